This design comes from an exercise in tuning for small area and a short achievable clock period on the open sky130 flow, not from production work.
Where RTL was checked, it was by simulation tests only, not by an equivalence proof against the original.
Runs are listed by start time; runs that overlapped did not see each other's results, and the first one shown may already differ from the original design.
The series may have gaps, and a smaller design here may also do less where the tests do not look.
The RTL of runs 6 to 8 was laid out without a check of its function.
Power is estimated from default activity; no workload was simulated.

--- flow/design.v ---
package matrix_mul_pkg;
  localparam int N  = 4;
  localparam int DW = 4;
  localparam int OW = 16;
  typedef logic [DW-1:0] elem_t;
  typedef logic [OW-1:0] res_t;
  function automatic integer idx(input integer i, input integer j);
    idx = i * N + j;
  endfunction
endpackage
module matrix_mul_dot
#(
  parameter int N  = matrix_mul_pkg::N,
  parameter int DW = matrix_mul_pkg::DW,
  parameter int OW = matrix_mul_pkg::OW
) (
  input  logic [N*DW-1:0] row_i,
  input  logic [N*DW-1:0] col_i,
  output logic [OW-1:0]   dot_o
);
  always_comb begin
    dot_o = '0;
    for (int k = 0; k < N; k++)
      dot_o = dot_o + OW'({{DW{1'b0}}, row_i[k*DW +: DW]} * {{DW{1'b0}}, col_i[k*DW +: DW]});
  end
endmodule
module matrix_mul
#(
  parameter int N  = matrix_mul_pkg::N,
  parameter int DW = matrix_mul_pkg::DW,
  parameter int OW = matrix_mul_pkg::OW
) (
  input  logic              clk,
  input  logic              rst_n,
  input  logic              in_valid,
  input  logic [N*N*DW-1:0] a_i,
  input  logic [N*N*DW-1:0] b_i,
  output logic              out_valid,
  output logic [N*N*OW-1:0] y_o
);
  localparam int MW = N * N * DW;
  localparam int YW = N * N * OW;
  logic          v1_q, v2_q;
  logic [MW-1:0] a_q, b_q;
  logic [YW-1:0] y_d, y2_q;
  always_ff @(posedge clk or negedge rst_n) begin
    if (!rst_n) begin
      v1_q <= 1'b0;
      v2_q <= 1'b0;
      a_q  <= '0;
      b_q  <= '0;
      y2_q <= '0;
    end else begin
      v1_q <= in_valid;
      v2_q <= v1_q;
      if (in_valid) begin
        a_q <= a_i;
        b_q <= b_i;
      end
      if (v1_q) y2_q <= y_d;
    end
  end
  for (genvar i = 0; i < N; i++) begin : g_row
    for (genvar j = 0; j < N; j++) begin : g_col
      logic [N*DW-1:0] col;
      for (genvar k = 0; k < N; k++) begin : g_k
        assign col[k*DW +: DW] = b_q[(k*N+j)*DW +: DW];
      end
      matrix_mul_dot #(.N(N), .DW(DW), .OW(OW)) u_dot (
        .row_i(a_q[i*N*DW +: N*DW]),
        .col_i(col),
        .dot_o(y_d[(i*N+j)*OW +: OW])
      );
    end
  end
  assign out_valid = v2_q;
  assign y_o       = y2_q;
endmodule
--- flow/run.sh ---
#!/bin/bash
# synth_recipe.tcl (not shown) runs the flow's synth.tcl, then flattens the netlist and writes it again
# the make line also repeats each setting of config.mk as NAME=value (left out here)
make -C /OpenROAD-flow-scripts/flow DESIGN_CONFIG=/design/flow/config.mk WORK_HOME=/design/flow/orfs CLKGATE_MAP_FILE= SYNTH_SCRIPT=/design/flow/synth_recipe.tcl finish
--- flow/config.mk ---
export PLATFORM = sky130hd
export DESIGN_NAME = matrix_mul
export DESIGN_NICKNAME = matrix_mul
export VERILOG_FILES = /design/flow/design.v
export SDC_FILE = /design/flow/constraint.sdc
export NUM_CORES = 4
export LEC_CHECK = 0
export CAP_MARGIN = 20
export CORE_MARGIN = 2
export CORE_UTILIZATION = 40
export SLEW_MARGIN = 20
--- flow/constraint.sdc ---
create_clock -name core_clock -period 5.5 [get_ports {clk}]
set_input_delay 1.1000 -clock core_clock [delete_from_list [all_inputs] [get_ports {clk}]]
set_output_delay 1.1000 -clock core_clock [all_outputs]
set_load 0.01 [all_outputs]
==> impl_metrics.tcl, run 1 <==
set metrics [dict create \
    grt_pass1_vias 39400 \
    slew_headroom_pct 36.7 \
    crit_required_ns 6.03 \
    area_growth_pct 14.0 \
    antenna_found_initial 18 \
    die_h_microns 362 \
    setup_violations 0 \
    drtIter0Drc 2835 \
    p_leak_nw 29.8 \
    powerDensity_nw_per_um2 701 \
    grt_use_total_pct 25.1 \
    fp.coreArea_sq_um 127000 \
    syn_area_sq_um 51200 \
    yosysUniqueCellTypes 40 \
    drv_slew 0 \
    r2r_end "y2_q[136]$_DFFE_PN0P_" \
    grt_pass1_wl_mm 247 \
    period_share_pct 95.5 \
    hold_viol_final 0 \
    seq_area_frac_synth_pct 14.2 \
    holdWs_ns 0.417 \
    placed_cells 7618 \
    clk_pin_slew_ns 0.06 \
    cts_made_buffers 41 \
    final_nets 7563 \
    rows 131 \
    drcViolationCount 0 \
    vdd_ir_drop_max_uv 499 \
    max_cap_viol_count 0 \
    ioPinCount 388 \
    crit_end "y2_q[136]$_DFFE_PN0P_" \
    ant_nets 0 \
    regToRegSetupSlack_ns 0.25 \
    wl_per_cell_microns 21.3 \
    synth_top_cell_area_share_pct 22.3 \
    h-tree-depth 2 \
    max_freq_ghz 0.190 \
    hold_class "in -> async" \
    die_w_microns 362 \
    root_buffer "clkbuf_16" \
    crit_path_start "b_q[18]$_DFFE_PN0P_" \
    synth.area.top_cells "ha_1 22%, fa_1 20%, dfrtp_1 14%" \
    place.port_buffers 291 \
    post-route-min-period_ns 5.25 \
    finish.utilization_pct 45.8 \
    drive_gt1_share_pct 9.06 \
    endpoint_kind "register" \
    fin_skew_ns 0.0367 \
    via_count 39700 \
    dp_hpwl_mm 138 \
    numClockSinks 290 \
    gp_congestion 0.931 \
    syn-instance-count 5642 \
    synth_area_per_cell_sq_um 9.08 \
    dieArea_sq_um 131000 \
    worst_pin_slew_ns 0.950 \
    final_cells 7703 \
    clock_path_buffers 3 \
    start_util_pct 40.2 \
    grt_max_degree 164 \
    crit_path_max_fanout 7 \
    arrival_ns 5.79 \
    status "finished clean" \
    cts_tree "built" \
    synth_area_leader_cell "ha_1" \
    clkLatencyLatePin_ns 0.64 \
    reg2regPathDepth 18 \
    critPathLaunchType "register" \
    yosys_warnings 2 \
    crit_type "reg -> reg" \
    rr_startpoint "b_q[18]$_DFFE_PN0P_" \
    dr.pass1.iters 6 \
    overflow 0 \
    ys_ff_latch 290 \
    routed_via_density 5.15 \
    cts_hold_buf 0 \
    wl_mm 164 \
]
[timing repair]
item | 4_1_cts | 5_1_grt
setup endpoints to repair | 5 | 48
gates resized for setup | 2 | 55
endpoints found under the hold margin | 0 | 0
setup buffers | 0 | 9
[through the flow]
stage,cell area [sq um],TNS (ns),total power [W],setup slack [ns]
after CTS,58200,0,0.0408,0.0148
after global placement,56900,-0.0151,0.0372,-0.0151
after floorplan,51600,0,0.0269,0.466
after global routing,58400,-0.0174,0.0454,-0.0174
after detailed placement,56900,-0.240,0.0377,-0.0763
final,58400,0,0.0409,0.246
[cell type report]
type | instances | area, sq um
Antenna cell | 3 | 7.51
Clock buffer | 54 | 1140
Clock inverter | 19 | 204
Fill cell | 12200 | 69000
Inverter | 812 | 3050
Multi-Input combinational cell | 4347 | 39800
Sequential cell | 290 | 7330
Tap cell | 1662 | 2080
Timing Repair Buffer | 516 | 4740
[how the worst min path moves through the flow]
| stage | startpoint | endpoint | slack (ns) | depth (start not counted) |
|---|---|---|---|---|
| after global routing | rst_n | y2_q[201]$_DFFE_PN0P_ | 0.50 | 1 |
| after detailed placement | y2_q[179]$_DFFE_PN0P_ | y2_q[179]$_DFFE_PN0P_ | 0.50 | 1 |
| after floorplan | v1_q$_DFF_PN0_ | v2_q$_DFF_PN0_ | 0.35 | 0 |
| final | rst_n | y2_q[200]$_DFFE_PN0P_ | 0.42 | 1 |
| after CTS | rst_n | y2_q[201]$_DFFE_PN0P_ | 0.50 | 1 |
| after global placement | y2_q[195]$_DFFE_PN0P_ | y2_q[195]$_DFFE_PN0P_ | 0.49 | 1 |
[registers in the layout, summed over array words and instances, names as in the netlist]
| name | flops |
|---|---|
| b_q | 64 |
| y2_q | 160 |
| a_q | 64 |
| v1_q | 1 |
| v2_q | 1 |
[cell families (layout without fill, tap and decap cells)]
logic type	Yosys count	count (layout)	synth area share [%]
and+or+nand+nor	1608	1608	16.5
adders and majority gates	1424	1424	42.3
buffers and inverters	1100	1401	8.87
AOI/OAI and AO/OA	698	698	8.18
DFF	290	290	14.2
xor gates and xnor gates	288	288	4.92
muxes	233	233	5.03
other	1	99	0.00732
[layout by cell type, fill, tap and decap left out, drive strengths merged, types with 6 or more instances in the layout]
master         instances
o32ai                 16
o31a                  16
nand4b                16
xor2                 166
or3                   10
nor2                 146
and2                 712
o211ai                79
a21oi                268
clkdlybuf4s50        289
xnor2                122
clkinv                 9
o21a                  26
ha                   912
buf                  226
inv                  816
conb                  96
o2111ai                6
a211oi                32
fa                   512
mux2i                 37
a21o                  58
nor2b                119
nand2                523
nand3                 29
dfrtp                290
o21ai                162
nor3b                 17
mux2                 196
clkbuf                55
o22ai                 17
nand3b                28
o31ai                 16
[routing by layer]
layer  up-vias  part of all wire, %  global-route usage (%)
met5         -                0.056                       0
met4        14                  2.1                    5.00
met3       162                  6.8                    4.64
met2      1117                   41                    37.1
met1     19600                   50                    37.8
li1      18800                    -                       -
[power by group]
part	total, W	switching [W]	internal [W]
sequential	0.00389	0.000875	0.00302
clock	0.00282	0.00121	0.00161
combinational	0.0342	0.0190	0.0152
[cell usage after synthesis (all sizes together)]
cell type and n:
mux2i 37, buf 135, nand3 29, o22ai 17, xnor2 122, nand4b 16
nor2b 119, dfrtp 290, o31ai 16, clkbuf 153, xor2 166, nand3b 28
inv 812, or3 10, nand2 523, nor3 2, o31a 16, nor2 146
a21oi 268, or4 3, a21o 58, o21a 26, conb 1, o21ai 162
mux2 196, o311ai 1, o211ai 79, o2111ai 6, ha 912, and2 712
nand2b 1, a211oi 32, fa 512, nor3b 17, o32ai 16, o221ai 1
or3b 2
[worst max-delay path: stages, from the launching register on]
cell	delay, ns
dfrtp_1	0.45
buf_4	0.22
nand2_1	0.09
fa_1	0.53
inv_1	0.11
fa_1	0.54
ha_1	0.31
a21oi_1	0.20
o211ai_1	0.12
a21oi_1	0.18
xor2_1	0.25
fa_1	0.51
fa_1	0.56
inv_1	0.04
ha_1	0.39
nand3_1	0.11
o32ai_1	0.31
nand3b_1	0.12
o211ai_1	0.12
==> run 2: changes to the inputs <==
==> flow/design.v (replaced) <==
package matrix_mul_pkg;
  localparam int N  = 4;
  localparam int DW = 4;
  localparam int OW = 16;
  typedef logic [DW-1:0] elem_t;
  typedef logic [OW-1:0] res_t;
  function automatic integer idx(input integer i, input integer j);
    idx = i * N + j;
  endfunction
endpackage
module matrix_mul_dot (
  input  logic        clk,
  input  logic [15:0] row_i,
  input  logic [15:0] col_i,
  output logic [9:0]  dot_o
);
  wire p1 = ~(row_i[0] & col_i[0]);
  wire p2 = ~(row_i[0] & col_i[1]);
  wire p3 = ~(row_i[0] & col_i[2]);
  wire p4 = ~(row_i[0] & col_i[3]);
  wire p5 = ~(row_i[1] & col_i[0]);
  wire p6 = ~(row_i[1] & col_i[1]);
  wire p7 = ~(row_i[1] & col_i[2]);
  wire p8 = ~(row_i[1] & col_i[3]);
  wire p9 = ~(row_i[2] & col_i[0]);
  wire p10 = ~(row_i[2] & col_i[1]);
  wire p11 = ~(row_i[2] & col_i[2]);
  wire p12 = ~(row_i[2] & col_i[3]);
  wire p13 = ~(row_i[3] & col_i[0]);
  wire p14 = ~(row_i[3] & col_i[1]);
  wire p15 = ~(row_i[3] & col_i[2]);
  wire p16 = ~(row_i[3] & col_i[3]);
  wire p17 = ~(row_i[4] & col_i[4]);
  wire p18 = ~(row_i[4] & col_i[5]);
  wire p19 = ~(row_i[4] & col_i[6]);
  wire p20 = ~(row_i[4] & col_i[7]);
  wire p21 = ~(row_i[5] & col_i[4]);
  wire p22 = ~(row_i[5] & col_i[5]);
  wire p23 = ~(row_i[5] & col_i[6]);
  wire p24 = ~(row_i[5] & col_i[7]);
  wire p25 = ~(row_i[6] & col_i[4]);
  wire p26 = ~(row_i[6] & col_i[5]);
  wire p27 = ~(row_i[6] & col_i[6]);
  wire p28 = ~(row_i[6] & col_i[7]);
  wire p29 = ~(row_i[7] & col_i[4]);
  wire p30 = ~(row_i[7] & col_i[5]);
  wire p31 = ~(row_i[7] & col_i[6]);
  wire p32 = ~(row_i[7] & col_i[7]);
  wire p33 = ~(row_i[8] & col_i[8]);
  wire p34 = ~(row_i[8] & col_i[9]);
  wire p35 = ~(row_i[8] & col_i[10]);
  wire p36 = ~(row_i[8] & col_i[11]);
  wire p37 = ~(row_i[9] & col_i[8]);
  wire p38 = ~(row_i[9] & col_i[9]);
  wire p39 = ~(row_i[9] & col_i[10]);
  wire p40 = ~(row_i[9] & col_i[11]);
  wire p41 = ~(row_i[10] & col_i[8]);
  wire p42 = ~(row_i[10] & col_i[9]);
  wire p43 = ~(row_i[10] & col_i[10]);
  wire p44 = ~(row_i[10] & col_i[11]);
  wire p45 = ~(row_i[11] & col_i[8]);
  wire p46 = ~(row_i[11] & col_i[9]);
  wire p47 = ~(row_i[11] & col_i[10]);
  wire p48 = ~(row_i[11] & col_i[11]);
  wire p49 = ~(row_i[12] & col_i[12]);
  wire p50 = ~(row_i[12] & col_i[13]);
  wire p51 = ~(row_i[12] & col_i[14]);
  wire p52 = ~(row_i[12] & col_i[15]);
  wire p53 = ~(row_i[13] & col_i[12]);
  wire p54 = ~(row_i[13] & col_i[13]);
  wire p55 = ~(row_i[13] & col_i[14]);
  wire p56 = ~(row_i[13] & col_i[15]);
  wire p57 = ~(row_i[14] & col_i[12]);
  wire p58 = ~(row_i[14] & col_i[13]);
  wire p59 = ~(row_i[14] & col_i[14]);
  wire p60 = ~(row_i[14] & col_i[15]);
  wire p61 = ~(row_i[15] & col_i[12]);
  wire p62 = ~(row_i[15] & col_i[13]);
  wire p63 = ~(row_i[15] & col_i[14]);
  wire p64 = ~(row_i[15] & col_i[15]);
  logic s65, c66;
  matrix_mul_fa u_s65 (.a(p1), .b(p17), .c(p33), .s(s65), .co(c66));
  logic s67, c68;
  matrix_mul_xnor2 u_s67 (.a(p49), .b(s65), .y(s67));
  matrix_mul_or2 u_c68 (.a(p49), .b(s65), .y(c68));
  logic s69, c70;
  matrix_mul_fa u_s69 (.a(p2), .b(p5), .c(p18), .s(s69), .co(c70));
  logic s71, c72;
  matrix_mul_fa u_s71 (.a(p21), .b(p34), .c(p37), .s(s71), .co(c72));
  logic s73, c74;
  matrix_mul_fa u_s73 (.a(p50), .b(p53), .c(c66), .s(s73), .co(c74));
  logic s75, c76;
  matrix_mul_fa u_s75 (.a(s69), .b(s71), .c(c68), .s(s75), .co(c76));
  logic s77, c78;
  matrix_mul_xnor2 u_s77 (.a(s73), .b(s75), .y(s77));
  matrix_mul_or2 u_c78 (.a(s73), .b(s75), .y(c78));
  logic s79, c80;
  matrix_mul_fa u_s79 (.a(p3), .b(p6), .c(p9), .s(s79), .co(c80));
  logic s81, c82;
  matrix_mul_fa u_s81 (.a(p19), .b(p22), .c(p25), .s(s81), .co(c82));
  logic s83, c84;
  matrix_mul_fa u_s83 (.a(p35), .b(p38), .c(p41), .s(s83), .co(c84));
  logic s85, c86;
  matrix_mul_fa u_s85 (.a(p51), .b(p54), .c(p57), .s(s85), .co(c86));
  logic s87, c88;
  matrix_mul_fa u_s87 (.a(c70), .b(c72), .c(s79), .s(s87), .co(c88));
  logic s89, c90;
  matrix_mul_fa u_s89 (.a(s81), .b(s83), .c(s85), .s(s89), .co(c90));
  logic s91, c92;
  matrix_mul_fa u_s91 (.a(c74), .b(s87), .c(s89), .s(s91), .co(c92));
  logic s93, c94;
  matrix_mul_fa u_s93 (.a(p4), .b(p7), .c(p10), .s(s93), .co(c94));
  logic s95, c96;
  matrix_mul_fa u_s95 (.a(p13), .b(p20), .c(p23), .s(s95), .co(c96));
  logic s97, c98;
  matrix_mul_fa u_s97 (.a(p26), .b(p29), .c(p36), .s(s97), .co(c98));
  logic s99, c100;
  matrix_mul_fa u_s99 (.a(p39), .b(p42), .c(p45), .s(s99), .co(c100));
  logic s101, c102;
  matrix_mul_fa u_s101 (.a(p52), .b(p55), .c(p58), .s(s101), .co(c102));
  logic s103, c104;
  matrix_mul_fa u_s103 (.a(p61), .b(c80), .c(c82), .s(s103), .co(c104));
  logic s105, c106;
  matrix_mul_fa u_s105 (.a(c84), .b(c86), .c(s93), .s(s105), .co(c106));
  logic s107, c108;
  matrix_mul_fa u_s107 (.a(s95), .b(s97), .c(s99), .s(s107), .co(c108));
  logic s109, c110;
  matrix_mul_fa u_s109 (.a(s101), .b(c88), .c(c90), .s(s109), .co(c110));
  logic s111, c112;
  matrix_mul_fa u_s111 (.a(s103), .b(s105), .c(s107), .s(s111), .co(c112));
  logic s113, c114;
  matrix_mul_fa u_s113 (.a(p8), .b(p11), .c(p14), .s(s113), .co(c114));
  logic s115, c116;
  matrix_mul_fa u_s115 (.a(p24), .b(p27), .c(p30), .s(s115), .co(c116));
  logic s117, c118;
  matrix_mul_fa u_s117 (.a(p40), .b(p43), .c(p46), .s(s117), .co(c118));
  logic s119, c120;
  matrix_mul_fa u_s119 (.a(p56), .b(p59), .c(p62), .s(s119), .co(c120));
  logic s121, c122;
  matrix_mul_fa u_s121 (.a(c94), .b(c96), .c(c98), .s(s121), .co(c122));
  logic s123, c124;
  matrix_mul_fa u_s123 (.a(c100), .b(c102), .c(s113), .s(s123), .co(c124));
  logic s125, c126;
  matrix_mul_fa u_s125 (.a(s115), .b(s117), .c(s119), .s(s125), .co(c126));
  logic s127, c128;
  matrix_mul_fa u_s127 (.a(c104), .b(c106), .c(c108), .s(s127), .co(c128));
  logic s129, c130;
  matrix_mul_fa u_s129 (.a(s121), .b(s123), .c(s125), .s(s129), .co(c130));
  logic s131, c132;
  matrix_mul_fa u_s131 (.a(p12), .b(p15), .c(p28), .s(s131), .co(c132));
  logic s133, c134;
  matrix_mul_fa u_s133 (.a(p31), .b(p44), .c(p47), .s(s133), .co(c134));
  logic s135, c136;
  matrix_mul_fa u_s135 (.a(p60), .b(p63), .c(c114), .s(s135), .co(c136));
  logic s137, c138;
  matrix_mul_fa u_s137 (.a(c116), .b(c118), .c(c120), .s(s137), .co(c138));
  logic s139, c140;
  matrix_mul_fa u_s139 (.a(s131), .b(s133), .c(c122), .s(s139), .co(c140));
  logic s141, c142;
  matrix_mul_fa u_s141 (.a(c124), .b(c126), .c(s135), .s(s141), .co(c142));
  logic s143, c144;
  matrix_mul_fa u_s143 (.a(p16), .b(p32), .c(p48), .s(s143), .co(c144));
  logic s145, c146;
  matrix_mul_fa u_s145 (.a(p64), .b(c132), .c(c134), .s(s145), .co(c146));
  logic s147, c148;
  matrix_mul_fa u_s147 (.a(s143), .b(c136), .c(c138), .s(s147), .co(c148));
  logic r149;
  logic r150;
  logic r151;
  logic r152;
  logic r153;
  logic r154;
  logic r155;
  logic r156;
  logic r157;
  logic r158;
  logic r159;
  logic r160;
  logic r161;
  logic r162;
  logic r163;
  logic r164;
  logic r165;
  logic r166;
  logic r167;
  logic r168;
  logic r169;
  logic r170;
  logic r171;
  logic r172;
  logic s173, c174;
  matrix_mul_fa u_s173 (.a(r151), .b(r152), .c(r153), .s(s173), .co(c174));
  logic s175, c176;
  matrix_mul_fa u_s175 (.a(r154), .b(r155), .c(r156), .s(s175), .co(c176));
  logic s177, c178;
  matrix_mul_xnor2 u_s177 (.a(c174), .b(s175), .y(s177));
  matrix_mul_or2 u_c178 (.a(c174), .b(s175), .y(c178));
  logic s179, c180;
  matrix_mul_fa u_s179 (.a(r157), .b(r158), .c(r159), .s(s179), .co(c180));
  logic s181, c182;
  matrix_mul_fa u_s181 (.a(r160), .b(c176), .c(s179), .s(s181), .co(c182));
  logic s183, c184;
  matrix_mul_xnor2 u_s183 (.a(c178), .b(s181), .y(s183));
  matrix_mul_or2 u_c184 (.a(c178), .b(s181), .y(c184));
  logic s185, c186;
  matrix_mul_fa u_s185 (.a(r161), .b(r162), .c(r163), .s(s185), .co(c186));
  logic s187, c188;
  matrix_mul_fa u_s187 (.a(r164), .b(r165), .c(c180), .s(s187), .co(c188));
  logic s189, c190;
  matrix_mul_fa u_s189 (.a(s185), .b(c182), .c(s187), .s(s189), .co(c190));
  logic s191, c192;
  matrix_mul_fa u_s191 (.a(r166), .b(r167), .c(r168), .s(s191), .co(c192));
  logic s193, c194;
  matrix_mul_fa u_s193 (.a(r169), .b(c186), .c(s191), .s(s193), .co(c194));
  logic s195, c196;
  matrix_mul_fa u_s195 (.a(r170), .b(r171), .c(r172), .s(s195), .co(c196));
  logic s197, c198;
  matrix_mul_fa u_s197 (.a(c192), .b(s195), .c(c194), .s(s197), .co(c198));
  logic s199, c200;
  matrix_mul_xnor2 u_s199 (.a(c196), .b(c198), .y(s199));
  matrix_mul_or2 u_c200 (.a(c196), .b(c198), .y(c200));
  logic r201;
  logic r202;
  logic r203;
  logic r204;
  logic r205;
  logic r206;
  logic r207;
  logic r208;
  logic r209;
  logic r210;
  logic r211;
  logic r212;
  logic r213;
  logic s214, c215;
  matrix_mul_xnor2 u_s214 (.a(r206), .b(r207), .y(s214));
  matrix_mul_or2 u_c215 (.a(r206), .b(r207), .y(c215));
  logic s216, c217;
  matrix_mul_fa u_s216 (.a(r208), .b(r209), .c(r210), .s(s216), .co(c217));
  logic s218, c219;
  matrix_mul_xnor2 u_s218 (.a(c215), .b(s216), .y(s218));
  matrix_mul_or2 u_c219 (.a(c215), .b(s216), .y(c219));
  logic s220, c221;
  matrix_mul_fa u_s220 (.a(r211), .b(c217), .c(c219), .s(s220), .co(c221));
  logic s222, c223;
  matrix_mul_xnor2 u_s222 (.a(r212), .b(c221), .y(s222));
  matrix_mul_or2 u_c223 (.a(r212), .b(c221), .y(c223));
  wire x224 = r213 ^ c223;
  assign dot_o[0] = ~r201;
  assign dot_o[1] = ~r202;
  assign dot_o[2] = ~r203;
  assign dot_o[3] = ~r204;
  assign dot_o[4] = ~r205;
  assign dot_o[5] = ~s214;
  assign dot_o[6] = ~s218;
  assign dot_o[7] = ~s220;
  assign dot_o[8] = ~s222;
  assign dot_o[9] = x224;
  always_ff @(posedge clk) begin
    r149 <= s67;
    r150 <= s77;
    r151 <= c76;
    r152 <= c78;
    r153 <= s91;
    r154 <= c92;
    r155 <= s109;
    r156 <= s111;
    r157 <= c110;
    r158 <= c112;
    r159 <= s127;
    r160 <= s129;
    r161 <= s137;
    r162 <= c128;
    r163 <= s139;
    r164 <= c130;
    r165 <= s141;
    r166 <= s145;
    r167 <= c140;
    r168 <= c142;
    r169 <= s147;
    r170 <= c144;
    r171 <= c146;
    r172 <= c148;
    r201 <= r149;
    r202 <= r150;
    r203 <= s173;
    r204 <= s177;
    r205 <= s183;
    r206 <= c184;
    r207 <= s189;
    r208 <= c188;
    r209 <= s193;
    r210 <= c190;
    r211 <= s197;
    r212 <= s199;
    r213 <= c200;
  end
endmodule
module matrix_mul_fa (input logic a, b, c, output logic s, co);
  assign s  = a ^ b ^ c;
  assign co = (a & b) | (a & c) | (b & c);
endmodule
module matrix_mul_ha (input logic a, b, output logic s, co);
  assign s  = a ^ b;
  assign co = a & b;
endmodule
module matrix_mul_xnor2 (input logic a, b, output logic y);
  assign y = ~(a ^ b);
endmodule
module matrix_mul_or2 (input logic a, b, output logic y);
  assign y = a | b;
endmodule
module matrix_mul
#(
  parameter int N  = matrix_mul_pkg::N,
  parameter int DW = matrix_mul_pkg::DW,
  parameter int OW = matrix_mul_pkg::OW
) (
  input  logic              clk,
  input  logic              rst_n,
  input  logic              in_valid,
  input  logic [N*N*DW-1:0] a_i,
  input  logic [N*N*DW-1:0] b_i,
  output logic              out_valid,
  output logic [N*N*OW-1:0] y_o
);
  localparam int MW = N * N * DW;
  localparam int RW = 10;   
  localparam int LAT = 3;
  logic [LAT-1:0] v_q;
  always_ff @(posedge clk or negedge rst_n) begin
    if (!rst_n) v_q <= '0;
    else        v_q <= {v_q[LAT-2:0], in_valid};
  end
  assign out_valid = v_q[LAT-1];
  logic [MW-1:0] a_q, b_q;
  assign a_q = a_i;
  assign b_q = b_i;
  for (genvar i = 0; i < N; i++) begin : g_row
    for (genvar j = 0; j < N; j++) begin : g_col
      logic [N*DW-1:0] col;
      logic [RW-1:0]   dot;
      logic [RW-1:0]   y_q;
      for (genvar k = 0; k < N; k++) begin : g_k
        assign col[k*DW +: DW] = b_q[(k*N+j)*DW +: DW];
      end
      matrix_mul_dot u_dot (.clk(clk), .row_i(a_q[i*N*DW +: N*DW]), .col_i(col), .dot_o(dot));
      always_ff @(posedge clk) y_q <= dot;
      assign y_o[(i*N+j)*OW +: OW] = {{(OW-RW){1'b0}}, y_q};
    end
  end
endmodule
--- a/flow/config.mk
+++ b/flow/config.mk
@@ -9,3 +9,5 @@
 export CORE_MARGIN = 2
 export CORE_UTILIZATION = 40
 export SLEW_MARGIN = 20
+export SYNTH_HIERARCHICAL = 1
+export SYNTH_MINIMUM_KEEP_SIZE = 0
==> run 2 against run 1 <==
Net effect:
- area after synthesis fell by 23%
- critical path depth is 13 lower
- combinational power is 76% lower
- maximum frequency grew 45%
- global-route usage is 2.2 points lower
- count of clock-buffer cells in the layout increased by 61
- hold slack worse by 0.090 ns
- cell count shrank 36%
- register-to-register slack better by 3.0 ns
- setup slack better by 1.6 ns
- clock skew shrank 0.0028 ns
- critical path type is now in -> reg
- critical endpoint is now g_row[1].g_col[0].u_dot.r156$_DFF_P_
==> impl_metrics.tcl, run 2 <==
set metrics [dict create \
    cts_made_buffers 85 \
    clk_pin_slew_ns 0.06 \
    numClockSinks 755 \
    cp_cell_sequence "clkdlybuf4s50_1 -> nand2_1 -> fa_1 -> fa_1 -> fa_1" \
    regMostFlops "g_row.g_col.y_q" \
    hold_viol_final 0 \
    start_util_pct 40.2 \
    crit_path_frequent_cell "fa_1" \
    grt_use_total_pct 22.9 \
    synth_area_leader_cell "fa_1" \
    clock_path_buffers 3 \
    crit_path_max_fanout 14 \
    worst-path-buf-inv 1 \
    max_freq_ghz 0.277 \
    switchingPower_w 0.00749 \
    dr.pass1.iters 5 \
    post-route-min-period_ns 3.62 \
    drcViolationCount 0 \
    dieArea_sq_um 101000 \
    setup_violations 0 \
    die_w_microns 318 \
    overflow 0 \
    synth_most_common_cell "nand2_1" \
    gp_congestion 0.844 \
    critPathLaunchType "input port" \
    yosys_warnings 8 \
    syn_area_sq_um 39400 \
    ioPinCount 388 \
    arrival_ns 4.14 \
    die_h_microns 318 \
    power_frac_seq_pct 38.3 \
    synthArstFlopShare_pct 0.397 \
    grt_pass1_vias 27400 \
    fp.coreArea_sq_um 98000 \
    cp_top_family "adder cells" \
    diodes 0 \
    setup_tns_ns 0 \
    cts_resized 0 \
    synth_top_cell_area_share_pct 43.1 \
    ant_nets 0 \
    antenna_found_initial 2 \
    worst_pin_slew_ns 1.18 \
    drv_slew 0 \
    final_nets 4583 \
    cell_internal_pwr_w 0.0153 \
    cts_tree "built" \
    reg2regPathDepth 5 \
    drive_gt1_share_pct 6.24 \
    syn-instance-count 3156 \
    slowest_delay_ns 1.24 \
    routed_via_density 4.91 \
    area_growth_pct 19.3 \
    fin_skew_ns 0.0339 \
    p_leak_nw 17.7 \
    yosysUniqueCellTypes 10 \
    root_buffer "clkbuf_16" \
    worstHoldPathCells 0 \
    synth_edf_count 0 \
    place.port_buffers 291 \
    synth.area.top_cells "fa_1 43%, dfxtp_1 38%, nand2_1 9.8%" \
    max_cap_viol_count 0 \
    status "finished clean" \
    rows 115 \
    powerDensity_nw_per_um2 485 \
    slew_headroom_pct 21.1 \
    cts_setup_buffers 0 \
    synth_common_cells "1,024 x nand2_1, 848 x fa_1, 752 x dfxtp_1, 144 x inv_1" \
    holdWs_ns 0.326 \
    h-tree-depth 3 \
    wl_mm 112 \
    seq_area_frac_synth_pct 38.4 \
    p_sw_share_pct 32.9 \
    hold_class "reg -> reg" \
    dp_hpwl_mm 78.4 \
    largest_reg_flops 160 \
    pwr-share-comb_pct 35.7 \
    period_share_pct 65.7 \
    grt_pass1_wl_mm 170 \
    cts_hold_buf 0 \
    final_cell_mix "1,024 x nand2_1, 848 x fa_1, 752 x dfxtp_1, 289 x clkdlybuf4s50_1, 144 x inv_1" \
    vdd_ir_drop_max_uv 313 \
    crit_type "in -> reg" \
    clkLatencyLatePin_ns 0.68 \
    synth_area_per_cell_sq_um 12.5 \
    ys_ff_latch 755 \
    crit_required_ns 6.02 \
    endpoint_kind "register" \
    wl_per_cell_microns 22.7 \
    final_common_cell "nand2_1" \
    via_count 24400 \
    power_frac_clock_pct 25.9 \
    crit_path_top_delay_cell "clkdlybuf4s50_1" \
    drtIter0Drc 1600 \
    cp.depth 5 \
    synth_flop_cell "dfxtp_1" \
    grt_max_degree 17 \
    rsz0062_at_grt "false" \
]
==> run 2: final timing paths <==
path                            slack [ns]                                    to                                 start
worst max register to register        3.26      g_row[2].g_col[1].y_q[9]$_DFF_P_  g_row[2].g_col[1].u_dot.r208$_DFF_P_
worst min register to register        0.33  g_row[0].g_col[3].u_dot.r201$_DFF_P_  g_row[0].g_col[3].u_dot.r149$_DFF_P_
worst max-delay path                  1.88  g_row[1].g_col[0].u_dot.r156$_DFF_P_                               a_i[23]
max in group asynchronous             4.75                      v_q[0]$_DFF_PN0_                                 rst_n
worst min-delay path                  0.33  g_row[0].g_col[3].u_dot.r201$_DFF_P_  g_row[0].g_col[3].u_dot.r149$_DFF_P_
min in group asynchronous             0.62                      v_q[2]$_DFF_PN0_                                 rst_n
==> run 2: cell families after synthesis <==
group / share of synthesized area (%)
simple gates: 11.8
flops: 38.4
other cells: 0.00952
buf+inv: 3.51
fa+ha+maj: 43.1
xor+xnor: 3.20
==> run 2: worst reg2reg max path: cells and delay by family (launching register included) <==
kind                     cells  cell delay, ns
flip-flops                   1            0.32
XOR/XNOR                     1            0.32
AND/OR/NAND/NOR              2            0.53
adder cells (fa/ha/maj)      2            0.93
==> run 2: cell type report <==
type                    instances  area (sq um)
multi-input cells            2240         23200
well taps                    1287          1610
repair buffers                378          3560
flip-flops and latches        755         15100
clock buffers                 115          2400
clock inverters                40           523
fillers                      8709         51000
inverters                     144           541
==> run 2: Yosys stat by module, one instance, submodules excluded <==
module,flops+latches,area [sq um],times used,cells inside
matrix_mul_fa,0,20.0,848,1
matrix_mul_or2,0,6.26,128,1
matrix_mul_dot,37,1030,16,112
matrix_mul,163,4000,1,260
matrix_mul_xnor2,0,8.76,128,1
==> run 2: power groups by stage <==
stage	sequential, W	clock (W)	combinational [W]
after detailed placement	0.00889	0	0.00829
after global placement	0.00887	0	0.00816
final	0.00874	0.00591	0.00815
after floorplan	0.00891	0	0.00471
after CTS	0.00880	0.00608	0.00834
after global routing	0.00899	0.00630	0.00936
==> run 2: metal layers <==
metal  wire, microns  global-route usage (%)
met1           43200                    29.1
met5              21                       0
met2           50400                    35.4
met3           13800                    8.32
met4            4890                    9.51
==> run 2: through the flow <==
step                power, W  area, sq um  setup WS [ns]  instances  util, %
finish                0.0228        47000           1.88       4959     48.0
detailed placement    0.0172        44100           1.27       4804     45.0
floorplan             0.0136        39800           2.76       3251        -
global placement      0.0170        44100           1.28       4804     45.0
global route          0.0247        47000           1.85       4959     48.0
CTS                   0.0232        47000           1.98       4959     48.0
==> run 3: changes to the inputs <==
==> flow/flow/run.sh (new file) <==
#!/bin/bash
export BUFFER_PORTS_ARGS="-buffer_cell sky130_fd_sc_hd__buf_2"
bash standard.sh > standard.log 2>&1
==> flow/standard.sh (new file) <==
#!/bin/bash
# synth_recipe.tcl (not shown) runs the flow's synth.tcl, then flattens the netlist and writes it again
# the make line also repeats each setting of config.mk as NAME=value (left out here)
make -C /OpenROAD-flow-scripts/flow DESIGN_CONFIG=/design/flow/config.mk WORK_HOME=/design/flow/orfs CLKGATE_MAP_FILE= SYNTH_SCRIPT=/design/flow/synth_recipe.tcl "${@:-finish}"
--- a/flow/config.mk
+++ b/flow/config.mk
@@ -8,6 +8,7 @@
 export CAP_MARGIN = 20
 export CORE_MARGIN = 2
 export CORE_UTILIZATION = 40
+export SETUP_SLACK_MARGIN = 3.2
 export SLEW_MARGIN = 20
 export SYNTH_HIERARCHICAL = 1
 export SYNTH_MINIMUM_KEEP_SIZE = 0
removed: flow/run.sh
==> run 3 against run 2 <==
Net effect:
- still clean
- core utilization rose by 5.7 points
- final area rose by 12%
- maximum frequency rose by 54%
- hold slack got worse by 0.10 ns
==> impl_metrics.tcl, run 3 <==
set metrics [dict create \
    grt_use_total_pct 23.7 \
    cts_made_buffers 87 \
    hold_viol_final 0 \
    p_leak_nw 20.1 \
    vdd_ir_drop_max_uv 294 \
    finalPower_w 0.0235 \
    wl_mm 136 \
    arrival_ns 2.89 \
    ys_ff_latch 755 \
    power_frac_clock_pct 26.8 \
    clock_path_buffers 3 \
    cp_top_family "adder cells" \
    cell_internal_pwr_w 0.0156 \
    synth_common_cells "1,024 x nand2_1, 848 x fa_1, 752 x dfxtp_1, 144 x inv_1" \
    grt_max_degree 17 \
    grt_pass1_wl_mm 175 \
    final_cell_mix "772 x nand2_1, 741 x dfxtp_1, 586 x fa_1, 262 x fa_2, 176 x nand2_2" \
    syn-instance-count 3156 \
    seq_area_frac_synth_pct 38.4 \
    dr.pass1.iters 5 \
    ant_nets 0 \
    pre_cts_ws_ns 1.77 \
    crit_path_top_delay_cell "fa_2" \
    drive_gt1_share_pct 30.2 \
    root_buffer "clkbuf_16" \
    routed_via_density 5.13 \
    yosysUniqueCellTypes 10 \
    area_growth_pct 33.5 \
    wl_per_cell_microns 26.9 \
    final_nets 4668 \
    synth.area.top_cells "fa_1 43%, dfxtp_1 38%, nand2_1 9.8%" \
    max_freq_ghz 0.426 \
    synth_area_leader_cell "fa_1" \
    holdWs_ns 0.226 \
    rsz0062_at_grt "true" \
    power_frac_seq_pct 37.5 \
    die_w_microns 318 \
    synthArstFlopShare_pct 0.397 \
    regMostFlops "g_row.g_col.y_q" \
    worst-path-buf-inv 1 \
    h-tree-depth 3 \
    gp_congestion 0.840 \
    fp.coreArea_sq_um 98000 \
    crit_path_max_fanout 16 \
    setup_ws_ns 3.15 \
    dp_hpwl_mm 77.4 \
    pwr-share-comb_pct 35.7 \
    switchingPower_w 0.00790 \
    yosys_warnings 8 \
    synth_edf_count 0 \
    cts_tree "built" \
    hold_class "in -> async" \
    die_h_microns 318 \
    final_common_cell "nand2_1" \
    synth_area_per_cell_sq_um 12.5 \
    start_util_pct 40.2 \
    cp_cell_sequence "buf_16 -> nand2_1 -> fa_2 -> fa_1 -> fa_1" \
    endpoint_kind "register" \
    crit_type "in -> reg" \
    fill_cells 7989 \
    clkLatencyLatePin_ns 0.68 \
    drtIter0Drc 2001 \
    slowest_delay_ns 0.59 \
    drv_slew 0 \
    p_sw_share_pct 33.6 \
    period_share_pct 42.7 \
    drcViolationCount 0 \
    synth_flop_cell "dfxtp_1" \
    overflow 0 \
    grt_pass1_vias 27700 \
    synth_top_cell_area_share_pct 43.1 \
    clk_pin_slew_ns 0.06 \
    dieArea_sq_um 101000 \
    antenna_found_initial 1 \
    post-route-min-period_ns 2.35 \
    via_count 25900 \
    crit_path_frequent_cell "fa_1" \
    place.port_buffers 291 \
    largest_reg_flops 160 \
    syn_area_sq_um 39400 \
    numClockSinks 755 \
    crit_required_ns 6.04 \
    ioPinCount 388 \
    fin_skew_ns 0.0373 \
    rows 115 \
    register_area_sq_um 15100 \
    slew_headroom_pct 63.4 \
    powerDensity_nw_per_um2 446 \
    critPathLaunchType "input port" \
    setup_violations 0 \
    setup_tns_ns 0 \
    synth_most_common_cell "nand2_1" \
    worst_pin_slew_ns 0.545 \
    multiInputGateArea_sq_um 25500 \
    finish.utilization_pct 53.7 \
    cts_hold_buf 0 \
    max_cap_viol_count 0 \
    status "finished clean" \
]
[run 3: cell count changes in the layout (fill, tap and decap cells not counted), sizes merged, moves of 2 or more]
| cell | previous run | this run |
|---|---|---|
| buf | 89 | 409 |
| bufbuf | 0 | 2 |
| bufinv | 9 | 15 |
| clkbuf | 115 | 164 |
| clkdlybuf4s50 | 289 | 0 |
| clkinv | 18 | 21 |
| clkinvlp | 6 | 4 |
| inv | 151 | 153 |
[run 3: kinds of logic after synthesis]
logic type,Yosys count,share of synthesized area [%]
other,1,0.00952
buffers and inverters,256,3.51
xor gates and xnor gates,144,3.20
DFF,755,38.4
adders and majority gates,848,43.1
and+or+nand+nor,1152,11.8
[run 3: through the flow]
stage,area [sq um],instances
6_report,52600,5051
5_1_grt,52600,5050
4_1_cts,49700,4927
3_5_place_dp,43900,4717
3_3_place_gp,43900,4717
2_1_floorplan,41600,3251
[run 3: cell type report]
class | count | area share (%)
Multi-Input combinational cell | 2240 | 48.5
Sequential cell | 755 | 28.8
Timing Repair Buffer | 461 | 12.7
Clock buffer | 114 | 4.52
Tap cell | 1287 | 3.06
Clock inverter | 49 | 1.39
Inverter | 144 | 1.03
Antenna cell | 1 | 0.00476
[run 3: Yosys stat by module (local to each module, per instance)]
module,area (sq um),cells inside,flip-flops and latches,copies in the design
matrix_mul_or2,6.26,1,0,128
matrix_mul_fa,20.0,1,0,848
matrix_mul_xnor2,8.76,1,0,128
matrix_mul,4000,260,163,1
matrix_mul_dot,1030,112,37,16
[run 3: timing repair]
item                       CTS  global route
cloned                      12            50
pin swaps                   19           145
setup buffers               35            73
resized for setup          518           237
setup endpoints to repair  316           103
[run 3: metal layers]
metal / global-route usage [%] / wire length, microns / vias up
met5: 0 / 0 / -
met1: 31.1 / 49400 / 13500
met3: 5.09 / 18000 / 313
li1: - / - / 10400
met2: 38.8 / 62000 / 1675
met4: 8.81 / 6210 / 0
[run 3: power groups by stage]
stage          clock network [W]  registers [W]  logic, W
2_1_floorplan                  0        0.00891   0.00483
3_3_place_gp                   0        0.00890   0.00776
3_5_place_dp                   0        0.00892   0.00790
4_1_cts                  0.00642        0.00883   0.00821
5_1_grt                  0.00666        0.00903   0.00945
6_report                 0.00628        0.00881   0.00838
[run 3: path summary, 6_finish.rpt]
check                                                          start                              endpoint  slack (ns)  depth (start not counted)
min in group core_clock         g_row[1].g_col[0].u_dot.r149$_DFF_P_  g_row[1].g_col[0].u_dot.r201$_DFF_P_        0.32                          0
max in group asynchronous                                      rst_n                      v_q[2]$_DFF_PN0_        5.17                          1
worst max-delay path                                         b_i[59]  g_row[0].g_col[2].u_dot.r160$_DFF_P_        3.15                          5
worst min-delay path                                           rst_n                      v_q[1]$_DFF_PN0_        0.23                          1
worst max register to register  g_row[1].g_col[1].u_dot.r208$_DFF_P_      g_row[1].g_col[1].y_q[9]$_DFF_P_        3.31                          5
worst min register to register  g_row[1].g_col[0].u_dot.r149$_DFF_P_  g_row[1].g_col[0].u_dot.r201$_DFF_P_        0.32                          0
==> run 4: changes to the inputs <==
--- a/flow/config.mk
+++ b/flow/config.mk
@@ -8,7 +8,7 @@
 export CAP_MARGIN = 20
 export CORE_MARGIN = 2
 export CORE_UTILIZATION = 40
-export SETUP_SLACK_MARGIN = 3.2
+export SETUP_SLACK_MARGIN = 2.9
 export SLEW_MARGIN = 20
 export SYNTH_HIERARCHICAL = 1
 export SYNTH_MINIMUM_KEEP_SIZE = 0
==> run 4 against run 3 <==
Net effect:
- still clean on timing, DRC and antenna
- final area decreased by 11%
- global-route usage is 1.1 points lower
- area after synthesis unchanged
- clock skew down 0.020 ns
- first-iteration DRC count fell by 7.3%
- synthesized cell count stayed put
- die area is the same
- critical path depth unchanged
- total power fell by 4.6%
- maximum frequency is 9.7% lower
- core utilization shrank 6.0 points
- critical endpoint is now g_row[3].g_col[3].u_dot.r156$_DFF_P_
==> impl_metrics.tcl, run 4 <==
set metrics [dict create \
    status "finished clean" \
    syn-instance-count 3156 \
    final_nets 4500 \
    syn_area_sq_um 39400 \
    fill_cells 8822 \
    dr.pass1.iters 7 \
    synth_top_cell_area_share_pct 43.1 \
    hold_class "in -> async" \
    synth_edf_count 0 \
    yosysUniqueCellTypes 10 \
    regMostFlops "g_row.g_col.y_q" \
    synth_compound_area_share_pct 0 \
    endpoint_kind "register" \
    critPathLaunchType "input port" \
    yosys-mux-area-fraction_pct 0 \
    routed_via_density 4.99 \
    antenna_found_initial 2 \
    worst_pin_slew_ns 0.504 \
    synth_area_leader_cell "fa_1" \
    max_cap_viol_count 0 \
    die_h_microns 318 \
    grt_use_met1_pct 30.1 \
    crit_path_frequent_cell "fa_1" \
    cp_cell_sequence "buf_2 -> nand2_1 -> fa_1 -> fa_1 -> fa_1" \
    cp.depth 5 \
    ioPinCount 388 \
    fp.coreArea_sq_um 98000 \
    root_buffer "clkbuf_16" \
    grt_pass1_wl_mm 167 \
    crit_path_max_fanout 16 \
    cts_made_buffers 87 \
    finalPower_w 0.0224 \
    rows 115 \
    slowest_delay_ns 0.57 \
    synthArstFlopShare_pct 0.397 \
    setup_tns_ns 0 \
    numClockSinks 755 \
    clock_path_buffers 3 \
    arrival_ns 3.13 \
    drtIter0Drc 1855 \
    rr_startpoint "g_row[1].g_col[3].u_dot.r208$_DFF_P_" \
    grt_use_total_pct 22.6 \
    synth_flop_cell "dfxtp_1" \
    regToRegSetupSlack_ns 3.28 \
    grt_max_degree 17 \
    multiInputGateArea_sq_um 24500 \
    seq_area_frac_synth_pct 38.4 \
    drive_gt1_share_pct 16.8 \
    grt_use_met3_pct 6.65 \
    synth_xor_area_share_pct 3.20 \
    rsz0062_at_grt "false" \
    vdd_ir_drop_max_uv 330 \
    synth-simple-area-share_pct 11.8 \
    busiest_layer "met2" \
    synth_common_cells "1,024 x nand2_1, 848 x fa_1, 752 x dfxtp_1, 144 x inv_1" \
    overflow 0 \
    drcViolationCount 0 \
    ant_nets 0 \
    setup_violations 0 \
    synth_area_per_cell_sq_um 12.5 \
    crit_required_ns 6.03 \
    worst-path-buf-inv 1 \
    final_cell_mix "897 x nand2_1, 813 x fa_1, 752 x dfxtp_1, 165 x buf_2, 144 x inv_1" \
    cp_top_family "adder cells" \
    cts_tree "built" \
    grt_use_met2_pct 35.4 \
    area_growth_pct 18.5 \
    hold_viol_final 0 \
    final_common_cell "nand2_1" \
    powerDensity_nw_per_um2 479 \
    place.port_buffers 291 \
    synth.area.top_cells "fa_1 43%, dfxtp_1 38%, nand2_1 9.8%" \
    gp_congestion 0.843 \
    post-route-min-period_ns 2.60 \
    crit_type "in -> reg" \
    grt_pass1_vias 26900 \
    clk_pin_slew_ns 0.06 \
    max_freq_ghz 0.385 \
    register_area_sq_um 15100 \
    dp_hpwl_mm 76.9 \
    p_leak_nw 17.7 \
    crit_path_top_delay_cell "fa_1" \
    fin_skew_ns 0.0170 \
    synth_most_common_cell "nand2_1" \
    drv_slew 0 \
    cts_setup_buffers 0 \
    die_w_microns 318 \
    period_share_pct 47.3 \
    largest_reg_flops 160 \
    start_util_pct 40.2 \
    wl_per_cell_microns 22.7 \
    dieArea_sq_um 101000 \
    wl_mm 111 \
    synth_comb_area_leader "adder cells" \
    r2r_end "g_row[1].g_col[3].y_q[9]$_DFF_P_" \
    yosys_warnings 8 \
    slew_headroom_pct 66.4 \
    ys_ff_latch 755 \
    via_count 24300 \
    reg2regPathDepth 5 \
    h-tree-depth 3 \
    clkLatencyLatePin_ns 0.65 \
    synth_fa_ha_area_share_pct 43.1 \
]
## run 4: changes by cell type in the layout (fill, tap and decap cells not counted), sizes merged
cell      change
clkinvlp      +5
bufbuf        -2
inv           -5
buf         -136
clkbuf       -36
bufinv        -3
clkinv        +1
## run 4: repair_timing
item | CTS | global route
pin swaps | 0 | 0
hold buffers | 0 | 0
setup endpoints to repair | 264 | 90
gates resized for setup | 115 | 36
## run 4: layout make-up
class | count | share of cell area, %
multi-input combinational | 2240 | 52.5
sequential | 755 | 32.4
clock buffer | 108 | 5.16
timing repair buffer | 293 | 4.03
tap | 1287 | 3.45
clock inverter | 47 | 1.29
inverter | 144 | 1.16
antenna | 1 | 0.00536
## run 4: worst max-delay path by stage
| stage | from | slack [ns] | endpoint |
|---|---|---|---|
| after floorplan | a_i[13] | 2.77 | g_row[0].g_col[0].u_dot.r153$_DFF_P_ |
| after global placement | a_i[46] | 1.89 | g_row[2].g_col[2].u_dot.r160$_DFF_P_ |
| after detailed placement | a_i[46] | 1.85 | g_row[2].g_col[0].u_dot.r160$_DFF_P_ |
| after CTS | b_i[35] | 2.90 | g_row[1].g_col[0].u_dot.r160$_DFF_P_ |
| after global routing | b_i[12] | 2.90 | g_row[1].g_col[3].u_dot.r153$_DFF_P_ |
| final | b_i[31] | 2.90 | g_row[3].g_col[3].u_dot.r156$_DFF_P_ |
## run 4: stage by stage
step / std cells / area [sq um] / util [%] / hold slack, ns / worst slack, ns
after global routing: 4874 / 46700 / 47.7 / 0.196 / 2.90
after CTS: 4874 / 46600 / 47.5 / 0.182 / 2.90
after global placement: 4719 / 43300 / 44.2 / 0.310 / 1.89
after detailed placement: 4719 / 43300 / 44.2 / 0.312 / 1.85
final: 4875 / 46700 / 47.7 / 0.226 / 2.90
after floorplan: 3251 / 41000 / - / 0.310 / 2.77
## run 4: per-module statistics from Yosys (local to each module, per instance)
module            times used  cell area (sq um)  cells inside
matrix_mul                 1               4000           260
matrix_mul_xnor2         128               8.76             1
matrix_mul_dot            16               1030           112
matrix_mul_fa            848               20.0             1
matrix_mul_or2           128               6.26             1
## run 4: cells by family after synthesis
logic type / after synthesis
buf+inv: 256
flops: 755
fa+ha+maj: 848
other cells: 1
xor+xnor: 144
simple gates: 1152
## run 4: per-layer routing
layer  up-vias  share of wire, %
met4         2               3.2
met5         -             0.012
met3       202                11
met2      1347                46
li1       9980                 -
met1     12800                39
## run 4: where the power goes
part	internal, W	switching [W]
Sequential	0.00778	0.000921
Clock	0.00368	0.00237
Combinational	0.00348	0.00415
Total	0.0149	0.00744
==> run 5: changes to the inputs <==
==> flow/flow/run.sh (replaced) <==
#!/bin/bash
export BUFFER_PORTS_ARGS="-buffer_cell sky130_fd_sc_hd__buf_4"
bash standard.sh > standard.log 2>&1
==> run 5 against run 4 <==
Net effect:
- count of clock-buffer cells in the layout is 8 higher
- still clean on timing, DRC and antenna
- critical path depth did not move
- critical endpoint is now g_row[2].g_col[2].u_dot.r153$_DFF_P_
- combinational power up 3.0%
- final area increased by 0.98%
- sequential power up 0.5%
- die area unchanged
- hold slack better by 0.0041 ns
- maximum frequency is 0.32% higher
- sequential cell count unchanged
- synthesized cell count did not move
- largest power group unchanged
- core utilization is 0.46 points higher
- largest cell class unchanged
- highest routed layer is now met4
- cell count unchanged
==> impl_metrics.tcl, run 5 <==
set metrics [dict create \
    regMostFlops "g_row.g_col.y_q" \
    die_h_microns 318 \
    clock_path_buffers 3 \
    setup_tns_ns 0 \
    grt_pass1_vias 26500 \
    place.port_buffers 291 \
    max_freq_ghz 0.386 \
    synth_most_common_cell "nand2_1" \
    largest_reg_flops 160 \
    cp_cell_sequence "buf_6 -> nand2_1 -> fa_1 -> fa_1 -> fa_1" \
    syn-instance-count 3156 \
    ioPinCount 388 \
    hold_viol_final 0 \
    p_leak_nw 17.9 \
    fp.coreArea_sq_um 98000 \
    start_util_pct 40.2 \
    ant_nets 0 \
    via_count 24200 \
    grt_max_degree 17 \
    cts_setup_buffers 0 \
    drive_gt1_share_pct 16.7 \
    syn_area_sq_um 39400 \
    area_growth_pct 19.7 \
    numClockSinks 755 \
    dieArea_sq_um 101000 \
    critPathLaunchType "input port" \
    slowest_delay_ns 0.59 \
    seq_area_frac_synth_pct 38.4 \
    max_cap_viol_count 0 \
    root_buffer "clkbuf_16" \
    drv_slew 0 \
    ys_ff_latch 755 \
    clkLatencyLatePin_ns 0.66 \
    crit_type "in -> reg" \
    final_area_sq_um 47200 \
    placed_cells 4717 \
    cts_made_buffers 87 \
    drcViolationCount 0 \
    grt_use_total_pct 22.5 \
    final_nets 4498 \
    post-route-min-period_ns 2.59 \
    rows 115 \
    routed_via_density 4.96 \
    synth_common_cells "1,024 x nand2_1, 848 x fa_1, 752 x dfxtp_1, 144 x inv_1" \
    grt_pass1_wl_mm 167 \
    drtIter0Drc 1728 \
    crit_path_top_delay_cell "fa_1" \
    place_area_sq_um 44000 \
    yosysUniqueCellTypes 10 \
    crit_path_max_fanout 16 \
    synth_area_per_cell_sq_um 12.5 \
    synth_top_cell_area_share_pct 43.1 \
    antenna_found_initial 3 \
    vdd_ir_drop_max_uv 314 \
    synthArstFlopShare_pct 0.397 \
    wl_mm 110 \
    status "finished clean" \
    crit_path_frequent_cell "fa_1" \
    crit_required_ns 6.01 \
    gp_congestion 0.841 \
    wl_per_cell_microns 22.6 \
    synth_edf_count 0 \
    dr.pass1.iters 5 \
    die_w_microns 318 \
    period_share_pct 47.1 \
    final_common_cell "nand2_1" \
    clk_pin_slew_ns 0.06 \
    arrival_ns 3.10 \
    endpoint_kind "register" \
    synth_flop_cell "dfxtp_1" \
    rsz0062_at_grt "true" \
    fin_skew_ns 0.0333 \
    setup_violations 0 \
    final_cells 4875 \
    fill_cells 8765 \
    synth_area_leader_cell "fa_1" \
    hold_class "in -> async" \
    final_cell_mix "897 x nand2_1, 813 x fa_1, 752 x dfxtp_1, 264 x buf_4, 144 x inv_1" \
    register_area_sq_um 15100 \
    h-tree-depth 3 \
    yosys_warnings 8 \
    synth.area.top_cells "fa_1 43%, dfxtp_1 38%, nand2_1 9.8%" \
    multiInputGateArea_sq_um 24500 \
    dp_hpwl_mm 77.0 \
    powerDensity_nw_per_um2 482 \
    overflow 0 \
    cts_tree "built" \
]
[run 5: path summary, 6_finish.rpt]
kind                                                 startpoint                                   end  slack, ns  cells after the start
max in group asynchronous                                 rst_n                      v_q[0]$_DFF_PN0_       5.18                      1
min in group core_clock    g_row[2].g_col[2].u_dot.r149$_DFF_P_  g_row[2].g_col[2].u_dot.r201$_DFF_P_       0.32                      0
hold reg to reg            g_row[2].g_col[2].u_dot.r149$_DFF_P_  g_row[2].g_col[2].u_dot.r201$_DFF_P_       0.32                      0
hold / removal                                            rst_n                      v_q[2]$_DFF_PN0_       0.23                      1
setup / recovery                                        a_i[40]  g_row[2].g_col[2].u_dot.r153$_DFF_P_       2.91                      5
setup reg to reg           g_row[1].g_col[3].u_dot.r208$_DFF_P_      g_row[1].g_col[3].y_q[9]$_DFF_P_       3.34                      5
[run 5: report_power, final]
part	switching [W]	internal [W]	leakage [nW]
clock	0.00236	0.00376	1.49
combinational	0.00412	0.00374	10.0
sequential	0.000960	0.00778	6.34
[run 5: Yosys stat by module (local to each module, per instance)]
module            cells inside  copies in the design  flip-flops and latches
matrix_mul                 260                     1                     163
matrix_mul_dot             112                    16                      37
matrix_mul_fa                1                   848                       0
matrix_mul_xnor2             1                   128                       0
matrix_mul_or2               1                   128                       0
[run 5: metal layers]
metal | track usage, % | routed length, microns | part of all wire (%) | vias up
met3 | 6.54 | 12400 | 11 | 197
met5 | 0 | 0 | 0 | -
met1 | 30.1 | 43800 | 40 | 12700
li1 | - | - | - | 9982
met2 | 35.2 | 50500 | 46 | 1320
met4 | 7.49 | 3470 | 3.2 | 0
[run 5: cell families after synthesis]
logic type	share of synthesized area [%]
AND/OR/NAND/NOR	11.8
adder cells (fa/ha/maj)	43.1
XOR/XNOR	3.20
other	0.00952
buffers and inverters	3.51
flip-flops	38.4
[run 5: final cells by class]
| type | count | share of cell area, % |
|---|---|---|
| multi-input cells | 2240 | 52.0 |
| flip-flops and latches | 755 | 32.1 |
| diodes | 1 | 0.00531 |
| clock inverters | 41 | 1.21 |
| repair buffers | 291 | 4.85 |
| clock buffers | 116 | 5.28 |
| well taps | 1287 | 3.42 |
| inverters | 144 | 1.15 |
[run 5: critical path: cells and delay by family]
family / cells / cell delay [ns]
AND/OR/NAND/NOR: 1 / 0.14
buffers and inverters: 1 / 0.33
adder cells (fa/ha/maj): 3 / 1.51
[run 5: timing repair]
| action | in CTS | in global routing |
|---|---|---|
| endpoints found under the setup margin | 20 | 42 |
| gates resized for setup | 11 | 16 |
| hold buffers | 0 | 0 |
| endpoints found under the hold margin | 0 | 0 |
[run 5: per-stage QoR]
| stage | hold WS (ns) | setup WS, ns | util [%] | total power (W) |
|---|---|---|---|---|
| after floorplan | 0.310 | 2.77 | - | 0.0137 |
| after global placement | 0.310 | 2.14 | 44.9 | 0.0168 |
| after detailed placement | 0.312 | 2.14 | 44.9 | 0.0170 |
| after CTS | 0.176 | 2.90 | 48.1 | 0.0232 |
| after global routing | 0.197 | 2.89 | 48.1 | 0.0246 |
| final | 0.230 | 2.91 | 48.1 | 0.0227 |
==> run 6: changes to the inputs <==
==> flow/design.v (replaced) <==
package matrix_mul_pkg;
  localparam int N  = 4;
  localparam int DW = 4;
  localparam int OW = 16;
  typedef logic [DW-1:0] elem_t;
  typedef logic [OW-1:0] res_t;
  function automatic integer idx(input integer i, input integer j);
    idx = i * N + j;
  endfunction
endpackage
module matrix_mul_dot (
  input  logic        clk,
  input  logic [15:0] row_i,
  input  logic [15:0] col_i,
  output logic [9:0]  dot_o
);
  wire p1 = ~(row_i[0] & col_i[0]);
  wire p2 = ~(row_i[0] & col_i[1]);
  wire p3 = ~(row_i[0] & col_i[2]);
  wire p4 = ~(row_i[0] & col_i[3]);
  wire p5 = ~(row_i[1] & col_i[0]);
  wire p6 = ~(row_i[1] & col_i[1]);
  wire p7 = ~(row_i[1] & col_i[2]);
  wire p8 = ~(row_i[1] & col_i[3]);
  wire p9 = ~(row_i[2] & col_i[0]);
  wire p10 = ~(row_i[2] & col_i[1]);
  wire p11 = ~(row_i[2] & col_i[2]);
  wire p12 = ~(row_i[2] & col_i[3]);
  wire p13 = ~(row_i[3] & col_i[0]);
  wire p14 = ~(row_i[3] & col_i[1]);
  wire p15 = ~(row_i[3] & col_i[2]);
  wire p16 = ~(row_i[3] & col_i[3]);
  wire p17 = ~(row_i[4] & col_i[4]);
  wire p18 = ~(row_i[4] & col_i[5]);
  wire p19 = ~(row_i[4] & col_i[6]);
  wire p20 = ~(row_i[4] & col_i[7]);
  wire p21 = ~(row_i[5] & col_i[4]);
  wire p22 = ~(row_i[5] & col_i[5]);
  wire p23 = ~(row_i[5] & col_i[6]);
  wire p24 = ~(row_i[5] & col_i[7]);
  wire p25 = ~(row_i[6] & col_i[4]);
  wire p26 = ~(row_i[6] & col_i[5]);
  wire p27 = ~(row_i[6] & col_i[6]);
  wire p28 = ~(row_i[6] & col_i[7]);
  wire p29 = ~(row_i[7] & col_i[4]);
  wire p30 = ~(row_i[7] & col_i[5]);
  wire p31 = ~(row_i[7] & col_i[6]);
  wire p32 = ~(row_i[7] & col_i[7]);
  wire p33 = ~(row_i[8] & col_i[8]);
  wire p34 = ~(row_i[8] & col_i[9]);
  wire p35 = ~(row_i[8] & col_i[10]);
  wire p36 = ~(row_i[8] & col_i[11]);
  wire p37 = ~(row_i[9] & col_i[8]);
  wire p38 = ~(row_i[9] & col_i[9]);
  wire p39 = ~(row_i[9] & col_i[10]);
  wire p40 = ~(row_i[9] & col_i[11]);
  wire p41 = ~(row_i[10] & col_i[8]);
  wire p42 = ~(row_i[10] & col_i[9]);
  wire p43 = ~(row_i[10] & col_i[10]);
  wire p44 = ~(row_i[10] & col_i[11]);
  wire p45 = ~(row_i[11] & col_i[8]);
  wire p46 = ~(row_i[11] & col_i[9]);
  wire p47 = ~(row_i[11] & col_i[10]);
  wire p48 = ~(row_i[11] & col_i[11]);
  wire p49 = ~(row_i[12] & col_i[12]);
  wire p50 = ~(row_i[12] & col_i[13]);
  wire p51 = ~(row_i[12] & col_i[14]);
  wire p52 = ~(row_i[12] & col_i[15]);
  wire p53 = ~(row_i[13] & col_i[12]);
  wire p54 = ~(row_i[13] & col_i[13]);
  wire p55 = ~(row_i[13] & col_i[14]);
  wire p56 = ~(row_i[13] & col_i[15]);
  wire p57 = ~(row_i[14] & col_i[12]);
  wire p58 = ~(row_i[14] & col_i[13]);
  wire p59 = ~(row_i[14] & col_i[14]);
  wire p60 = ~(row_i[14] & col_i[15]);
  wire p61 = ~(row_i[15] & col_i[12]);
  wire p62 = ~(row_i[15] & col_i[13]);
  wire p63 = ~(row_i[15] & col_i[14]);
  wire p64 = ~(row_i[15] & col_i[15]);
  logic s65, c66;
  matrix_mul_fa u_s65 (.a(p1), .b(p17), .c(p33), .s(s65), .co(c66));
  logic s67, c68;
  matrix_mul_xnor2 u_s67 (.a(p49), .b(s65), .y(s67));
  matrix_mul_or2 u_c68 (.a(p49), .b(s65), .y(c68));
  logic s69, c70;
  matrix_mul_fa u_s69 (.a(p2), .b(p5), .c(p18), .s(s69), .co(c70));
  logic s71, c72;
  matrix_mul_fa u_s71 (.a(p21), .b(p34), .c(p37), .s(s71), .co(c72));
  logic s73, c74;
  matrix_mul_fa u_s73 (.a(p50), .b(p53), .c(c66), .s(s73), .co(c74));
  logic s75, c76;
  matrix_mul_fa u_s75 (.a(p3), .b(p6), .c(p9), .s(s75), .co(c76));
  logic s77, c78;
  matrix_mul_fa u_s77 (.a(p19), .b(p22), .c(p25), .s(s77), .co(c78));
  logic s79, c80;
  matrix_mul_fa u_s79 (.a(p35), .b(p38), .c(p41), .s(s79), .co(c80));
  logic s81, c82;
  matrix_mul_fa u_s81 (.a(p51), .b(p54), .c(p57), .s(s81), .co(c82));
  logic s83, c84;
  matrix_mul_fa u_s83 (.a(c70), .b(c72), .c(s75), .s(s83), .co(c84));
  logic s85, c86;
  matrix_mul_fa u_s85 (.a(s77), .b(s79), .c(s81), .s(s85), .co(c86));
  logic s87, c88;
  matrix_mul_fa u_s87 (.a(p4), .b(p7), .c(p10), .s(s87), .co(c88));
  logic s89, c90;
  matrix_mul_fa u_s89 (.a(p13), .b(p20), .c(p23), .s(s89), .co(c90));
  logic s91, c92;
  matrix_mul_fa u_s91 (.a(p26), .b(p29), .c(p36), .s(s91), .co(c92));
  logic s93, c94;
  matrix_mul_fa u_s93 (.a(p39), .b(p42), .c(p45), .s(s93), .co(c94));
  logic s95, c96;
  matrix_mul_fa u_s95 (.a(p52), .b(p55), .c(p58), .s(s95), .co(c96));
  logic s97, c98;
  matrix_mul_fa u_s97 (.a(p61), .b(c76), .c(c78), .s(s97), .co(c98));
  logic s99, c100;
  matrix_mul_fa u_s99 (.a(c80), .b(c82), .c(s87), .s(s99), .co(c100));
  logic s101, c102;
  matrix_mul_fa u_s101 (.a(s89), .b(s91), .c(s93), .s(s101), .co(c102));
  logic s103, c104;
  matrix_mul_fa u_s103 (.a(p8), .b(p11), .c(p14), .s(s103), .co(c104));
  logic s105, c106;
  matrix_mul_fa u_s105 (.a(p24), .b(p27), .c(p30), .s(s105), .co(c106));
  logic s107, c108;
  matrix_mul_fa u_s107 (.a(p40), .b(p43), .c(p46), .s(s107), .co(c108));
  logic s109, c110;
  matrix_mul_fa u_s109 (.a(p56), .b(p59), .c(p62), .s(s109), .co(c110));
  logic s111, c112;
  matrix_mul_fa u_s111 (.a(c88), .b(c90), .c(c92), .s(s111), .co(c112));
  logic s113, c114;
  matrix_mul_fa u_s113 (.a(c94), .b(c96), .c(s103), .s(s113), .co(c114));
  logic s115, c116;
  matrix_mul_fa u_s115 (.a(s105), .b(s107), .c(s109), .s(s115), .co(c116));
  logic s117, c118;
  matrix_mul_fa u_s117 (.a(p12), .b(p15), .c(p28), .s(s117), .co(c118));
  logic s119, c120;
  matrix_mul_fa u_s119 (.a(p31), .b(p44), .c(p47), .s(s119), .co(c120));
  logic s121, c122;
  matrix_mul_fa u_s121 (.a(p60), .b(p63), .c(c104), .s(s121), .co(c122));
  logic s123, c124;
  matrix_mul_fa u_s123 (.a(c106), .b(c108), .c(c110), .s(s123), .co(c124));
  logic s125, c126;
  matrix_mul_fa u_s125 (.a(p16), .b(p32), .c(p48), .s(s125), .co(c126));
  logic s127, c128;
  matrix_mul_fa u_s127 (.a(p64), .b(c118), .c(c120), .s(s127), .co(c128));
  logic s129, c130;
  matrix_mul_xnor2 u_s129 (.a(c126), .b(c128), .y(s129));
  matrix_mul_or2 u_c130 (.a(c126), .b(c128), .y(c130));
  logic r131;
  logic r132;
  logic r133;
  logic r134;
  logic r135;
  logic r136;
  logic r137;
  logic r138;
  logic r139;
  logic r140;
  logic r141;
  logic r142;
  logic r143;
  logic r144;
  logic r145;
  logic r146;
  logic r147;
  logic r148;
  logic r149;
  logic r150;
  logic r151;
  logic r152;
  logic r153;
  logic r154;
  logic r155;
  logic r156;
  logic r157;
  logic r158;
  logic r159;
  logic r160;
  logic r161;
  logic r162;
  logic r163;
  logic s164, c165;
  matrix_mul_fa u_s164 (.a(r132), .b(r133), .c(r134), .s(s164), .co(c165));
  logic s166, c167;
  matrix_mul_xnor2 u_s166 (.a(r135), .b(s164), .y(s166));
  matrix_mul_or2 u_c167 (.a(r135), .b(s164), .y(c167));
  logic s168, c169;
  matrix_mul_fa u_s168 (.a(r136), .b(r137), .c(r138), .s(s168), .co(c169));
  logic s170, c171;
  matrix_mul_fa u_s170 (.a(c165), .b(s168), .c(c167), .s(s170), .co(c171));
  logic s172, c173;
  matrix_mul_fa u_s172 (.a(r139), .b(r140), .c(r141), .s(s172), .co(c173));
  logic s174, c175;
  matrix_mul_fa u_s174 (.a(r142), .b(r143), .c(r144), .s(s174), .co(c175));
  logic s176, c177;
  matrix_mul_fa u_s176 (.a(c169), .b(s172), .c(s174), .s(s176), .co(c177));
  logic s178, c179;
  matrix_mul_xnor2 u_s178 (.a(s176), .b(c171), .y(s178));
  matrix_mul_or2 u_c179 (.a(s176), .b(c171), .y(c179));
  logic s180, c181;
  matrix_mul_fa u_s180 (.a(r145), .b(r146), .c(r147), .s(s180), .co(c181));
  logic s182, c183;
  matrix_mul_fa u_s182 (.a(r148), .b(r149), .c(r150), .s(s182), .co(c183));
  logic s184, c185;
  matrix_mul_fa u_s184 (.a(c173), .b(c175), .c(s180), .s(s184), .co(c185));
  logic s186, c187;
  matrix_mul_fa u_s186 (.a(s182), .b(c177), .c(s184), .s(s186), .co(c187));
  logic s188, c189;
  matrix_mul_xnor2 u_s188 (.a(c179), .b(s186), .y(s188));
  matrix_mul_or2 u_c189 (.a(c179), .b(s186), .y(c189));
  logic s190, c191;
  matrix_mul_fa u_s190 (.a(r151), .b(r152), .c(r153), .s(s190), .co(c191));
  logic s192, c193;
  matrix_mul_fa u_s192 (.a(r154), .b(r155), .c(r156), .s(s192), .co(c193));
  logic s194, c195;
  matrix_mul_fa u_s194 (.a(r157), .b(c181), .c(c183), .s(s194), .co(c195));
  logic s196, c197;
  matrix_mul_fa u_s196 (.a(s190), .b(s192), .c(c185), .s(s196), .co(c197));
  logic s198, c199;
  matrix_mul_fa u_s198 (.a(s194), .b(c187), .c(s196), .s(s198), .co(c199));
  logic s200, c201;
  matrix_mul_fa u_s200 (.a(r158), .b(r159), .c(r160), .s(s200), .co(c201));
  logic s202, c203;
  matrix_mul_fa u_s202 (.a(r161), .b(c191), .c(c193), .s(s202), .co(c203));
  logic s204, c205;
  matrix_mul_fa u_s204 (.a(s200), .b(c195), .c(s202), .s(s204), .co(c205));
  logic s206, c207;
  matrix_mul_fa u_s206 (.a(r162), .b(c201), .c(c203), .s(s206), .co(c207));
  logic s208, c209;
  matrix_mul_xnor2 u_s208 (.a(c205), .b(s206), .y(s208));
  matrix_mul_or2 u_c209 (.a(c205), .b(s206), .y(c209));
  logic r210;
  logic r211;
  logic r212;
  logic r213;
  logic r214;
  logic r215;
  logic r216;
  logic r217;
  logic r218;
  logic r219;
  logic r220;
  logic r221;
  logic r222;
  logic r223;
  logic s224, c225;
  matrix_mul_xnor2 u_s224 (.a(r215), .b(r216), .y(s224));
  matrix_mul_or2 u_c225 (.a(r215), .b(r216), .y(c225));
  logic s226, c227;
  matrix_mul_fa u_s226 (.a(r217), .b(r218), .c(r219), .s(s226), .co(c227));
  logic s228, c229;
  matrix_mul_xnor2 u_s228 (.a(c225), .b(s226), .y(s228));
  matrix_mul_or2 u_c229 (.a(c225), .b(s226), .y(c229));
  logic s230, c231;
  matrix_mul_fa u_s230 (.a(r220), .b(c227), .c(c229), .s(s230), .co(c231));
  logic s232, c233;
  matrix_mul_fa u_s232 (.a(r221), .b(r222), .c(r223), .s(s232), .co(c233));
  logic s234, c235;
  matrix_mul_xnor2 u_s234 (.a(s232), .b(c231), .y(s234));
  matrix_mul_or2 u_c235 (.a(s232), .b(c231), .y(c235));
  wire x236 = c233 ^ c235;
  assign dot_o[0] = ~r210;
  assign dot_o[1] = ~r211;
  assign dot_o[2] = ~r212;
  assign dot_o[3] = ~r213;
  assign dot_o[4] = ~r214;
  assign dot_o[5] = ~s224;
  assign dot_o[6] = ~s228;
  assign dot_o[7] = ~s230;
  assign dot_o[8] = ~s234;
  assign dot_o[9] = x236;
  always_ff @(posedge clk) begin
    r131 <= s67;
    r132 <= s69;
    r133 <= s71;
    r134 <= c68;
    r135 <= s73;
    r136 <= c74;
    r137 <= s83;
    r138 <= s85;
    r139 <= s95;
    r140 <= c84;
    r141 <= c86;
    r142 <= s97;
    r143 <= s99;
    r144 <= s101;
    r145 <= c98;
    r146 <= c100;
    r147 <= c102;
    r148 <= s111;
    r149 <= s113;
    r150 <= s115;
    r151 <= s117;
    r152 <= s119;
    r153 <= c112;
    r154 <= c114;
    r155 <= c116;
    r156 <= s121;
    r157 <= s123;
    r158 <= s125;
    r159 <= c122;
    r160 <= c124;
    r161 <= s127;
    r162 <= s129;
    r163 <= c130;
    r210 <= r131;
    r211 <= s166;
    r212 <= s170;
    r213 <= s178;
    r214 <= s188;
    r215 <= c189;
    r216 <= s198;
    r217 <= c197;
    r218 <= s204;
    r219 <= c199;
    r220 <= s208;
    r221 <= r163;
    r222 <= c207;
    r223 <= c209;
  end
endmodule
module matrix_mul_fa (input logic a, b, c, output logic s, co);
  assign s  = a ^ b ^ c;
  assign co = (a & b) | (a & c) | (b & c);
endmodule
module matrix_mul_ha (input logic a, b, output logic s, co);
  assign s  = a ^ b;
  assign co = a & b;
endmodule
module matrix_mul_xnor2 (input logic a, b, output logic y);
  assign y = ~(a ^ b);
endmodule
module matrix_mul_or2 (input logic a, b, output logic y);
  assign y = a | b;
endmodule
module matrix_mul
#(
  parameter int N  = matrix_mul_pkg::N,
  parameter int DW = matrix_mul_pkg::DW,
  parameter int OW = matrix_mul_pkg::OW
) (
  input  logic              clk,
  input  logic              rst_n,
  input  logic              in_valid,
  input  logic [N*N*DW-1:0] a_i,
  input  logic [N*N*DW-1:0] b_i,
  output logic              out_valid,
  output logic [N*N*OW-1:0] y_o
);
  localparam int MW = N * N * DW;
  localparam int RW = 10;   
  localparam int LAT = 3;
  logic [LAT-1:0] v_q;
  always_ff @(posedge clk or negedge rst_n) begin
    if (!rst_n) v_q <= '0;
    else        v_q <= {v_q[LAT-2:0], in_valid};
  end
  assign out_valid = v_q[LAT-1];
  logic [MW-1:0] a_q, b_q;
  assign a_q = a_i;
  assign b_q = b_i;
  for (genvar i = 0; i < N; i++) begin : g_row
    for (genvar j = 0; j < N; j++) begin : g_col
      logic [N*DW-1:0] col;
      logic [RW-1:0]   dot;
      logic [RW-1:0]   y_q;
      for (genvar k = 0; k < N; k++) begin : g_k
        assign col[k*DW +: DW] = b_q[(k*N+j)*DW +: DW];
      end
      matrix_mul_dot u_dot (.clk(clk), .row_i(a_q[i*N*DW +: N*DW]), .col_i(col), .dot_o(dot));
      always_ff @(posedge clk) y_q <= dot;
      assign y_o[(i*N+j)*OW +: OW] = {{(OW-RW){1'b0}}, y_q};
    end
  end
endmodule
==> flow/flow/run.sh (replaced) <==
#!/bin/bash
# The standard layout (standard.sh), except that the port buffers that
# buffer_ports inserts are buf_4 instead of the default cell (a slow delay buffer).
# Each tool's full output goes to standard.log in this folder.
export BUFFER_PORTS_ARGS="-buffer_cell sky130_fd_sc_hd__buf_4"
bash standard.sh > standard.log 2>&1
--- a/flow/config.mk
+++ b/flow/config.mk
@@ -8,7 +8,7 @@
 export CAP_MARGIN = 20
 export CORE_MARGIN = 2
 export CORE_UTILIZATION = 40
-export SETUP_SLACK_MARGIN = 2.9
+export SETUP_SLACK_MARGIN = 3.15
 export SLEW_MARGIN = 20
 export SYNTH_HIERARCHICAL = 1
 export SYNTH_MINIMUM_KEEP_SIZE = 0
==> run 6 against run 5 <==
Net effect:
- sequential share of layout area rose by 4.6 points
- die area rose by 8.6%
- largest power group unchanged
- clock skew barely moved
- final area rose by 6.0%
- sequential power rose by about 10%
- clock power rose by 18%
- core utilization fell by 1.2 points
==> impl_metrics.tcl, run 6 <==
set metrics [dict create \
    cp_cell_sequence "fa_1 -> fa_2 -> fa_2 -> fa_1" \
    met2_length_mm 54.5 \
    final_common_cell "nand2_1" \
    h-tree-depth 3 \
    register_area_sq_um 18300 \
    max_freq_ghz 0.423 \
    worst-path-buf-inv 0 \
    wl_per_cell_microns 23.1 \
    clock_path_buffers 3 \
    grt_pass1_wl_mm 181 \
    largest_reg_flops 160 \
    arrival_ns 2.89 \
    dr.max_layer_used "met4" \
    synth_flop_cell "dfxtp_1" \
    place.port_buffers 291 \
    ant_nets 0 \
    wl_mm 121 \
    synth_top_cell_area_share_pct 42.6 \
    final_area_sq_um 50000 \
    clk_pin_slew_ns 0.06 \
    crit_path_max_fanout 1 \
    root_buffer "clkbuf_16" \
    worst_pin_slew_ns 0.529 \
    multiInputGateArea_sq_um 23600 \
    cts_hold_buf 0 \
    grt_use_total_pct 22.6 \
    synth_area_per_cell_sq_um 12.8 \
    grt_pass1_vias 28300 \
    syn-instance-count 3348 \
    wl_met3_mm 12.1 \
    syn_area_sq_um 42800 \
    place_area_sq_um 46300 \
    slowest_delay_ns 0.58 \
    critPathLaunchType "register" \
    grt_max_degree 17 \
    fill_cells 9672 \
    setup_tns_ns 0 \
    synth_most_common_cell "nand2_1" \
    p_leak_nw 19.3 \
    post-route-min-period_ns 2.36 \
    final_cell_mix "1,024 x nand2_1, 909 x dfxtp_1, 816 x fa_1, 291 x buf_4" \
    seq_area_frac_synth_pct 42.8 \
    synth_edf_count 0 \
    crit_type "reg -> reg" \
    overflow 0 \
    status "finished clean" \
    via_count 25300 \
    vdd_ir_drop_max_uv 319 \
    start_util_pct 40.2 \
    m1WireLength_mm 50.6 \
    synth_common_cells "1,024 x nand2_1, 912 x dfxtp_1, 848 x fa_1" \
    cp_top_family "adder cells" \
    numClockSinks 915 \
    crit_required_ns 6.03 \
    drv_slew 0 \
    synth_area_leader_cell "dfxtp_1" \
    fin_skew_ns 0.0333 \
    routed_via_density 4.86 \
    powerDensity_nw_per_um2 512 \
    cts_tree "built" \
    period_share_pct 43.0 \
    final_nets 4706 \
    hold_viol_final 0 \
    rsz0062_at_grt "true" \
    synthArstFlopShare_pct 0.328 \
    fp.coreArea_sq_um 107000 \
    cts_setup_buffers 0 \
    ys_ff_latch 915 \
    dp_hpwl_mm 83.4 \
    drcViolationCount 0 \
    die_h_microns 331 \
    dieArea_sq_um 110000 \
    cts_made_buffers 103 \
    synth.area.top_cells "dfxtp_1 43%, fa_1 40%, nand2_1 9.0%" \
    drtIter0Drc 1913 \
    slew_headroom_pct 64.5 \
    area_growth_pct 16.7 \
    clkLatencyLatePin_ns 0.69 \
    max_cap_viol_count 0 \
    yosysUniqueCellTypes 10 \
    finish.utilization_pct 46.9 \
    drive_gt1_share_pct 13.1 \
    antenna_found_initial 6 \
    ioPinCount 388 \
    rows 120 \
    setup_violations 0 \
    regMostFlops "g_row.g_col.y_q" \
    gp_congestion 0.794 \
    yosys_warnings 8 \
    endpoint_kind "register" \
    crit_path_top_delay_cell "fa_1" \
    hold_class "in -> async" \
    die_w_microns 331 \
    dr.pass1.iters 5 \
]
-- run 6: final cells by class --
type	instances	share of cell area, %
flip-flops and latches	915	36.7
well taps	1403	3.51
inverters	144	1.08
repair buffers	291	4.37
clock buffers	141	5.91
clock inverters	47	1.27
multi-input cells	2272	47.2
diodes	1	0.00501
-- run 6: layer usage --
metal | track usage, % | vias to the layer above
met3 | 6.05 | 224
met1 | 30.8 | 13200
met5 | 0 | -
met4 | 6.98 | 0
met2 | 35.2 | 1360
li1 | - | 10600
-- run 6: final timing paths --
| check | from | to | slack, ns | depth (start not counted) |
|---|---|---|---|---|
| max reg2reg | g_row[0].g_col[3].u_dot.r147$_DFF_P_ | g_row[0].g_col[3].u_dot.r216$_DFF_P_ | 3.14 | 4 |
| max in group asynchronous | rst_n | v_q[2]$_DFF_PN0_ | 5.20 | 1 |
| min | rst_n | v_q[1]$_DFF_PN0_ | 0.21 | 1 |
| max | g_row[0].g_col[3].u_dot.r147$_DFF_P_ | g_row[0].g_col[3].u_dot.r216$_DFF_P_ | 3.14 | 4 |
| min in group core_clock | g_row[3].g_col[3].u_dot.r131$_DFF_P_ | g_row[3].g_col[3].u_dot.r210$_DFF_P_ | 0.32 | 0 |
| min reg2reg | g_row[3].g_col[3].u_dot.r131$_DFF_P_ | g_row[3].g_col[3].u_dot.r210$_DFF_P_ | 0.32 | 0 |
-- run 6: per-module statistics from Yosys, one instance, submodules excluded --
module            area (sq um)  copies in the design  cells inside  flops+latches
matrix_mul_fa             20.0                   848             1              0
matrix_mul                4000                     1           260            163
matrix_mul_xnor2          8.76                   144             1              0
matrix_mul_or2            6.26                   144             1              0
matrix_mul_dot            1230                    16           122             47
-- run 6: what timing repair did --
item / CTS / global route
gates resized for setup: 6 / 15
pin swaps: 2 / 0
setup endpoints to repair: 5 / 12
-- run 6: kinds of logic (layout without fill, tap and decap cells) --
logic type / after synthesis / count (layout) / share of synthesized area, %
AND/OR/NAND/NOR: 1168 / 1168 / 11.1
XOR/XNOR: 160 / 160 / 3.27
other: 1 / 97 / 0.00875
buffers and inverters: 256 / 623 / 3.22
flip-flops: 915 / 915 / 42.8
adder cells (fa/ha/maj): 848 / 848 / 39.6
-- run 6: power by group --
part           total (W)  internal, W  switching (W)
Clock            0.00723      0.00437        0.00286
Sequential       0.00961      0.00874       0.000871
Combinational    0.00875      0.00412        0.00463
Total             0.0256       0.0172        0.00836
-- run 6: metrics by stage --
| stage | instances | hold WS, ns | power (W) | setup WS [ns] |
|---|---|---|---|---|
| finish | 5214 | 0.207 | 0.0256 | 3.14 |
| global placement | 5025 | 0.311 | 0.0184 | 2.75 |
| global route | 5213 | 0.168 | 0.0274 | 3.10 |
| floorplan | 3443 | 0.310 | 0.0150 | 3.19 |
| CTS | 5213 | 0.146 | 0.0259 | 3.12 |
| detailed placement | 5025 | 0.312 | 0.0186 | 2.73 |
==> run 7: changes to the inputs <==
==> flow/flow/run.sh (replaced) <==
#!/bin/bash
# The standard layout (standard.sh), except that the port buffers that
# buffer_ports inserts are buf_2 instead of the default cell (a slow delay buffer).
# Each tool's full output goes to standard.log in this folder.
export BUFFER_PORTS_ARGS="-buffer_cell sky130_fd_sc_hd__buf_2"
bash standard.sh > standard.log 2>&1
==> run 7 against run 6 <==
Net effect:
- still clean
- synthesized cell count unchanged
- maximum frequency up 1.2%
- core utilization down 0.60 points
- clock skew down 0.0076 ns
- area after synthesis unchanged
- cell count about the same
- critical path depth unchanged
==> impl_metrics.tcl, run 7 <==
set metrics [dict create \
    ioPinCount 388 \
    final_cell_mix "1,024 x nand2_1, 905 x dfxtp_1, 814 x fa_1, 287 x buf_2" \
    endpoint_kind "register" \
    yosys_warnings 8 \
    rr_startpoint "g_row[2].g_col[1].u_dot.r145$_DFF_P_" \
    setup_violations 0 \
    wl_mm 124 \
    grt_max_degree 17 \
    setup_tns_ns 0 \
    period_share_pct 42.4 \
    r2r_end "g_row[2].g_col[1].u_dot.r216$_DFF_P_" \
    rsz0062_at_grt "true" \
    die_h_microns 331 \
    clk_pin_slew_ns 0.06 \
    drcViolationCount 0 \
    hold_class "in -> async" \
    place_area_sq_um 45600 \
    p_sw_share_pct 33.4 \
    synth_most_common_cell "nand2_1" \
    synth.area.top_cells "dfxtp_1 43%, fa_1 40%, nand2_1 9.0%" \
    clkLatencyLatePin_ns 0.68 \
    yosysUniqueCellTypes 10 \
    arrival_ns 2.89 \
    cts_made_buffers 101 \
    fp.coreArea_sq_um 107000 \
    drive_gt1_share_pct 13.5 \
    synth_common_cells "1,024 x nand2_1, 912 x dfxtp_1, 848 x fa_1" \
    clock_path_buffers 3 \
    final_common_cell "nand2_1" \
    syn-instance-count 3348 \
    pwr-share-comb_pct 33.9 \
    post-route-min-period_ns 2.33 \
    vdd_ir_drop_max_uv 380 \
    die_w_microns 331 \
    crit_path_max_fanout 1 \
    dr.pass1.iters 6 \
    antenna_found_initial 11 \
    worst_pin_slew_ns 0.685 \
    hold_viol_final 0 \
    wl_per_cell_microns 23.8 \
    final_cells 5218 \
    final_area_sq_um 49300 \
    seq_area_frac_synth_pct 42.8 \
    numClockSinks 915 \
    root_buffer "clkbuf_16" \
    h-tree-depth 3 \
    max_cap_viol_count 0 \
    regMostFlops "g_row.g_col.y_q" \
    largest_reg_flops 160 \
    crit_required_ns 6.06 \
    synth_top_cell_area_share_pct 42.6 \
    dp_hpwl_mm 85.7 \
    grt_pass1_wl_mm 187 \
    slew_headroom_pct 54.3 \
    power_frac_seq_pct 37.5 \
    place.port_buffers 291 \
    crit_type "reg -> reg" \
    dieArea_sq_um 110000 \
    fin_skew_ns 0.0257 \
    grt_pass1_vias 28900 \
    cell_internal_pwr_w 0.0170 \
    fill_cells 9650 \
    status "finished clean" \
    gp_congestion 0.832 \
    via_count 25600 \
    synth_flop_cell "dfxtp_1" \
    synth_area_per_cell_sq_um 12.8 \
    critPathLaunchType "register" \
    synthArstFlopShare_pct 0.328 \
    max_freq_ghz 0.428 \
    placed_cells 5025 \
    syn_area_sq_um 42800 \
    ant_nets 0 \
    cts_setup_buffers 0 \
    final_nets 4704 \
    grt_use_total_pct 23.3 \
    switchingPower_w 0.00856 \
    powerDensity_nw_per_um2 519 \
    overflow 0 \
    p_leak_nw 19.1 \
    power_frac_clock_pct 28.6 \
    cts_tree "built" \
    cts_hold_buf 0 \
    area_growth_pct 15.2 \
    drv_slew 0 \
    reg2regPathDepth 4 \
    regToRegSetupSlack_ns 3.17 \
    drtIter0Drc 1680 \
    routed_via_density 4.91 \
    synth_edf_count 0 \
    rows 120 \
    start_util_pct 40.2 \
    ys_ff_latch 915 \
    synth_area_leader_cell "dfxtp_1" \
]
[run 7: cell counts after synthesis]
Identical to the previous run, type by type.
[run 7: repair_timing]
item,CTS,global route
gates cloned,0,0
endpoints found under the hold margin,0,0
resized for setup,11,22
pin swaps,1,3
endpoints found under the setup margin,11,20
[run 7: kinds of logic (layout without fill, tap and decap cells)]
kind of cell | count (synthesis) | count (layout) | synth area share, %
xor gates and xnor gates | 160 | 160 | 3.27
adders and majority gates | 848 | 848 | 39.6
buffers and inverters | 256 | 624 | 3.22
DFF | 915 | 915 | 42.8
other | 1 | 100 | 0.00875
and+or+nand+nor | 1168 | 1168 | 11.1
[run 7: how the worst max path moves through the flow]
stage | start | end | slack (ns) | cells after the start
after floorplan | a_i[2] | g_row[0].g_col[0].u_dot.r163$_DFF_P_ | 3.19 | 4
after global placement | b_i[11] | g_row[0].g_col[2].u_dot.r163$_DFF_P_ | 2.52 | 5
after detailed placement | a_i[3] | g_row[0].g_col[3].u_dot.r163$_DFF_P_ | 2.52 | 5
after CTS | g_row[2].g_col[1].u_dot.r145$_DFF_P_ | g_row[2].g_col[1].u_dot.r216$_DFF_P_ | 3.15 | 4
after global routing | g_row[2].g_col[1].u_dot.r145$_DFF_P_ | g_row[2].g_col[1].u_dot.r216$_DFF_P_ | 3.09 | 4
final | g_row[2].g_col[1].u_dot.r145$_DFF_P_ | g_row[2].g_col[1].u_dot.r216$_DFF_P_ | 3.17 | 4
[run 7: layer usage]
| layer | share of wire (%) | global-route usage, % | vias up |
|---|---|---|---|
| met1 | 42 | 31.5 | 13400 |
| met5 | 0.055 | 0 | - |
| met2 | 46 | 36.8 | 1349 |
| li1 | - | - | 10600 |
| met3 | 9.3 | 6.14 | 259 |
| met4 | 3.1 | 7.59 | 10 |
[run 7: per-module statistics from Yosys (local to each module, per instance)]
module,flops+latches,times used
matrix_mul_dot,47,16
matrix_mul_or2,0,144
matrix_mul_xnor2,0,144
matrix_mul,163,1
matrix_mul_fa,0,848
[run 7: per-stage QoR]
stage | setup slack (ns) | util (%) | hold slack [ns] | power, W
2_1_floorplan | 3.19 | - | 0.310 | 0.0150
3_3_place_gp | 2.52 | 42.8 | 0.314 | 0.0183
3_5_place_dp | 2.52 | 42.8 | 0.313 | 0.0185
4_1_cts | 3.15 | 46.2 | 0.173 | 0.0259
5_1_grt | 3.09 | 46.3 | 0.199 | 0.0275
6_report | 3.17 | 46.3 | 0.224 | 0.0256
[run 7: power by group through the flow]
stage / Combinational [W] / Clock [W] / Sequential [W]
floorplan: 0.00519 / 0 / 0.00981
global placement: 0.00857 / 0 / 0.00976
detailed placement: 0.00867 / 0 / 0.00978
CTS: 0.00878 / 0.00748 / 0.00965
global route: 0.00991 / 0.00776 / 0.00982
finish: 0.00869 / 0.00731 / 0.00961
[run 7: critical path, stage by stage (launching register included)]
cell and delay, ns:
dfxtp_2 0.32, fa_1 0.51, fa_2 0.44, fa_1 0.53, fa_1 0.41
[run 7: final cells by class]
| cell class | count | area, sq um | area share (%) |
|---|---|---|---|
| Multi-Input combinational cell | 2272 | 23600 | 47.8 |
| Sequential cell | 915 | 18300 | 37.2 |
| Clock buffer | 129 | 2850 | 5.77 |
| Tap cell | 1403 | 1760 | 3.56 |
| Timing Repair Buffer | 291 | 1470 | 2.97 |
| Clock inverter | 60 | 777 | 1.57 |
| Inverter | 144 | 541 | 1.10 |
| Antenna cell | 4 | 10.0 | 0.0203 |
==> run 8: changes to the inputs <==
==> flow/flow/run.sh (replaced) <==
#!/bin/bash
# The standard layout (standard.sh), except that the port buffers that
# buffer_ports inserts are buf_4 instead of the default cell (a slow delay buffer).
# Each tool's full output goes to standard.log in this folder.
export BUFFER_PORTS_ARGS="-buffer_cell sky130_fd_sc_hd__buf_4"
bash standard.sh > standard.log 2>&1
--- a/flow/config.mk
+++ b/flow/config.mk
@@ -8,7 +8,7 @@
 export CAP_MARGIN = 20
 export CORE_MARGIN = 2
 export CORE_UTILIZATION = 40
-export SETUP_SLACK_MARGIN = 3.15
+export SETUP_SLACK_MARGIN = 3.25
 export SLEW_MARGIN = 20
 export SYNTH_HIERARCHICAL = 1
 export SYNTH_MINIMUM_KEEP_SIZE = 0
==> run 8 against run 7 <==
Net effect:
- still clean on timing, DRC and antenna
- area after synthesis unchanged
- clock skew increased by 0.0030 ns
- hold slack got worse by 0.032 ns
- core utilization increased by 0.94 points
- maximum frequency increased by 2.1%
- sequential share of layout area decreased by 0.55 points
- final area increased by 2.0%
- critical path depth unchanged
- clock power decreased by 5.6%
- critical path type unchanged
- critical endpoint is now g_row[1].g_col[1].u_dot.r216$_DFF_P_
- largest cell class unchanged
==> impl_metrics.tcl, run 8 <==
set metrics [dict create \
    status "finished clean" \
    grt_pass1_wl_mm 169 \
    area_growth_pct 17.5 \
    max_cap_viol_count 0 \
    regMostFlops "g_row.g_col.y_q" \
    wl_mm 110 \
    crit_path_start "g_row[1].g_col[1].u_dot.r145$_DFF_P_" \
    synth_most_common_cell "nand2_1" \
    fin_skew_ns 0.0287 \
    gp_congestion 0.805 \
    syn-instance-count 3348 \
    seq_area_frac_synth_pct 42.8 \
    drcViolationCount 0 \
    place.port_buffers 291 \
    critPathLaunchType "register" \
    start_util_pct 40.2 \
    syn_area_sq_um 42800 \
    synth_flop_cell "dfxtp_1" \
    arrival_ns 2.90 \
    die_h_microns 331 \
    h-tree-depth 3 \
    yosys_warnings 8 \
    synth_common_cells "1,024 x nand2_1, 912 x dfxtp_1, 848 x fa_1" \
    die_w_microns 331 \
    grt_max_degree 17 \
    slew_headroom_pct 56.6 \
    ioPinCount 388 \
    powerDensity_nw_per_um2 503 \
    place_area_sq_um 46400 \
    cts_setup_buffers 0 \
    final_cells 5206 \
    overflow 0 \
    period_share_pct 41.6 \
    clock_path_buffers 3 \
    vdd_ir_drop_max_uv 262 \
    max_freq_ghz 0.437 \
    synth_edf_count 0 \
    placed_cells 5025 \
    drv_slew 0 \
    synth_top_cell_area_share_pct 42.6 \
    hold_viol_final 0 \
    synth_area_leader_cell "dfxtp_1" \
    grt_use_total_pct 20.6 \
    setup_violations 0 \
    root_buffer "clkbuf_16" \
    crit_required_ns 6.12 \
    numClockSinks 915 \
    final_cell_mix "1,024 x nand2_1, 845 x dfxtp_1, 756 x fa_1, 219 x buf_4" \
    clk_pin_slew_ns 0.06 \
    post-route-min-period_ns 2.29 \
    routed_via_density 4.77 \
    dp_hpwl_mm 78.9 \
    cts_tree "built" \
    crit_type "reg -> reg" \
    synthArstFlopShare_pct 0.328 \
    grt_pass1_vias 27900 \
    cp_top_family "adder cells" \
    final_common_cell "nand2_1" \
    slowest_delay_ns 0.57 \
    crit_path_frequent_cell "fa_2" \
    crit_path_top_delay_cell "fa_1" \
    drive_gt1_share_pct 16.1 \
    endpoint_kind "register" \
    p_leak_nw 19.3 \
    fp.coreArea_sq_um 107000 \
    holdWs_ns 0.192 \
    dieArea_sq_um 110000 \
    ys_ff_latch 915 \
    finish.utilization_pct 47.2 \
    drtIter0Drc 1416 \
    antenna_found_initial 3 \
    worst_pin_slew_ns 0.646 \
    final_area_sq_um 50300 \
    synth.area.top_cells "dfxtp_1 43%, fa_1 40%, nand2_1 9.0%" \
    largest_reg_flops 160 \
    setup_tns_ns 0 \
    cts_hold_buf 0 \
    final_nets 4703 \
    dr.pass1.iters 5 \
    cp_cell_sequence "fa_1 -> fa_2 -> fa_2 -> fa_2" \
    hold_class "in -> async" \
    rr_startpoint "g_row[1].g_col[1].u_dot.r145$_DFF_P_" \
    via_count 24900 \
    synth_area_per_cell_sq_um 12.8 \
    wl_per_cell_microns 21.1 \
    rows 120 \
    crit_path_max_fanout 1 \
    yosysUniqueCellTypes 10 \
    ant_nets 0 \
    worst-path-buf-inv 0 \
    clkLatencyLatePin_ns 0.69 \
    cts_made_buffers 100 \
    rsz0062_at_grt "true" \
]
==> run 8: kinds of logic after synthesis <==
family,synth area share [%]
XOR/XNOR,3.27
adder cells (fa/ha/maj),39.6
flip-flops,42.8
other,0.00875
AND/OR/NAND/NOR,11.1
buffers and inverters,3.22
==> run 8: worst reg2reg max path, cell delays in order (launching register included) <==
cell and delay (ns):
dfxtp_2 0.32, fa_1 0.57, fa_2 0.45, fa_2 0.36, fa_2 0.53
==> run 8: final timing paths <==
path | cells past startpoint | slack (ns) | end
min in group core_clock | 0 | 0.30 | g_row[2].g_col[1].u_dot.r221$_DFF_P_
max in group asynchronous | 1 | 5.22 | v_q[2]$_DFF_PN0_
worst min register to register | 0 | 0.30 | g_row[2].g_col[1].u_dot.r221$_DFF_P_
worst max register to register | 4 | 3.21 | g_row[1].g_col[1].u_dot.r216$_DFF_P_
worst max-delay path | 4 | 3.21 | g_row[1].g_col[1].u_dot.r216$_DFF_P_
worst min-delay path | 1 | 0.19 | v_q[1]$_DFF_PN0_
==> run 8: per-module statistics from Yosys (local to each module, per instance) <==
module | cells | area [sq um] | flip-flops and latches
matrix_mul_fa | 1 | 20.0 | 0
matrix_mul_or2 | 1 | 6.26 | 0
matrix_mul | 260 | 4000 | 163
matrix_mul_xnor2 | 1 | 8.76 | 0
matrix_mul_dot | 122 | 1230 | 47
==> run 8: cell type report <==
type | count | area (sq um)
Antenna cell | 1 | 2.50
Inverter | 144 | 541
Tap cell | 1403 | 1760
Clock inverter | 39 | 524
Timing Repair Buffer | 291 | 2450
Clock buffer | 141 | 2870
Sequential cell | 915 | 18400
Multi-Input combinational cell | 2272 | 23800
Fill cell | 9527 | 56300
==> run 8: routing by layer <==
layer	vias to the layer above	routed length, microns	track usage [%]
li1	10600	-	-
met2	1011	54900	35.0
met4	2	3240	7.07
met3	221	7660	3.58
met1	13100	44200	26.7
met5	-	7	0
==> run 8: per-stage QoR <==
| stage | worst slack [ns] | total power, W |
|---|---|---|
| floorplan | 3.25 | 0.0150 |
| global placement | 2.80 | 0.0181 |
| detailed placement | 2.77 | 0.0183 |
| CTS | 3.18 | 0.0257 |
| global route | 3.17 | 0.0272 |
| finish | 3.21 | 0.0253 |
==> run 8: repair_timing <==
action / 4_1_cts / 5_1_grt
pin swaps: 3 / 8
cloned: 0 / 0
setup endpoints to repair: 89 / 55
resized for setup: 168 / 28
==> run 8: where the power goes <==
group	switching, W	internal [W]
clock network	0.00276	0.00414
logic	0.00438	0.00431
registers	0.000948	0.00880
==> run 9: changes to the inputs <==
--- a/flow/design.v
+++ b/flow/design.v
@@ -244,19 +244,19 @@
   logic r222;
   logic r223;
   logic s224, c225;
-  matrix_mul_xnor2 u_s224 (.a(r215), .b(r216), .y(s224));
+  matrix_mul_xor2 u_s224 (.a(r215), .b(r216), .y(s224));
   matrix_mul_or2 u_c225 (.a(r215), .b(r216), .y(c225));
   logic s226, c227;
   matrix_mul_fa u_s226 (.a(r217), .b(r218), .c(r219), .s(s226), .co(c227));
   logic s228, c229;
-  matrix_mul_xnor2 u_s228 (.a(c225), .b(s226), .y(s228));
+  matrix_mul_xor2 u_s228 (.a(c225), .b(s226), .y(s228));
   matrix_mul_or2 u_c229 (.a(c225), .b(s226), .y(c229));
   logic s230, c231;
   matrix_mul_fa u_s230 (.a(r220), .b(c227), .c(c229), .s(s230), .co(c231));
   logic s232, c233;
   matrix_mul_fa u_s232 (.a(r221), .b(r222), .c(r223), .s(s232), .co(c233));
   logic s234, c235;
-  matrix_mul_xnor2 u_s234 (.a(s232), .b(c231), .y(s234));
+  matrix_mul_xor2 u_s234 (.a(s232), .b(c231), .y(s234));
   matrix_mul_or2 u_c235 (.a(s232), .b(c231), .y(c235));
   wire x236 = c233 ^ c235;
   assign dot_o[0] = ~r210;
@@ -264,10 +264,10 @@
   assign dot_o[2] = ~r212;
   assign dot_o[3] = ~r213;
   assign dot_o[4] = ~r214;
-  assign dot_o[5] = ~s224;
-  assign dot_o[6] = ~s228;
+  assign dot_o[5] = s224;
+  assign dot_o[6] = s228;
   assign dot_o[7] = ~s230;
-  assign dot_o[8] = ~s234;
+  assign dot_o[8] = s234;
   assign dot_o[9] = x236;
   always_ff @(posedge clk) begin
     r131 <= s67;
@@ -330,6 +330,9 @@
 module matrix_mul_xnor2 (input logic a, b, output logic y);
   assign y = ~(a ^ b);
 endmodule
+module matrix_mul_xor2 (input logic a, b, output logic y);
+  assign y = a ^ b;
+endmodule
 module matrix_mul_or2 (input logic a, b, output logic y);
   assign y = a | b;
 endmodule
--- a/flow/config.mk
+++ b/flow/config.mk
@@ -8,6 +8,8 @@
 export CAP_MARGIN = 20
 export CORE_MARGIN = 2
 export CORE_UTILIZATION = 40
+export CTS_CLUSTER_DIAMETER = 100
+export CTS_CLUSTER_SIZE = 30
 export SETUP_SLACK_MARGIN = 3.25
 export SLEW_MARGIN = 20
 export SYNTH_HIERARCHICAL = 1
==> run 9 against run 8 <==
Net effect:
- still clean
- area after synthesis grew 0.42%
- hold slack gained 0.052 ns
- synthesized cell count is the same
- setup slack lost 0.047 ns
- critical path depth is the same
- clock power shrank 45%
- first-iteration DRC count grew 33%
- sequential share of layout area grew 1.9 points
- highest routed layer unchanged
==> impl_metrics.tcl, run 9 <==
set metrics [dict create \
    grt_max_degree 32 \
    die_h_microns 332 \
    synth_area_per_cell_sq_um 12.8 \
    grt_pass1_vias 27300 \
    clk_pin_slew_ns 0.11 \
    synth_top_cell_area_share_pct 42.4 \
    arrival_ns 2.91 \
    gp_congestion 0.836 \
    regToRegSetupSlack_ns 3.17 \
    cp_cell_sequence "fa_2 -> fa_2 -> fa_2 -> fa_2" \
    hold_class "in -> async" \
    yosysUniqueCellTypes 10 \
    ys_ff_latch 915 \
    synth_area_leader_cell "dfxtp_1" \
    die_w_microns 332 \
    rr_startpoint "g_row[2].g_col[0].u_dot.r147$_DFF_P_" \
    critPathLaunchType "register" \
    synthArstFlopShare_pct 0.328 \
    rows 120 \
    clkLatencyLatePin_ns 0.63 \
    setup_violations 0 \
    drcViolationCount 0 \
    dieArea_sq_um 110000 \
    h-tree-depth 2 \
    yosys_warnings 8 \
    dr.pass1.iters 7 \
    overflow 0 \
    ioPinCount 388 \
    area_growth_pct 11.1 \
    antenna_found_initial 10 \
    ant_nets 0 \
    drive_gt1_share_pct 13.3 \
    crit_end "g_row[2].g_col[0].u_dot.r216$_DFF_P_" \
    cts_tree "built" \
    final_cell_mix "1,024 x nand2_1, 875 x dfxtp_1, 757 x fa_1, 274 x buf_4, 143 x or2_1" \
    regMostFlops "g_row.g_col.y_q" \
    post-route-min-period_ns 2.33 \
    cts_hold_buf 0 \
    syn-instance-count 3348 \
    wl_mm 113 \
    fin_skew_ns 0.0261 \
    crit_path_start "g_row[2].g_col[0].u_dot.r147$_DFF_P_" \
    grt_pass1_wl_mm 169 \
    final_nets 4595 \
    crit_path_max_fanout 1 \
    period_share_pct 42.4 \
    routed_via_density 4.90 \
    endpoint_kind "register" \
    powerDensity_nw_per_um2 456 \
    syn_area_sq_um 43000 \
    setup_ws_ns 3.17 \
    cts_setup_buffers 0 \
    synth_flop_cell "dfxtp_1" \
    numClockSinks 915 \
    synth_edf_count 0 \
    finalPower_w 0.0218 \
    pre_cts_ws_ns 2.78 \
    cts_made_buffers 40 \
    slowest_delay_ns 0.60 \
    clock_path_buffers 3 \
    start_util_pct 40.2 \
    crit_path_frequent_cell "fa_2" \
    grt_use_total_pct 20.9 \
    crit_type "reg -> reg" \
    largest_reg_flops 160 \
    max_cap_viol_count 0 \
    final_common_cell "nand2_1" \
    crit_path_top_delay_cell "fa_2" \
    seq_area_frac_synth_pct 42.6 \
    place.port_buffers 291 \
    worst_pin_slew_ns 0.609 \
    hold_viol_final 0 \
    vdd_ir_drop_max_uv 274 \
    wl_per_cell_microns 22.4 \
    crit_required_ns 6.07 \
    drtIter0Drc 1889 \
    synth.area.top_cells "dfxtp_1 42%, fa_1 39%, nand2_1 8.9%" \
    root_buffer "clkbuf_16" \
    setup_tns_ns 0 \
    reg2regPathDepth 4 \
    max_freq_ghz 0.428 \
    drv_slew 0 \
    dp_hpwl_mm 79.5 \
    slew_headroom_pct 59.3 \
    fp.coreArea_sq_um 107000 \
    via_count 24700 \
    synth_common_cells "1,024 x nand2_1, 912 x dfxtp_1, 848 x fa_1, 160 x buf_4, 144 x or2_1" \
    r2r_end "g_row[2].g_col[0].u_dot.r216$_DFF_P_" \
    status "finished clean" \
    finish.utilization_pct 44.7 \
    synth_most_common_cell "nand2_1" \
    p_leak_nw 17.9 \
    rsz0062_at_grt "true" \
]
==> run 9: cell count changes in the layout (fill, tap and decap cells not counted), sizes merged <==
cell | previous run | this run
xor2 | 16 | 64
diode | 1 | 3
clkinvlp | 5 | 3
clkbuf | 141 | 45
clkinv | 21 | 6
xnor2 | 144 | 96
inv | 146 | 101
bufinv | 11 | 2
==> run 9: worst min-delay path by stage <==
stage,startpoint,cells past startpoint,end
after floorplan,g_row[0].g_col[0].u_dot.r131$_DFF_P_,0,g_row[0].g_col[0].u_dot.r210$_DFF_P_
after global placement,g_row[1].g_col[1].u_dot.r131$_DFF_P_,0,g_row[1].g_col[1].u_dot.r210$_DFF_P_
after detailed placement,g_row[1].g_col[0].u_dot.r131$_DFF_P_,0,g_row[1].g_col[0].u_dot.r210$_DFF_P_
after CTS,rst_n,1,v_q[1]$_DFF_PN0_
after global routing,rst_n,1,v_q[1]$_DFF_PN0_
final,rst_n,1,v_q[1]$_DFF_PN0_
==> run 9: kinds of logic after synthesis <==
family,share of synthesized area (%)
buffers and inverters,3.63
other,0.00872
and+or+nand+nor,11.0
DFF,42.6
xor gates and xnor gates,3.26
adders and majority gates,39.5
==> run 9: Yosys stat by module, one instance, submodules excluded <==
module | flip-flops and latches | copies in the design
matrix_mul_fa | 0 | 848
matrix_mul_or2 | 0 | 144
matrix_mul_xor2 | 0 | 48
matrix_mul_xnor2 | 0 | 96
matrix_mul_dot | 47 | 16
matrix_mul | 163 | 1
==> run 9: power breakdown <==
part           total, W  switching [W]  internal (W)
combinational   0.00838        0.00431       0.00406
sequential      0.00962       0.000878       0.00875
clock           0.00377        0.00223       0.00154
total            0.0218        0.00742        0.0144
==> run 9: area by class of cell <==
class / count / area [sq um]
clock buffers: 45 / 1060
flip-flops and latches: 915 / 18400
multi-input cells: 2272 / 23700
fillers: 9710 / 59100
well taps: 1403 / 1760
inverters: 96 / 360
diodes: 3 / 7.51
repair buffers: 291 / 2250
clock inverters: 16 / 218
==> run 9: layer usage <==
| layer | part of all wire, % | track usage [%] | vias up |
|---|---|---|---|
| li1 | - | - | 10300 |
| met1 | 39 | 27.3 | 13000 |
| met2 | 47 | 34.0 | 1215 |
| met3 | 10 | 5.95 | 227 |
| met4 | 2.9 | 5.94 | 10 |
| met5 | 0.056 | 0 | - |
==> run 9: repair_timing <==
item	CTS	global route
pin swaps	4	15
endpoints found under the hold margin	0	0
gates cloned	0	0
gates resized for setup	67	40
setup endpoints to repair	43	46
==> run 9: per-stage QoR <==
| step | std cells | hold slack (ns) | area [sq um] |
|---|---|---|---|
| 3_5_place_dp | 4977 | 0.312 | 46200 |
| 2_1_floorplan | 3443 | 0.310 | 43500 |
| 4_1_cts | 5038 | 0.201 | 47700 |
| 3_3_place_gp | 4977 | 0.311 | 46200 |
| 5_1_grt | 5038 | 0.210 | 47800 |
| 6_report | 5041 | 0.243 | 47800 |
==> run 9: worst max-delay path: cells and delay by family, from the launching register on <==
family                   cells  cell delay, ns
flip-flops                   1            0.35
adder cells (fa/ha/maj)      4            1.93
==> run 10: changes to the inputs <==
--- a/flow/config.mk
+++ b/flow/config.mk
@@ -8,8 +8,6 @@
 export CAP_MARGIN = 20
 export CORE_MARGIN = 2
 export CORE_UTILIZATION = 40
-export CTS_CLUSTER_DIAMETER = 100
-export CTS_CLUSTER_SIZE = 30
 export SETUP_SLACK_MARGIN = 3.25
 export SLEW_MARGIN = 20
 export SYNTH_HIERARCHICAL = 1
==> run 10 against run 9 <==
Net effect:
- die area unchanged
- non-clock buffer count unchanged
- critical path type unchanged
- setup slack better by 0.0034 ns
- largest cell class unchanged
- sequential cell count unchanged
- critical path depth unchanged
- core utilization up 2.5 points
- total power up 17%
==> impl_metrics.tcl, run 10 <==
set metrics [dict create \
    p_sw_share_pct 31.6 \
    cts_tree "built" \
    critPathLaunchType "register" \
    dp_hpwl_mm 79.5 \
    fp.coreArea_sq_um 107000 \
    powerDensity_nw_per_um2 505 \
    switchingPower_w 0.00807 \
    crit_path_start "g_row[2].g_col[0].u_dot.r147$_DFF_P_" \
    slew_headroom_pct 55.6 \
    post-route-min-period_ns 2.33 \
    fin_skew_ns 0.0326 \
    gp_congestion 0.836 \
    max_freq_ghz 0.429 \
    clkLatencyLatePin_ns 0.69 \
    crit_required_ns 6.12 \
    yosysUniqueCellTypes 10 \
    antenna_found_initial 9 \
    numClockSinks 915 \
    status "finished clean" \
    worst_pin_slew_ns 0.664 \
    routed_via_density 4.90 \
    regToRegSetupSlack_ns 3.17 \
    placed_cells 4977 \
    cell_internal_pwr_w 0.0174 \
    h-tree-depth 3 \
    ioPinCount 388 \
    synth_area_per_cell_sq_um 12.8 \
    die_h_microns 332 \
    endpoint_kind "register" \
    drcViolationCount 0 \
    wl_mm 115 \
    arrival_ns 2.96 \
    clk_pin_slew_ns 0.06 \
    power_frac_seq_pct 38.2 \
    clock_path_buffers 3 \
    wl_per_cell_microns 22.2 \
    drv_slew 0 \
    synth_area_leader_cell "dfxtp_1" \
    place.port_buffers 291 \
    synth_most_common_cell "nand2_1" \
    pre_cts_ws_ns 2.78 \
    hold_viol_final 0 \
    pwr-share-comb_pct 33.6 \
    cts_made_buffers 102 \
    setup_violations 0 \
    ys_ff_latch 915 \
    die_w_microns 332 \
    synth_edf_count 0 \
    period_share_pct 42.4 \
    final_cells 5166 \
    syn_area_sq_um 43000 \
    cts_hold_buf 0 \
    max_cap_viol_count 0 \
    start_util_pct 40.2 \
    root_buffer "clkbuf_16" \
    drive_gt1_share_pct 17.6 \
    setup_ws_ns 3.17 \
    hold_class "in -> async" \
    synth_flop_cell "dfxtp_1" \
    grt_pass1_vias 28200 \
    dr.pass1.iters 5 \
    vdd_ir_drop_max_uv 345 \
    synth_top_cell_area_share_pct 42.4 \
    synth_common_cells "1,024 x nand2_1, 912 x dfxtp_1, 848 x fa_1, 160 x buf_4, 144 x or2_1" \
    p_leak_nw 19.1 \
    regMostFlops "g_row.g_col.y_q" \
    rsz0062_at_grt "true" \
    reg2regPathDepth 4 \
    drtIter0Drc 1827 \
    fill_cells 9455 \
    r2r_end "g_row[2].g_col[0].u_dot.r216$_DFF_P_" \
    overflow 0 \
    via_count 25300 \
    crit_type "reg -> reg" \
    syn-instance-count 3348 \
    dieArea_sq_um 110000 \
    ant_nets 0 \
    synth.area.top_cells "dfxtp_1 42%, fa_1 39%, nand2_1 8.9%" \
    area_growth_pct 17.4 \
    grt_max_degree 17 \
    seq_area_frac_synth_pct 42.6 \
    crit_path_max_fanout 1 \
    rows 120 \
    largest_reg_flops 160 \
    final_cell_mix "1,024 x nand2_1, 808 x dfxtp_1, 761 x fa_1, 184 x buf_4, 143 x or2_1" \
    power_frac_clock_pct 28.1 \
    rr_startpoint "g_row[2].g_col[0].u_dot.r147$_DFF_P_" \
    setup_tns_ns 0 \
    grt_pass1_wl_mm 173 \
    yosys_warnings 8 \
    crit_end "g_row[2].g_col[0].u_dot.r216$_DFF_P_" \
    synthArstFlopShare_pct 0.328 \
    final_nets 4657 \
    final_common_cell "nand2_1" \
    holdWs_ns 0.196 \
    grt_use_total_pct 21.3 \
]
## run 10: cell types whose count changed in the layout (fill, tap and decap cells not counted), sizes merged
cell	previous run	this run
clkbuf	45	139
clkinv	6	22
bufinv	2	13
inv	101	103
clkinvlp	3	4
diode	3	4
## run 10: area by class of cell
| class | count | area [sq um] | share of cell area [%] |
|---|---|---|---|
| Antenna cell | 4 | 10.0 | 0.0198 |
| Clock buffer | 139 | 2960 | 5.87 |
| Clock inverter | 46 | 603 | 1.19 |
| Inverter | 96 | 360 | 0.714 |
| Multi-Input combinational cell | 2272 | 23700 | 47.0 |
| Sequential cell | 915 | 18500 | 36.6 |
| Tap cell | 1403 | 1760 | 3.48 |
| Timing Repair Buffer | 291 | 2590 | 5.12 |
## run 10: kinds of logic after synthesis
group / synth area share [%]
adder cells (fa/ha/maj): 39.5
other: 0.00872
XOR/XNOR: 3.26
flip-flops: 42.6
AND/OR/NAND/NOR: 11.0
buffers and inverters: 3.63
## run 10: worst min-delay path by stage
| stage | end | slack [ns] | cells after the start |
|---|---|---|---|
| after floorplan | g_row[0].g_col[0].u_dot.r210$_DFF_P_ | 0.31 | 0 |
| after global placement | g_row[1].g_col[1].u_dot.r210$_DFF_P_ | 0.31 | 0 |
| after detailed placement | g_row[1].g_col[0].u_dot.r210$_DFF_P_ | 0.31 | 0 |
| after CTS | v_q[2]$_DFF_PN0_ | 0.15 | 1 |
| after global routing | v_q[2]$_DFF_PN0_ | 0.17 | 1 |
| final | v_q[1]$_DFF_PN0_ | 0.20 | 1 |
## run 10: repair_timing
item,in CTS,in global routing
pin swaps,6,15
setup buffers,0,0
setup endpoints to repair,127,80
resized for setup,227,33
## run 10: through the flow
| step | instance area, sq um | utilization (%) | total power [W] |
|---|---|---|---|
| detailed placement | 46200 | 43.3 | 0.0181 |
| finish | 50500 | 47.2 | 0.0255 |
| floorplan | 43500 | - | 0.0153 |
| global route | 50500 | 47.2 | 0.0274 |
| global placement | 46200 | 43.3 | 0.0179 |
| CTS | 50400 | 47.2 | 0.0259 |
## run 10: per-module statistics from Yosys (local to each module, per instance)
module	cells inside	area, sq um	copies in the design
matrix_mul	260	4000	1
matrix_mul_dot	122	1240	16
matrix_mul_or2	1	6.26	144
matrix_mul_xnor2	1	8.76	96
matrix_mul_fa	1	20.0	848
matrix_mul_xor2	1	8.76	48
## run 10: power by group through the flow
stage                     logic, W  clock network, W  registers [W]
after floorplan            0.00549                 0        0.00981
after global placement     0.00815                 0        0.00975
after detailed placement   0.00832                 0        0.00977
after CTS                  0.00876           0.00736        0.00978
after global routing       0.00980           0.00763        0.00997
final                      0.00858           0.00717        0.00975
## run 10: per-layer routing
metal	track usage (%)	share of wire [%]
met1	27.1	39
met2	34.4	47
met3	6.93	11
met4	7.25	3.1
met5	0	0.051
## run 10: critical path, cell delays in order, from the launching register on
cell and delay [ns]:
dfxtp_1 0.32, fa_1 0.60, fa_2 0.46, fa_2 0.36
fa_2 0.53
==> run 11: changes to the inputs <==
--- a/flow/config.mk
+++ b/flow/config.mk
@@ -8,6 +8,8 @@
 export CAP_MARGIN = 20
 export CORE_MARGIN = 2
 export CORE_UTILIZATION = 40
+export CTS_CLUSTER_DIAMETER = 80
+export CTS_CLUSTER_SIZE = 20
 export SETUP_SLACK_MARGIN = 3.25
 export SLEW_MARGIN = 20
 export SYNTH_HIERARCHICAL = 1
==> run 11 against run 10 <==
Net effect:
- global-route usage decreased by 0.26 points
- routed wire length down 0.84%
- clock power decreased by 38%
- clock skew is 0.010 ns lower
- count of clock-buffer cells in the layout decreased by 75
- critical path depth unchanged
- via count decreased by 1.5%
- cell count shrank 2.1%
- maximum frequency grew 0.12%
- sequential power rose by 0.5%
- critical path type unchanged
==> impl_metrics.tcl, run 11 <==
set metrics [dict create \
    status "finished clean" \
    p_leak_nw 18.3 \
    dr.pass1.iters 6 \
    ys_ff_latch 915 \
    cts_made_buffers 57 \
    place.port_buffers 291 \
    drv_slew 0 \
    start_util_pct 40.2 \
    syn-instance-count 3348 \
    synth.area.top_cells "dfxtp_1 42%, fa_1 39%, nand2_1 8.9%" \
    synth_top_cell_area_share_pct 42.4 \
    largest_reg_flops 160 \
    numClockSinks 915 \
    drcViolationCount 0 \
    synth_edf_count 0 \
    overflow 0 \
    dieArea_sq_um 110000 \
    die_w_microns 332 \
    cts_hold_buf 0 \
    fin_skew_ns 0.0221 \
    ioPinCount 388 \
    via_count 24900 \
    arrival_ns 2.94 \
    drtIter0Drc 1841 \
    grt_use_total_pct 21.1 \
    clock_path_buffers 3 \
    die_h_microns 332 \
    wl_mm 114 \
    hold_class "in -> async" \
    synth_compound_area_share_pct 0 \
    root_buffer "clkbuf_16" \
    cts_setup_buffers 0 \
    synth_area_per_cell_sq_um 12.8 \
    syn_area_sq_um 43000 \
    synthArstFlopShare_pct 0.328 \
    ant_nets 0 \
    synth_common_cells "1,024 x nand2_1, 912 x dfxtp_1, 848 x fa_1, 160 x buf_4, 144 x or2_1" \
    synth_comb_area_leader "adder cells" \
    rows 120 \
    final_cell_mix "1,024 x nand2_1, 759 x dfxtp_1, 758 x fa_1, 153 x buf_6, 148 x dfxtp_2" \
    gp_congestion 0.836 \
    synth_fa_ha_area_share_pct 39.5 \
    dp_hpwl_mm 79.5 \
    setup_tns_ns 0 \
    synth_xor_area_share_pct 3.26 \
    area_growth_pct 13.5 \
    grt_pass1_wl_mm 171 \
    regMostFlops "g_row.g_col.y_q" \
    setup_violations 0 \
    powerDensity_nw_per_um2 468 \
    wl_per_cell_microns 22.5 \
    crit_required_ns 6.12 \
    regToRegSetupSlack_ns 3.17 \
    yosys_warnings 8 \
    synth_area_leader_cell "dfxtp_1" \
    cts_tree "built" \
    synth_flop_cell "dfxtp_1" \
    finalPower_w 0.0229 \
    vdd_ir_drop_max_uv 355 \
    hold_viol_final 0 \
    drive_gt1_share_pct 16.7 \
    yosys-mux-area-fraction_pct 0 \
    fp.coreArea_sq_um 107000 \
    rsz0062_at_grt "true" \
    max_cap_viol_count 0 \
    antenna_found_initial 9 \
    grt_pass1_vias 27600 \
    clkLatencyLatePin_ns 0.69 \
    yosysUniqueCellTypes 10 \
    seq_area_frac_synth_pct 42.6 \
    clk_pin_slew_ns 0.09 \
    worst_pin_slew_ns 0.615 \
    h-tree-depth 2 \
    routed_via_density 4.92 \
    fill_cells 9622 \
    synth_most_common_cell "nand2_1" \
    post-route-min-period_ns 2.33 \
    endpoint_kind "register" \
    max_freq_ghz 0.430 \
    period_share_pct 42.3 \
    critPathLaunchType "register" \
    final_nets 4612 \
    crit_path_max_fanout 1 \
    slew_headroom_pct 58.9 \
    crit_type "reg -> reg" \
    synth-simple-area-share_pct 11.0 \
    grt_max_degree 22 \
    final_common_cell "nand2_1" \
]
## run 11: cell count changes in the layout (fill, tap and decap cells not counted), moves of 5 or more
cell | before | now
clkbuf_16 | 103 | 57
buf_4 | 184 | 138
bufinv_16 | 13 | 3
clkinv_2 | 22 | 4
dfxtp_1 | 808 | 759
clkbuf_8 | 25 | 0
inv_6 | 6 | 1
dfxtp_2 | 99 | 148
buf_6 | 107 | 153
## run 11: per-stage QoR
stage,cells,worst slack (ns),utilization [%],instance area (sq um),hold WS [ns]
2_1_floorplan,3443,3.25,-,43500,0.310
3_3_place_gp,4977,2.79,43.3,46200,0.311
3_5_place_dp,4977,2.78,43.3,46200,0.312
4_1_cts,5056,3.18,45.6,48700,0.150
5_1_grt,5056,3.12,45.7,48800,0.162
6_report,5059,3.17,45.7,48800,0.204
## run 11: cells by family after synthesis
group	count (synthesis)
adders and majority gates	848
buffers and inverters	256
other	1
xor gates and xnor gates	160
DFF	915
and+or+nand+nor	1168
## run 11: per-layer routing
layer	up-vias	GRT usage, %	part of all wire (%)
met4	10	5.96	3.1
met2	1243	34.2	47
met3	250	6.33	11
met1	13100	27.5	39
li1	10300	-	-
met5	-	0	0.049
## run 11: worst max-delay path: stages, from the launching register on
cell and delay [ns]:
dfxtp_2 0.34, fa_2 0.60, fa_2 0.44, fa_2 0.37
fa_2 0.52
## run 11: final timing paths
check,to,depth (start not counted),start
max reg2reg,g_row[2].g_col[0].u_dot.r216$_DFF_P_,4,g_row[2].g_col[0].u_dot.r147$_DFF_P_
min in group core_clock,g_row[2].g_col[3].u_dot.r221$_DFF_P_,0,g_row[2].g_col[3].u_dot.r163$_DFF_P_
max in group asynchronous,v_q[2]$_DFF_PN0_,1,rst_n
max,g_row[2].g_col[0].u_dot.r216$_DFF_P_,4,g_row[2].g_col[0].u_dot.r147$_DFF_P_
min reg2reg,g_row[2].g_col[3].u_dot.r221$_DFF_P_,0,g_row[2].g_col[3].u_dot.r163$_DFF_P_
min,v_q[1]$_DFF_PN0_,1,rst_n
## run 11: modules after synthesis (local to each module, per instance)
module | area [sq um] | times used
matrix_mul | 4000 | 1
matrix_mul_dot | 1240 | 16
matrix_mul_fa | 20.0 | 848
matrix_mul_or2 | 6.26 | 144
matrix_mul_xnor2 | 8.76 | 96
matrix_mul_xor2 | 8.76 | 48
## run 11: cell type report
class / count / area, sq um / share of cell area (%)
diodes: 3 / 7.51 / 0.0154
clock buffers: 64 / 1450 / 2.97
clock inverters: 15 / 219 / 0.448
inverters: 96 / 360 / 0.738
multi-input cells: 2272 / 23700 / 48.6
flip-flops and latches: 915 / 18500 / 38.0
well taps: 1403 / 1760 / 3.59
repair buffers: 291 / 2760 / 5.65
## run 11: repair_timing
action / 4_1_cts / 5_1_grt
gates resized for setup: 318 / 39
pin swaps: 7 / 17
endpoints found under the setup margin: 174 / 159
endpoints found under the hold margin: 0 / 0
## run 11: report_power, final
group	switching, W	total, W	internal [W]	leakage, nW
registers	0.000962	0.00980	0.00884	7.68
logic	0.00431	0.00863	0.00432	9.75
clock network	0.00239	0.00444	0.00205	0.821
==> run 12: changes to the inputs <==
--- a/flow/config.mk
+++ b/flow/config.mk
@@ -8,8 +8,8 @@
 export CAP_MARGIN = 20
 export CORE_MARGIN = 2
 export CORE_UTILIZATION = 40
-export CTS_CLUSTER_DIAMETER = 80
-export CTS_CLUSTER_SIZE = 20
+export CTS_CLUSTER_DIAMETER = 100
+export CTS_CLUSTER_SIZE = 24
 export SETUP_SLACK_MARGIN = 3.25
 export SLEW_MARGIN = 20
 export SYNTH_HIERARCHICAL = 1
==> run 12 against run 11 <==
Net effect:
- first-iteration DRC count rose by 3.5%
- setup slack got worse by 0.0058 ns
- cell count down 0.36%
- hold slack gained 0.0036 ns
- sequential share of layout area up 0.27 points
- sequential power fell by 0.6%
- combinational power fell by 0.7%
- global-route usage down 0.074 points
- maximum frequency fell by 0.25%
- total power decreased by 2.6%
- area after synthesis did not move
- critical path type unchanged
- largest cell class unchanged
==> impl_metrics.tcl, run 12 <==
set metrics [dict create \
    status "finished clean" \
    grt_pass1_vias 27400 \
    reg2regPathDepth 4 \
    grt_pass1_wl_mm 170 \
    drive_gt1_share_pct 15.2 \
    fp.coreArea_sq_um 107000 \
    dieArea_sq_um 110000 \
    synth.area.top_cells "dfxtp_1 42%, fa_1 39%, nand2_1 8.9%" \
    fin_skew_ns 0.0232 \
    powerDensity_nw_per_um2 461 \
    place.port_buffers 291 \
    start_util_pct 40.2 \
    numClockSinks 915 \
    post-route-min-period_ns 2.33 \
    p_sw_share_pct 33.8 \
    dr.pass1.iters 5 \
    synth_area_leader_cell "dfxtp_1" \
    final_cell_mix "1,024 x nand2_1, 802 x dfxtp_1, 758 x fa_1, 175 x buf_4, 143 x or2_1" \
    synth_area_per_cell_sq_um 12.8 \
    syn_area_sq_um 43000 \
    synth_top_cell_area_share_pct 42.4 \
    power_frac_seq_pct 43.7 \
    critPathLaunchType "register" \
    via_count 24800 \
    wl_per_cell_microns 22.5 \
    die_w_microns 332 \
    rsz0062_at_grt "true" \
    cell_internal_pwr_w 0.0147 \
    rows 120 \
    endpoint_kind "register" \
    die_h_microns 332 \
    hold_viol_final 0 \
    crit_path_max_fanout 1 \
    finalPower_w 0.0223 \
    period_share_pct 42.4 \
    slew_headroom_pct 57.1 \
    arrival_ns 2.86 \
    ioPinCount 388 \
    synth_common_cells "1,024 x nand2_1, 912 x dfxtp_1, 848 x fa_1, 160 x buf_4, 144 x or2_1" \
    clkLatencyLatePin_ns 0.67 \
    max_freq_ghz 0.428 \
    yosysUniqueCellTypes 10 \
    r2r_end "g_row[1].g_col[3].u_dot.r216$_DFF_P_" \
    crit_required_ns 6.03 \
    switchingPower_w 0.00753 \
    pwr-share-comb_pct 38.5 \
    ant_nets 0 \
    rr_startpoint "g_row[1].g_col[3].u_dot.r145$_DFF_P_" \
    synth_most_common_cell "nand2_1" \
    grt_max_degree 26 \
    fill_cells 9653 \
    antenna_found_initial 10 \
    overflow 0 \
    cts_made_buffers 47 \
    synthArstFlopShare_pct 0.328 \
    max_cap_viol_count 0 \
    ys_ff_latch 915 \
    synth_flop_cell "dfxtp_1" \
    h-tree-depth 2 \
    setup_tns_ns 0 \
    final_common_cell "nand2_1" \
    crit_type "reg -> reg" \
    largest_reg_flops 160 \
    hold_class "in -> async" \
    routed_via_density 4.93 \
    worst_pin_slew_ns 0.642 \
    power_frac_clock_pct 17.8 \
    final_area_sq_um 48300 \
    place_area_sq_um 46200 \
    holdWs_ns 0.208 \
    dp_hpwl_mm 79.5 \
    yosys_warnings 8 \
    regMostFlops "g_row.g_col.y_q" \
    regToRegSetupSlack_ns 3.17 \
    cts_setup_buffers 0 \
    synth_edf_count 0 \
    gp_congestion 0.836 \
    drv_slew 0 \
    root_buffer "clkbuf_16" \
    drcViolationCount 0 \
    wl_mm 113 \
    p_leak_nw 18.1 \
    syn-instance-count 3348 \
    seq_area_frac_synth_pct 42.6 \
    cts_tree "built" \
    final_nets 4602 \
    grt_use_total_pct 21.0 \
    clock_path_buffers 3 \
    vdd_ir_drop_max_uv 243 \
    setup_violations 0 \
    area_growth_pct 12.4 \
    drtIter0Drc 1906 \
    clk_pin_slew_ns 0.09 \
]
[run 12: cell counts after synthesis]
Identical to the previous run, type by type.
[run 12: power by group through the flow]
| stage | combinational (W) | clock, W | sequential, W |
|---|---|---|---|
| finish | 0.00857 | 0.00396 | 0.00974 |
| global placement | 0.00815 | 0 | 0.00975 |
| global route | 0.00979 | 0.00434 | 0.00995 |
| CTS | 0.00869 | 0.00412 | 0.00973 |
| floorplan | 0.00549 | 0 | 0.00981 |
| detailed placement | 0.00832 | 0 | 0.00977 |
[run 12: worst max path at each step]
stage	from	endpoint	slack (ns)	cells after the start
after floorplan	b_i[18]	g_row[0].g_col[0].u_dot.r138$_DFF_P_	3.25	3
after CTS	g_row[1].g_col[3].u_dot.r145$_DFF_P_	g_row[1].g_col[3].u_dot.r216$_DFF_P_	3.17	4
after global routing	g_row[1].g_col[3].u_dot.r145$_DFF_P_	g_row[1].g_col[3].u_dot.r216$_DFF_P_	3.13	4
after global placement	a_i[40]	g_row[2].g_col[0].u_dot.r138$_DFF_P_	2.79	4
after detailed placement	a_i[44]	g_row[2].g_col[0].u_dot.r138$_DFF_P_	2.78	4
final	g_row[1].g_col[3].u_dot.r145$_DFF_P_	g_row[1].g_col[3].u_dot.r216$_DFF_P_	3.17	4
[run 12: metrics by stage]
stage          util [%]  worst slack, ns  cells
3_3_place_gp       43.3             2.79   4977
3_5_place_dp       43.3             2.78   4977
6_report           45.2             3.17   5041
5_1_grt            45.2             3.13   5038
2_1_floorplan         -             3.25   3443
4_1_cts            45.0             3.17   5038
[run 12: final cells by class]
cell class	instances	area, sq um	share of cell area [%]
flip-flops and latches	915	18500	38.2
well taps	1403	1760	3.63
clock inverters	9	138	0.285
inverters	96	360	0.745
multi-input cells	2272	23700	49.1
repair buffers	291	2620	5.42
diodes	3	7.51	0.0155
clock buffers	52	1240	2.56
[run 12: layer usage]
metal / routed length [microns] / vias to the layer above / track usage, %
met5: 59 / - / 0
met4: 3400 / 10 / 6.11
met3: 11300 / 231 / 5.45
met2: 53500 / 1245 / 34.0
met1: 45100 / 13100 / 27.9
li1: - / 10300 / -
[run 12: cells by family after synthesis]
kind of cell | count (synthesis) | synth area share [%]
and+or+nand+nor | 1168 | 11.0
DFF | 915 | 42.6
adders and majority gates | 848 | 39.5
buffers and inverters | 256 | 3.63
xor gates and xnor gates | 160 | 3.26
other | 1 | 0.00872
[run 12: critical path, stage by stage (launching register included)]
cell and delay (ns):
dfxtp_1 0.33, fa_1 0.58, fa_2 0.47, fa_2 0.35
fa_1 0.48
[run 12: what timing repair did]
action,in CTS,in global routing
pin swaps,5,17
hold buffers,0,0
gates resized for setup,187,91
gates cloned,0,0
setup endpoints to repair,105,94
[run 12: Yosys stat by module, one instance, submodules excluded]
module            copies in the design  cells inside  area [sq um]  flops+latches
matrix_mul_xnor2                    96             1          8.76              0
matrix_mul                           1           260          4000            163
matrix_mul_or2                     144             1          6.26              0
matrix_mul_fa                      848             1          20.0              0
matrix_mul_dot                      16           122          1240             47
matrix_mul_xor2                     48             1          8.76              0
==> run 13: changes to the inputs <==
--- a/flow/config.mk
+++ b/flow/config.mk
@@ -7,7 +7,7 @@
 export LEC_CHECK = 0
 export CAP_MARGIN = 20
 export CORE_MARGIN = 2
-export CORE_UTILIZATION = 40
+export CORE_UTILIZATION = 60
 export CTS_CLUSTER_DIAMETER = 100
 export CTS_CLUSTER_SIZE = 24
 export SETUP_SLACK_MARGIN = 3.25
==> run 13 against run 12 <==
Net effect:
- still clean
- count of clock-buffer cells in the layout fell by 5
- core utilization rose by 21 points
- critical path depth did not move
- setup slack improved by 0.035 ns
- largest power group unchanged
- sequential share of layout area rose by 0.83 points
- synthesized cell count did not move
==> impl_metrics.tcl, run 13 <==
set metrics [dict create \
    dp_hpwl_mm 81.6 \
    area_growth_pct 9.34 \
    grt_pass1_wl_mm 177 \
    crit_type "reg -> reg" \
    grt_use_total_pct 33.1 \
    antenna_found_initial 3 \
    crit_required_ns 6.05 \
    synth.area.top_cells "dfxtp_1 42%, fa_1 39%, nand2_1 8.9%" \
    wl_mm 117 \
    endpoint_kind "register" \
    wl_per_cell_microns 25.7 \
    regToRegSetupSlack_ns 3.20 \
    critPathLaunchType "register" \
    drive_gt1_share_pct 12.6 \
    final_common_cell "nand2_1" \
    arrival_ns 2.85 \
    setup_tns_ns 0 \
    cts_made_buffers 44 \
    ant_nets 0 \
    worst_pin_slew_ns 0.533 \
    drv_slew 0 \
    synth_flop_cell "dfxtp_1" \
    holdWs_ns 0.262 \
    grt_pass1_vias 29300 \
    clkLatencyLatePin_ns 0.62 \
    dr.pass1.iters 5 \
    ys_ff_latch 915 \
    max_freq_ghz 0.435 \
    overflow 0 \
    period_share_pct 41.8 \
    final_area_sq_um 47000 \
    final_cell_mix "1,024 x nand2_1, 887 x dfxtp_1, 758 x fa_1, 285 x buf_4, 144 x or2_1" \
    p_leak_nw 17.8 \
    synth_area_leader_cell "dfxtp_1" \
    synthArstFlopShare_pct 0.328 \
    cts_hold_buf 0 \
    synth_most_common_cell "nand2_1" \
    syn-instance-count 3348 \
    yosys_warnings 8 \
    clk_pin_slew_ns 0.09 \
    syn_area_sq_um 43000 \
    synth_top_cell_area_share_pct 42.4 \
    synth_edf_count 0 \
    setup_violations 0 \
    hold_viol_final 0 \
    drcViolationCount 0 \
    hold_class "in -> async" \
    fp.coreArea_sq_um 71200 \
    rsz0062_at_grt "true" \
    powerDensity_nw_per_um2 463 \
    vdd_ir_drop_max_uv 309 \
    rows 98 \
    die_h_microns 272 \
    via_count 25400 \
    drtIter0Drc 2194 \
    max_cap_viol_count 0 \
    synth_common_cells "1,024 x nand2_1, 912 x dfxtp_1, 848 x fa_1, 160 x buf_4, 144 x or2_1" \
    gp_congestion 0.859 \
    die_w_microns 272 \
    h-tree-depth 2 \
    root_buffer "clkbuf_16" \
    start_util_pct 60.4 \
    cts_setup_buffers 0 \
    yosysUniqueCellTypes 10 \
    clock_path_buffers 3 \
    status "finished clean" \
    final_nets 4599 \
    grt_max_degree 26 \
    numClockSinks 915 \
    cts_tree "built" \
    synth_area_per_cell_sq_um 12.8 \
    dieArea_sq_um 73900 \
    fin_skew_ns 0.0250 \
    place.port_buffers 291 \
    slew_headroom_pct 64.3 \
    crit_path_max_fanout 1 \
    post-route-min-period_ns 2.30 \
    largest_reg_flops 160 \
    diodes 0 \
    place_area_sq_um 45700 \
    regMostFlops "g_row.g_col.y_q" \
    seq_area_frac_synth_pct 42.6 \
    routed_via_density 5.57 \
    ioPinCount 388 \
]
run 13: logic make-up (layout without fill, tap and decap cells):
| kind of cell | after synthesis | count (layout) | share of synthesized area [%] |
|---|---|---|---|
| AND/OR/NAND/NOR | 1168 | 1168 | 11.0 |
| flip-flops | 915 | 915 | 42.6 |
| adder cells (fa/ha/maj) | 848 | 848 | 39.5 |
| buffers and inverters | 256 | 435 | 3.63 |
| XOR/XNOR | 160 | 160 | 3.26 |
| other | 1 | 96 | 0.00872 |
run 13: critical path, stage by stage (launching register included):
cell and delay (ns):
dfxtp_1 0.33, fa_1 0.57, fa_2 0.45, fa_2 0.36, fa_2 0.53
run 13: worst paths after layout:
kind / startpoint / end / cells after the start
hold reg to reg: g_row[1].g_col[3].u_dot.r163$_DFF_P_ / g_row[1].g_col[3].u_dot.r221$_DFF_P_ / 0
hold / removal: rst_n / v_q[0]$_DFF_PN0_ / 1
setup reg to reg: g_row[0].g_col[0].u_dot.r145$_DFF_P_ / g_row[0].g_col[0].u_dot.r216$_DFF_P_ / 4
max in group asynchronous: rst_n / v_q[2]$_DFF_PN0_ / 1
setup / recovery: g_row[0].g_col[0].u_dot.r145$_DFF_P_ / g_row[0].g_col[0].u_dot.r216$_DFF_P_ / 4
min in group core_clock: g_row[1].g_col[3].u_dot.r163$_DFF_P_ / g_row[1].g_col[3].u_dot.r221$_DFF_P_ / 0
run 13: per-layer routing:
layer	GRT usage, %	routed length, microns	share of wire (%)
met1	44.0	44400	38
met2	51.8	53800	46
met3	9.20	13300	11
met4	14.2	5880	5.0
met5	0.321	81	0.069
run 13: power breakdown:
group / total, W / internal [W] / switching, W
Sequential: 0.00967 / 0.00874 / 0.000929
Clock: 0.00358 / 0.00149 / 0.00209
Combinational: 0.00855 / 0.00410 / 0.00446
Total: 0.0218 / 0.0143 / 0.00747
run 13: stage by stage:
step / setup slack [ns] / cells / power [W] / util [%]
final: 3.20 / 4572 / 0.0218 / 66.0
after global routing: 3.14 / 4572 / 0.0234 / 66.0
after CTS: 3.17 / 4572 / 0.0219 / 65.9
after detailed placement: 2.77 / 4524 / 0.0182 / 64.1
after global placement: 2.80 / 4524 / 0.0179 / 64.1
after floorplan: 3.25 / 3443 / 0.0153 / -
run 13: repair_timing:
action / CTS / global route
endpoints found under the hold margin: 0 / 0
pin swaps: 5 / 7
endpoints found under the setup margin: 38 / 35
resized for setup: 56 / 25
run 13: cell type report:
| class | count | area (sq um) |
|---|---|---|
| fillers | 5387 | 24200 |
| multi-input cells | 2272 | 23700 |
| flip-flops and latches | 915 | 18400 |
| repair buffers | 291 | 2210 |
| well taps | 950 | 1190 |
| clock buffers | 47 | 1140 |
| inverters | 96 | 360 |
| clock inverters | 1 | 20.0 |
run 13: modules after synthesis, one instance, submodules excluded:
module,copies in the design,area [sq um]
matrix_mul_xor2,48,8.76
matrix_mul,1,4000
matrix_mul_xnor2,96,8.76
matrix_mul_dot,16,1240
matrix_mul_or2,144,6.26
matrix_mul_fa,848,20.0
==> run 14: changes to the inputs <==
--- a/flow/config.mk
+++ b/flow/config.mk
@@ -7,7 +7,7 @@
 export LEC_CHECK = 0
 export CAP_MARGIN = 20
 export CORE_MARGIN = 2
-export CORE_UTILIZATION = 60
+export CORE_UTILIZATION = 75
 export CTS_CLUSTER_DIAMETER = 100
 export CTS_CLUSTER_SIZE = 24
 export SETUP_SLACK_MARGIN = 3.25
==> run 14 against run 13 <==
Net effect:
- cell count down 4.1%
- sequential cell count is the same
- first-iteration DRC count is 13% higher
- total power up 2.5%
- synthesized cell count unchanged
- clock power hardly changed
- critical path type unchanged
==> impl_metrics.tcl, run 14 <==
set metrics [dict create \
    syn_area_sq_um 43000 \
    synth_area_leader_cell "dfxtp_1" \
    final_common_cell "nand2_1" \
    powerDensity_nw_per_um2 477 \
    synth_area_per_cell_sq_um 12.8 \
    place.port_buffers 291 \
    fin_skew_ns 0.0273 \
    via_count 26400 \
    grt_pass1_wl_mm 177 \
    seq_area_frac_synth_pct 42.6 \
    wl_mm 117 \
    grt_use_total_pct 41.4 \
    synth_edf_count 0 \
    wl_per_cell_microns 26.7 \
    synth.area.top_cells "dfxtp_1 42%, fa_1 39%, nand2_1 8.9%" \
    cts_hold_buf 0 \
    drive_gt1_share_pct 12.8 \
    ant_nets 0 \
    start_util_pct 76.0 \
    syn-instance-count 3348 \
    endpoint_kind "register" \
    area_growth_pct 8.93 \
    critPathLaunchType "register" \
    h-tree-depth 2 \
    largest_reg_flops 160 \
    dieArea_sq_um 59300 \
    dp_hpwl_mm 80.5 \
    crit_path_start "g_row[3].g_col[2].u_dot.r145$_DFF_P_" \
    status "finished clean" \
    period_share_pct 43.1 \
    crit_path_max_fanout 1 \
    post-route-min-period_ns 2.37 \
    crit_required_ns 6.06 \
    rsz0062_at_grt "true" \
    drv_slew 0 \
    cts_made_buffers 44 \
    max_freq_ghz 0.422 \
    routed_via_density 6.02 \
    root_buffer "clkbuf_16" \
    final_nets 4599 \
    cts_tree "built" \
    synth_top_cell_area_share_pct 42.4 \
    yosysUniqueCellTypes 10 \
    p_leak_nw 17.8 \
    worst_pin_slew_ns 0.515 \
    clkLatencyLatePin_ns 0.63 \
    overflow 0 \
    synth_common_cells "1,024 x nand2_1, 912 x dfxtp_1, 848 x fa_1, 160 x buf_4, 144 x or2_1" \
    cts_setup_buffers 0 \
    drcViolationCount 0 \
    regMostFlops "g_row.g_col.y_q" \
    arrival_ns 2.93 \
    fill_cells 3075 \
    antenna_found_initial 13 \
    rows 87 \
    die_h_microns 244 \
    rr_startpoint "g_row[3].g_col[2].u_dot.r145$_DFF_P_" \
    placed_cells 4330 \
    crit_type "reg -> reg" \
    clk_pin_slew_ns 0.09 \
    grt_max_degree 26 \
    setup_violations 0 \
    hold_class "in -> async" \
    yosys_warnings 8 \
    drtIter0Drc 2476 \
    numClockSinks 915 \
    holdWs_ns 0.254 \
    reg2regPathDepth 4 \
    clock_path_buffers 3 \
    synth_most_common_cell "nand2_1" \
    finalPower_w 0.0223 \
    grt_pass1_vias 30300 \
    regToRegSetupSlack_ns 3.13 \
    gp_congestion 0.912 \
    max_cap_viol_count 0 \
    fp.coreArea_sq_um 56600 \
    dr.pass1.iters 6 \
    slew_headroom_pct 65.6 \
    synthArstFlopShare_pct 0.328 \
    hold_viol_final 0 \
    ioPinCount 388 \
    vdd_ir_drop_max_uv 389 \
    final_cells 4384 \
    die_w_microns 244 \
    setup_tns_ns 0 \
    synth_flop_cell "dfxtp_1" \
    final_cell_mix "1,024 x nand2_1, 893 x dfxtp_1, 750 x fa_1, 290 x buf_4, 143 x or2_1" \
    ys_ff_latch 915 \
]
run 14: cell counts after synthesis:
No cell type changed its count.
run 14: cell families (layout without fill, tap and decap cells):
kind of cell	after synthesis	after routing	synth area share (%)
flops	915	915	42.6
fa+ha+maj	848	848	39.5
simple gates	1168	1168	11.0
other cells	1	101	0.00872
xor+xnor	160	160	3.26
buf+inv	256	436	3.63
run 14: worst max-delay path: stages (launching register included):
cell and delay [ns]:
dfxtp_2 0.33, fa_1 0.56, fa_2 0.46, fa_2 0.36, fa_2 0.60
run 14: cell type report:
class | count | area, sq um | share of cell area [%]
Inverter | 96 | 360 | 0.769
Multi-Input combinational cell | 2272 | 23800 | 50.8
Clock buffer | 47 | 1150 | 2.46
Clock inverter | 2 | 46.3 | 0.0988
Antenna cell | 5 | 12.5 | 0.0267
Timing Repair Buffer | 291 | 2190 | 4.67
Tap cell | 756 | 946 | 2.02
Sequential cell | 915 | 18400 | 39.2
run 14: power by group:
| part | leakage [nW] | internal [W] | switching, W | total [W] |
|---|---|---|---|---|
| combinational | 9.58 | 0.00428 | 0.00485 | 0.00912 |
| sequential | 7.67 | 0.00873 | 0.000895 | 0.00962 |
| clock | 0.586 | 0.00151 | 0.00209 | 0.00360 |
| total | 17.8 | 0.0145 | 0.00783 | 0.0223 |
run 14: layer usage:
layer / vias up / GRT usage, % / wire length, microns
li1: 10300 / - / -
met3: 660 / 13.7 / 16100
met5: - / 0 / 98
met4: 14 / 25.5 / 8920
met1: 13300 / 50.5 / 37600
met2: 2105 / 64.7 / 54400
run 14: stage by stage:
stage                     cell area (sq um)  util, %  worst slack [ns]
after floorplan                       43500        -              3.25
after global placement                45400     80.3              2.81
after detailed placement              45400     80.3              2.77
after CTS                             46800     82.6              3.16
after global routing                  46800     82.8              3.09
final                                 46900     82.8              3.13
run 14: modules after synthesis, one instance, submodules excluded:
module,flops+latches,copies in the design
matrix_mul,163,1
matrix_mul_or2,0,144
matrix_mul_xnor2,0,96
matrix_mul_dot,47,16
matrix_mul_fa,0,848
matrix_mul_xor2,0,48
run 14: worst paths after layout:
check | end
max in group asynchronous | v_q[2]$_DFF_PN0_
worst max-delay path | g_row[3].g_col[2].u_dot.r216$_DFF_P_
worst max register to register | g_row[3].g_col[2].u_dot.r216$_DFF_P_
worst min-delay path | v_q[0]$_DFF_PN0_
min in group core_clock | g_row[1].g_col[2].u_dot.r210$_DFF_P_
worst min register to register | g_row[1].g_col[2].u_dot.r210$_DFF_P_
run 14: timing repair:
action | in CTS | in global routing
endpoints found under the hold margin | 0 | 0
pin swaps | 11 | 9
setup endpoints to repair | 38 | 39
resized for setup | 51 | 28
==> run 15: changes to the inputs <==
--- a/flow/config.mk
+++ b/flow/config.mk
@@ -7,7 +7,7 @@
 export LEC_CHECK = 0
 export CAP_MARGIN = 20
 export CORE_MARGIN = 2
-export CORE_UTILIZATION = 75
+export CORE_UTILIZATION = 68
 export CTS_CLUSTER_DIAMETER = 100
 export CTS_CLUSTER_SIZE = 24
 export SETUP_SLACK_MARGIN = 3.25
==> run 15 against run 14 <==
Net effect:
- still clean on timing, DRC and antenna
- combinational power down 9.6%
- count of clock-buffer cells in the layout down 1
- sequential power about the same
- largest cell class unchanged
- largest power group unchanged
- highest routed layer is now met4
==> impl_metrics.tcl, run 15 <==
set metrics [dict create \
    status "finished clean" \
    h-tree-depth 2 \
    yosysUniqueCellTypes 10 \
    switchingPower_w 0.00713 \
    setup_tns_ns 0 \
    cp_cell_sequence "fa_1 -> fa_2 -> fa_2 -> fa_1" \
    final_cell_mix "1,024 x nand2_1, 899 x dfxtp_1, 753 x fa_1, 288 x buf_4, 144 x or2_1" \
    synth_most_common_cell "nand2_1" \
    antenna_found_initial 2 \
    grt_max_degree 26 \
    via_count 25200 \
    drv_slew 0 \
    synthArstFlopShare_pct 0.328 \
    final_nets 4599 \
    synth_area_leader_cell "dfxtp_1" \
    synth.area.top_cells "dfxtp_1 42%, fa_1 39%, nand2_1 8.9%" \
    crit_path_max_fanout 1 \
    endpoint_kind "register" \
    place.port_buffers 291 \
    arrival_ns 2.80 \
    max_freq_ghz 0.435 \
    grt_use_total_pct 33.5 \
    drive_gt1_share_pct 12.4 \
    rows 92 \
    cell_internal_pwr_w 0.0143 \
    grt_pass1_vias 28900 \
    rsz0062_at_grt "true" \
    synth_edf_count 0 \
    placed_cells 4420 \
    power_frac_seq_pct 44.8 \
    pre_cts_ws_ns 2.79 \
    crit_path_top_delay_cell "fa_1" \
    wl_per_cell_microns 23.3 \
    dieArea_sq_um 65300 \
    yosys_warnings 8 \
    cp_top_family "adder cells" \
    final_common_cell "nand2_1" \
    wl_mm 104 \
    power_frac_clock_pct 16.6 \
    drcViolationCount 0 \
    clkLatencyLatePin_ns 0.62 \
    area_growth_pct 8.93 \
    fin_skew_ns 0.0215 \
    dr.pass1.iters 6 \
    gp_congestion 0.857 \
    syn_area_sq_um 43000 \
    overflow 0 \
    period_share_pct 41.8 \
    final_cells 4469 \
    clock_path_buffers 3 \
    powerDensity_nw_per_um2 456 \
    cts_tree "built" \
    slowest_delay_ns 0.57 \
    drtIter0Drc 2302 \
    hold_viol_final 0 \
    crit_path_start "g_row[0].g_col[0].u_dot.r145$_DFF_P_" \
    crit_required_ns 6.00 \
    ys_ff_latch 915 \
    setup_violations 0 \
    vdd_ir_drop_max_uv 443 \
    rr_startpoint "g_row[0].g_col[0].u_dot.r145$_DFF_P_" \
    largest_reg_flops 160 \
    pwr-share-comb_pct 38.5 \
    cts_hold_buf 0 \
    grt_pass1_wl_mm 163 \
    syn-instance-count 3348 \
    numClockSinks 915 \
    regMostFlops "g_row.g_col.y_q" \
    cts_made_buffers 44 \
    ioPinCount 388 \
    seq_area_frac_synth_pct 42.6 \
    critPathLaunchType "register" \
    routed_via_density 5.64 \
    clk_pin_slew_ns 0.09 \
    fp.coreArea_sq_um 62900 \
    p_sw_share_pct 33.3 \
    root_buffer "clkbuf_16" \
    p_leak_nw 17.8 \
    ant_nets 0 \
    die_w_microns 256 \
    synth_area_per_cell_sq_um 12.8 \
    post-route-min-period_ns 2.30 \
    synth_common_cells "1,024 x nand2_1, 912 x dfxtp_1, 848 x fa_1, 160 x buf_4, 144 x or2_1" \
    synth_flop_cell "dfxtp_1" \
    max_cap_viol_count 0 \
    dp_hpwl_mm 74.4 \
    start_util_pct 68.4 \
    crit_type "reg -> reg" \
    worst-path-buf-inv 0 \
    hold_class "in -> async" \
    setup_ws_ns 3.20 \
    fill_cells 4196 \
    die_h_microns 256 \
    synth_top_cell_area_share_pct 42.4 \
]
run 15: cell counts after synthesis:
No cell type changed its count.
run 15: final timing paths:
path	slack [ns]	endpoint	depth (start not counted)
max in group asynchronous	5.16	v_q[2]$_DFF_PN0_	1
min reg2reg	0.33	g_row[2].g_col[3].u_dot.r210$_DFF_P_	0
min in group core_clock	0.33	g_row[2].g_col[3].u_dot.r210$_DFF_P_	0
min	0.25	v_q[1]$_DFF_PN0_	1
max reg2reg	3.20	g_row[0].g_col[0].u_dot.r216$_DFF_P_	4
max	3.20	g_row[0].g_col[0].u_dot.r216$_DFF_P_	4
run 15: kinds of logic (layout without fill, tap and decap cells):
| kind of cell | after synthesis | count (layout) | synth area share [%] |
|---|---|---|---|
| and+or+nand+nor | 1168 | 1168 | 11.0 |
| DFF | 915 | 915 | 42.6 |
| adders and majority gates | 848 | 848 | 39.5 |
| buffers and inverters | 256 | 435 | 3.63 |
| xor gates and xnor gates | 160 | 160 | 3.26 |
| other | 1 | 97 | 0.00872 |
run 15: layer usage:
metal	global-route usage [%]	vias to the layer above	wire length (microns)
met5	0	-	0
met4	12.1	0	4390
met3	8.95	359	12100
met2	56.0	1644	51600
met1	42.5	12900	36200
li1	-	10300	-
run 15: power groups by stage:
stage	registers [W]	logic [W]	clock network, W
6_report	0.00959	0.00824	0.00355
5_1_grt	0.00978	0.00938	0.00386
4_1_cts	0.00961	0.00831	0.00362
3_5_place_dp	0.00974	0.00810	0
3_3_place_gp	0.00969	0.00782	0
2_1_floorplan	0.00981	0.00549	0
run 15: area by class of cell:
cell class | instances | area [sq um] | share of cell area, %
sequential | 915 | 18400 | 39.2
multi-input combinational | 2272 | 23700 | 50.7
antenna | 1 | 2.50 | 0.00534
timing repair buffer | 291 | 2200 | 4.69
tap | 846 | 1060 | 2.26
clock inverter | 2 | 25.0 | 0.0534
clock buffer | 46 | 1130 | 2.41
inverter | 96 | 360 | 0.769
run 15: Yosys stat by module, one instance, submodules excluded:
| module | copies in the design | cells | flops+latches | cell area, sq um |
|---|---|---|---|---|
| matrix_mul_xor2 | 48 | 1 | 0 | 8.76 |
| matrix_mul_fa | 848 | 1 | 0 | 20.0 |
| matrix_mul | 1 | 260 | 163 | 4000 |
| matrix_mul_xnor2 | 96 | 1 | 0 | 8.76 |
| matrix_mul_dot | 16 | 122 | 47 | 1240 |
| matrix_mul_or2 | 144 | 1 | 0 | 6.26 |
run 15: through the flow:
| step | cell area [sq um] | utilization, % | hold WS [ns] | total power, W |
|---|---|---|---|---|
| 3_5_place_dp | 45500 | 72.5 | 0.313 | 0.0178 |
| 2_1_floorplan | 43500 | - | 0.310 | 0.0153 |
| 5_1_grt | 46900 | 74.6 | 0.226 | 0.0230 |
| 4_1_cts | 46800 | 74.5 | 0.224 | 0.0215 |
| 6_report | 46900 | 74.6 | 0.249 | 0.0214 |
| 3_3_place_gp | 45500 | 72.5 | 0.310 | 0.0175 |
run 15: timing repair:
item	4_1_cts	5_1_grt
resized for setup	51	16
setup endpoints to repair	28	26
setup buffers	0	0
pin swaps	6	7
==> run 16: changes to the inputs <==
--- a/flow/config.mk
+++ b/flow/config.mk
@@ -10,7 +10,7 @@
 export CORE_UTILIZATION = 68
 export CTS_CLUSTER_DIAMETER = 100
 export CTS_CLUSTER_SIZE = 24
-export SETUP_SLACK_MARGIN = 3.25
+export SETUP_SLACK_MARGIN = 3.35
 export SLEW_MARGIN = 20
 export SYNTH_HIERARCHICAL = 1
 export SYNTH_MINIMUM_KEEP_SIZE = 0
==> run 16 against run 15 <==
Net effect:
- global-route usage is 3.1 points higher
- register-to-register slack worse by 0.05 ns
- maximum frequency is 2.0% lower
- clock skew up 0.00092 ns
- routed wire length grew 9.6%
- largest power group unchanged
==> impl_metrics.tcl, run 16 <==
set metrics [dict create \
    status "finished clean" \
    vdd_ir_drop_max_uv 425 \
    synth_top_cell_area_share_pct 42.4 \
    rsz0062_at_grt "true" \
    ant_nets 0 \
    drive_gt1_share_pct 25.7 \
    arrival_ns 2.91 \
    reg2regPathDepth 4 \
    drcViolationCount 0 \
    overflow 0 \
    grt_pass1_vias 29500 \
    area_growth_pct 17.3 \
    antenna_found_initial 2 \
    die_w_microns 256 \
    synth.area.top_cells "dfxtp_1 42%, fa_1 39%, nand2_1 8.9%" \
    ioPinCount 388 \
    crit_type "reg -> reg" \
    rows 92 \
    yosys_warnings 8 \
    gp_congestion 0.867 \
    grt_max_degree 26 \
    yosysUniqueCellTypes 10 \
    dr.pass1.iters 7 \
    final_cell_mix "741 x dfxtp_1, 738 x nand2_1, 725 x fa_1, 190 x buf_6, 161 x dfxtp_2" \
    setup_ws_ns 3.16 \
    place.port_buffers 291 \
    h-tree-depth 2 \
    critPathLaunchType "register" \
    final_common_cell "dfxtp_1" \
    cts_hold_buf 0 \
    die_h_microns 256 \
    synth_most_common_cell "nand2_1" \
    numClockSinks 915 \
    synth_area_leader_cell "dfxtp_1" \
    final_cells 4468 \
    dieArea_sq_um 65300 \
    syn_area_sq_um 43000 \
    diodes 0 \
    wl_per_cell_microns 25.6 \
    cts_made_buffers 44 \
    placed_cells 4420 \
    root_buffer "clkbuf_16" \
    crit_required_ns 6.06 \
    clkLatencyLatePin_ns 0.61 \
    max_cap_viol_count 0 \
    regMostFlops "g_row.g_col.y_q" \
    seq_area_frac_synth_pct 42.6 \
    synth_area_per_cell_sq_um 12.8 \
    largest_reg_flops 160 \
    pre_cts_ws_ns 2.43 \
    final_nets 4600 \
    synthArstFlopShare_pct 0.328 \
    worst_pin_slew_ns 0.517 \
    ys_ff_latch 915 \
    max_freq_ghz 0.427 \
    via_count 25300 \
    dp_hpwl_mm 76.3 \
    rr_startpoint "g_row[1].g_col[1].u_dot.r147$_DFF_P_" \
    drv_slew 0 \
    clock_path_buffers 3 \
    drtIter0Drc 2146 \
    hold_viol_final 0 \
    r2r_end "g_row[1].g_col[1].u_dot.r216$_DFF_P_" \
    crit_path_max_fanout 1 \
    hold_class "in -> async" \
    start_util_pct 68.4 \
    p_leak_nw 18.6 \
    setup_violations 0 \
    finish.utilization_pct 80.3 \
    synth_common_cells "1,024 x nand2_1, 912 x dfxtp_1, 848 x fa_1, 160 x buf_4, 144 x or2_1" \
    endpoint_kind "register" \
    cts_tree "built" \
    fp.coreArea_sq_um 62900 \
    period_share_pct 42.6 \
    routed_via_density 5.66 \
    setup_tns_ns 0 \
    clk_pin_slew_ns 0.10 \
    grt_use_total_pct 36.6 \
    post-route-min-period_ns 2.34 \
    wl_mm 114 \
    powerDensity_nw_per_um2 449 \
    syn-instance-count 3348 \
    slew_headroom_pct 65.5 \
    fin_skew_ns 0.0225 \
    grt_pass1_wl_mm 175 \
    synth_edf_count 0 \
    synth_flop_cell "dfxtp_1" \
    regToRegSetupSlack_ns 3.16 \
]
==> run 16: final cells by class <==
| cell class | count | area (sq um) |
|---|---|---|
| fill | 3592 | 12400 |
| multi-input combinational | 2272 | 26400 |
| clock buffer | 46 | 1130 |
| clock inverter | 1 | 30.0 |
| inverter | 96 | 360 |
| timing repair buffer | 292 | 2960 |
| tap | 846 | 1060 |
| sequential | 915 | 18600 |
==> run 16: worst max-delay path by stage <==
stage                                              start                              endpoint  slack, ns  cells past startpoint
global placement                                 a_i[34]  g_row[2].g_col[2].u_dot.r149$_DFF_P_       2.47                      4
finish              g_row[1].g_col[1].u_dot.r147$_DFF_P_  g_row[1].g_col[1].u_dot.r216$_DFF_P_       3.16                      4
floorplan                                        a_i[14]  g_row[0].g_col[0].u_dot.r138$_DFF_P_       3.28                      3
detailed placement                               a_i[34]  g_row[2].g_col[2].u_dot.r149$_DFF_P_       2.43                      4
global route        g_row[2].g_col[2].u_dot.r145$_DFF_P_  g_row[2].g_col[2].u_dot.r216$_DFF_P_       3.12                      4
CTS                 g_row[2].g_col[2].u_dot.r145$_DFF_P_  g_row[2].g_col[2].u_dot.r216$_DFF_P_       3.17                      4
==> run 16: modules after synthesis, one instance, submodules excluded <==
module / area (sq um) / cells
matrix_mul: 4000 / 260
matrix_mul_dot: 1240 / 122
matrix_mul_fa: 20.0 / 1
matrix_mul_xnor2: 8.76 / 1
matrix_mul_xor2: 8.76 / 1
matrix_mul_or2: 6.26 / 1
==> run 16: repair_timing <==
| action | 4_1_cts | 5_1_grt |
|---|---|---|
| resized for setup | 359 | 85 |
| pin swaps | 14 | 21 |
| hold endpoints to repair | 0 | 0 |
| setup endpoints to repair | 414 | 255 |
| setup buffers | 0 | 1 |
==> run 16: cell families (layout without fill, tap and decap cells) <==
kind of cell,count (synthesis),in the layout,synth area share (%)
buffers and inverters,256,435,3.63
other,1,96,0.00872
AND/OR/NAND/NOR,1168,1168,11.0
XOR/XNOR,160,160,3.26
adder cells (fa/ha/maj),848,848,39.5
flip-flops,915,915,42.6
==> run 16: worst max-delay path: stages (launching register included) <==
cell and delay (ns):
dfxtp_2 0.35, fa_2 0.60, fa_2 0.45, fa_2 0.36, fa_2 0.53
==> run 16: where the power goes <==
part | internal, W | switching (W)
Combinational | 0.00465 | 0.00461
Sequential | 0.00885 | 0.00100
Clock | 0.00148 | 0.00208
Total | 0.0150 | 0.00769
==> run 16: through the flow <==
stage / cell area [sq um] / hold WS [ns] / total power (W)
2_1_floorplan: 46100 / 0.310 / 0.0155
3_3_place_gp: 48100 / 0.311 / 0.0179
3_5_place_dp: 48100 / 0.313 / 0.0183
4_1_cts: 50300 / 0.224 / 0.0227
5_1_grt: 50500 / 0.228 / 0.0242
6_report: 50500 / 0.255 / 0.0227
==> run 16: routing by layer <==
layer	vias up	global-route usage (%)	part of all wire, %	routed length [microns]
li1	10300	-	-	-
met1	13100	46.8	35	40300
met2	1507	58.9	48	55100
met3	309	10.3	11	13100
met4	2	16.7	5.1	5820
met5	-	0	0.011	13
==> run 17: changes to the inputs <==
==> flow/flow/run.sh (replaced) <==
#!/bin/bash
# The standard layout (standard.sh), with the port buffers that buffer_ports
# inserts chosen here instead of its default cell (a slow delay buffer): buf_4 on
# the inputs (each drives 16 gates), buf_2 on the outputs.
# Each tool's full output goes to standard.log in this folder.
cat > inbuf.tcl <<'EOT'
buffer_ports -inputs -buffer_cell sky130_fd_sc_hd__buf_4
EOT
export PRE_GLOBAL_PLACE_TCL=$PWD/inbuf.tcl
export BUFFER_PORTS_ARGS="-outputs -buffer_cell sky130_fd_sc_hd__buf_2"
bash standard.sh > standard.log 2>&1
--- a/flow/config.mk
+++ b/flow/config.mk
@@ -10,7 +10,7 @@
 export CORE_UTILIZATION = 68
 export CTS_CLUSTER_DIAMETER = 100
 export CTS_CLUSTER_SIZE = 24
-export SETUP_SLACK_MARGIN = 3.35
+export SETUP_SLACK_MARGIN = 3.25
 export SLEW_MARGIN = 20
 export SYNTH_HIERARCHICAL = 1
 export SYNTH_MINIMUM_KEEP_SIZE = 0
==> run 17 against run 16 <==
Net effect:
- still clean
- non-clock buffer count decreased by 131
- maximum frequency increased by 3.1%
- count of clock-buffer cells in the layout increased by 1
- sequential cell count unchanged
- die area unchanged
- routed wire length decreased by 8.8%
- via count decreased by 2.2%
- largest power group unchanged
==> impl_metrics.tcl, run 17 <==
set metrics [dict create \
    status "finished clean" \
    setup_tns_ns 0 \
    ant_nets 0 \
    start_util_pct 68.4 \
    synth_edf_count 0 \
    hold_viol_final 0 \
    crit_required_ns 6.00 \
    final_nets 4469 \
    die_h_microns 256 \
    critPathLaunchType "register" \
    regToRegSetupSlack_ns 3.23 \
    post-route-min-period_ns 2.27 \
    synth_fa_ha_area_share_pct 39.5 \
    period_share_pct 41.3 \
    clock_path_buffers 3 \
    drtIter0Drc 2368 \
    endpoint_kind "register" \
    drive_gt1_share_pct 8.85 \
    synthArstFlopShare_pct 0.328 \
    rsz0062_at_grt "true" \
    synth-simple-area-share_pct 11.0 \
    wl_mm 104 \
    regMostFlops "g_row.g_col.y_q" \
    cts_made_buffers 44 \
    p_sw_share_pct 32.4 \
    largest_reg_flops 160 \
    antenna_found_initial 1 \
    grt_use_total_pct 32.9 \
    grt_pass1_wl_mm 160 \
    power_frac_clock_pct 17.3 \
    rr_startpoint "g_row[0].g_col[0].u_dot.r147$_DFF_P_" \
    drcViolationCount 0 \
    switchingPower_w 0.00664 \
    synth_flop_cell "dfxtp_1" \
    diodes 0 \
    grt_pass1_vias 27700 \
    yosys-mux-area-fraction_pct 0 \
    die_w_microns 256 \
    numClockSinks 915 \
    wl_met3_mm 12.0 \
    setup_ws_ns 3.23 \
    grt_max_degree 26 \
    via_count 24700 \
    final_common_cell "nand2_1" \
    setup_violations 0 \
    powerDensity_nw_per_um2 451 \
    dr.pass1.iters 6 \
    synth.area.top_cells "dfxtp_1 42%, fa_1 39%, nand2_1 8.9%" \
    cts_hold_buf 0 \
    r2r_end "g_row[0].g_col[0].u_dot.r216$_DFF_P_" \
    max_cap_viol_count 0 \
    arrival_ns 2.77 \
    fill_cells 4375 \
    cts_tree "built" \
    dp_hpwl_mm 74.4 \
    root_buffer "clkbuf_16" \
    synth_xor_area_share_pct 3.26 \
    synth_compound_area_share_pct 0 \
    p_leak_nw 17.1 \
    wl_per_cell_microns 24.0 \
    synth_area_per_cell_sq_um 12.8 \
    yosysUniqueCellTypes 10 \
    area_growth_pct 5.67 \
    clkLatencyLatePin_ns 0.63 \
    crit_type "reg -> reg" \
    vdd_ir_drop_max_uv 349 \
    place.port_buffers 291 \
    m1WireLength_mm 37.1 \
    pwr-share-comb_pct 36.1 \
    pre_cts_ws_ns 3.17 \
    synth_comb_area_leader "adder cells" \
    yosys_warnings 8 \
    hold_class "in -> async" \
    synth_most_common_cell "nand2_1" \
    crit_path_start "g_row[0].g_col[0].u_dot.r147$_DFF_P_" \
    syn-instance-count 3348 \
    fin_skew_ns 0.0231 \
    syn_area_sq_um 43000 \
    clk_pin_slew_ns 0.10 \
    fp.coreArea_sq_um 62900 \
    met2_length_mm 50.8 \
    drv_slew 0 \
    synth_top_cell_area_share_pct 42.4 \
    cell_internal_pwr_w 0.0139 \
    reg2regPathDepth 4 \
    dr.max_layer_used "met5" \
    crit_end "g_row[0].g_col[0].u_dot.r216$_DFF_P_" \
    ioPinCount 388 \
    power_frac_seq_pct 46.6 \
    h-tree-depth 2 \
    crit_path_max_fanout 1 \
    ys_ff_latch 915 \
    synth_common_cells "1,024 x nand2_1, 912 x dfxtp_1, 848 x fa_1, 160 x buf_4, 144 x or2_1" \
    seq_area_frac_synth_pct 42.6 \
    rows 92 \
    overflow 0 \
    routed_via_density 5.70 \
    final_cell_mix "1,024 x nand2_1, 897 x dfxtp_1, 762 x fa_1, 156 x buf_2, 144 x or2_1" \
    cts_setup_buffers 0 \
    synth_area_leader_cell "dfxtp_1" \
    gp_congestion 0.862 \
    max_freq_ghz 0.440 \
    dieArea_sq_um 65300 \
]
==> run 17: changes by cell type in the layout (fill, tap and decap cells not counted), moves of 48 or more <==
cell | before | now
buf_2 | 0 | 156
buf_4 | 95 | 2
buf_6 | 190 | 3
dfxtp_1 | 741 | 897
dfxtp_2 | 161 | 14
nand2_1 | 738 | 1024
nand2_2 | 127 | 0
nand2_4 | 48 | 0
nand2_8 | 111 | 0
==> run 17: area by class of cell <==
| cell class | count | area, sq um | share of cell area, % |
|---|---|---|---|
| clock buffers | 47 | 1130 | 2.49 |
| multi-input cells | 2272 | 23700 | 52.1 |
| clock inverters | 1 | 20.0 | 0.0440 |
| flip-flops and latches | 915 | 18400 | 40.4 |
| well taps | 846 | 1060 | 2.33 |
| repair buffers | 161 | 830 | 1.82 |
| inverters | 96 | 360 | 0.793 |
==> run 17: timing repair <==
action,in CTS,in global routing
pin swaps,1,5
resized for setup,43,18
setup endpoints to repair,23,24
==> run 17: logic make-up (layout without fill, tap and decap cells) <==
group,Yosys count,after routing
flip-flops,915,915
buffers and inverters,256,305
other,1,96
XOR/XNOR,160,160
adder cells (fa/ha/maj),848,848
AND/OR/NAND/NOR,1168,1168
==> run 17: worst min-delay path by stage <==
| stage | start | end | slack [ns] | cells after the start |
|---|---|---|---|---|
| 4_1_cts | rst_n | v_q[2]$_DFF_PN0_ | 0.13 | 0 |
| 3_3_place_gp | g_row[3].g_col[2].u_dot.r131$_DFF_P_ | g_row[3].g_col[2].u_dot.r210$_DFF_P_ | 0.31 | 0 |
| 3_5_place_dp | g_row[3].g_col[2].u_dot.r131$_DFF_P_ | g_row[3].g_col[2].u_dot.r210$_DFF_P_ | 0.31 | 0 |
| 5_1_grt | rst_n | v_q[0]$_DFF_PN0_ | 0.14 | 0 |
| 2_1_floorplan | g_row[0].g_col[0].u_dot.r131$_DFF_P_ | g_row[0].g_col[0].u_dot.r210$_DFF_P_ | 0.31 | 0 |
| 6_report | rst_n | v_q[2]$_DFF_PN0_ | 0.16 | 0 |
==> run 17: routing by layer <==
metal	GRT usage, %	vias to the layer above
met5	0	-
met1	42.5	12700
li1	-	10000
met2	53.8	1641
met3	9.25	338
met4	12.1	2
==> run 17: worst max-delay path, stage by stage (launching register included) <==
cell,delay [ns]
dfxtp_2,0.34
fa_1,0.56
fa_2,0.45
fa_2,0.35
fa_1,0.46
==> run 17: metrics by stage <==
stage | cells | hold WS (ns) | total power [W] | cell area [sq um] | utilization (%)
5_1_grt | 4338 | 0.135 | 0.0221 | 45500 | 72.3
3_5_place_dp | 4290 | 0.312 | 0.0170 | 44200 | 70.3
3_3_place_gp | 4290 | 0.311 | 0.0167 | 44200 | 70.3
6_report | 4338 | 0.164 | 0.0205 | 45500 | 72.3
4_1_cts | 4338 | 0.134 | 0.0207 | 45400 | 72.3
2_1_floorplan | 3443 | 0.310 | 0.0153 | 43500 | -
==> run 17: power groups by stage <==
stage	registers, W	logic (W)	clock network (W)
global route	0.00976	0.00850	0.00385
CTS	0.00958	0.00749	0.00361
finish	0.00956	0.00740	0.00354
global placement	0.00966	0.00702	0
detailed placement	0.00971	0.00733	0
floorplan	0.00981	0.00549	0
==> run 17: modules after synthesis, one instance, submodules excluded <==
module,flops+latches,area (sq um),times used
matrix_mul,163,4000,1
matrix_mul_dot,47,1240,16
matrix_mul_fa,0,20.0,848
matrix_mul_xnor2,0,8.76,96
matrix_mul_xor2,0,8.76,48
matrix_mul_or2,0,6.26,144
==> run 18: changes to the inputs <==
==> flow/flow/run.sh (replaced) <==
#!/bin/bash
# The standard layout (standard.sh), with the port buffers chosen here instead
# of buffer_ports' default cell (a slow delay buffer): buf_2 on the outputs, placed
# with the rest at global placement, and buf_4 on the inputs (each drives 16
# gates), added right after global placement so that the timing-driven placer's
# remove_buffers does not take them out again.
# Each tool's full output goes to standard.log in this folder.
export BUFFER_PORTS_ARGS="-outputs -buffer_cell sky130_fd_sc_hd__buf_2"
export POST_GLOBAL_PLACE_TCL=$PWD/flow/inbuf.tcl
bash standard.sh > standard.log 2>&1
==> flow/flow/inbuf.tcl (new file) <==
# Buffer every input port (the standard flow buffers them at global placement,
# where this flow buffers only the outputs, with a smaller cell).
buffer_ports -inputs -buffer_cell sky130_fd_sc_hd__buf_4
==> run 18 against run 17 <==
Net effect:
- still clean
- critical endpoint is now g_row[2].g_col[1].u_dot.r216$_DFF_P_
- sequential share of layout area fell by 0.89 points
- critical path depth unchanged
- maximum frequency shrank 1.7%
- setup slack worse by 0.039 ns
- non-clock buffer count up 130
- largest power group unchanged
==> impl_metrics.tcl, run 18 <==
set metrics [dict create \
    grt_use_total_pct 32.9 \
    synth_area_per_cell_sq_um 12.8 \
    yosys_warnings 8 \
    drcViolationCount 0 \
    critPathLaunchType "register" \
    die_h_microns 256 \
    finish.utilization_pct 74.0 \
    drv_slew 0 \
    clkLatencyLatePin_ns 0.63 \
    final_common_cell "nand2_1" \
    cts_made_buffers 44 \
    routed_via_density 5.62 \
    ant_nets 0 \
    final_cell_mix "1,024 x nand2_1, 898 x dfxtp_1, 758 x fa_1, 154 x buf_2, 144 x or2_1" \
    hold_viol_final 0 \
    synth_comb_area_leader "adder cells" \
    setup_violations 0 \
    synth_area_leader_cell "dfxtp_1" \
    die_w_microns 256 \
    yosysUniqueCellTypes 10 \
    synth-simple-area-share_pct 11.0 \
    drtIter0Drc 2137 \
    start_util_pct 68.4 \
    crit_required_ns 6.08 \
    wl_mm 104 \
    setup_tns_ns 0 \
    syn_area_sq_um 43000 \
    synth_compound_area_share_pct 0 \
    arrival_ns 2.89 \
    seq_area_frac_synth_pct 42.6 \
    overflow 0 \
    crit_path_max_fanout 1 \
    dieArea_sq_um 65300 \
    wl_per_cell_microns 23.2 \
    period_share_pct 42.0 \
    clk_pin_slew_ns 0.10 \
    diodes 0 \
    root_buffer "clkbuf_16" \
    synth_top_cell_area_share_pct 42.4 \
    yosys-mux-area-fraction_pct 0 \
    synth_xor_area_share_pct 3.26 \
    synth_fa_ha_area_share_pct 39.5 \
    rows 92 \
    via_count 25100 \
    max_freq_ghz 0.432 \
    endpoint_kind "register" \
    grt_pass1_vias 28600 \
    synthArstFlopShare_pct 0.328 \
    place.port_buffers 291 \
    ys_ff_latch 915 \
    final_nets 4599 \
    rsz0062_at_grt "true" \
    crit_path_start "g_row[2].g_col[1].u_dot.r147$_DFF_P_" \
    status "finished clean" \
    p_leak_nw 17.7 \
    synth_edf_count 0 \
    drive_gt1_share_pct 12.3 \
    dp_hpwl_mm 74.4 \
    numClockSinks 915 \
    cts_tree "built" \
    synth.area.top_cells "dfxtp_1 42%, fa_1 39%, nand2_1 8.9%" \
    largest_reg_flops 160 \
    max_cap_viol_count 0 \
    crit_type "reg -> reg" \
    grt_max_degree 26 \
    synth_most_common_cell "nand2_1" \
    clock_path_buffers 3 \
    area_growth_pct 8.06 \
    hold_class "in -> async" \
    ioPinCount 388 \
    fp.coreArea_sq_um 62900 \
    synth_flop_cell "dfxtp_1" \
    synth_common_cells "1,024 x nand2_1, 912 x dfxtp_1, 848 x fa_1, 160 x buf_4, 144 x or2_1" \
    h-tree-depth 2 \
    regMostFlops "g_row.g_col.y_q" \
    powerDensity_nw_per_um2 451 \
    grt_pass1_wl_mm 161 \
    post-route-min-period_ns 2.31 \
    fin_skew_ns 0.0169 \
    vdd_ir_drop_max_uv 320 \
    dr.pass1.iters 8 \
    rr_startpoint "g_row[2].g_col[1].u_dot.r147$_DFF_P_" \
    antenna_found_initial 0 \
    syn-instance-count 3348 \
]
## run 18: cell counts after synthesis
No cell type changed its count.
## run 18: timing repair
item	in CTS	in global routing
cloned	0	0
hold buffers	0	0
setup buffers	0	0
endpoints found under the setup margin	23	32
pin swaps	1	7
gates resized for setup	37	31
## run 18: per-stage QoR
step	setup slack, ns	cells	area [sq um]	total power [W]	hold WS [ns]
6_report	3.19	4472	46500	0.0210	0.240
5_1_grt	3.15	4472	46500	0.0226	0.216
4_1_cts	3.23	4472	46400	0.0211	0.206
3_5_place_dp	2.78	4420	45100	0.0174	0.312
3_3_place_gp	3.18	4290	44200	0.0167	0.311
2_1_floorplan	3.25	3443	43500	0.0153	0.310
## run 18: final timing paths
kind	endpoint	depth (start not counted)	slack (ns)
max	g_row[2].g_col[1].u_dot.r216$_DFF_P_	4	3.19
min	v_q[0]$_DFF_PN0_	1	0.24
max reg2reg	g_row[2].g_col[1].u_dot.r216$_DFF_P_	4	3.19
min reg2reg	g_row[2].g_col[2].u_dot.r221$_DFF_P_	0	0.32
max in group asynchronous	v_q[2]$_DFF_PN0_	1	5.17
min in group core_clock	g_row[2].g_col[2].u_dot.r221$_DFF_P_	0	0.32
## run 18: metal layers
| metal | global-route usage (%) | part of all wire (%) |
|---|---|---|
| met5 | 0 | 0 |
| met4 | 13.6 | 4.7 |
| met3 | 8.72 | 11 |
| met2 | 53.5 | 49 |
| met1 | 42.5 | 35 |
## run 18: worst max-delay path, cell delays in order (launching register included)
cell and delay, ns:
dfxtp_2 0.34, fa_1 0.58, fa_2 0.46, fa_2 0.36, fa_2 0.52
## run 18: area by class of cell
cell class / count / area, sq um
Multi-Input combinational cell: 2272 / 23700
Clock buffer: 49 / 1140
Fill cell: 4240 / 16400
Timing Repair Buffer: 291 / 1810
Clock inverter: 3 / 37.5
Tap cell: 846 / 1060
Inverter: 96 / 360
Sequential cell: 915 / 18400
## run 18: where the power goes
part | internal [W] | switching, W | total, W
Combinational | 0.00371 | 0.00412 | 0.00783
Clock | 0.00149 | 0.00208 | 0.00357
Sequential | 0.00873 | 0.000825 | 0.00955
## run 18: cell families (layout without fill, tap and decap cells)
kind of cell               after synthesis  count (layout)
and+or+nand+nor                       1168            1168
DFF                                    915             915
adders and majority gates              848             848
buffers and inverters                  256             439
xor gates and xnor gates               160             160
other                                    1              96
## run 18: modules after synthesis (local to each module, per instance)
module | flip-flops and latches | cells inside | cell area, sq um | times used
matrix_mul | 163 | 260 | 4000 | 1
matrix_mul_dot | 47 | 122 | 1240 | 16
matrix_mul_fa | 0 | 1 | 20.0 | 848
matrix_mul_or2 | 0 | 1 | 6.26 | 144
matrix_mul_xnor2 | 0 | 1 | 8.76 | 96
matrix_mul_xor2 | 0 | 1 | 8.76 | 48
==> run 19: changes to the inputs <==
==> flow/design.v (replaced) <==
package matrix_mul_pkg;
  localparam int N  = 4;
  localparam int DW = 4;
  localparam int OW = 16;
  typedef logic [DW-1:0] elem_t;
  typedef logic [OW-1:0] res_t;
  function automatic integer idx(input integer i, input integer j);
    idx = i * N + j;
  endfunction
endpackage
module matrix_mul_dot (
  input  logic        clk,
  input  logic [15:0] row_i,
  input  logic [15:0] col_i,
  output logic [9:0]  dot_o
);
  wire p1 = ~(row_i[0] & col_i[0]);
  wire p2 = ~(row_i[0] & col_i[1]);
  wire p3 = ~(row_i[0] & col_i[2]);
  wire p4 = ~(row_i[0] & col_i[3]);
  wire p5 = ~(row_i[1] & col_i[0]);
  wire p6 = ~(row_i[1] & col_i[1]);
  wire p7 = ~(row_i[1] & col_i[2]);
  wire p8 = ~(row_i[1] & col_i[3]);
  wire p9 = ~(row_i[2] & col_i[0]);
  wire p10 = ~(row_i[2] & col_i[1]);
  wire p11 = ~(row_i[2] & col_i[2]);
  wire p12 = ~(row_i[2] & col_i[3]);
  wire p13 = ~(row_i[3] & col_i[0]);
  wire p14 = ~(row_i[3] & col_i[1]);
  wire p15 = ~(row_i[3] & col_i[2]);
  wire p16 = ~(row_i[3] & col_i[3]);
  wire p17 = ~(row_i[4] & col_i[4]);
  wire p18 = ~(row_i[4] & col_i[5]);
  wire p19 = ~(row_i[4] & col_i[6]);
  wire p20 = ~(row_i[4] & col_i[7]);
  wire p21 = ~(row_i[5] & col_i[4]);
  wire p22 = ~(row_i[5] & col_i[5]);
  wire p23 = ~(row_i[5] & col_i[6]);
  wire p24 = ~(row_i[5] & col_i[7]);
  wire p25 = ~(row_i[6] & col_i[4]);
  wire p26 = ~(row_i[6] & col_i[5]);
  wire p27 = ~(row_i[6] & col_i[6]);
  wire p28 = ~(row_i[6] & col_i[7]);
  wire p29 = ~(row_i[7] & col_i[4]);
  wire p30 = ~(row_i[7] & col_i[5]);
  wire p31 = ~(row_i[7] & col_i[6]);
  wire p32 = ~(row_i[7] & col_i[7]);
  wire p33 = ~(row_i[8] & col_i[8]);
  wire p34 = ~(row_i[8] & col_i[9]);
  wire p35 = ~(row_i[8] & col_i[10]);
  wire p36 = ~(row_i[8] & col_i[11]);
  wire p37 = ~(row_i[9] & col_i[8]);
  wire p38 = ~(row_i[9] & col_i[9]);
  wire p39 = ~(row_i[9] & col_i[10]);
  wire p40 = ~(row_i[9] & col_i[11]);
  wire p41 = ~(row_i[10] & col_i[8]);
  wire p42 = ~(row_i[10] & col_i[9]);
  wire p43 = ~(row_i[10] & col_i[10]);
  wire p44 = ~(row_i[10] & col_i[11]);
  wire p45 = ~(row_i[11] & col_i[8]);
  wire p46 = ~(row_i[11] & col_i[9]);
  wire p47 = ~(row_i[11] & col_i[10]);
  wire p48 = ~(row_i[11] & col_i[11]);
  wire p49 = ~(row_i[12] & col_i[12]);
  wire p50 = ~(row_i[12] & col_i[13]);
  wire p51 = ~(row_i[12] & col_i[14]);
  wire p52 = ~(row_i[12] & col_i[15]);
  wire p53 = ~(row_i[13] & col_i[12]);
  wire p54 = ~(row_i[13] & col_i[13]);
  wire p55 = ~(row_i[13] & col_i[14]);
  wire p56 = ~(row_i[13] & col_i[15]);
  wire p57 = ~(row_i[14] & col_i[12]);
  wire p58 = ~(row_i[14] & col_i[13]);
  wire p59 = ~(row_i[14] & col_i[14]);
  wire p60 = ~(row_i[14] & col_i[15]);
  wire p61 = ~(row_i[15] & col_i[12]);
  wire p62 = ~(row_i[15] & col_i[13]);
  wire p63 = ~(row_i[15] & col_i[14]);
  wire p64 = ~(row_i[15] & col_i[15]);
  logic s65, c66;
  matrix_mul_fa u_s65 (.a(p49), .b(p17), .c(p1), .s(s65), .co(c66));
  logic s67, c68;
  matrix_mul_fa u_s67 (.a(p21), .b(p50), .c(p37), .s(s67), .co(c68));
  logic s69, c70;
  matrix_mul_fa u_s69 (.a(p34), .b(p5), .c(p2), .s(s69), .co(c70));
  logic s71, c72;
  matrix_mul_fa u_s71 (.a(p18), .b(p53), .c(c66), .s(s71), .co(c72));
  logic s73, c74;
  matrix_mul_fa u_s73 (.a(p6), .b(p25), .c(p38), .s(s73), .co(c74));
  logic s75, c76;
  matrix_mul_fa u_s75 (.a(p19), .b(p54), .c(p41), .s(s75), .co(c76));
  logic s77, c78;
  matrix_mul_fa u_s77 (.a(p57), .b(p3), .c(p22), .s(s77), .co(c78));
  logic s79, c80;
  matrix_mul_fa u_s79 (.a(p9), .b(p35), .c(p51), .s(s79), .co(c80));
  logic s81, c82;
  matrix_mul_fa u_s81 (.a(c68), .b(c70), .c(s75), .s(s81), .co(c82));
  logic s83, c84;
  matrix_mul_fa u_s83 (.a(s79), .b(s73), .c(s77), .s(s83), .co(c84));
  logic s85, c86;
  matrix_mul_fa u_s85 (.a(p13), .b(p52), .c(p36), .s(s85), .co(c86));
  logic s87, c88;
  matrix_mul_fa u_s87 (.a(p29), .b(p61), .c(p20), .s(s87), .co(c88));
  logic s89, c90;
  matrix_mul_fa u_s89 (.a(p45), .b(p55), .c(p39), .s(s89), .co(c90));
  logic s91, c92;
  matrix_mul_fa u_s91 (.a(p42), .b(p58), .c(p7), .s(s91), .co(c92));
  logic s93, c94;
  matrix_mul_fa u_s93 (.a(p23), .b(p10), .c(p26), .s(s93), .co(c94));
  logic s95, c96;
  matrix_mul_fa u_s95 (.a(p4), .b(c78), .c(c76), .s(s95), .co(c96));
  logic s97, c98;
  matrix_mul_fa u_s97 (.a(c74), .b(c80), .c(s89), .s(s97), .co(c98));
  logic s99, c100;
  matrix_mul_fa u_s99 (.a(s93), .b(s87), .c(s91), .s(s99), .co(c100));
  logic s101, c102;
  matrix_mul_fa u_s101 (.a(p40), .b(p59), .c(p46), .s(s101), .co(c102));
  logic s103, c104;
  matrix_mul_fa u_s103 (.a(p8), .b(p62), .c(p27), .s(s103), .co(c104));
  logic s105, c106;
  matrix_mul_fa u_s105 (.a(p43), .b(p30), .c(p11), .s(s105), .co(c106));
  logic s107, c108;
  matrix_mul_fa u_s107 (.a(p14), .b(p56), .c(p24), .s(s107), .co(c108));
  logic s109, c110;
  matrix_mul_fa u_s109 (.a(c90), .b(c88), .c(c92), .s(s109), .co(c110));
  logic s111, c112;
  matrix_mul_fa u_s111 (.a(c86), .b(c94), .c(s105), .s(s111), .co(c112));
  logic s113, c114;
  matrix_mul_fa u_s113 (.a(s103), .b(s101), .c(s107), .s(s113), .co(c114));
  logic s115, c116;
  matrix_mul_fa u_s115 (.a(p44), .b(p31), .c(p15), .s(s115), .co(c116));
  logic s117, c118;
  matrix_mul_fa u_s117 (.a(p12), .b(p28), .c(p63), .s(s117), .co(c118));
  logic s119, c120;
  matrix_mul_fa u_s119 (.a(p47), .b(p60), .c(c108), .s(s119), .co(c120));
  logic s121, c122;
  matrix_mul_fa u_s121 (.a(c102), .b(c104), .c(c106), .s(s121), .co(c122));
  logic s123, c124;
  matrix_mul_fa u_s123 (.a(p32), .b(p64), .c(p48), .s(s123), .co(c124));
  logic s125, c126;
  matrix_mul_fa u_s125 (.a(p16), .b(c118), .c(c116), .s(s125), .co(c126));
  logic s127, c128;
  matrix_mul_xnor2 u_s127 (.a(c124), .b(c126), .y(s127));
  logic cn129;
  matrix_mul_nor2 u_cn129 (.a(c124), .b(c126), .y(cn129));
  matrix_mul_inv u_c128 (.a(cn129), .y(c128));
  logic r130;
  logic r131;
  logic r132;
  logic r133;
  logic r134;
  logic r135;
  logic r136;
  logic r137;
  logic r138;
  logic r139;
  logic r140;
  logic r141;
  logic r142;
  logic r143;
  logic r144;
  logic r145;
  logic r146;
  logic r147;
  logic r148;
  logic r149;
  logic r150;
  logic r151;
  logic r152;
  logic r153;
  logic r154;
  logic r155;
  logic r156;
  logic r157;
  logic r158;
  logic r159;
  logic r160;
  logic r161;
  logic r162;
  logic s163, c164;
  matrix_mul_xnor2 u_s163 (.a(r131), .b(r130), .y(s163));
  logic cn165;
  matrix_mul_nor2 u_cn165 (.a(r131), .b(r130), .y(cn165));
  matrix_mul_inv u_c164 (.a(cn165), .y(c164));
  logic s166, c167;
  matrix_mul_fa u_s166 (.a(r132), .b(r133), .c(r134), .s(s166), .co(c167));
  logic s168, c169;
  matrix_mul_xnor2 u_s168 (.a(c164), .b(s166), .y(s168));
  logic cn170;
  matrix_mul_nor2 u_cn170 (.a(c164), .b(s166), .y(cn170));
  matrix_mul_inv u_c169 (.a(cn170), .y(c169));
  logic s171, c172;
  matrix_mul_fa u_s171 (.a(r135), .b(r136), .c(r137), .s(s171), .co(c172));
  logic s173, c174;
  matrix_mul_fa u_s173 (.a(c167), .b(s171), .c(c169), .s(s173), .co(c174));
  logic s175, c176;
  matrix_mul_fa u_s175 (.a(r142), .b(r140), .c(r141), .s(s175), .co(c176));
  logic s177, c178;
  matrix_mul_fa u_s177 (.a(r138), .b(r139), .c(r143), .s(s177), .co(c178));
  logic s179, c180;
  matrix_mul_fa u_s179 (.a(c172), .b(s177), .c(s175), .s(s179), .co(c180));
  logic s181, c182;
  matrix_mul_fa u_s181 (.a(r144), .b(r146), .c(r148), .s(s181), .co(c182));
  logic s183, c184;
  matrix_mul_fa u_s183 (.a(r147), .b(r149), .c(r145), .s(s183), .co(c184));
  logic s185, c186;
  matrix_mul_fa u_s185 (.a(c176), .b(c178), .c(s183), .s(s185), .co(c186));
  logic s187, c188;
  matrix_mul_fa u_s187 (.a(s181), .b(c180), .c(s185), .s(s187), .co(c188));
  logic s189, c190;
  matrix_mul_fa u_s189 (.a(r151), .b(r153), .c(r152), .s(s189), .co(c190));
  logic s191, c192;
  matrix_mul_fa u_s191 (.a(r150), .b(r154), .c(r156), .s(s191), .co(c192));
  logic s193, c194;
  matrix_mul_fa u_s193 (.a(r155), .b(c182), .c(c184), .s(s193), .co(c194));
  logic s195, c196;
  matrix_mul_fa u_s195 (.a(s191), .b(s189), .c(s193), .s(s195), .co(c196));
  logic s197, c198;
  matrix_mul_fa u_s197 (.a(r160), .b(r158), .c(r159), .s(s197), .co(c198));
  logic s199, c200;
  matrix_mul_fa u_s199 (.a(r157), .b(c190), .c(c192), .s(s199), .co(c200));
  logic s201, c202;
  matrix_mul_fa u_s201 (.a(s197), .b(c194), .c(s199), .s(s201), .co(c202));
  logic s203, c204;
  matrix_mul_xnor2 u_s203 (.a(c196), .b(s201), .y(s203));
  logic cn205;
  matrix_mul_nor2 u_cn205 (.a(c196), .b(s201), .y(cn205));
  matrix_mul_inv u_c204 (.a(cn205), .y(c204));
  logic s206, c207;
  matrix_mul_fa u_s206 (.a(r161), .b(c198), .c(c200), .s(s206), .co(c207));
  logic r208;
  logic r209;
  logic r210;
  logic r211;
  logic r212;
  logic r213;
  logic r214;
  logic r215;
  logic r216;
  logic r217;
  logic r218;
  logic r219;
  logic r220;
  logic r221;
  logic r222;
  logic s223, c224;
  matrix_mul_xor2 u_s223 (.a(r212), .b(r211), .y(s223));
  logic cn225;
  matrix_mul_nor2 u_cn225 (.a(r212), .b(r211), .y(cn225));
  matrix_mul_inv u_c224 (.a(cn225), .y(c224));
  logic s226, c227;
  matrix_mul_xor2 u_s226 (.a(r213), .b(c224), .y(s226));
  logic cn228;
  matrix_mul_nor2 u_cn228 (.a(r213), .b(c224), .y(cn228));
  matrix_mul_inv u_c227 (.a(cn228), .y(c227));
  logic s229, c230;
  matrix_mul_fa u_s229 (.a(r215), .b(r214), .c(r216), .s(s229), .co(c230));
  logic s231, c232;
  matrix_mul_xor2 u_s231 (.a(c227), .b(s229), .y(s231));
  logic cn233;
  matrix_mul_nor2 u_cn233 (.a(c227), .b(s229), .y(cn233));
  matrix_mul_inv u_c232 (.a(cn233), .y(c232));
  logic s234, c235;
  matrix_mul_fa u_s234 (.a(r217), .b(c230), .c(c232), .s(s234), .co(c235));
  logic s236, c237;
  matrix_mul_fa u_s236 (.a(r220), .b(r219), .c(r218), .s(s236), .co(c237));
  logic s238, c239;
  matrix_mul_xor2 u_s238 (.a(s236), .b(c235), .y(s238));
  logic cn240;
  matrix_mul_nor2 u_cn240 (.a(s236), .b(c235), .y(cn240));
  matrix_mul_inv u_c239 (.a(cn240), .y(c239));
  logic s241, c242;
  matrix_mul_fa u_s241 (.a(r222), .b(r221), .c(c237), .s(s241), .co(c242));
  logic s243, c244;
  matrix_mul_xor2 u_s243 (.a(s241), .b(c239), .y(s243));
  logic cn245;
  matrix_mul_nor2 u_cn245 (.a(s241), .b(c239), .y(cn245));
  matrix_mul_inv u_c244 (.a(cn245), .y(c244));
  wire x246 = c242 ^ c244;
  assign dot_o[0] = ~r208;
  assign dot_o[1] = ~r209;
  assign dot_o[2] = ~r210;
  assign dot_o[3] = s223;
  assign dot_o[4] = s226;
  assign dot_o[5] = s231;
  assign dot_o[6] = ~s234;
  assign dot_o[7] = s238;
  assign dot_o[8] = s243;
  assign dot_o[9] = x246;
  always_ff @(posedge clk) begin
    r130 <= p33;
    r131 <= s65;
    r132 <= s67;
    r133 <= s69;
    r134 <= s71;
    r135 <= c72;
    r136 <= s83;
    r137 <= s81;
    r138 <= s85;
    r139 <= c84;
    r140 <= c82;
    r141 <= s95;
    r142 <= s99;
    r143 <= s97;
    r144 <= c96;
    r145 <= s109;
    r146 <= c100;
    r147 <= c98;
    r148 <= s111;
    r149 <= s113;
    r150 <= s117;
    r151 <= s115;
    r152 <= c110;
    r153 <= c112;
    r154 <= c114;
    r155 <= s119;
    r156 <= s121;
    r157 <= s123;
    r158 <= c122;
    r159 <= c120;
    r160 <= s125;
    r161 <= s127;
    r162 <= c128;
    r208 <= s163;
    r209 <= s168;
    r210 <= s173;
    r211 <= s179;
    r212 <= c174;
    r213 <= s187;
    r214 <= c186;
    r215 <= c188;
    r216 <= s195;
    r217 <= s203;
    r218 <= s206;
    r219 <= c202;
    r220 <= c204;
    r221 <= r162;
    r222 <= c207;
  end
endmodule
module matrix_mul_fa (input logic a, b, c, output logic s, co);
  assign s  = a ^ b ^ c;
  assign co = (a & b) | (a & c) | (b & c);
endmodule
module matrix_mul_ha (input logic a, b, output logic s, co);
  assign s  = a ^ b;
  assign co = a & b;
endmodule
module matrix_mul_xnor2 (input logic a, b, output logic y);
  assign y = ~(a ^ b);
endmodule
module matrix_mul_xor2 (input logic a, b, output logic y);
  assign y = a ^ b;
endmodule
module matrix_mul_nor2 (input logic a, b, output logic y);
  assign y = ~(a | b);
endmodule
module matrix_mul_inv (input logic a, output logic y);
  assign y = ~a;
endmodule
module matrix_mul_or2 (input logic a, b, output logic y);
  assign y = a | b;
endmodule
module matrix_mul
#(
  parameter int N  = matrix_mul_pkg::N,
  parameter int DW = matrix_mul_pkg::DW,
  parameter int OW = matrix_mul_pkg::OW
) (
  input  logic              clk,
  input  logic              rst_n,
  input  logic              in_valid,
  input  logic [N*N*DW-1:0] a_i,
  input  logic [N*N*DW-1:0] b_i,
  output logic              out_valid,
  output logic [N*N*OW-1:0] y_o
);
  localparam int MW = N * N * DW;
  localparam int RW = 10;   
  localparam int LAT = 3;
  logic [LAT-1:0] v_q;
  always_ff @(posedge clk or negedge rst_n) begin
    if (!rst_n) v_q <= '0;
    else        v_q <= {v_q[LAT-2:0], in_valid};
  end
  assign out_valid = v_q[LAT-1];
  logic [MW-1:0] a_q, b_q;
  assign a_q = a_i;
  assign b_q = b_i;
  for (genvar i = 0; i < N; i++) begin : g_row
    for (genvar j = 0; j < N; j++) begin : g_col
      logic [N*DW-1:0] col;
      logic [RW-1:0]   dot;
      logic [RW-1:0]   y_q;
      for (genvar k = 0; k < N; k++) begin : g_k
        assign col[k*DW +: DW] = b_q[(k*N+j)*DW +: DW];
      end
      matrix_mul_dot u_dot (.clk(clk), .row_i(a_q[i*N*DW +: N*DW]), .col_i(col), .dot_o(dot));
      always_ff @(posedge clk) y_q <= dot;
      assign y_o[(i*N+j)*OW +: OW] = {{(OW-RW){1'b0}}, y_q};
    end
  end
endmodule
==> flow/flow/run.sh (replaced) <==
#!/bin/bash
# The standard layout (standard.sh), except that the port buffers that
# buffer_ports inserts are buf_4 instead of the default cell (a slow delay buffer).
# Each tool's full output goes to standard.log in this folder.
export BUFFER_PORTS_ARGS="-buffer_cell sky130_fd_sc_hd__buf_4"
bash standard.sh > standard.log 2>&1
removed: flow/flow/inbuf.tcl
==> run 19 against run 18 <==
Net effect:
- largest power group unchanged
- final area increased by 1.1%
- cell count rose by 2.8%
- synthesized cell count increased by 4.8%
- sequential power is 3.8% higher
- clock power is essentially flat
- global-route usage increased by 3.5 points
- sequential cell count increased by 16
- core utilization grew 0.30 points
- largest cell class unchanged
- routed wire length is 11% higher
- die area rose by 1.4%
- still clean
- first-iteration DRC count up 13%
- register-to-register slack improved by 0.11 ns
==> impl_metrics.tcl, run 19 <==
set metrics [dict create \
    max_cap_viol_count 0 \
    dp_hpwl_mm 79.7 \
    die_h_microns 257 \
    cts_setup_buffers 0 \
    endpoint_kind "primary output" \
    grt_use_met3_pct 10.6 \
    h-tree-depth 2 \
    worst_pin_slew_ns 0.656 \
    grt_use_total_pct 36.4 \
    grt_max_degree 26 \
    cp.depth 1 \
    synth_area_per_cell_sq_um 12.4 \
    rsz0062_at_grt "true" \
    crit_type "reg -> out" \
    crit_path_top_delay_cell "dfxtp_2" \
    setup_violations 0 \
    arrival_ns 1.12 \
    setup_tns_ns 0 \
    busiest_layer "met2" \
    critPathLaunchType "register" \
    yosysUniqueCellTypes 10 \
    max_freq_ghz 0.450 \
    clk_pin_slew_ns 0.10 \
    place.port_buffers 291 \
    overflow 0 \
    final_nets 4727 \
    ioPinCount 388 \
    die_w_microns 257 \
    powerDensity_nw_per_um2 455 \
    clock_path_buffers 3 \
    drv_slew 0 \
    numClockSinks 931 \
    status "finished clean" \
    area_growth_pct 7.74 \
    synth_edf_count 0 \
    hold_class "in -> async" \
    grt_pass1_vias 29200 \
    holdWs_ns 0.260 \
    via_count 26000 \
    cell_internal_pwr_w 0.0139 \
    dr.pass1.iters 7 \
    register_area_sq_um 18700 \
    fin_skew_ns 0.0232 \
    grt_use_met2_pct 55.9 \
    seq_area_frac_synth_pct 42.7 \
    largest_reg_flops 160 \
    cp_top_family "flip-flops" \
    crit_path_start "g_row[1].g_col[1].y_q[7]$_DFF_P_" \
    synth_top_cell_area_share_pct 42.6 \
    pwr-share-comb_pct 37.0 \
    rows 92 \
    syn-instance-count 3508 \
    r2r_end "g_row[1].g_col[0].y_q[9]$_DFF_P_" \
    placed_cells 4548 \
    routed_via_density 5.66 \
    drcViolationCount 0 \
    ys_ff_latch 931 \
    fp.coreArea_sq_um 63300 \
    syn_area_sq_um 43600 \
    grt_pass1_wl_mm 175 \
    wl_mm 116 \
    dieArea_sq_um 66200 \
    wl_per_cell_microns 25.1 \
    post-route-min-period_ns 2.22 \
    hold_viol_final 0 \
    synth.area.top_cells "dfxtp_1 43%, fa_1 39%, nand2_1 8.8%" \
    synthArstFlopShare_pct 0.322 \
    p_leak_nw 18.1 \
    antenna_found_initial 8 \
    reg2regPathDepth 9 \
    drtIter0Drc 2416 \
    crit_path_max_fanout 1 \
    final_area_sq_um 47000 \
    synth_flop_cell "dfxtp_1" \
    ant_nets 0 \
    final_common_cell "nand2_1" \
    worst-path-buf-inv 1 \
    grt_use_met1_pct 49.1 \
    fill_cells 4255 \
    place_area_sq_um 45800 \
    switchingPower_w 0.00744 \
    crit_required_ns 4.40 \
    crit_end "y_o[87]" \
    cp_cell_sequence "buf_4" \
    gp_congestion 0.861 \
    regMostFlops "g_row.g_col.y_q" \
    period_share_pct 40.4 \
    clkLatencyLatePin_ns 0.61 \
    vdd_ir_drop_max_uv 311 \
    final_cell_mix "1,024 x nand2_1, 923 x dfxtp_1, 832 x fa_1, 290 x buf_4, 208 x inv_1" \
    final_cells 4598 \
    synth_most_common_cell "nand2_1" \
    power_frac_seq_pct 46.3 \
    p_sw_share_pct 34.8 \
    start_util_pct 68.9 \
    slowest_delay_ns 0.38 \
    slew_headroom_pct 56.1 \
    multiInputGateArea_sq_um 23200 \
    rr_startpoint "g_row[1].g_col[0].u_dot.r215$_DFF_P_" \
    synth_area_leader_cell "dfxtp_1" \
    synth_common_cells "1,024 x nand2_1, 928 x dfxtp_1, 848 x fa_1, 208 x inv_1, 192 x buf_4" \
    drive_gt1_share_pct 9.63 \
    yosys_warnings 8 \
    regToRegSetupSlack_ns 3.30 \
    cts_tree "built" \
    root_buffer "clkbuf_16" \
    cts_made_buffers 44 \
    power_frac_clock_pct 16.7 \
]
==> run 19: layer usage <==
layer | routed length [microns] | vias to the layer above
met5 | 139 | -
met4 | 6020 | 12
met3 | 14700 | 404
met2 | 52500 | 1840
met1 | 42300 | 13200
li1 | - | 10500
==> run 19: layout make-up <==
type / instances / share of cell area (%)
Antenna cell: 2 / 0.0106
Clock buffer: 47 / 2.41
Clock inverter: 1 / 0.0160
Inverter: 208 / 1.66
Multi-Input combinational cell: 2272 / 49.3
Sequential cell: 931 / 39.7
Tap cell: 846 / 2.25
Timing Repair Buffer: 291 / 4.65
==> run 19: worst min path at each step <==
stage	startpoint	endpoint	slack (ns)
2_1_floorplan	g_row[0].g_col[0].u_dot.r162$_DFF_P_	g_row[0].g_col[0].u_dot.r221$_DFF_P_	0.31
3_3_place_gp	g_row[3].g_col[3].u_dot.r162$_DFF_P_	g_row[3].g_col[3].u_dot.r221$_DFF_P_	0.31
3_5_place_dp	g_row[3].g_col[1].u_dot.r162$_DFF_P_	g_row[3].g_col[1].u_dot.r221$_DFF_P_	0.32
4_1_cts	rst_n	v_q[0]$_DFF_PN0_	0.22
5_1_grt	rst_n	v_q[0]$_DFF_PN0_	0.24
6_report	rst_n	v_q[0]$_DFF_PN0_	0.26
==> run 19: cell families (layout without fill, tap and decap cells) <==
family	Yosys count	after routing	share of synthesized area (%)
buf+inv	400	547	5.09
flops	931	931	42.7
simple gates	1168	1168	10.0
other cells	1	98	0.00859
xor+xnor	160	160	3.21
fa+ha+maj	848	848	38.9
==> run 19: modules after synthesis, one instance, submodules excluded <==
module	cells inside	times used	area [sq um]	flops+latches
matrix_mul	260	1	4000	163
matrix_mul_dot	123	16	1270	48
matrix_mul_fa	1	848	20.0	0
matrix_mul_inv	1	144	3.75	0
matrix_mul_nor2	1	144	3.75	0
matrix_mul_xnor2	1	64	8.76	0
matrix_mul_xor2	1	80	8.76	0
==> run 19: timing repair <==
action	CTS	global route
gates resized for setup	6	3
setup endpoints to repair	6	4
hold buffers	0	0
pin swaps	0	2
==> run 19: power groups by stage <==
stage | logic, W | clock network, W | registers (W)
4_1_cts | 0.00795 | 0.00363 | 0.00994
3_3_place_gp | 0.00762 | 0 | 0.0100
3_5_place_dp | 0.00786 | 0 | 0.0101
6_report | 0.00791 | 0.00357 | 0.00991
5_1_grt | 0.00883 | 0.00384 | 0.0101
2_1_floorplan | 0.00548 | 0 | 0.0101
==> run 19: through the flow <==
step | utilization, % | power (W) | setup WS, ns
2_1_floorplan | - | 0.0156 | 3.25
3_3_place_gp | 72.4 | 0.0176 | 2.78
3_5_place_dp | 72.4 | 0.0179 | 2.74
4_1_cts | 74.2 | 0.0215 | 3.25
5_1_grt | 74.3 | 0.0228 | 3.20
6_report | 74.3 | 0.0214 | 3.28
==> run 20: changes to the inputs <==
==> flow/flow/run.sh (replaced) <==
#!/bin/bash
# The standard layout (standard.sh), with the port buffers chosen here instead
# of buffer_ports' default cell (a slow delay buffer): buf_2 on the outputs, placed
# with the rest at global placement, and buf_4 on the inputs (each drives 16
# gates), added right after global placement so that the timing-driven placer's
# remove_buffers does not take them out again.
# Each tool's full output goes to standard.log in this folder.
export BUFFER_PORTS_ARGS="-outputs -buffer_cell sky130_fd_sc_hd__buf_2"
export POST_GLOBAL_PLACE_TCL=$PWD/flow/inbuf.tcl
bash standard.sh > standard.log 2>&1
==> flow/flow/inbuf.tcl (new file) <==
# Buffer every input port (the standard flow buffers them at global placement,
# where this flow buffers only the outputs, with a smaller cell).
buffer_ports -inputs -buffer_cell sky130_fd_sc_hd__buf_4
==> run 20 against run 19 <==
Net effect:
- hold slack got worse by 0.018 ns
- first-iteration DRC count up 11%
- count of clock-buffer cells in the layout stayed put
- register-to-register slack gained 0.02 ns
- clock skew grew 0.0029 ns
- sequential share of layout area rose by 0.34 points
- area after synthesis is the same
- cell count about the same
- maximum frequency down 0.32%
- global-route usage is 0.50 points lower
- die area unchanged
- sequential cell count unchanged
- largest cell class unchanged
- largest power group unchanged
- highest routed layer is now met4
==> impl_metrics.tcl, run 20 <==
set metrics [dict create \
    crit_path_max_fanout 1 \
    rows 92 \
    seq_area_frac_synth_pct 42.7 \
    status "finished clean" \
    die_h_microns 257 \
    slowest_delay_ns 0.36 \
    vdd_ir_drop_max_uv 336 \
    synth_area_leader_cell "dfxtp_1" \
    synth_flop_cell "dfxtp_1" \
    final_common_cell "nand2_1" \
    rr_startpoint "g_row[2].g_col[3].u_dot.r215$_DFF_P_" \
    wl_mm 113 \
    yosysUniqueCellTypes 10 \
    ioPinCount 388 \
    place.port_buffers 291 \
    cp_cell_sequence "buf_2" \
    synth_common_cells "1,024 x nand2_1, 928 x dfxtp_1, 848 x fa_1, 208 x inv_1, 192 x buf_4" \
    largest_reg_flops 160 \
    rsz0062_at_grt "true" \
    area_growth_pct 6.80 \
    via_count 26000 \
    p_sw_share_pct 34.7 \
    dieArea_sq_um 66200 \
    synth.area.top_cells "dfxtp_1 43%, fa_1 39%, nand2_1 8.8%" \
    final_cell_mix "1,024 x nand2_1, 927 x dfxtp_1, 832 x fa_1, 208 x inv_1, 160 x buf_2" \
    worst_pin_slew_ns 0.610 \
    ant_nets 0 \
    wl_per_cell_microns 24.7 \
    power_frac_clock_pct 17.1 \
    routed_via_density 5.66 \
    slew_headroom_pct 59.2 \
    clkLatencyLatePin_ns 0.63 \
    overflow 0 \
    h-tree-depth 2 \
    drive_gt1_share_pct 9.49 \
    crit_path_start "g_row[0].g_col[2].y_q[7]$_DFF_P_" \
    final_nets 4727 \
    die_w_microns 257 \
    clk_pin_slew_ns 0.10 \
    synthArstFlopShare_pct 0.322 \
    cell_internal_pwr_w 0.0136 \
    drtIter0Drc 2670 \
    endpoint_kind "primary output" \
    switchingPower_w 0.00722 \
    grt_max_degree 26 \
    synth_most_common_cell "nand2_1" \
    holdWs_ns 0.242 \
    dp_hpwl_mm 76.8 \
    fin_skew_ns 0.0261 \
    syn-instance-count 3508 \
    max_cap_viol_count 0 \
    drv_slew 0 \
    cp_top_family "flip-flops" \
    crit_path_top_delay_cell "dfxtp_1" \
    pwr-share-comb_pct 35.6 \
    hold_class "in -> async" \
    period_share_pct 40.5 \
    synth_top_cell_area_share_pct 42.6 \
    crit_type "reg -> out" \
    cts_hold_buf 0 \
    start_util_pct 68.9 \
    cts_made_buffers 44 \
    finalPower_w 0.0208 \
    fp.coreArea_sq_um 63300 \
    p_leak_nw 17.9 \
    post-route-min-period_ns 2.23 \
    powerDensity_nw_per_um2 447 \
    regMostFlops "g_row.g_col.y_q" \
    cts_tree "built" \
    crit_required_ns 4.40 \
    drcViolationCount 0 \
    antenna_found_initial 2 \
    numClockSinks 931 \
    dr.pass1.iters 6 \
    synth_edf_count 0 \
    grt_use_total_pct 35.9 \
    max_freq_ghz 0.449 \
    grt_pass1_wl_mm 173 \
    synth_area_per_cell_sq_um 12.4 \
    setup_violations 0 \
    arrival_ns 1.13 \
    setup_tns_ns 0 \
    grt_pass1_vias 29400 \
    hold_viol_final 0 \
    syn_area_sq_um 43600 \
    root_buffer "clkbuf_16" \
    critPathLaunchType "register" \
    clock_path_buffers 3 \
    worst-path-buf-inv 1 \
    fill_cells 4350 \
    yosys_warnings 8 \
    ys_ff_latch 931 \
    power_frac_seq_pct 47.3 \
]
## run 20: logic make-up after synthesis
kind of cell | share of synthesized area, %
DFF | 42.7
other | 0.00859
buffers and inverters | 5.09
xor gates and xnor gates | 3.21
and+or+nand+nor | 10.0
adders and majority gates | 38.9
## run 20: area by class of cell
class                           instances  area (sq um)  share of cell area, %
Tap cell                              846          1060                   2.27
Multi-Input combinational cell       2272         23200                   49.7
Sequential cell                       931         18700                   40.0
Clock inverter                          1          7.51                 0.0161
Inverter                              208           781                   1.68
Clock buffer                           47          1130                   2.43
Timing Repair Buffer                  291          1790                   3.84
Antenna cell                            3          7.51                 0.0161
## run 20: per-layer routing
layer / vias to the layer above / GRT usage, % / part of all wire, %
li1: 10500 / - / -
met1: 13200 / 46.3 / 34
met2: 1880 / 55.6 / 46
met3: 427 / 12.0 / 14
met4: 0 / 17.0 / 6.0
met5: - / 0 / 0
## run 20: metrics by stage
stage	worst slack, ns	utilization, %	instance area [sq um]	instances
3_5_place_dp	2.71	71.8	45400	4548
2_1_floorplan	3.25	-	44000	3603
6_report	3.27	73.6	46600	4599
5_1_grt	3.23	73.6	46600	4596
4_1_cts	3.25	73.6	46600	4596
3_3_place_gp	3.19	70.2	44500	4418
## run 20: power by group through the flow
stage	clock, W	sequential [W]	combinational [W]
CTS	0.00363	0.00989	0.00751
global placement	0	0.00997	0.00672
global route	0.00387	0.0101	0.00840
detailed placement	0	0.0100	0.00744
floorplan	0	0.0101	0.00548
finish	0.00357	0.00986	0.00741
## run 20: Yosys stat by module (local to each module, per instance)
module	area, sq um	cells
matrix_mul_dot	1270	123
matrix_mul_xnor2	8.76	1
matrix_mul_fa	20.0	1
matrix_mul_xor2	8.76	1
matrix_mul	4000	260
matrix_mul_inv	3.75	1
matrix_mul_nor2	3.75	1
## run 20: path summary, 6_finish.rpt
path	slack, ns	cells after the start	end
min in group core_clock	0.34	0	g_row[0].g_col[0].u_dot.r221$_DFF_P_
hold reg to reg	0.34	0	g_row[0].g_col[0].u_dot.r221$_DFF_P_
setup / recovery	3.27	1	y_o[39]
hold / removal	0.24	1	v_q[1]$_DFF_PN0_
setup reg to reg	3.32	7	g_row[2].g_col[3].y_q[8]$_DFF_P_
max in group asynchronous	5.17	1	v_q[2]$_DFF_PN0_
## run 20: timing repair
| item | CTS | global route |
|---|---|---|
| setup buffers | 0 | 0 |
| resized for setup | 4 | 1 |
| pin swaps | 0 | 1 |
| endpoints found under the setup margin | 2 | 5 |
==> run 21: changes to the inputs <==
--- a/flow/config.mk
+++ b/flow/config.mk
@@ -7,7 +7,7 @@
 export LEC_CHECK = 0
 export CAP_MARGIN = 20
 export CORE_MARGIN = 2
-export CORE_UTILIZATION = 68
+export CORE_UTILIZATION = 72
 export CTS_CLUSTER_DIAMETER = 100
 export CTS_CLUSTER_SIZE = 24
 export SETUP_SLACK_MARGIN = 3.25
==> run 21 against run 20 <==
Net effect:
- still clean on timing, DRC and antenna
- synthesized cell count unchanged
- hold slack improved by 0.0035 ns
- non-clock buffer count unchanged
- via count decreased by 0.67%
- critical path type unchanged
- largest cell class unchanged
- largest power group unchanged
- highest routed layer unchanged
==> impl_metrics.tcl, run 21 <==
set metrics [dict create \
    drive_gt1_share_pct 9.68 \
    yosys_warnings 8 \
    synth_top_cell_area_share_pct 42.6 \
    critPathLaunchType "register" \
    synth_most_common_cell "nand2_1" \
    rows 90 \
    crit_type "reg -> out" \
    h-tree-depth 2 \
    crit_required_ns 4.40 \
    cts_tree "built" \
    antenna_found_initial 1 \
    vdd_ir_drop_max_uv 341 \
    endpoint_kind "primary output" \
    final_cell_mix "1,024 x nand2_1, 922 x dfxtp_1, 830 x fa_1, 208 x inv_1, 157 x buf_2" \
    yosysUniqueCellTypes 10 \
    overflow 0 \
    syn-instance-count 3508 \
    power_frac_clock_pct 17.2 \
    drv_slew 0 \
    max_cap_viol_count 0 \
    area_growth_pct 6.67 \
    crit_path_start "g_row[2].g_col[0].y_q[3]$_DFF_P_" \
    ant_nets 0 \
    place.port_buffers 291 \
    die_h_microns 250 \
    synth_edf_count 0 \
    ys_ff_latch 931 \
    arrival_ns 1.13 \
    clk_pin_slew_ns 0.09 \
    period_share_pct 40.5 \
    ioPinCount 388 \
    drtIter0Drc 2442 \
    power_frac_seq_pct 47.8 \
    final_common_cell "nand2_1" \
    synthArstFlopShare_pct 0.322 \
    max_freq_ghz 0.449 \
    root_buffer "clkbuf_16" \
    start_util_pct 72.6 \
    pwr-share-comb_pct 35.0 \
    wl_per_cell_microns 23.5 \
    final_nets 4727 \
    drcViolationCount 0 \
    die_w_microns 250 \
    crit_path_top_delay_cell "dfxtp_4" \
    fin_skew_ns 0.0135 \
    dr.pass1.iters 6 \
    cp_top_family "flip-flops" \
    numClockSinks 931 \
    grt_pass1_wl_mm 164 \
    synth_area_leader_cell "dfxtp_1" \
    cts_setup_buffers 0 \
    crit_path_max_fanout 1 \
    syn_area_sq_um 43600 \
    grt_max_degree 26 \
    synth.area.top_cells "dfxtp_1 43%, fa_1 39%, nand2_1 8.8%" \
    synth_area_per_cell_sq_um 12.4 \
    p_sw_share_pct 34.0 \
    post-route-min-period_ns 2.23 \
    cts_made_buffers 44 \
    routed_via_density 5.71 \
    powerDensity_nw_per_um2 445 \
    synth_common_cells "1,024 x nand2_1, 928 x dfxtp_1, 848 x fa_1, 208 x inv_1, 192 x buf_4" \
    grt_pass1_vias 29500 \
    fp.coreArea_sq_um 60100 \
    clkLatencyLatePin_ns 0.63 \
    hold_class "in -> async" \
    dp_hpwl_mm 74.4 \
    via_count 25900 \
    setup_tns_ns 0 \
    rsz0062_at_grt "true" \
    cell_internal_pwr_w 0.0137 \
    p_leak_nw 17.9 \
    clock_path_buffers 3 \
    rr_startpoint "g_row[1].g_col[2].u_dot.r151$_DFF_P_" \
    cp_cell_sequence "buf_6" \
    dieArea_sq_um 62600 \
    seq_area_frac_synth_pct 42.7 \
    regMostFlops "g_row.g_col.y_q" \
    worst-path-buf-inv 1 \
    wl_mm 107 \
    setup_violations 0 \
    hold_viol_final 0 \
    cts_hold_buf 0 \
    synth_flop_cell "dfxtp_1" \
    largest_reg_flops 160 \
    slowest_delay_ns 0.40 \
    status "finished clean" \
    holdWs_ns 0.245 \
    grt_use_total_pct 35.6 \
    switchingPower_w 0.00704 \
]
-- run 21: cell counts after synthesis --
Identical to the previous run, type by type.
-- run 21: worst paths after layout --
check	end	slack [ns]	depth (start not counted)
setup / recovery	y_o[131]	3.27	1
hold / removal	v_q[2]$_DFF_PN0_	0.25	1
setup reg to reg	g_row[1].g_col[2].u_dot.r217$_DFF_P_	3.35	4
hold reg to reg	g_row[1].g_col[3].u_dot.r221$_DFF_P_	0.33	0
max in group asynchronous	v_q[0]$_DFF_PN0_	5.16	1
min in group core_clock	g_row[1].g_col[3].u_dot.r221$_DFF_P_	0.33	0
-- run 21: stage by stage --
stage	area (sq um)	power, W	setup WS, ns	util (%)	instances
global route	46500	0.0222	3.23	77.4	4532
global placement	44400	0.0164	3.18	73.8	4354
CTS	46500	0.0209	3.24	77.4	4532
detailed placement	45400	0.0173	2.78	75.4	4484
floorplan	44000	0.0156	3.25	-	3603
finish	46600	0.0207	3.27	77.4	4533
-- run 21: cell families after synthesis --
group                    count (synthesis)  synth area share [%]
buffers and inverters                  400                  5.09
AND/OR/NAND/NOR                       1168                  10.0
adder cells (fa/ha/maj)                848                  38.9
XOR/XNOR                               160                  3.21
other                                    1               0.00859
flip-flops                             931                  42.7
-- run 21: modules after synthesis, one instance, submodules excluded --
module	flops+latches	cell area [sq um]	cells
matrix_mul_inv	0	3.75	1
matrix_mul_nor2	0	3.75	1
matrix_mul_xnor2	0	8.76	1
matrix_mul_dot	48	1270	123
matrix_mul_fa	0	20.0	1
matrix_mul	163	4000	260
matrix_mul_xor2	0	8.76	1
-- run 21: routing by layer --
layer / global-route usage, % / vias up / share of wire [%]
li1: - / 10500 / -
met1: 44.1 / 13000 / 33
met2: 58.0 / 1810 / 48
met3: 11.1 / 507 / 13
met4: 16.5 / 0 / 5.7
met5: 0 / - / 0
-- run 21: final cells by class --
| type | count | area [sq um] |
|---|---|---|
| antenna | 1 | 2.50 |
| clock buffer | 47 | 1130 |
| clock inverter | 1 | 7.51 |
| fill | 3744 | 13600 |
| inverter | 208 | 781 |
| multi-input combinational | 2272 | 23200 |
| sequential | 931 | 18700 |
| tap | 782 | 978 |
| timing repair buffer | 291 | 1810 |
-- run 21: power groups by stage --
stage / Clock, W / Combinational [W] / Sequential [W]
2_1_floorplan: 0 / 0.00548 / 0.0101
3_3_place_gp: 0 / 0.00643 / 0.00999
5_1_grt: 0.00385 / 0.00821 / 0.0101
6_report: 0.00357 / 0.00725 / 0.00989
4_1_cts: 0.00363 / 0.00732 / 0.00992
3_5_place_dp: 0 / 0.00722 / 0.0101
-- run 21: timing repair --
item                       in CTS  in global routing
setup endpoints to repair       7                  5
cloned                          0                  0
gates resized for setup        11                  5
==> run 22: changes to the inputs <==
--- a/flow/config.mk
+++ b/flow/config.mk
@@ -7,7 +7,7 @@
 export LEC_CHECK = 0
 export CAP_MARGIN = 20
 export CORE_MARGIN = 2
-export CORE_UTILIZATION = 72
+export CORE_UTILIZATION = 62
 export CTS_CLUSTER_DIAMETER = 100
 export CTS_CLUSTER_SIZE = 24
 export SETUP_SLACK_MARGIN = 3.25
==> run 22 against run 21 <==
Net effect:
- clock power is essentially flat
- combinational power shrank 2%
- critical path type is now in -> reg
- total power shrank 0.72%
- first-iteration DRC count shrank 10%
- clock skew grew 0.013 ns
- highest routed layer unchanged
- largest cell class unchanged
- core utilization shrank 11 points
- count of clock-buffer cells in the layout shrank 1
- hold slack gained 0.012 ns
- register-to-register slack gained 0.06 ns
- cell count grew 3.5%
- largest power group unchanged
- global-route usage shrank 3.6 points
==> impl_metrics.tcl, run 22 <==
set metrics [dict create \
    overflow 0 \
    drtIter0Drc 2191 \
    root_buffer "clkbuf_16" \
    grt_pass1_vias 28700 \
    synth_area_leader_cell "dfxtp_1" \
    synth_flop_cell "dfxtp_1" \
    synth_edf_count 0 \
    diodes 0 \
    regMostFlops "g_row.g_col.y_q" \
    start_util_pct 62.4 \
    cp_top_family "adder cells" \
    endpoint_kind "register" \
    wl_mm 111 \
    worst-path-buf-inv 1 \
    hold_viol_final 0 \
    yosysUniqueCellTypes 10 \
    p_sw_share_pct 33.9 \
    antenna_found_initial 2 \
    rows 97 \
    ant_nets 0 \
    crit_type "in -> reg" \
    crit_path_top_delay_cell "fa_1" \
    power_frac_seq_pct 48.0 \
    final_cell_mix "1,024 x nand2_1, 912 x dfxtp_1, 832 x fa_1, 208 x inv_1, 158 x buf_2" \
    numClockSinks 931 \
    h-tree-depth 2 \
    final_nets 4727 \
    routed_via_density 5.41 \
    synth_most_common_cell "nand2_1" \
    via_count 25400 \
    crit_path_max_fanout 16 \
    die_w_microns 269 \
    crit_path_start "a_i[1]" \
    dieArea_sq_um 72500 \
    slowest_delay_ns 0.59 \
    vdd_ir_drop_max_uv 302 \
    grt_max_degree 26 \
    seq_area_frac_synth_pct 42.7 \
    switchingPower_w 0.00697 \
    cp_cell_sequence "buf_4 -> nand2_1 -> fa_1 -> fa_1" \
    ioPinCount 388 \
    holdWs_ns 0.257 \
    ys_ff_latch 931 \
    area_growth_pct 7.11 \
    synth_top_cell_area_share_pct 42.6 \
    syn_area_sq_um 43600 \
    syn-instance-count 3508 \
    max_cap_viol_count 0 \
    synth_area_per_cell_sq_um 12.4 \
    rsz0062_at_grt "true" \
    grt_pass1_wl_mm 171 \
    crit_path_frequent_cell "fa_1" \
    status "finished clean" \
    rr_startpoint "g_row[0].g_col[0].u_dot.r215$_DFF_P_" \
    fp.coreArea_sq_um 69900 \
    drv_slew 0 \
    final_cells 4691 \
    crit_required_ns 5.99 \
    largest_reg_flops 160 \
    wl_per_cell_microns 23.8 \
    p_leak_nw 17.9 \
    clkLatencyLatePin_ns 0.63 \
    place.port_buffers 291 \
    cell_internal_pwr_w 0.0136 \
    power_frac_clock_pct 17.4 \
    slew_headroom_pct 61.5 \
    max_freq_ghz 0.450 \
    pwr-share-comb_pct 34.6 \
    dp_hpwl_mm 75.6 \
    arrival_ns 2.71 \
    cts_tree "built" \
    die_h_microns 269 \
    synth_common_cells "1,024 x nand2_1, 928 x dfxtp_1, 848 x fa_1, 208 x inv_1, 192 x buf_4" \
    placed_cells 4642 \
    powerDensity_nw_per_um2 440 \
    clock_path_buffers 3 \
    cts_hold_buf 0 \
    synth.area.top_cells "dfxtp_1 43%, fa_1 39%, nand2_1 8.8%" \
    hold_class "in -> async" \
    final_common_cell "nand2_1" \
    setup_tns_ns 0 \
    cts_made_buffers 44 \
    critPathLaunchType "input port" \
    clk_pin_slew_ns 0.09 \
    drive_gt1_share_pct 9.89 \
    setup_violations 0 \
    yosys_warnings 8 \
    period_share_pct 40.4 \
    fin_skew_ns 0.0263 \
    drcViolationCount 0 \
    cts_resized 12 \
    grt_use_total_pct 32.1 \
    worst_pin_slew_ns 0.576 \
    post-route-min-period_ns 2.22 \
    dr.pass1.iters 8 \
    synthArstFlopShare_pct 0.322 \
    cts_setup_buffers 0 \
]
[run 22: worst paths after layout]
kind | end | slack (ns) | depth (start not counted)
worst min register to register | g_row[0].g_col[2].u_dot.r221$_DFF_P_ | 0.33 | 0
worst min-delay path | v_q[1]$_DFF_PN0_ | 0.26 | 1
worst max-delay path | g_row[0].g_col[3].u_dot.r136$_DFF_P_ | 3.28 | 4
min in group core_clock | g_row[0].g_col[2].u_dot.r221$_DFF_P_ | 0.33 | 0
max in group asynchronous | v_q[0]$_DFF_PN0_ | 5.15 | 1
worst max register to register | g_row[0].g_col[0].y_q[9]$_DFF_P_ | 3.41 | 9
[run 22: modules after synthesis (local to each module, per instance)]
module | flip-flops and latches | cell area (sq um) | cells
matrix_mul_xor2 | 0 | 8.76 | 1
matrix_mul_dot | 48 | 1270 | 123
matrix_mul_nor2 | 0 | 3.75 | 1
matrix_mul_inv | 0 | 3.75 | 1
matrix_mul_xnor2 | 0 | 8.76 | 1
matrix_mul | 163 | 4000 | 260
matrix_mul_fa | 0 | 20.0 | 1
[run 22: area by class of cell]
type / count / area (sq um)
Timing Repair Buffer: 291 / 1800
Multi-Input combinational cell: 2272 / 23200
Clock inverter: 3 / 25.0
Clock buffer: 46 / 1130
Fill cell: 5214 / 23200
Sequential cell: 931 / 18700
Inverter: 208 / 781
Tap cell: 940 / 1180
[run 22: routing by layer]
metal,track usage [%],vias to the layer above,routed length (microns)
li1,-,10500,-
met4,14.2,0,5770
met1,40.7,13000,39600
met5,0,-,0
met2,52.2,1505,53000
met3,8.65,297,13100
[run 22: power by group through the flow]
stage | Sequential (W) | Combinational (W) | Clock (W)
3_5_place_dp | 0.0100 | 0.00722 | 0
6_report | 0.00986 | 0.00711 | 0.00358
5_1_grt | 0.0101 | 0.00818 | 0.00392
2_1_floorplan | 0.0101 | 0.00548 | 0
4_1_cts | 0.00989 | 0.00727 | 0.00369
3_3_place_gp | 0.00999 | 0.00652 | 0
[run 22: stage by stage]
step	area [sq um]	power, W	worst slack, ns	utilization (%)
after floorplan	44000	0.0156	3.25	-
after global placement	44600	0.0165	3.16	63.8
after detailed placement	45600	0.0172	2.66	65.2
after CTS	46700	0.0209	3.24	66.8
after global routing	46700	0.0222	3.22	66.9
final	46700	0.0206	3.28	66.9
[run 22: cell families after synthesis]
kind of cell / count (synthesis) / share of synthesized area (%)
XOR/XNOR: 160 / 3.21
adder cells (fa/ha/maj): 848 / 38.9
flip-flops: 931 / 42.7
AND/OR/NAND/NOR: 1168 / 10.0
buffers and inverters: 400 / 5.09
other: 1 / 0.00859

[static timing again, ports no longer ideal]
The results above use ideal ports. As a check the final layouts listed here were re-extracted and re-timed, cells and wires unchanged.
Step 1, drivers: a clkbuf_16 drives clk and a buf_2 each remaining input, both assumed.
Step 2 moves the port delays by t, midway between the first and last clock arrival at a register: inputs arrive t later, outputs are due t later. That takes back most of the time a late clock gives input paths.
a / b / c = ideal / step 1 / step 2; a / b = the first two.
run	t, ns	setup WS [ns]	worst register clock-pin slew, ns
run 1	0.702	0.246 / 0.246 / 0.246	0.08 / 0.08
run 2	0.728	1.885 / 1.907 / 1.179	0.07 / 0.07
run 3	0.726	3.153 / 2.969 / 2.243	0.07 / 0.07
run 4	0.709	2.901 / 2.931 / 2.222	0.07 / 0.07
run 5	0.714	2.909 / 2.921 / 2.208	0.06 / 0.06
run 6	0.744	3.137 / 3.135 / 2.683	0.06 / 0.06
run 7	0.738	3.166 / 3.131 / 2.470	0.07 / 0.07
run 8	0.744	3.213 / 3.150 / 2.747	0.06 / 0.06
run 9	0.681	3.166 / 3.166 / 2.728	0.12 / 0.12
run 10	0.736	3.169 / 3.164 / 2.689	0.06 / 0.06
run 11	0.735	3.172 / 3.155 / 2.712	0.09 / 0.09
run 12	0.722	3.166 / 3.166 / 2.708	0.11 / 0.11
run 13	0.678	3.201 / 3.185 / 2.716	0.10 / 0.10
run 14	0.677	3.130 / 3.130 / 2.714	0.10 / 0.10
run 15	0.672	3.203 / 3.203 / 2.744	0.10 / 0.10
run 16	0.673	3.156 / 3.156 / 2.655	0.10 / 0.10
run 17	0.675	3.226 / 3.219 / 2.595	0.10 / 0.10
run 18	0.683	3.187 / 3.187 / 2.742	0.10 / 0.10
run 19	0.665	3.280 / 3.216 / 2.672	0.10 / 0.10
run 20	0.678	3.273 / 3.209 / 2.662	0.10 / 0.10
run 21	0.680	3.273 / 3.211 / 2.731	0.10 / 0.10
run 22	0.677	3.278 / 3.225 / 2.632	0.10 / 0.10
After both steps every run listed still meets setup and hold. The setup slack of run 3, which loses most, moves by -0.184 ns with the drivers and by -0.910 ns with both steps.
